What follows belongs to an exercise in optimizing a design on an open flow for a short achievable clock period and few clock cycles; a production flow would make more cautious choices. The RTL was checked by simulation tests, not by an equivalence proof against the original design. Order is by start time. A run may have started before the one above it ended, and the first run may already hold edits. The series may have gaps, and a smaller design here may also do less where the tests do not look. Power and IR drop assume default switching activity.

==> flow/design.v <==
package mipsPkg;
  localparam int WORD_W   = 32;
  localparam int REG_W    = 5;
  localparam int NUM_REGS = 2 ** REG_W;
  typedef logic [WORD_W-1:0] word_t;
  typedef logic [REG_W-1:0]  regAddr_t;
  typedef enum logic [5:0] {
    R_TYPE = 6'b000000,
    J      = 6'b000010,
    BEQ    = 6'b000100,
    ADDI   = 6'b001000,
    LW     = 6'b100011,
    SW     = 6'b101011
  } opcode_e;
  typedef enum logic [5:0] {
    F_ADD = 6'h20,
    F_SUB = 6'h22,
    F_AND = 6'h24,
    F_OR  = 6'h25,
    F_SLT = 6'h2a
  } funct_e;
  typedef enum logic [2:0] {
    ALU_AND = 3'b000,
    ALU_OR  = 3'b001,
    ALU_ADD = 3'b010,
    ALU_SUB = 3'b110,
    ALU_SLT = 3'b111
  } aluOp_e;
  typedef enum logic [1:0] {
    FWD_REG = 2'b00,
    FWD_WB  = 2'b01,
    FWD_MEM = 2'b10
  } fwdSel_e;
  typedef struct packed {
    logic   regWrite;
    logic   memToReg;
    logic   memWrite;
    logic   aluSrc;
    aluOp_e aluOp;
  } exCtrl_t;
  localparam word_t NOP_WORD = '0;
endpackage
`timescale 1ns/1ps
module fetchStage #(
  parameter int IMEM_DEPTH = 256
) (
  input  logic           clk,
  input  logic           rst,
  input  logic           instLoad_i,
  input  mipsPkg::word_t instAddr_i,
  input  mipsPkg::word_t instData_i,
  input  logic           stallF_i,
  input  logic           redirect_i,
  input  mipsPkg::word_t target_i,
  output mipsPkg::word_t instrD_o,
  output mipsPkg::word_t pcPlus4D_o
);
  mipsPkg::word_t pcF;
  mipsPkg::word_t pcPlus4F;
  mipsPkg::word_t instrF;
  mipsPkg::word_t imem [IMEM_DEPTH];
  always_ff @(posedge clk) begin
    if (instLoad_i) begin
      imem[instAddr_i % IMEM_DEPTH] <= instData_i;
    end
  end
  assign pcPlus4F = pcF + 32'd4;
  assign instrF   = imem[pcF[31:2] % IMEM_DEPTH];   
  always_ff @(posedge clk or posedge rst) begin
    if (rst) begin
      pcF <= '0;
    end else if (instLoad_i) begin
      pcF <= '0;                                   
    end else if (!stallF_i) begin
      pcF <= redirect_i ? target_i : pcPlus4F;
    end
  end
  always_ff @(posedge clk or posedge rst) begin
    if (rst) begin
      instrD_o <= mipsPkg::NOP_WORD;
    end else if (instLoad_i || redirect_i) begin
      instrD_o <= mipsPkg::NOP_WORD;
    end else if (!stallF_i) begin
      instrD_o <= instrF;
    end
  end
  always_ff @(posedge clk) begin
    if (!stallF_i) begin
      pcPlus4D_o <= pcPlus4F;
    end
  end
endmodule
`timescale 1ns/1ps
module decodeStage (
  input  logic              clk,
  input  logic              rst,
  input  mipsPkg::word_t    instrD_i,
  input  mipsPkg::word_t    pcPlus4D_i,
  input  logic              stallD_i,
  input  logic              flushE_i,
  input  logic              fwdAD_i,
  input  logic              fwdBD_i,
  input  mipsPkg::regAddr_t destW_i,
  input  logic              regWriteW_i,
  output mipsPkg::regAddr_t rsD_o,
  output mipsPkg::regAddr_t rtD_o,
  output logic              branchD_o,
  input  mipsPkg::word_t    aluOutM_i,
  input  mipsPkg::word_t    resultW_i,
  output logic              redirect_o,
  output mipsPkg::word_t    target_o,
  output mipsPkg::exCtrl_t  ctrlE_o,
  output mipsPkg::word_t    rd1E_o,
  output mipsPkg::word_t    rd2E_o,
  output mipsPkg::word_t    immE_o,
  output mipsPkg::regAddr_t destE_o
);
  mipsPkg::opcode_e  opcode;
  mipsPkg::funct_e   funct;
  mipsPkg::exCtrl_t  ctrlD;
  logic     regDst, branch, jump;
  mipsPkg::regAddr_t rs, rt, rd, destD;
  mipsPkg::word_t    regFile [mipsPkg::NUM_REGS];
  mipsPkg::word_t    rd1, rd2, cmpA, cmpB, signImm;
  assign opcode = mipsPkg::opcode_e'(instrD_i[31:26]);
  assign funct  = mipsPkg::funct_e'(instrD_i[5:0]);
  assign rs     = instrD_i[25:21];
  assign rt     = instrD_i[20:16];
  assign rd     = instrD_i[15:11];
  always_comb begin
    ctrlD       = '0;
    ctrlD.aluOp = mipsPkg::ALU_ADD;
    regDst      = 1'b0;
    branch      = 1'b0;
    jump        = 1'b0;
    case (opcode)
      mipsPkg::R_TYPE: begin
        regDst         = 1'b1;
        ctrlD.regWrite = 1'b1;
        case (funct)
          mipsPkg::F_ADD:   ctrlD.aluOp = mipsPkg::ALU_ADD;
          mipsPkg::F_SUB:   ctrlD.aluOp = mipsPkg::ALU_SUB;
          mipsPkg::F_AND:   ctrlD.aluOp = mipsPkg::ALU_AND;
          mipsPkg::F_OR:    ctrlD.aluOp = mipsPkg::ALU_OR;
          mipsPkg::F_SLT:   ctrlD.aluOp = mipsPkg::ALU_SLT;
          default: ctrlD.regWrite = 1'b0;   
        endcase
      end
      mipsPkg::LW: begin
        ctrlD.regWrite = 1'b1;
        ctrlD.memToReg = 1'b1;
        ctrlD.aluSrc   = 1'b1;
      end
      mipsPkg::SW: begin
        ctrlD.memWrite = 1'b1;
        ctrlD.aluSrc   = 1'b1;
      end
      mipsPkg::ADDI: begin
        ctrlD.regWrite = 1'b1;
        ctrlD.aluSrc   = 1'b1;
      end
      mipsPkg::BEQ:     branch = 1'b1;
      mipsPkg::J:       jump   = 1'b1;
      default: ;
    endcase
  end
  assign destD = regDst ? rd : rt;
  always_ff @(posedge clk or posedge rst) begin
    if (rst) begin
      for (int i = 0; i < mipsPkg::NUM_REGS; i++) begin
        regFile[i] <= '0;
      end
    end else if (regWriteW_i) begin
      regFile[destW_i] <= resultW_i;
    end
  end
  assign rd1 = (regWriteW_i && destW_i == rs) ? resultW_i : regFile[rs];
  assign rd2 = (regWriteW_i && destW_i == rt) ? resultW_i : regFile[rt];
  assign cmpA       = fwdAD_i ? aluOutM_i : rd1;
  assign cmpB       = fwdBD_i ? aluOutM_i : rd2;
  assign signImm    = {{16{instrD_i[15]}}, instrD_i[15:0]};
  assign redirect_o = !stallD_i && (jump || (branch && cmpA == cmpB));
  assign target_o   = jump ? {pcPlus4D_i[31:28], instrD_i[25:0], 2'b00}
                           : pcPlus4D_i + {signImm[29:0], 2'b00};
  assign rsD_o     = rs;
  assign rtD_o     = rt;
  assign branchD_o = branch;
  always_ff @(posedge clk or posedge rst) begin
    if (rst) begin
      ctrlE_o <= '0;
      destE_o <= '0;
    end else if (flushE_i) begin
      ctrlE_o <= '0;                           
      destE_o <= '0;
    end else begin
      ctrlE_o          <= ctrlD;
      ctrlE_o.regWrite <= ctrlD.regWrite && (destD != '0);   
      destE_o          <= destD;
    end
  end
  always_ff @(posedge clk) begin
    rd1E_o <= rd1;
    rd2E_o <= rd2;
    immE_o <= signImm;
  end
endmodule
`timescale 1ns/1ps
module hazardUnit (
  input  mipsPkg::regAddr_t rsD_i,
  input  mipsPkg::regAddr_t rtD_i,
  input  logic              branchD_i,
  input  logic              redirectD_i,
  input  mipsPkg::regAddr_t rsE_i,
  input  mipsPkg::regAddr_t rtE_i,
  input  mipsPkg::regAddr_t destE_i,
  input  logic              regWriteE_i,
  input  logic              memToRegE_i,
  input  mipsPkg::regAddr_t destM_i,
  input  logic              regWriteM_i,
  input  logic              memToRegM_i,
  input  mipsPkg::regAddr_t destW_i,
  input  logic              regWriteW_i,
  output logic              stallF_o,
  output logic              stallD_o,
  output logic              flushE_o,
  output logic              fwdAD_o,
  output logic              fwdBD_o,
  output mipsPkg::fwdSel_e  fwdAE_o,
  output mipsPkg::fwdSel_e  fwdBE_o
);
  logic srcHitE;
  logic srcHitM;
  logic loadUse;
  logic branchStall;
  logic stall;
  function automatic mipsPkg::fwdSel_e pickFwd(
    input mipsPkg::regAddr_t src,
    input mipsPkg::regAddr_t destM,
    input logic     regWriteM,
    input mipsPkg::regAddr_t destW,
    input logic     regWriteW
  );
    mipsPkg::fwdSel_e sel;
    if (regWriteM && src == destM) begin
      sel = mipsPkg::FWD_MEM;
    end else if (regWriteW && src == destW) begin
      sel = mipsPkg::FWD_WB;
    end else begin
      sel = mipsPkg::FWD_REG;
    end
    pickFwd = sel;
  endfunction
  assign fwdAE_o = pickFwd(rsE_i, destM_i, regWriteM_i, destW_i, regWriteW_i);
  assign fwdBE_o = pickFwd(rtE_i, destM_i, regWriteM_i, destW_i, regWriteW_i);
  assign fwdAD_o = regWriteM_i && rsD_i == destM_i;
  assign fwdBD_o = regWriteM_i && rtD_i == destM_i;
  assign srcHitE     = destE_i == rsD_i || destE_i == rtD_i;
  assign srcHitM     = destM_i == rsD_i || destM_i == rtD_i;
  assign loadUse     = memToRegE_i && srcHitE;
  assign branchStall = branchD_i && ((regWriteE_i && srcHitE) || (memToRegM_i && srcHitM));
  assign stall       = loadUse || branchStall;
  assign stallF_o = stall;
  assign stallD_o = stall;
  assign flushE_o = stall || redirectD_i;   
endmodule
`timescale 1ns/1ps
module executeStage (
  input  logic              clk,
  input  logic              rst,
  input  mipsPkg::exCtrl_t  ctrlE_i,
  input  mipsPkg::word_t    rd1E_i,
  input  mipsPkg::word_t    rd2E_i,
  input  mipsPkg::word_t    immE_i,
  input  mipsPkg::regAddr_t destE_i,
  input  mipsPkg::regAddr_t rsD_i,
  input  mipsPkg::regAddr_t rtD_i,
  input  mipsPkg::fwdSel_e  fwdAE_i,
  input  mipsPkg::fwdSel_e  fwdBE_i,
  output mipsPkg::regAddr_t rsE_o,
  output mipsPkg::regAddr_t rtE_o,
  input  mipsPkg::word_t    aluOutM_i,
  input  mipsPkg::word_t    resultW_i,
  output mipsPkg::word_t    aluOutM_o,
  output mipsPkg::word_t    writeDataM_o,
  output mipsPkg::regAddr_t destM_o,
  output logic              memToRegM_o,
  output logic              memWriteM_o,
  output logic              regWriteM_o
);
  mipsPkg::regAddr_t rsE, rtE;
  mipsPkg::word_t    srcA, writeData, srcB, aluOut;
  function automatic mipsPkg::word_t fwdMux(input mipsPkg::fwdSel_e sel, input mipsPkg::word_t regVal,
                                   input mipsPkg::word_t memVal, input mipsPkg::word_t wbVal);
    mipsPkg::word_t val;
    case (sel)
      mipsPkg::FWD_MEM: val = memVal;
      mipsPkg::FWD_WB:  val = wbVal;
      default: val = regVal;
    endcase
    fwdMux = val;
  endfunction
  always_ff @(posedge clk or posedge rst) begin
    if (rst) begin
      rsE <= '0;
      rtE <= '0;
    end else begin
      rsE <= rsD_i;
      rtE <= rtD_i;
    end
  end
  assign srcA      = fwdMux(fwdAE_i, rd1E_i, aluOutM_i, resultW_i);
  assign writeData = fwdMux(fwdBE_i, rd2E_i, aluOutM_i, resultW_i);
  assign srcB      = ctrlE_i.aluSrc ? immE_i : writeData;
  always_comb begin
    case (ctrlE_i.aluOp)
      mipsPkg::ALU_AND: aluOut = srcA & srcB;
      mipsPkg::ALU_OR:  aluOut = srcA | srcB;
      mipsPkg::ALU_SUB: aluOut = srcA - srcB;
      mipsPkg::ALU_SLT: aluOut = {31'd0, $signed(srcA) < $signed(srcB)};
      default: aluOut = srcA + srcB;
    endcase
  end
  assign rsE_o = rsE;
  assign rtE_o = rtE;
  always_ff @(posedge clk or posedge rst) begin
    if (rst) begin
      destM_o     <= '0;
      memToRegM_o <= 1'b0;
      memWriteM_o <= 1'b0;
      regWriteM_o <= 1'b0;
    end else begin
      destM_o     <= destE_i;
      memToRegM_o <= ctrlE_i.memToReg;
      memWriteM_o <= ctrlE_i.memWrite;
      regWriteM_o <= ctrlE_i.regWrite;
    end
  end
  always_ff @(posedge clk) begin
    aluOutM_o    <= aluOut;
    writeDataM_o <= writeData;
  end
endmodule
`timescale 1ns/1ps
module memWbStage #(
  parameter int DMEM_DEPTH = 64
) (
  input  logic              clk,
  input  logic              rst,
  input  mipsPkg::word_t    aluOutM_i,
  input  mipsPkg::word_t    writeDataM_i,
  input  mipsPkg::regAddr_t destM_i,
  input  logic              memToRegM_i,
  input  logic              memWriteM_i,
  input  logic              regWriteM_i,
  output mipsPkg::regAddr_t destW_o,
  output logic              regWriteW_o,
  output mipsPkg::word_t    aluOutM_o,
  output mipsPkg::word_t    resultW_o,
  output mipsPkg::word_t    memAddr_o,
  output mipsPkg::word_t    memWriteData_o,
  output logic              memWrite_o,
  output mipsPkg::regAddr_t regAddr_o,
  output mipsPkg::word_t    regWriteData_o,
  output logic              regWrite_o
);
  mipsPkg::word_t    dmem [DMEM_DEPTH];
  mipsPkg::word_t    readDataM, resultM, resultW;
  mipsPkg::regAddr_t destW;
  logic     regWriteW;
  always_ff @(posedge clk or posedge rst) begin
    if (rst) begin
      for (int i = 0; i < DMEM_DEPTH; i++) begin
        dmem[i] <= '0;
      end
    end else if (memWriteM_i) begin
      dmem[aluOutM_i[31:2] % DMEM_DEPTH] <= writeDataM_i;
    end
  end
  assign readDataM = dmem[aluOutM_i[31:2] % DMEM_DEPTH];
  assign resultM   = memToRegM_i ? readDataM : aluOutM_i;
  always_ff @(posedge clk or posedge rst) begin
    if (rst) begin
      destW     <= '0;
      regWriteW <= 1'b0;
    end else begin
      destW     <= destM_i;
      regWriteW <= regWriteM_i;
    end
  end
  always_ff @(posedge clk) begin
    resultW <= resultM;
  end
  assign aluOutM_o = aluOutM_i;           
  assign resultW_o = resultW;
  assign destW_o     = destW;
  assign regWriteW_o = regWriteW;
  assign memAddr_o      = aluOutM_i;
  assign memWriteData_o = writeDataM_i;
  assign memWrite_o     = memWriteM_i;
  assign regAddr_o      = destW;
  assign regWriteData_o = resultW;
  assign regWrite_o     = regWriteW;
endmodule
`timescale 1ns/1ps
module mipsCore #(
  parameter int IMEM_DEPTH = 64,
  parameter int DMEM_DEPTH = 64
) (
  input  logic              clk,
  input  logic              rst,
  input  logic              instLoad_i,
  input  mipsPkg::word_t    instAddr_i,
  input  mipsPkg::word_t    instData_i,
  output mipsPkg::word_t    memAddr_o,
  output mipsPkg::word_t    memWriteData_o,
  output logic              memWrite_o,
  output mipsPkg::regAddr_t regAddr_o,
  output mipsPkg::word_t    regWriteData_o,
  output logic              regWrite_o
);
  logic     redirect;
  mipsPkg::word_t    target, instrD, pcPlus4D;
  mipsPkg::exCtrl_t  ctrlE;
  mipsPkg::word_t    rd1E, rd2E, immE;
  mipsPkg::regAddr_t destE, destM;
  mipsPkg::word_t    aluOutRegM, writeDataM, aluOutM, resultW;
  logic     memToRegM, memWriteM, regWriteM;
  mipsPkg::regAddr_t rsD, rtD, rsE, rtE, destW;
  logic     branchD, regWriteW;
  logic     stallF, stallD, flushE, fwdAD, fwdBD;
  mipsPkg::fwdSel_e  fwdAE, fwdBE;
  hazardUnit uHazard (
    .rsD_i(rsD), .rtD_i(rtD), .branchD_i(branchD), .redirectD_i(redirect),
    .rsE_i(rsE), .rtE_i(rtE), .destE_i(destE),
    .regWriteE_i(ctrlE.regWrite), .memToRegE_i(ctrlE.memToReg),
    .destM_i(destM), .regWriteM_i(regWriteM), .memToRegM_i(memToRegM),
    .destW_i(destW), .regWriteW_i(regWriteW),
    .stallF_o(stallF), .stallD_o(stallD), .flushE_o(flushE),
    .fwdAD_o(fwdAD), .fwdBD_o(fwdBD), .fwdAE_o(fwdAE), .fwdBE_o(fwdBE)
  );
  fetchStage #(.IMEM_DEPTH(IMEM_DEPTH)) uFetch (
    .clk(clk), .rst(rst),
    .instLoad_i(instLoad_i), .instAddr_i(instAddr_i), .instData_i(instData_i),
    .stallF_i(stallF),
    .redirect_i(redirect), .target_i(target),
    .instrD_o(instrD), .pcPlus4D_o(pcPlus4D)
  );
  decodeStage uDecode (
    .clk(clk), .rst(rst),
    .instrD_i(instrD), .pcPlus4D_i(pcPlus4D),
    .stallD_i(stallD), .flushE_i(flushE), .fwdAD_i(fwdAD), .fwdBD_i(fwdBD),
    .destW_i(destW), .regWriteW_i(regWriteW),
    .rsD_o(rsD), .rtD_o(rtD), .branchD_o(branchD),
    .aluOutM_i(aluOutM), .resultW_i(resultW),
    .redirect_o(redirect), .target_o(target),
    .ctrlE_o(ctrlE), .rd1E_o(rd1E), .rd2E_o(rd2E), .immE_o(immE), .destE_o(destE)
  );
  executeStage uExecute (
    .clk(clk), .rst(rst),
    .ctrlE_i(ctrlE), .rd1E_i(rd1E), .rd2E_i(rd2E), .immE_i(immE), .destE_i(destE),
    .rsD_i(rsD), .rtD_i(rtD), .fwdAE_i(fwdAE), .fwdBE_i(fwdBE),
    .rsE_o(rsE), .rtE_o(rtE),
    .aluOutM_i(aluOutM), .resultW_i(resultW),
    .aluOutM_o(aluOutRegM), .writeDataM_o(writeDataM), .destM_o(destM),
    .memToRegM_o(memToRegM), .memWriteM_o(memWriteM), .regWriteM_o(regWriteM)
  );
  memWbStage #(.DMEM_DEPTH(DMEM_DEPTH)) uMemWb (
    .clk(clk), .rst(rst),
    .aluOutM_i(aluOutRegM), .writeDataM_i(writeDataM), .destM_i(destM),
    .memToRegM_i(memToRegM), .memWriteM_i(memWriteM), .regWriteM_i(regWriteM),
    .destW_o(destW), .regWriteW_o(regWriteW),
    .aluOutM_o(aluOutM), .resultW_o(resultW),
    .memAddr_o(memAddr_o), .memWriteData_o(memWriteData_o), .memWrite_o(memWrite_o),
    .regAddr_o(regAddr_o), .regWriteData_o(regWriteData_o), .regWrite_o(regWrite_o)
  );
endmodule
==> flow/run.sh <==
#!/bin/bash
# synth_recipe.tcl (not shown) runs the flow's synth.tcl, then flattens the netlist and writes it again
# the make line also repeats each setting of config.mk as NAME=value (left out here)
make -C /OpenROAD-flow-scripts/flow DESIGN_CONFIG=/design/flow/config.mk WORK_HOME=/design/flow/orfs CLKGATE_MAP_FILE= SYNTH_SCRIPT=/design/flow/synth_recipe.tcl finish
==> flow/config.mk <==
export PLATFORM = sky130hd
export DESIGN_NAME = mipsCore
export DESIGN_NICKNAME = mipsCore
export VERILOG_FILES = /design/flow/design.v
export SDC_FILE = /design/flow/constraint.sdc
export NUM_CORES = 4
export LEC_CHECK = 0
export CAP_MARGIN = 20
export CELL_PAD_IN_SITES_DETAIL_PLACEMENT = 1
export CELL_PAD_IN_SITES_GLOBAL_PLACEMENT = 2
export CORE_MARGIN = 2
export CORE_UTILIZATION = 28
export GPL_ROUTABILITY_DRIVEN = 1
export PLACE_DENSITY = 0.5
export SLEW_MARGIN = 20
==> flow/constraint.sdc <==
create_clock -name core_clock -period 7.5 [get_ports {clk}]
set_input_delay 1.5000 -clock core_clock [delete_from_list [all_inputs] [get_ports {clk}]]
set_output_delay 1.5000 -clock core_clock [all_outputs]
set_load 0.01 [all_outputs]
==> flow_summary.json, run 1 <==
{
  "max_slew_margin": 0.1148,
  "synthAdderAreaFrac": 0.005691,
  "crit_path_top_delay_cell": "a311oi_1",
  "io_pins": 170,
  "synth_top_area_cell": "dfrtp_1",
  "cts_buffers": 646,
  "setup_viol": 0,
  "end_kind": "flop",
  "synth-xor-area-share": 0.003432,
  "nets": 16890,
  "grt_pass1_vias": 165100,
  "clk_pin_slew_ns": 0.06,
  "hold_viol": 0,
  "min_path_type": "flop to flop",
  "htree_levels": 6,
  "syn_area_per_cell_sq_um": 14.24,
  "clock_latency_ns": 1.14,
  "cp_max_fo": 13,
  "async_reset_ff_frac": 0.5852,
  "fin_setup_tns_ns": 0,
  "ant_nets": 0,
  "irDropWorstVdd_mv": 0.2479,
  "antenna_found_initial": 137,
  "drt_first_pass_iters": 6,
  "post-route-min-period_ns": 7.108,
  "drc": 0,
  "crit_family": "compound AO/OA/AOI/OAI gates",
  "cp_cell_sequence": "buf_4 > xor2_1 > nor4_1 > and3_2 > mux2i_1 > o21ai_0 > mux2i_1 > inv_1 > ha_1 > fa_1 > a21oi_1 > o21ba_2 > o21ai_0 > a311oi_1 > nor4_1 > nor3_1 > o31ai_1 > a211o_1 > a21oi_1 > o21ba_2 > nor2_1 > o41ai_1 > nand3_1 > nand2_1",
  "netlist_area_sq_mm": 0.2348,
  "drt_wl_total_microns": 1199000,
  "cts_max_path_buffers": 4,
  "totalPowerFinal_mw": 91.65,
  "synth.distinct_cells": 111,
  "num_rows": 336,
  "overflow": 0,
  "holdWs_ns": 0.3487,
  "wl_per_cell_microns": 42.20,
  "post_cts.repair.setup_buffers": 0,
  "yosysMostFrequentCell": "mux2_2",
  "hold_buffers": 0,
  "synth_edf_count": 2054,
  "vias": 163400,
  "crit_start": "uMemWb.destW[4]",
  "cts_sinks": 5376,
  "fin_crit_sh": 0.9477,
  "synth-seq-cells": 5376,
  "drv_slew": 0,
  "critical_path_required_ns": 8.56,
  "clockRootBuffer": "clkbuf_16",
  "dpl.hpwl_microns": 739800,
  "synth-simple-area-share": 0.04451,
  "rsz0062_at_grt": "false",
  "grt_pass1_wl_microns": 1586000,
  "die_h_microns": 919.7,
  "tritoncts": "built",
  "grt_start_max_net_pins": 168,
  "timing.rr.start": "uMemWb.destW[4]",
  "start_util": 0.2807,
  "grt_use_total": 0.2741,
  "coreArea_sq_mm": 0.8366,
  "power_density_mw_per_mm2": 332.6,
  "vias_per_cell": 5.753,
  "path_class": "flop to flop",
  "crit_arrival_ns": 8.17,
  "syn_inst": 16490,
  "synth_area_leaders": "dfrtp_1 (34%), edfxtp_1 (26%), mux2_2 (15%)",
  "outcome": "finished clean",
  "crit_path_start_kind": "flop",
  "final_util": 0.3294,
  "yosysSeqAreaShare": 0.6130,
  "area.growth.synth_to_final_pct": 17.37,
  "cp.depth": 24,
  "skew_ns": 0.1130,
  "worstSetupEndpoint": "uExecute.aluOutM_o[30]",
  "yosysWarnings": 7,
  "worst-r2r-setup-slack_ns": 0.39,
  "drive_above_1_share": 0.3400,
  "cellLeakagePower_nw": 115.0,
  "place.gp.congestion": 0.8920,
  "die_area_sq_mm": 0.8459,
  "synth_compound_area_frac": 0.1046,
  "numPortBuffers": 143,
  "synth_top_cell_area_share": 0.3353,
  "cts_resized": 0,
  "synthFlopType": "dfrtp_1",
  "worstPathBufferInverterCount": 2,
  "drv_cap": 0,
  "syn_nets": 16660,
  "muxShareOfSynthArea": 0.2003,
  "synth_common_cells": "mux2_2 (3195), dfrtp_1 (3146), edfxtp_1 (2054), a22oi_1 (1001), clkbuf_1 (871)",
  "worst_slew_pin_slew_ns": 1.328,
  "drtIter0Drc": 18370,
  "fmax_ghz": 0.1407,
  "die_w_microns": 919.7,
  "r2r-end": "uExecute.aluOutM_o[30]",
  "synth_comb_area_leader": "multiplexers",
  "reg2reg_depth": 24,
  "max_stage_delay_ns": 0.67
}
worst min-delay path by stage:
stage,startpoint,end,cells after the start
6_report,uDecode.ctrlE_o[4],uExecute.memWriteM_o,0
5_1_grt,uDecode.ctrlE_o[4],uExecute.memWriteM_o,0
4_1_cts,uDecode.ctrlE_o[4],uExecute.memWriteM_o,0
3_5_place_dp,uDecode.ctrlE_o[4],uExecute.memWriteM_o,0
3_3_place_gp,uDecode.ctrlE_o[4],uExecute.memWriteM_o,0
2_1_floorplan,uDecode.ctrlE_o[4],uExecute.memWriteM_o,0
cell families after synthesis:
family | Yosys count
xor gates and xnor gates | 92
adders and majority gates | 105
muxes | 3944
buffers and inverters | 1649
AOI/OAI and AO/OA | 3291
DFF | 5376
and+or+nand+nor | 2035
sequential cells by signal, indices dropped and copies added, names as in the netlist, 7 cells and up:
signal,flops
uDecode.rd2E_o,32
uExecute.writeDataM_o,32
uDecode.immE_o,16
uExecute.aluOutM_o,32
uDecode.rd1E_o,32
uMemWb.resultW,32
uDecode.regFile,1024
uMemWb.dmem,2048
uDecode.ctrlE_o,7
uFetch.instrD_o,32
uFetch.imem,2048
cell usage in the layout (no fill, tap or decap), drive strengths merged, types with 57 or more instances in the layout:
master	count
mux2	3195
dfrtp	3146
edfxtp	2054
a22oi	1013
buf	937
clkbuf	916
a221oi	578
o21ai	471
mux2i	465
a22o	451
nor2	428
nand2	421
a21oi	317
nand3	311
nand4	290
mux4	284
inv	197
and3	185
dfxtp	176
clkinv	172
clkdlybuf4s50	111
ha	102
nor3	89
o22ai	88
nor4	70
a2111oi	57
where the power goes:
| part | leakage, nW | internal, mW | switching [mW] | total (mW) |
|---|---|---|---|---|
| Sequential | 63.8 | 32.2 | 2.56 | 34.8 |
| Combinational | 41.1 | 7.12 | 18.1 | 25.2 |
| Clock | 10.2 | 18.2 | 13.5 | 31.7 |
| Total | 115 | 57.6 | 34.1 | 91.7 |
through the flow:
| stage | area [sq um] | setup WS (ns) | std cells |
|---|---|---|---|
| 3_5_place_dp | 254500 | 0.6259 | 27220 |
| 3_3_place_gp | 254400 | 0.4631 | 27220 |
| 5_1_grt | 275500 | 0.1579 | 28380 |
| 4_1_cts | 275500 | 0.6047 | 28370 |
| 6_report | 275600 | 0.3922 | 28410 |
| 2_1_floorplan | 234800 | -37.79 | 16490 |
final cells by class:
type,count,area [sq um]
Fill cell,86540,561000
Sequential cell,5376,144100
Multi-Input combinational cell,9467,86590
Clock buffer,915,18220
Tap cell,11150,13960
Timing Repair Buffer,1049,9304
Clock inverter,235,2708
Inverter,178,671.9
Antenna cell,31,77.57
per-layer routing:
metal	vias to the layer above	global-route usage	part of all wire
li1	64390	-	-
met1	90560	0.3904	0.45
met2	6622	0.4171	0.44
met3	1849	0.04489	0.063
met4	10	0.1080	0.047
met5	-	0	0.000046
Testbench counts, summed over its fixed seeds: cycles 15,677.
==> run 2: changes to the inputs <==
==> flow/design.v (replaced) <==
package mipsPkg;
  localparam int WORD_W   = 32;
  localparam int REG_W    = 5;
  localparam int NUM_REGS = 2 ** REG_W;
  typedef logic [WORD_W-1:0] word_t;
  typedef logic [REG_W-1:0]  regAddr_t;
  typedef enum logic [5:0] {
    R_TYPE = 6'b000000,
    J      = 6'b000010,
    BEQ    = 6'b000100,
    ADDI   = 6'b001000,
    LW     = 6'b100011,
    SW     = 6'b101011
  } opcode_e;
  typedef enum logic [5:0] {
    F_ADD = 6'h20,
    F_SUB = 6'h22,
    F_AND = 6'h24,
    F_OR  = 6'h25,
    F_SLT = 6'h2a
  } funct_e;
  typedef enum logic [2:0] {
    ALU_AND = 3'b000,
    ALU_OR  = 3'b001,
    ALU_ADD = 3'b010,
    ALU_SUB = 3'b110,
    ALU_SLT = 3'b111
  } aluOp_e;
  typedef enum logic [1:0] {
    FWD_REG = 2'b00,
    FWD_WB  = 2'b01,
    FWD_MEM = 2'b10
  } fwdSel_e;
  typedef struct packed {
    logic   regWrite;
    logic   memToReg;
    logic   memWrite;
    logic   aluSrc;
    aluOp_e aluOp;
  } exCtrl_t;
  localparam word_t NOP_WORD = '0;
endpackage
`timescale 1ns/1ps
module mipsCore #(
  parameter int IMEM_DEPTH = 64,
  parameter int DMEM_DEPTH = 64
) (
  input  logic              clk,
  input  logic              rst,
  input  logic              instLoad_i,
  input  mipsPkg::word_t    instAddr_i,
  input  mipsPkg::word_t    instData_i,
  output mipsPkg::word_t    memAddr_o,
  output mipsPkg::word_t    memWriteData_o,
  output logic              memWrite_o,
  output mipsPkg::regAddr_t regAddr_o,
  output mipsPkg::word_t    regWriteData_o,
  output logic              regWrite_o
);
  typedef logic [5:0] widx_t;
  logic [31:0] imRaw  [64];
  logic        imJ    [64];
  logic        imB    [64];
  widx_t       imTgt  [64];
  widx_t       imSucc [64];
  widx_t ldA, ldAm1;
  logic  ldIsJ, ldIsB;
  assign ldA   = instAddr_i[5:0];
  assign ldAm1 = ldA - 6'd1;
  assign ldIsJ = instData_i[31:26] == 6'h02;
  assign ldIsB = instData_i[31:26] == 6'h04;
  always_ff @(posedge clk) begin
    if (instLoad_i) begin
      imRaw[ldA]    <= instData_i;
      imJ[ldA]      <= ldIsJ;
      imB[ldA]      <= ldIsB;
      imTgt[ldA]    <= ldIsJ ? instData_i[5:0] : ldA + 6'd1 + instData_i[5:0];
      imSucc[ldAm1] <= ldIsJ ? instData_i[5:0] : ldA;
    end
  end
  widx_t pcF;
  logic [1:0] bp [64];
  logic        dValid;
  logic [31:0] dIns;
  widx_t       dPc, dTgt, dSucc;
  logic        dPredT;
  logic        eValid, eWr, eLw, eSw, eBeq, eImm, ePredT;
  logic [4:0]  eDest;
  logic [2:0]  eOp;
  logic [31:0] eRA, eRB, eImmV;
  logic        eFAM, eFAW, eFBM, eFBW;
  widx_t       ePc, eTgt, eSucc;
  logic        mWr, mLw, mSw;
  logic [4:0]  mDest;
  logic [31:0] mAlu, mSd;
  logic        wWr;
  logic [4:0]  wDest;
  logic [31:0] wRes;
  logic        stallD, mispE;
  widx_t       redirE;
  logic  fJ, fB, fPredT;
  widx_t fTgt, fSucc, fNext;
  assign fJ     = imJ[pcF];
  assign fB     = imB[pcF];
  assign fTgt   = imTgt[pcF];
  assign fSucc  = imSucc[pcF];
  assign fPredT = fB & bp[pcF][1];
  assign fNext  = (fJ | fPredT) ? fTgt : fSucc;
  always_ff @(posedge clk or posedge rst) begin
    if (rst) begin
      pcF    <= '0;
      dValid <= 1'b0;
    end else if (instLoad_i) begin
      pcF    <= '0;
      dValid <= 1'b0;
    end else if (mispE) begin
      pcF    <= redirE;
      dValid <= 1'b0;
    end else if (!stallD) begin
      pcF    <= fNext;
      dValid <= !fJ;
    end
  end
  always_ff @(posedge clk) begin
    if (!stallD) begin
      dIns   <= imRaw[pcF];
      dPc    <= pcF;
      dTgt   <= fTgt;
      dSucc  <= fSucc;
      dPredT <= fPredT;
    end
  end
  logic [31:0] rf [32];
  logic [31:0] rv;
  logic [5:0] op, fn;
  logic [4:0] rs, rt, rd, dDest;
  logic       isR, fnOk, dWrK, dUseRs, dUseRt, dLw, dSw, dBeq, dImm, dWr;
  logic [2:0] dOp;
  logic [31:0] dRA, dRB;
  assign op = dIns[31:26];
  assign fn = dIns[5:0];
  assign rs = dIns[25:21];
  assign rt = dIns[20:16];
  assign rd = dIns[15:11];
  always_comb begin
    isR = op == 6'h00;
    dOp = mipsPkg::ALU_ADD;
    fnOk = 1'b1;
    case (fn)
      6'h20: dOp = mipsPkg::ALU_ADD;
      6'h22: dOp = mipsPkg::ALU_SUB;
      6'h24: dOp = mipsPkg::ALU_AND;
      6'h25: dOp = mipsPkg::ALU_OR;
      6'h2a: dOp = mipsPkg::ALU_SLT;
      default: fnOk = 1'b0;
    endcase
    if (!isR) dOp = mipsPkg::ALU_ADD;
  end
  assign dLw    = op == 6'h23;
  assign dSw    = op == 6'h2b;
  assign dBeq   = op == 6'h04;
  assign dImm   = op == 6'h08 || dLw || dSw;
  assign dWrK   = (isR && fnOk) || op == 6'h08 || dLw;
  assign dDest  = isR ? rd : rt;
  assign dWr    = dWrK && dDest != 5'd0;
  assign dUseRs = (isR && fnOk) || dImm || dBeq;
  assign dUseRt = (isR && fnOk) || dSw || dBeq;
  assign dRA = (wWr && wDest == rs) ? wRes : (rv[rs] ? rf[rs] : 32'd0);
  assign dRB = (wWr && wDest == rt) ? wRes : (rv[rt] ? rf[rt] : 32'd0);
  assign stallD = dValid && eValid && eLw && eWr &&
                  ((dUseRs && eDest == rs) || (dUseRt && eDest == rt));
  always_ff @(posedge clk or posedge rst) begin
    if (rst) begin
      eValid <= 1'b0;
    end else begin
      eValid <= dValid && !stallD && !mispE && !instLoad_i;
    end
  end
  always_ff @(posedge clk) begin
    eWr   <= dWr;
    eLw   <= dLw;
    eSw   <= dSw;
    eBeq  <= dBeq;
    eImm  <= dImm;
    eOp   <= dOp;
    eDest <= dDest;
    eRA   <= dRA;
    eRB   <= dRB;
    eImmV <= {{16{dIns[15]}}, dIns[15:0]};
    eFAM  <= eValid && eWr && eDest == rs;
    eFAW  <= mWr && mDest == rs;
    eFBM  <= eValid && eWr && eDest == rt;
    eFBW  <= mWr && mDest == rt;
    ePc   <= dPc;
    eTgt  <= dTgt;
    eSucc <= dSucc;
    ePredT <= dPredT;
  end
  logic [31:0] srcA, srcB, valB, aluOut;
  logic        taken;
  assign srcA = eFAM ? mAlu : eFAW ? wRes : eRA;
  assign valB = eFBM ? mAlu : eFBW ? wRes : eRB;
  assign srcB = eImm ? eImmV : valB;
  always_comb begin
    case (eOp)
      mipsPkg::ALU_AND: aluOut = srcA & srcB;
      mipsPkg::ALU_OR:  aluOut = srcA | srcB;
      mipsPkg::ALU_SUB: aluOut = srcA - srcB;
      mipsPkg::ALU_SLT: aluOut = {31'd0, $signed(srcA) < $signed(srcB)};
      default:          aluOut = srcA + srcB;
    endcase
  end
  assign taken  = srcA == valB;
  assign mispE  = eValid && eBeq && (taken != ePredT);
  assign redirE = taken ? eTgt : eSucc;
  always_ff @(posedge clk or posedge rst) begin
    if (rst) begin
      for (int i = 0; i < 64; i++) bp[i] <= 2'b01;
    end else if (eValid && eBeq) begin
      if (taken && bp[ePc] != 2'b11) bp[ePc] <= bp[ePc] + 2'd1;
      else if (!taken && bp[ePc] != 2'b00) bp[ePc] <= bp[ePc] - 2'd1;
    end
  end
  always_ff @(posedge clk or posedge rst) begin
    if (rst) begin
      mWr <= 1'b0;
      mLw <= 1'b0;
      mSw <= 1'b0;
    end else begin
      mWr <= eValid && eWr;
      mLw <= eValid && eLw;
      mSw <= eValid && eSw;
    end
  end
  always_ff @(posedge clk) begin
    mDest <= eDest;
    mAlu  <= aluOut;
    mSd   <= valB;
  end
  logic [31:0] dm [64];
  logic [63:0] dv;
  widx_t       mIdx;
  logic [31:0] mRd;
  assign mIdx = mAlu[7:2];
  assign mRd  = dv[mIdx] ? dm[mIdx] : 32'd0;
  always_ff @(posedge clk) begin
    if (mSw) dm[mIdx] <= mSd;
  end
  always_ff @(posedge clk or posedge rst) begin
    if (rst) dv <= '0;
    else if (mSw) dv[mIdx] <= 1'b1;
  end
  always_ff @(posedge clk or posedge rst) begin
    if (rst) wWr <= 1'b0;
    else     wWr <= mWr;
  end
  always_ff @(posedge clk) begin
    wDest <= mDest;
    wRes  <= mLw ? mRd : mAlu;
  end
  always_ff @(posedge clk) begin
    if (wWr) rf[wDest] <= wRes;
  end
  always_ff @(posedge clk or posedge rst) begin
    if (rst) rv <= '0;
    else if (wWr) rv[wDest] <= 1'b1;
  end
  assign memWrite_o     = mSw;
  assign memAddr_o      = mAlu;
  assign memWriteData_o = mSd;
  assign regWrite_o     = wWr;
  assign regAddr_o      = wDest;
  assign regWriteData_o = wRes;
endmodule
==> flow_summary.json, run 2 <==
{
  "min_path_type": "flop to flop",
  "crit_path_start_kind": "flop",
  "antenna_found_initial": 54,
  "irDropWorstVdd_mv": 0.3375,
  "die_area_sq_mm": 0.9383,
  "yosysMostFrequentCell": "edfxtp_1",
  "drv_slew": 0,
  "cp_cell_sequence": "buf_4 > mux2_2 > mux2i_1 > ha_1 > or3_1 > o31ai_1 > nor3b_1 > a21oi_1 > a221oi_1 > o211ai_1 > a211oi_1 > o21ai_0 > a31oi_1",
  "drive_above_1_share": 0.2553,
  "final_cell_mix": "edfxtp_1 (6067), mux4_2 (1626), a22oi_1 (902)",
  "drt_first_pass_iters": 6,
  "drtIter0Drc": 11900,
  "skew_ns": 0.1058,
  "synth_top_area_cell": "edfxtp_1",
  "fmax_ghz": 0.1886,
  "fin_setup_tns_ns": 0,
  "globalRouteMet2Util": 0.3141,
  "drc": 0,
  "hold_depth": 0,
  "end_kind": "flop",
  "nets": 13970,
  "hold_buffers": 0,
  "grt_use_total": 0.1862,
  "holdWs_ns": 0.3330,
  "async_reset_ff_frac": 0.03617,
  "final_common_cell": "edfxtp_1",
  "max_slew_margin": 0.1933,
  "grt_pass1_vias": 147200,
  "drt_wl_total_microns": 895400,
  "path_class": "flop to flop",
  "critical_path_required_ns": 8.41,
  "place_ws_ns": 1.643,
  "synth_edf_count": 6067,
  "place.gp.congestion": 0.7579,
  "drv_cap": 0,
  "reg2reg_depth": 13,
  "placed_cell_area_sq_mm": 0.2807,
  "timing.rr.start": "eFAW",
  "max_stage_delay_ns": 0.66,
  "hold_viol": 0,
  "power_density_mw_per_mm2": 322.5,
  "yosysSeqAreaShare": 0.7392,
  "totalPowerFinal_mw": 98.07,
  "vias": 137900,
  "post_cts.repair.setup_buffers": 0,
  "area.growth.synth_to_final_pct": 16.71,
  "vias_per_cell": 5.164,
  "worst-r2r-setup-slack_ns": 2.20,
  "rsz0062_at_grt": "false",
  "grt.busiest_layer": "met2",
  "met1_usage": 0.2597,
  "fin_ws_ns": 2.198,
  "netlist_area_sq_mm": 0.2606,
  "cts_sinks": 6525,
  "crit_arrival_ns": 6.21,
  "grt_start_max_net_pins": 130,
  "io_pins": 170,
  "post-route-min-period_ns": 5.302,
  "synth.distinct_cells": 105,
  "cellLeakagePower_nw": 96.15,
  "setup_viol": 0,
  "crit_path_top_delay_cell": "o211ai_1",
  "min-delay-start": "dPredT",
  "r2r-end": "mAlu[0]",
  "cts_buffers": 755,
  "ant_nets": 0,
  "tritoncts": "built",
  "clock_latency_ns": 1.10,
  "synth-seq-cells": 6525,
  "synth_area_leaders": "edfxtp_1 (70%), mux4_2 (14%), a22oi_1 (2.6%)",
  "outcome": "finished clean",
  "coreArea_sq_mm": 0.9284,
  "synthFlopType": "edfxtp_1",
  "start_util": 0.2807,
  "cts_max_path_buffers": 5,
  "holdPathEnd": "ePredT",
  "htree_levels": 6,
  "grtUsageMet3": 0.02370,
  "overflow": 0,
  "synth_common_cells": "edfxtp_1 (6067), mux4_2 (1626), a22oi_1 (902), clkbuf_1 (534), nor2_1 (427)",
  "grt_pass1_wl_microns": 1241000,
  "die_w_microns": 968.7,
  "fillers": 92080,
  "clk_pin_slew_ns": 0.06,
  "dpl.hpwl_microns": 521500,
  "syn_nets": 13380,
  "worst_slew_pin_slew_ns": 1.206,
  "cp_max_fo": 28,
  "fin_crit_sh": 0.7070,
  "final_area_sq_mm": 0.3041,
  "syn_area_per_cell_sq_um": 19.74,
  "clockRootBuffer": "clkbuf_16",
  "numPortBuffers": 143,
  "cts_resized": 0,
  "num_rows": 354,
  "top_regs": "dm (2048), imRaw (2048), rf (1024)",
  "syn_inst": 13200,
  "wl_per_cell_microns": 33.53,
  "yosysWarnings": 2,
  "synth_top_cell_area_share": 0.6992,
  "die_h_microns": 968.7
}
==> run 2: cell count changes after synthesis, sizes merged, moves of 213 or more <==
cell    previous run  this run
o21ai            471       258
mux4             284      1627
buf              597       327
mux2i            465       152
a22o             451       102
a221oi           578       111
mux2            3195        83
nand3            311        58
nand4            290        37
dfrtp           3146       172
edfxtp          2054      6067
clkbuf           874       534
==> run 2: final cells by class <==
type | instances | area [sq um] | share of cell area
multi-input combinational | 5640 | 65320 | 0.2148
sequential | 6525 | 192700 | 0.6336
clock buffer | 988 | 20180 | 0.06636
timing repair buffer | 694 | 6797 | 0.02235
tap | 12280 | 15370 | 0.05053
inverter | 173 | 668.1 | 0.002197
antenna | 20 | 50.05 | 0.0001646
clock inverter | 379 | 3047 | 0.01002
==> run 2: report_power, final <==
group	internal (mW)	total [mW]	switching, mW
registers	40.5	41.1	0.637
clock network	20.1	35.4	15.3
logic	8.42	21.5	13.1
total	69.0	98.1	29.0
==> run 2: metal layers <==
metal	part of all wire	vias to the layer above
li1	-	57060
met1	0.45	76990
met2	0.49	2840
met3	0.039	972
met4	0.021	26
met5	0.00019	-
==> run 2: worst max-delay path by stage <==
stage,start,slack (ns),cells past startpoint,end
after floorplan,instData_i[26],1.39,5,imTgt[0][4]
after global placement,instData_i[29],1.75,9,imSucc[22][5]
after detailed placement,instData_i[29],1.64,9,imSucc[22][5]
after CTS,eFBW,2.17,13,pcF[2]
after global routing,mAlu[6],1.82,14,mAlu[27]
final,eFAW,2.20,13,mAlu[0]
==> run 2: cell families (layout without fill, tap and decap cells) <==
kind of cell,count (synthesis),after routing,synth area share
xor gates and xnor gates,81,81,0.002723
other,0,20,0
muxes,1862,1862,0.1501
buffers and inverters,1034,2234,0.01623
DFF,6525,6525,0.7392
adders and majority gates,112,112,0.005407
AOI/OAI and AO/OA,2422,2422,0.06608
and+or+nand+nor,1163,1163,0.02028
==> run 2: metrics by stage <==
step,util,std cells
4_1_cts,0.3274,26680
5_1_grt,0.3275,26690
6_report,0.3276,26700
3_5_place_dp,0.3024,25310
3_3_place_gp,0.3021,25300
2_1_floorplan,-,13200
==> run 2: worst max-delay path, delay by kind of cell (launching register included) <==
family	cells	cell delay, ns
AOI/OAI and AO/OA	7	2.55
adders and majority gates	1	0.42
buffers and inverters	1	0.40
DFF	1	0.39
muxes	2	0.81
and+or+nand+nor	2	0.54
Testbench counts for the RTL of run 2, summed over its fixed seeds: cycles 12,622.
==> run 3: changes to the inputs <==
--- a/flow/design.v
+++ b/flow/design.v
@@ -63,10 +63,24 @@
   logic        imB    [64];
   widx_t       imTgt  [64];
   widx_t       imSucc [64];
-  widx_t ldA, ldAm1;
-  logic  ldIsJ, ldIsB;
+  logic        imNxNop [64];   
+  widx_t       imSucc2 [64];   
+  widx_t ldA, ldAm1, ldAm2;
+  logic  ldIsJ, ldIsB, ldNop, ldFnOk;
   assign ldA   = instAddr_i[5:0];
   assign ldAm1 = ldA - 6'd1;
+  assign ldAm2 = ldA - 6'd2;
+  assign ldFnOk = instData_i[5:0] == 6'h20 || instData_i[5:0] == 6'h22 ||
+                  instData_i[5:0] == 6'h24 || instData_i[5:0] == 6'h25 ||
+                  instData_i[5:0] == 6'h2a;
+  always_comb begin
+    case (instData_i[31:26])
+      6'h00:        ldNop = !ldFnOk || instData_i[15:11] == 5'd0;
+      6'h08, 6'h23: ldNop = instData_i[20:16] == 5'd0;
+      6'h02, 6'h04, 6'h2b: ldNop = 1'b0;
+      default:      ldNop = 1'b1;
+    endcase
+  end
   assign ldIsJ = instData_i[31:26] == 6'h02;
   assign ldIsB = instData_i[31:26] == 6'h04;
   always_ff @(posedge clk) begin
@@ -76,6 +90,8 @@
       imB[ldA]      <= ldIsB;
       imTgt[ldA]    <= ldIsJ ? instData_i[5:0] : ldA + 6'd1 + instData_i[5:0];
       imSucc[ldAm1] <= ldIsJ ? instData_i[5:0] : ldA;
+      imNxNop[ldAm1] <= ldNop;
+      imSucc2[ldAm2] <= ldIsJ ? instData_i[5:0] : ldA;
     end
   end
   widx_t pcF;
@@ -103,7 +119,7 @@
   assign fJ     = imJ[pcF];
   assign fB     = imB[pcF];
   assign fTgt   = imTgt[pcF];
-  assign fSucc  = imSucc[pcF];
+  assign fSucc  = imNxNop[pcF] ? imSucc2[pcF] : imSucc[pcF];
   assign fPredT = fB & bp[pcF][1];
   assign fNext  = (fJ | fPredT) ? fTgt : fSucc;
   always_ff @(posedge clk or posedge rst) begin
--- a/flow/config.mk
+++ b/flow/config.mk
@@ -5,6 +5,7 @@
 export SDC_FILE = /design/flow/constraint.sdc
 export NUM_CORES = 4
 export LEC_CHECK = 0
+export ABC_CLOCK_PERIOD_IN_PS = 3000
 export CAP_MARGIN = 20
 export CELL_PAD_IN_SITES_DETAIL_PLACEMENT = 1
 export CELL_PAD_IN_SITES_GLOBAL_PLACEMENT = 2
@@ -12,4 +13,6 @@
 export CORE_UTILIZATION = 28
 export GPL_ROUTABILITY_DRIVEN = 1
 export PLACE_DENSITY = 0.5
+export SETUP_SLACK_MARGIN = 4.0
 export SLEW_MARGIN = 20
+export TNS_END_PERCENT = 100
==> flow_summary.json, run 3 <==
{
  "outcome": "finished clean",
  "drt_wl_total_microns": 1014000,
  "vias_per_cell": 5.211,
  "clock_latency_ns": 1.17,
  "coreArea_sq_mm": 0.9914,
  "async_reset_ff_frac": 0.03384,
  "switchingPower_mw": 34.73,
  "place.gp.congestion": 0.7642,
  "max_slew_margin": 0.1230,
  "fin_ws_ns": 3.326,
  "area.growth.synth_to_final_pct": 21.59,
  "final_cell_mix": "edfxtp_1 (6515), mux4_2 (1759), a22oi_1 (842)",
  "cts_max_path_buffers": 5,
  "tritoncts": "built",
  "path_class": "flop to flop",
  "end_kind": "flop",
  "overflow": 0,
  "drtIter0Drc": 14390,
  "die_w_microns": 1000,
  "setup_viol": 0,
  "clockRootBuffer": "clkbuf_16",
  "hold_viol": 0,
  "grt_pass1_vias": 157300,
  "synth_common_cells": "edfxtp_1 (6515), mux4_2 (1759), a22oi_1 (861), clkbuf_1 (588), nor2_1 (423)",
  "htree_levels": 6,
  "totalPowerFinal_mw": 113.7,
  "drv_cap": 0,
  "top_regs": "dm (2048), imRaw (2048), rf (1024)",
  "antenna_found_initial": 48,
  "seqPwrFrac": 0.389,
  "syn_nets": 13930,
  "synth_top_cell_area_share": 0.7039,
  "cts_buffers": 794,
  "drc": 0,
  "final_util": 0.3408,
  "num_rows": 366,
  "share_comb_of_total_power": 0.277,
  "critical_path_required_ns": 8.40,
  "fin_setup_tns_ns": 0,
  "synth.distinct_cells": 97,
  "cp_max_fo": 7,
  "min_path_type": "flop to flop",
  "reg2reg_depth": 17,
  "crit_path_start_kind": "flop",
  "clk_pin_slew_ns": 0.06,
  "fin_crit_sh": 0.5566,
  "synth-seq-cells": 6973,
  "fin_cells": 28810,
  "drive_above_1_share": 0.3355,
  "synth_edf_count": 6515,
  "start_util": 0.2803,
  "yosysMostFrequentCell": "edfxtp_1",
  "holdWs_ns": 0.3347,
  "die_area_sq_mm": 1.001,
  "dpl.hpwl_microns": 556300,
  "numPortBuffers": 143,
  "synth_top_area_cell": "edfxtp_1",
  "p_int_mw": 78.99,
  "placed_cell_area_sq_mm": 0.2994,
  "fmax_ghz": 0.2396,
  "final_area_sq_mm": 0.3379,
  "place_ws_ns": 1.492,
  "rsz0062_at_grt": "true",
  "timing.rr.start": "eFAW",
  "grt_use_total": 0.1980,
  "vias": 150100,
  "grt_start_max_net_pins": 129,
  "worstSetupEndpoint": "bp[49][1]",
  "crit_arrival_ns": 5.07,
  "swShare": 0.3054,
  "crit_start": "eFAW",
  "nets": 15080,
  "r2r-end": "bp[49][1]",
  "io_pins": 170,
  "drv_slew": 0,
  "drt_first_pass_iters": 5,
  "power_density_mw_per_mm2": 336.5,
  "yosysWarnings": 2,
  "post-route-min-period_ns": 4.174,
  "synthFlopType": "edfxtp_1",
  "die_h_microns": 1000,
  "cts_sinks": 6973,
  "wl_per_cell_microns": 35.21,
  "netlist_area_sq_mm": 0.2779,
  "clockPowerShare": 0.334,
  "final_common_cell": "edfxtp_1",
  "syn_area_per_cell_sq_um": 20.21,
  "irDropWorstVdd_mv": 0.4226,
  "dp.cells": 26820,
  "skew_ns": 0.1735,
  "worst-r2r-setup-slack_ns": 3.33,
  "hold_buffers": 0,
  "ant_nets": 0,
  "synth_area_leaders": "edfxtp_1 (70%), mux4_2 (14%), a22oi_1 (2.3%)",
  "yosysSeqAreaShare": 0.7415,
  "cellLeakagePower_nw": 108.1,
  "worst_slew_pin_slew_ns": 1.316,
  "grt_pass1_wl_microns": 1383000,
  "syn_inst": 13750
}
[run 3: area by class of cell]
| class | count | area, sq um |
|---|---|---|
| repair buffers | 1236 | 15270 |
| clock buffers | 1025 | 21250 |
| clock inverters | 398 | 3628 |
| well taps | 13250 | 16580 |
| inverters | 166 | 658.1 |
| multi-input cells | 5730 | 74040 |
| fillers | 97120 | 653500 |
| flip-flops and latches | 6973 | 206400 |
| diodes | 34 | 85.08 |
[run 3: kinds of logic after synthesis]
logic type                 Yosys count  share of synthesized area
xor gates and xnor gates            83                   0.002616
adders and majority gates          113                   0.005105
AOI/OAI and AO/OA                 2201                    0.05786
and+or+nand+nor                   1198                    0.02055
muxes                             2121                     0.1567
DFF                               6973                     0.7415
buffers and inverters             1065                    0.01571
[run 3: worst min-delay path by stage]
stage                     startpoint   endpoint  depth (start not counted)  slack [ns]
final                         dPc[4]     ePc[4]                          0        0.33
after global routing          dPc[4]     ePc[4]                          0        0.35
after CTS                     dPc[4]     ePc[4]                          0        0.34
after detailed placement      dPc[4]     ePc[4]                          0        0.33
after global placement      dSucc[1]   eSucc[1]                          0        0.32
after floorplan             dIns[10]  eImmV[10]                          0        0.32
[run 3: timing repair]
item | in CTS | in global routing
resized for setup | 1803 | 225
setup buffers | 379 | 44
gates cloned | 97 | 12
pin swaps | 203 | 108
endpoints found under the setup margin | 6686 | 1642
[run 3: worst max-delay path, stage by stage, from the launching register on]
cell	delay, ns
dfxtp_4	0.42
buf_12	0.12
buf_16	0.14
mux2_4	0.32
mux2i_4	0.19
xor2_2	0.11
nor4_4	0.48
buf_4	0.21
nand4_1	0.22
buf_6	0.25
o211ai_4	0.19
buf_12	0.13
mux2i_4	0.07
buf_6	0.14
buf_12	0.14
buf_16	0.15
or3_4	0.38
mux2_4	0.30
[run 3: power groups by stage]
stage,logic [mW],registers (mW),clock network [mW]
2_1_floorplan,15.8,44.8,0
3_3_place_gp,26.3,45.2,0
3_5_place_dp,26.3,45.2,0
4_1_cts,31.5,44.3,38.9
5_1_grt,32.9,44.3,40.3
6_report,31.5,44.3,38.0
[run 3: metal layers]
layer | vias up | wire length (microns) | part of all wire | global-route usage
met3 | 1140 | 43040 | 0.042 | 0.02463
met5 | - | 82 | 0.000081 | 0
met2 | 3745 | 488200 | 0.48 | 0.3275
li1 | 60730 | - | - | -
met1 | 84490 | 457000 | 0.45 | 0.2794
met4 | 12 | 25940 | 0.026 | 0.04595
Testbench counts for the RTL of run 3, summed over its fixed seeds: cycles 12,217.
==> run 4: changes to the inputs <==
--- a/flow/design.v
+++ b/flow/design.v
@@ -104,15 +104,16 @@
   logic [4:0]  eDest;
   logic [2:0]  eOp;
   logic [31:0] eRA, eRB, eImmV;
-  logic        eFAM, eFAW, eFBM, eFBW;
+  logic        eFA, eFB;
+  widx_t       eIdxR;           
   widx_t       ePc, eTgt, eSucc;
-  logic        mWr, mLw, mSw;
-  logic [4:0]  mDest;
-  logic [31:0] mAlu, mSd;
   logic        wWr;
   logic [4:0]  wDest;
   logic [31:0] wRes;
-  logic        stallD, mispE;
+  logic        oRegWr, oMemWr;
+  logic [4:0]  oDest;
+  logic [31:0] oRes, oAddr, oSd;
+  logic        mispE;
   widx_t       redirE;
   logic  fJ, fB, fPredT;
   widx_t fTgt, fSucc, fNext;
@@ -132,27 +133,26 @@
     end else if (mispE) begin
       pcF    <= redirE;
       dValid <= 1'b0;
-    end else if (!stallD) begin
+    end else begin
       pcF    <= fNext;
       dValid <= !fJ;
     end
   end
   always_ff @(posedge clk) begin
-    if (!stallD) begin
-      dIns   <= imRaw[pcF];
-      dPc    <= pcF;
-      dTgt   <= fTgt;
-      dSucc  <= fSucc;
-      dPredT <= fPredT;
-    end
+    dIns   <= imRaw[pcF];
+    dPc    <= pcF;
+    dTgt   <= fTgt;
+    dSucc  <= fSucc;
+    dPredT <= fPredT;
   end
   logic [31:0] rf [32];
   logic [31:0] rv;
   logic [5:0] op, fn;
   logic [4:0] rs, rt, rd, dDest;
-  logic       isR, fnOk, dWrK, dUseRs, dUseRt, dLw, dSw, dBeq, dImm, dWr;
+  logic       isR, fnOk, dWrK, dLw, dSw, dBeq, dImm, dWr;
   logic [2:0] dOp;
-  logic [31:0] dRA, dRB;
+  logic [31:0] dRA, dRB, dImmV;
+  logic [7:0]  dAddrLo;
   assign op = dIns[31:26];
   assign fn = dIns[5:0];
   assign rs = dIns[25:21];
@@ -179,17 +179,15 @@
   assign dWrK   = (isR && fnOk) || op == 6'h08 || dLw;
   assign dDest  = isR ? rd : rt;
   assign dWr    = dWrK && dDest != 5'd0;
-  assign dUseRs = (isR && fnOk) || dImm || dBeq;
-  assign dUseRt = (isR && fnOk) || dSw || dBeq;
+  assign dImmV  = {{16{dIns[15]}}, dIns[15:0]};
   assign dRA = (wWr && wDest == rs) ? wRes : (rv[rs] ? rf[rs] : 32'd0);
   assign dRB = (wWr && wDest == rt) ? wRes : (rv[rt] ? rf[rt] : 32'd0);
-  assign stallD = dValid && eValid && eLw && eWr &&
-                  ((dUseRs && eDest == rs) || (dUseRt && eDest == rt));
+  assign dAddrLo = dRA[7:0] + dIns[7:0];
   always_ff @(posedge clk or posedge rst) begin
     if (rst) begin
       eValid <= 1'b0;
     end else begin
-      eValid <= dValid && !stallD && !mispE && !instLoad_i;
+      eValid <= dValid && !mispE && !instLoad_i;
     end
   end
   always_ff @(posedge clk) begin
@@ -202,20 +200,20 @@
     eDest <= dDest;
     eRA   <= dRA;
     eRB   <= dRB;
-    eImmV <= {{16{dIns[15]}}, dIns[15:0]};
-    eFAM  <= eValid && eWr && eDest == rs;
-    eFAW  <= mWr && mDest == rs;
-    eFBM  <= eValid && eWr && eDest == rt;
-    eFBW  <= mWr && mDest == rt;
+    eImmV <= dImmV;
+    eIdxR <= dAddrLo[7:2];
+    eFA   <= eValid && eWr && eDest == rs;
+    eFB   <= eValid && eWr && eDest == rt;
     ePc   <= dPc;
     eTgt  <= dTgt;
     eSucc <= dSucc;
     ePredT <= dPredT;
   end
-  logic [31:0] srcA, srcB, valB, aluOut;
+  logic [31:0] srcA, srcB, valB, aluOut, res;
+  logic [7:0]  fwdAddrLo;
   logic        taken;
-  assign srcA = eFAM ? mAlu : eFAW ? wRes : eRA;
-  assign valB = eFBM ? mAlu : eFBW ? wRes : eRB;
+  assign srcA = eFA ? wRes : eRA;
+  assign valB = eFB ? wRes : eRB;
   assign srcB = eImm ? eImmV : valB;
   always_comb begin
     case (eOp)
@@ -237,42 +235,43 @@
       else if (!taken && bp[ePc] != 2'b00) bp[ePc] <= bp[ePc] - 2'd1;
     end
   end
-  always_ff @(posedge clk or posedge rst) begin
-    if (rst) begin
-      mWr <= 1'b0;
-      mLw <= 1'b0;
-      mSw <= 1'b0;
-    end else begin
-      mWr <= eValid && eWr;
-      mLw <= eValid && eLw;
-      mSw <= eValid && eSw;
-    end
-  end
-  always_ff @(posedge clk) begin
-    mDest <= eDest;
-    mAlu  <= aluOut;
-    mSd   <= valB;
-  end
   logic [31:0] dm [64];
   logic [63:0] dv;
-  widx_t       mIdx;
-  logic [31:0] mRd;
-  assign mIdx = mAlu[7:2];
-  assign mRd  = dv[mIdx] ? dm[mIdx] : 32'd0;
-  always_ff @(posedge clk) begin
-    if (mSw) dm[mIdx] <= mSd;
+  widx_t       eIdx;
+  logic [31:0] eRd;
+  assign fwdAddrLo = wRes[7:0] + eImmV[7:0];
+  assign eIdx = eFA ? fwdAddrLo[7:2] : eIdxR;
+  assign eRd  = dv[eIdx] ? dm[eIdx] : 32'd0;
+  assign res  = eLw ? eRd : aluOut;
+  always_ff @(posedge clk) begin
+    if (eValid && eSw) dm[eIdx] <= valB;
   end
   always_ff @(posedge clk or posedge rst) begin
     if (rst) dv <= '0;
-    else if (mSw) dv[mIdx] <= 1'b1;
-  end
-  always_ff @(posedge clk or posedge rst) begin
-    if (rst) wWr <= 1'b0;
-    else     wWr <= mWr;
-  end
-  always_ff @(posedge clk) begin
-    wDest <= mDest;
-    wRes  <= mLw ? mRd : mAlu;
+    else if (eValid && eSw) dv[eIdx] <= 1'b1;
+  end
+  always_ff @(posedge clk or posedge rst) begin
+    if (rst) begin
+      wWr    <= 1'b0;
+      oRegWr <= 1'b0;
+      oMemWr <= 1'b0;
+    end else begin
+      wWr    <= eValid && eWr;
+      oRegWr <= eValid && eWr;
+      oMemWr <= eValid && eSw;
+    end
+  end
+  always_ff @(posedge clk) begin
+    wDest <= eDest;
+    wRes  <= res;
+    if (eValid && eWr) begin
+      oDest <= eDest;
+      oRes  <= res;
+    end
+    if (eValid && eSw) begin
+      oAddr <= aluOut;
+      oSd   <= valB;
+    end
   end
   always_ff @(posedge clk) begin
     if (wWr) rf[wDest] <= wRes;
@@ -281,10 +280,10 @@
     if (rst) rv <= '0;
     else if (wWr) rv[wDest] <= 1'b1;
   end
-  assign memWrite_o     = mSw;
-  assign memAddr_o      = mAlu;
-  assign memWriteData_o = mSd;
-  assign regWrite_o     = wWr;
-  assign regAddr_o      = wDest;
-  assign regWriteData_o = wRes;
+  assign memWrite_o     = oMemWr;
+  assign memAddr_o      = oAddr;
+  assign memWriteData_o = oSd;
+  assign regWrite_o     = oRegWr;
+  assign regAddr_o      = oDest;
+  assign regWriteData_o = oRes;
 endmodule
==> flow_summary.json, run 4 <==
{
  "path_class": "flop to flop",
  "clockRootBuffer": "clkbuf_16",
  "dpl.hpwl_microns": 595300,
  "die_w_microns": 1013,
  "max_slew_margin": 0.2028,
  "yosysWarnings": 2,
  "drive_above_1_share": 0.3400,
  "holdWs_ns": 0.3248,
  "async_reset_ff_frac": 0.03340,
  "drc": 0,
  "synth_top_area_cell": "edfxtp_1",
  "cp_max_fo": 6,
  "die_h_microns": 1013,
  "cts_max_path_buffers": 5,
  "grt_start_max_net_pins": 137,
  "irDropWorstVdd_mv": 0.2612,
  "final_util": 0.3499,
  "synth_top_cell_area_share": 0.6919,
  "crit_arrival_ns": 5.23,
  "num_rows": 370,
  "min_path_type": "flop to flop",
  "synthFlopType": "edfxtp_1",
  "drt_first_pass_iters": 5,
  "grt_pass1_vias": 165400,
  "syn_inst": 15290,
  "hold_buffers": 0,
  "yosysSeqAreaShare": 0.7273,
  "totalPowerFinal_mw": 129.2,
  "die_area_sq_mm": 1.026,
  "drtIter0Drc": 15520,
  "fin_setup_tns_ns": 0,
  "cts_buffers": 796,
  "final_cell_mix": "edfxtp_1 (6565), mux4_2 (1772), nand2_1 (1668)",
  "fillers": 100300,
  "cts_sinks": 7007,
  "antenna_found_initial": 115,
  "top_regs": "dm (2048), imRaw (2048), rf (1024)",
  "setup_viol": 0,
  "wl_per_cell_microns": 34.78,
  "outcome": "finished clean",
  "coreArea_sq_mm": 1.015,
  "final_common_cell": "edfxtp_1",
  "cellLeakagePower_nw": 112.3,
  "vias_per_cell": 5.135,
  "overflow": 0,
  "synth.distinct_cells": 98,
  "netlist_area_sq_mm": 0.2849,
  "worst_slew_pin_slew_ns": 1.196,
  "drv_slew": 0,
  "fmax_ghz": 0.2371,
  "nets": 17050,
  "drt_wl_total_microns": 1084000,
  "syn_area_per_cell_sq_um": 18.64,
  "crit_path_start_kind": "flop",
  "place.gp.congestion": 0.7747,
  "ant_nets": 0,
  "fin_crit_sh": 0.5623,
  "rsz0062_at_grt": "true",
  "drv_cap": 0,
  "clk_pin_slew_ns": 0.06,
  "htree_levels": 6,
  "skew_ns": 0.1162,
  "vias": 160100,
  "grt_use_total": 0.2045,
  "synth_common_cells": "edfxtp_1 (6565), mux4_2 (1772), nand2_1 (1732), clkbuf_1 (524), nor2_1 (507)",
  "power_density_mw_per_mm2": 364.0,
  "critical_path_required_ns": 8.51,
  "synth_area_leaders": "edfxtp_1 (69%), mux4_2 (14%), nand2_1 (2.3%)",
  "clock_latency_ns": 1.20,
  "yosysMostFrequentCell": "edfxtp_1",
  "syn_nets": 15480,
  "end_kind": "flop",
  "hold_viol": 0,
  "io_pins": 170,
  "tritoncts": "built",
  "grt_pass1_wl_microns": 1460000,
  "area.growth.synth_to_final_pct": 24.62,
  "synth-seq-cells": 7007,
  "synth_edf_count": 6565,
  "numPortBuffers": 143,
  "post-route-min-period_ns": 4.217,
  "start_util": 0.2808
}
==> run 4: cell type report <==
cell class | count | area [sq um] | area share
repair inverters | 7 | 97.59 | 0.0002748
repair buffers | 1691 | 22290 | 0.06276
multi-input cells | 7227 | 83000 | 0.2337
clock buffers | 1025 | 21120 | 0.05948
well taps | 13580 | 16990 | 0.04784
inverters | 134 | 601.8 | 0.001695
flip-flops and latches | 7007 | 207400 | 0.5840
diodes | 90 | 225.2 | 0.0006343
clock inverters | 417 | 3408 | 0.009598
==> run 4: routing by layer <==
layer / routed length, microns / track usage / vias up
li1: - / - / 65740
met1: 481500 / 0.2860 / 88960
met2: 520000 / 0.3391 / 4172
met3: 57460 / 0.03136 / 1168
met4: 25190 / 0.04244 / 38
met5: 246 / 0 / -
==> run 4: per-stage QoR <==
| step | cells | area (sq um) | setup slack (ns) |
|---|---|---|---|
| 2_1_floorplan | 15290 | 285700 | 2.988 |
| 3_3_place_gp | 28680 | 307000 | 1.329 |
| 3_5_place_dp | 28690 | 307100 | 1.427 |
| 4_1_cts | 30840 | 348800 | 3.297 |
| 5_1_grt | 31130 | 355000 | 3.219 |
| 6_report | 31180 | 355100 | 3.283 |
==> run 4: kinds of logic (layout without fill, tap and decap cells) <==
logic type | Yosys count | in the layout | synth area share
AND/OR/NAND/NOR | 3115 | 3134 | 0.04728
other | 0 | 90 | 0
XOR/XNOR | 118 | 118 | 0.003627
buffers and inverters | 1088 | 3274 | 0.01593
AO/OA/AOI/OAI | 1381 | 1387 | 0.03524
flip-flops | 7007 | 7007 | 0.7273
multiplexers | 2456 | 2465 | 0.1652
adder cells (fa/ha/maj) | 123 | 123 | 0.005427
==> run 4: power breakdown <==
group / internal, mW / switching [mW] / total [mW] / leakage [nW]
logic: 19.5 / 27.3 / 46.8 / 40.8
clock network: 21.0 / 16.5 / 37.5 / 12.0
registers: 44.0 / 0.917 / 44.9 / 59.5
total: 84.5 / 44.7 / 129 / 112
==> run 4: path summary, 6_finish.rpt <==
check | depth (start not counted) | start | endpoint | slack, ns
min in group asynchronous | 3 | rst | rv[27] | 0.95
worst max register to register | 16 | wRes[2] | oRes[31] | 3.28
worst min register to register | 0 | dSucc[4] | eSucc[4] | 0.32
max in group asynchronous | 4 | rst | pcF[4] | 5.24
worst max-delay path | 16 | wRes[2] | oRes[31] | 3.28
worst min-delay path | 0 | dSucc[4] | eSucc[4] | 0.32
==> run 4: worst max-delay path, cell delays in order (launching register included) <==
cell and delay [ns]:
dfxtp_4 0.35, buf_12 0.13, ha_4 0.17, a311o_1 0.32, a211o_1 0.38, a31oi_4 0.22, buf_12 0.15, buf_12 0.11
nor2_4 0.05, buf_12 0.14, buf_16 0.14, buf_4 0.15, a32oi_4 0.19, a31oi_4 0.14, or4_4 0.62, or4_4 0.58
o2bb2ai_4 0.21
==> run 4: what timing repair did <==
action / 4_1_cts / 5_1_grt
pin swaps: 275 / 225
setup endpoints to repair: 6248 / 2602
hold endpoints to repair: 0 / 0
setup buffers: 560 / 187
cloned: 149 / 61
resized for setup: 1969 / 600
Testbench counts for the RTL of run 4, summed over its fixed seeds: cycles 11,624.
==> run 5: changes to the inputs <==
==> flow/design.v (replaced) <==
package mipsPkg;
  localparam int WORD_W   = 32;
  localparam int REG_W    = 5;
  localparam int NUM_REGS = 2 ** REG_W;
  typedef logic [WORD_W-1:0] word_t;
  typedef logic [REG_W-1:0]  regAddr_t;
  typedef enum logic [5:0] {
    R_TYPE = 6'b000000,
    J      = 6'b000010,
    BEQ    = 6'b000100,
    ADDI   = 6'b001000,
    LW     = 6'b100011,
    SW     = 6'b101011
  } opcode_e;
  typedef enum logic [5:0] {
    F_ADD = 6'h20,
    F_SUB = 6'h22,
    F_AND = 6'h24,
    F_OR  = 6'h25,
    F_SLT = 6'h2a
  } funct_e;
  typedef enum logic [2:0] {
    ALU_AND = 3'b000,
    ALU_OR  = 3'b001,
    ALU_ADD = 3'b010,
    ALU_SUB = 3'b110,
    ALU_SLT = 3'b111
  } aluOp_e;
  typedef enum logic [1:0] {
    FWD_REG = 2'b00,
    FWD_WB  = 2'b01,
    FWD_MEM = 2'b10
  } fwdSel_e;
  typedef struct packed {
    logic   regWrite;
    logic   memToReg;
    logic   memWrite;
    logic   aluSrc;
    aluOp_e aluOp;
  } exCtrl_t;
  localparam word_t NOP_WORD = '0;
endpackage
`timescale 1ns/1ps
module mipsCore #(
  parameter int IMEM_DEPTH = 64,
  parameter int DMEM_DEPTH = 64
) (
  input  logic              clk,
  input  logic              rst,
  input  logic              instLoad_i,
  input  mipsPkg::word_t    instAddr_i,
  input  mipsPkg::word_t    instData_i,
  output mipsPkg::word_t    memAddr_o,
  output mipsPkg::word_t    memWriteData_o,
  output logic              memWrite_o,
  output mipsPkg::regAddr_t regAddr_o,
  output mipsPkg::word_t    regWriteData_o,
  output logic              regWrite_o
);
  typedef logic [5:0] widx_t;
  function automatic logic [63:0] dec64(input logic [5:0] a);
    dec64 = 64'd1 << a;
  endfunction
  function automatic logic [31:0] dec32(input logic [4:0] a);
    dec32 = 32'd1 << a;
  endfunction
  logic [31:0] imRaw   [64];
  logic        imJ     [64];
  logic        imB     [64];
  widx_t       imTgt   [64];
  widx_t       imSucc  [64];
  logic        imNxNop [64];   
  widx_t       imSucc2 [64];   
  widx_t ldA, ldAm1, ldAm2;
  logic  ldIsJ, ldIsB, ldNop, ldFnOk;
  assign ldA   = instAddr_i[5:0];
  assign ldAm1 = ldA - 6'd1;
  assign ldAm2 = ldA - 6'd2;
  assign ldFnOk = instData_i[5:0] == 6'h20 || instData_i[5:0] == 6'h22 ||
                  instData_i[5:0] == 6'h24 || instData_i[5:0] == 6'h25 ||
                  instData_i[5:0] == 6'h2a;
  always_comb begin
    case (instData_i[31:26])
      6'h00:        ldNop = !ldFnOk || instData_i[15:11] == 5'd0;
      6'h08, 6'h23: ldNop = instData_i[20:16] == 5'd0;
      6'h02, 6'h04, 6'h2b: ldNop = 1'b0;
      default:      ldNop = 1'b1;
    endcase
  end
  always_ff @(posedge clk) begin
    if (instLoad_i) begin
      imRaw[ldA]     <= instData_i;
      imJ[ldA]       <= ldIsJ;
      imB[ldA]       <= ldIsB;
      imTgt[ldA]     <= ldIsJ ? instData_i[5:0] : ldA + 6'd1 + instData_i[5:0];
      imSucc[ldAm1]  <= ldIsJ ? instData_i[5:0] : ldA;
      imNxNop[ldAm1] <= ldNop;
      imSucc2[ldAm2] <= ldIsJ ? instData_i[5:0] : ldA;
    end
  end
  assign ldIsJ = instData_i[31:26] == 6'h02;
  assign ldIsB = instData_i[31:26] == 6'h04;
  widx_t       pcF;
  logic [63:0] pcOH;           
  logic [1:0]  bp [64];
  logic        dValid;
  logic [31:0] dIns;
  logic [31:0] dRsOH, dRtOH;
  widx_t       dPc, dTgt, dSucc;
  logic        dPredT;
  logic [1:0]  dCtr;
  logic        dBV, dBPred;
  logic [4:0]  dBRs, dBRt;
  logic [31:0] dBRsOH, dBRtOH;
  widx_t       dBPc, dBTgt, dBSucc;
  logic [1:0]  dBCtr;
  logic        eValid, eWr, eLw, eSw, eBeq, eImm, ePredT;
  logic [4:0]  eDest;
  logic [2:0]  eOp;
  logic [31:0] eRA, eRB, eImmV;
  logic        eFA, eFB, eEq;
  logic [63:0] eIdxOH;
  widx_t       ePc, eTgt, eSucc;
  logic [1:0]  eCtr;
  logic        eBV, eBPred, eFBA, eFBB, eBEq;
  logic [31:0] eBRA, eBRB;
  widx_t       eBPc, eBTgt, eBSucc;
  logic [1:0]  eBCtr;
  logic        uValid;
  widx_t       uPc;
  logic [1:0]  uCtr;
  logic        wWr;
  logic [4:0]  wDest;
  logic [31:0] wRes;
  logic        oMemWr;
  logic [31:0] oAddr, oSd;
  logic        mispE, split, agi;
  widx_t       redirE;
  logic [63:0] pcOH1;
  logic        fJ, fB, fNxNop, gB, gNxNop;
  widx_t       fTgt, fSucc1, fSucc2, gTgt, gSucc1, gSucc2;
  logic [1:0]  fCtr, gCtr;
  logic [31:0] fRaw, gRaw;
  assign pcOH1 = {pcOH[62:0], pcOH[63]};
  always_comb begin
    fJ = 1'b0; fB = 1'b0; fNxNop = 1'b0; fTgt = '0; fSucc1 = '0; fSucc2 = '0;
    fCtr = '0; fRaw = '0;
    gB = 1'b0; gNxNop = 1'b0; gTgt = '0; gSucc1 = '0; gSucc2 = '0; gCtr = '0; gRaw = '0;
    for (int i = 0; i < 64; i++) begin
      fJ     = fJ     | (pcOH[i] & imJ[i]);
      fB     = fB     | (pcOH[i] & imB[i]);
      fNxNop = fNxNop | (pcOH[i] & imNxNop[i]);
      fTgt   = fTgt   | ({6{pcOH[i]}} & imTgt[i]);
      fSucc1 = fSucc1 | ({6{pcOH[i]}} & imSucc[i]);
      fSucc2 = fSucc2 | ({6{pcOH[i]}} & imSucc2[i]);
      fCtr   = fCtr   | ({2{pcOH[i]}} & bp[i]);
      fRaw   = fRaw   | ({32{pcOH[i]}} & imRaw[i]);
      gB     = gB     | (pcOH1[i] & imB[i]);
      gNxNop = gNxNop | (pcOH1[i] & imNxNop[i]);
      gTgt   = gTgt   | ({6{pcOH1[i]}} & imTgt[i]);
      gSucc1 = gSucc1 | ({6{pcOH1[i]}} & imSucc[i]);
      gSucc2 = gSucc2 | ({6{pcOH1[i]}} & imSucc2[i]);
      gCtr   = gCtr   | ({2{pcOH1[i]}} & bp[i]);
      gRaw   = gRaw   | ({32{pcOH1[i]}} & imRaw[i]);
    end
  end
  widx_t fSucc, gSucc, fNext;
  logic  fPredT, fPair;
  assign fSucc  = fNxNop ? fSucc2 : fSucc1;
  assign gSucc  = gNxNop ? gSucc2 : gSucc1;
  assign fPredT = fB & fCtr[1];
  assign fPair  = !fJ && !fB && gB;
  assign fNext  = (fJ | fPredT) ? fTgt : fPair ? (gCtr[1] ? gTgt : gSucc) : fSucc;
  always_ff @(posedge clk or posedge rst) begin
    if (rst) begin
      pcF    <= '0;
      pcOH   <= 64'd1;
      dValid <= 1'b0;
      dBV    <= 1'b0;
    end else if (instLoad_i) begin
      pcF    <= '0;
      pcOH   <= 64'd1;
      dValid <= 1'b0;
      dBV    <= 1'b0;
    end else if (mispE) begin
      pcF    <= redirE;
      pcOH   <= dec64(redirE);
      dValid <= 1'b0;
      dBV    <= 1'b0;
    end else if (agi) begin
      ;                                 
    end else if (split) begin
      dValid <= 1'b0;                   
    end else begin
      pcF    <= fNext;
      pcOH   <= dec64(fNext);
      dValid <= !fJ;
      dBV    <= fPair;
    end
  end
  always_ff @(posedge clk) begin
    if (!split && !agi) begin
      dBRs   <= gRaw[25:21];
      dBRt   <= gRaw[20:16];
      dBRsOH <= dec32(gRaw[25:21]);
      dBRtOH <= dec32(gRaw[20:16]);
      dBPc   <= pcF + 6'd1;
      dBTgt  <= gTgt;
      dBSucc <= gSucc;
      dBPred <= gCtr[1];
      dBCtr  <= gCtr;
    end
    if (!agi) begin
      dIns   <= fRaw;
      dRsOH  <= dec32(fRaw[25:21]);
      dRtOH  <= dec32(fRaw[20:16]);
      dPc    <= pcF;
      dTgt   <= fTgt;
      dSucc  <= fSucc;
      dPredT <= fPredT;
      dCtr   <= fCtr;
    end
  end
  logic [31:0] rf [32];
  logic [31:0] rv;
  logic [5:0] op, fn;
  logic [4:0] rs, rt, rd, dDest;
  logic       isR, fnOk, dWrK, dLw, dSw, dBeq, dImm, dWr;
  logic [2:0] dOp;
  logic [31:0] dImmV;
  assign op = dIns[31:26];
  assign fn = dIns[5:0];
  assign rs = dIns[25:21];
  assign rt = dIns[20:16];
  assign rd = dIns[15:11];
  always_comb begin
    isR = op == 6'h00;
    dOp = mipsPkg::ALU_ADD;
    fnOk = 1'b1;
    case (fn)
      6'h20: dOp = mipsPkg::ALU_ADD;
      6'h22: dOp = mipsPkg::ALU_SUB;
      6'h24: dOp = mipsPkg::ALU_AND;
      6'h25: dOp = mipsPkg::ALU_OR;
      6'h2a: dOp = mipsPkg::ALU_SLT;
      default: fnOk = 1'b0;
    endcase
    if (!isR) dOp = mipsPkg::ALU_ADD;
  end
  assign dLw    = op == 6'h23;
  assign dSw    = op == 6'h2b;
  assign dBeq   = op == 6'h04;
  assign dImm   = op == 6'h08 || dLw || dSw;
  assign dWrK   = (isR && fnOk) || op == 6'h08 || dLw;
  assign dDest  = isR ? rd : rt;
  assign dWr    = dWrK && dDest != 5'd0;
  assign dImmV  = {{16{dIns[15]}}, dIns[15:0]};
  logic [31:0] rfA, rfB, rfBA, rfBB, dRA, dRB, dBA, dBB;
  always_comb begin
    rfA = '0; rfB = '0; rfBA = '0; rfBB = '0;
    for (int i = 1; i < 32; i++) begin
      rfA  = rfA  | ({32{dRsOH[i]  & rv[i]}} & rf[i]);
      rfB  = rfB  | ({32{dRtOH[i]  & rv[i]}} & rf[i]);
      rfBA = rfBA | ({32{dBRsOH[i] & rv[i]}} & rf[i]);
      rfBB = rfBB | ({32{dBRtOH[i] & rv[i]}} & rf[i]);
    end
  end
  assign dRA = (wWr && wDest == rs)   ? wRes : rfA;
  assign dRB = (wWr && wDest == rt)   ? wRes : rfB;
  assign dBA = (wWr && wDest == dBRs) ? wRes : rfBA;
  assign dBB = (wWr && wDest == dBRt) ? wRes : rfBB;
  logic [7:0] dAddrLo;
  assign dAddrLo = dRA[7:0] + dIns[7:0];
  assign split = dBV && dValid && dWr && (dDest == dBRs || dDest == dBRt);
  assign agi = dValid && (dLw || dSw) && eValid && eWr && eDest == rs;
  always_ff @(posedge clk or posedge rst) begin
    if (rst) begin
      eValid <= 1'b0;
      eBV    <= 1'b0;
    end else begin
      eValid <= dValid && !agi && !mispE && !instLoad_i;
      eBV    <= dBV && !agi && !split && !mispE && !instLoad_i;
    end
  end
  always_ff @(posedge clk) begin
    eWr    <= dWr;
    eLw    <= dLw;
    eSw    <= dSw;
    eBeq   <= dBeq;
    eImm   <= dImm;
    eOp    <= dOp;
    eDest  <= dDest;
    eRA    <= dRA;
    eRB    <= dRB;
    eEq    <= dRA == dRB;
    eImmV  <= dImmV;
    eIdxOH <= dec64(dAddrLo[7:2]);
    eFA    <= eValid && eWr && eDest == rs;
    eFB    <= eValid && eWr && eDest == rt;
    ePc    <= dPc;
    eTgt   <= dTgt;
    eSucc  <= dSucc;
    ePredT <= dPredT;
    eCtr   <= dCtr;
    eBRA   <= dBA;
    eBRB   <= dBB;
    eBEq   <= dBA == dBB;
    eFBA   <= eValid && eWr && eDest == dBRs;
    eFBB   <= eValid && eWr && eDest == dBRt;
    eBPc   <= dBPc;
    eBTgt  <= dBTgt;
    eBSucc <= dBSucc;
    eBPred <= dBPred;
    eBCtr  <= dBCtr;
  end
  logic [31:0] srcA, srcB, valB, aluOut, res;
  assign srcA = eFA ? wRes : eRA;
  assign valB = eFB ? wRes : eRB;
  assign srcB = eImm ? eImmV : valB;
  always_comb begin
    case (eOp)
      mipsPkg::ALU_AND: aluOut = srcA & srcB;
      mipsPkg::ALU_OR:  aluOut = srcA | srcB;
      mipsPkg::ALU_SUB: aluOut = srcA - srcB;
      mipsPkg::ALU_SLT: aluOut = {31'd0, $signed(srcA) < $signed(srcB)};
      default:          aluOut = srcA + srcB;
    endcase
  end
  logic taken, takenB, mispMain, mispPair, anyBr, brTaken;
  logic [1:0] brCtr;
  always_comb begin
    case ({eFA, eFB})
      2'b00:   taken = eEq;
      2'b10:   taken = wRes == eRB;
      2'b01:   taken = eRA == wRes;
      default: taken = 1'b1;
    endcase
    case ({eFBA, eFBB})
      2'b00:   takenB = eBEq;
      2'b10:   takenB = wRes == eBRB;
      2'b01:   takenB = eBRA == wRes;
      default: takenB = 1'b1;
    endcase
  end
  assign mispMain = eValid && eBeq && (taken != ePredT);
  assign mispPair = eBV && (takenB != eBPred);
  assign mispE    = mispMain || mispPair;
  assign redirE   = mispMain ? (taken ? eTgt : eSucc) : (takenB ? eBTgt : eBSucc);
  assign anyBr   = (eValid && eBeq) || eBV;
  assign brTaken = eBV ? takenB : taken;
  assign brCtr   = eBV ? eBCtr : eCtr;
  always_ff @(posedge clk or posedge rst) begin
    if (rst) begin
      uValid <= 1'b0;
    end else begin
      uValid <= anyBr;
    end
  end
  always_ff @(posedge clk) begin
    uPc  <= eBV ? eBPc : ePc;
    uCtr <= brTaken ? ((brCtr == 2'b11) ? 2'b11 : brCtr + 2'd1)
                    : ((brCtr == 2'b00) ? 2'b00 : brCtr - 2'd1);
  end
  always_ff @(posedge clk or posedge rst) begin
    if (rst) begin
      for (int i = 0; i < 64; i++) bp[i] <= 2'b01;
    end else if (uValid) begin
      bp[uPc] <= uCtr;
    end
  end
  logic [31:0] dm [64];
  logic [63:0] dv;
  logic [31:0] eRd;
  always_comb begin
    eRd = '0;
    for (int i = 0; i < 64; i++) eRd = eRd | ({32{eIdxOH[i] & dv[i]}} & dm[i]);
  end
  assign res = eLw ? eRd : aluOut;
  always_ff @(posedge clk) begin
    for (int i = 0; i < 64; i++) begin
      if (eValid && eSw && eIdxOH[i]) dm[i] <= valB;
    end
  end
  always_ff @(posedge clk or posedge rst) begin
    if (rst) begin
      dv <= '0;
    end else begin
      for (int i = 0; i < 64; i++) begin
        if (eValid && eSw && eIdxOH[i]) dv[i] <= 1'b1;
      end
    end
  end
  always_ff @(posedge clk or posedge rst) begin
    if (rst) begin
      wWr    <= 1'b0;
      oMemWr <= 1'b0;
    end else begin
      wWr    <= eValid && eWr;
      oMemWr <= eValid && eSw;
    end
  end
  always_ff @(posedge clk) begin
    wDest <= eDest;
    wRes  <= res;
    oAddr <= aluOut;
    oSd   <= valB;
  end
  always_ff @(posedge clk) begin
    if (wWr) rf[wDest] <= wRes;
  end
  always_ff @(posedge clk or posedge rst) begin
    if (rst) rv <= '0;
    else if (wWr) rv[wDest] <= 1'b1;
  end
  assign memWrite_o     = oMemWr;
  assign memAddr_o      = oAddr;
  assign memWriteData_o = oSd;
  assign regWrite_o     = wWr;
  assign regAddr_o      = wDest;
  assign regWriteData_o = wRes;
endmodule
==> flow_summary.json, run 5 <==
{
  "die_h_microns": 1033,
  "syn_inst": 19160,
  "globalRouteMet2Util": 0.5288,
  "max_slew_margin": 0.1354,
  "synth-seq-cells": 7316,
  "fmax_ghz": 0.2252,
  "drtIter0Drc": 53200,
  "worst_slew_pin_slew_ns": 1.297,
  "cts_sinks": 7316,
  "top_regs": "dm (2048), imRaw (2048), rf (992)",
  "drt_first_pass_iters": 14,
  "cp_cell_sequence": "inv_2 > ha_4 > buf_12 > mux2i_4 > xnor2_4 > nor4_4 > nand4_1 > buf_6 > nor3_4 > buf_6 > o21ai_4 > nand3_4 > buf_6 > o311ai_4 > buf_6 > buf_12 > or2_4 > nor2_4 > a22o_1",
  "synth_compound_area_frac": 0.1763,
  "end_kind": "flop",
  "yosysSeqAreaShare": 0.7239,
  "fillers": 106300,
  "synth_common_cells": "edfxtp_1 (6639), a22o_1 (1870), a221oi_1 (1868), a22oi_1 (1832), clkbuf_1 (1103)",
  "irDropWorstVdd_mv": 0.7629,
  "power_density_mw_per_mm2": 347.7,
  "min_path_type": "flop to flop",
  "synth.distinct_cells": 90,
  "totalPowerFinal_mw": 129.5,
  "drt_wl_total_microns": 2026000,
  "drv_cap": 0,
  "place.gp.congestion": 0.9525,
  "grt_start_max_net_pins": 127,
  "critical_path_required_ns": 8.62,
  "io_pins": 170,
  "synthAdderAreaFrac": 0.005303,
  "overflow": 0,
  "nets": 21020,
  "clockRootBuffer": "clkbuf_16",
  "clock_latency_ns": 1.22,
  "dpl.hpwl_microns": 1121000,
  "vias_per_cell": 6.994,
  "yosysWarnings": 3,
  "grt_pass1_wl_microns": 2534000,
  "wl_per_cell_microns": 56.46,
  "max_stage_delay_ns": 0.52,
  "area.growth.synth_to_final_pct": 25.71,
  "tritoncts": "built",
  "final_cell_mix": "edfxtp_1 (6639), a22o_1 (1869), a22oi_1 (1823)",
  "path_class": "flop to flop",
  "fin_setup_tns_ns": 0,
  "crit_path_start_kind": "flop",
  "htree_levels": 6,
  "start_util": 0.2811,
  "crit_path_frequent_cell": "buf_6",
  "ant_nets": 1,
  "numPortBuffers": 143,
  "synth_edf_count": 6639,
  "synth-xor-area-share": 0.005823,
  "post-route-min-period_ns": 4.441,
  "antenna_found_initial": 255,
  "drv_slew": 0,
  "drc": 0,
  "synth_top_area_cell": "edfxtp_1",
  "syn_nets": 19350,
  "hold_viol": 0,
  "synthFlopType": "edfxtp_1",
  "synth_area_leaders": "edfxtp_1 (67%), a22o_1 (5.5%), a221oi_1 (5.5%)",
  "grt_pass1_vias": 228500,
  "die_w_microns": 1033,
  "muxShareOfSynthArea": 0.01149,
  "outcome": "finished with violations",
  "vias": 250900,
  "die_area_sq_mm": 1.067,
  "clk_pin_slew_ns": 0.06,
  "dp.cells": 32840,
  "skew_ns": 0.1385,
  "cp_max_fo": 6,
  "fin_cells": 35880,
  "so_faults": "antenna rules",
  "setup_viol": 0,
  "grt.busiest_layer": "met2",
  "hold_buffers": 0,
  "drive_above_1_share": 0.2539,
  "final_common_cell": "edfxtp_1",
  "crit_path_top_delay_cell": "nor3_4",
  "cts_buffers": 836,
  "num_rows": 377,
  "met1_usage": 0.4676,
  "rsz0062_at_grt": "true",
  "grt_use_total": 0.3631,
  "fin_crit_sh": 0.5921,
  "coreArea_sq_mm": 1.054,
  "grtUsageMet3": 0.1230,
  "crit_arrival_ns": 5.56,
  "synth_top_cell_area_share": 0.6728,
  "syn_area_per_cell_sq_um": 15.47,
  "async_reset_ff_frac": 0.04101,
  "yosysMostFrequentCell": "edfxtp_1",
  "synth-simple-area-share": 0.05456,
  "cts_max_path_buffers": 5,
  "netlist_area_sq_mm": 0.2963,
  "cellLeakagePower_nw": 119.4,
  "synth_comb_area_leader": "compound AO/OA/AOI/OAI gates"
}
run 5: cell types whose count changed after synthesis, sizes merged, moves of 261 or more:
| cell | delta |
|---|---|
| a22oi | +1798 |
| a22o | +1856 |
| a32oi | -261 |
| a221oi | +1818 |
| nand4 | +699 |
| clkbuf | +579 |
| mux4 | -1772 |
| nand2 | -1430 |
| mux2i | -404 |
run 5: repair_timing:
item,4_1_cts,5_1_grt
setup buffers,865,233
gates resized for setup,1896,576
pin swaps,409,254
endpoints found under the setup margin,4034,967
cloned,71,13
run 5: stage by stage:
stage	setup WS (ns)	hold slack (ns)	cell area, sq um	util
after floorplan	2.066	0.3233	296600	-
after global placement	0.9992	0.3247	321100	0.3046
after detailed placement	1.043	0.3285	321500	0.3050
after CTS	3.160	0.3431	366700	0.3479
after global routing	2.985	0.3463	372000	0.3528
final	3.059	0.3411	372500	0.3533
run 5: final cells by class:
type	count	area (sq um)	share of cell area
diodes	302	755.7	0.002029
inverters	152	591.8	0.001589
multi-input cells	10140	84600	0.2271
flip-flops and latches	7316	215000	0.5771
clock inverters	483	5132	0.01378
well taps	14020	17550	0.04710
clock buffers	1074	22530	0.06049
repair buffers	2392	26370	0.07078
run 5: worst paths after layout:
path / slack (ns) / start / cells past startpoint / endpoint
max in group asynchronous: 4.89 / rst / 4 / rv[4]
hold / removal: 0.34 / dPc[4] / 0 / ePc[4]
hold reg to reg: 0.34 / dPc[4] / 0 / ePc[4]
setup / recovery: 3.06 / eFBA / 19 / pcOH[25]
min in group asynchronous: 0.64 / rst / 2 / bp[40][1]
setup reg to reg: 3.06 / eFBA / 19 / pcOH[25]
run 5: logic make-up after synthesis:
logic type | count (synthesis)
buffers and inverters | 1733
xor gates and xnor gates | 197
adders and majority gates | 124
muxes | 314
and+or+nand+nor | 3089
AOI/OAI and AO/OA | 6385
DFF | 7316
run 5: routing by layer:
| metal | vias to the layer above | wire [microns] | share of wire |
|---|---|---|---|
| met5 | - | 1205 | 0.00059 |
| met4 | 74 | 158800 | 0.078 |
| met3 | 7126 | 255800 | 0.13 |
| met2 | 24640 | 844100 | 0.42 |
| met1 | 133900 | 765800 | 0.38 |
| li1 | 85180 | - | - |
run 5: power by group:
group / internal [mW] / switching, mW / total (mW)
sequential: 46.4 / 1.12 / 47.5
clock: 24.2 / 18.5 / 42.6
combinational: 13.6 / 25.8 / 39.4
run 5: critical path: cells and delay by family (launching register included):
family / cells / cell delay (ns)
simple gates: 6 / 1.72
buf+inv: 7 / 1.08
mux: 1 / 0.48
compound gates: 3 / 0.35
flops: 1 / 0.32
xor+xnor: 1 / 0.18
fa+ha+maj: 1 / 0.15
Testbench counts for the RTL of run 5, summed over its fixed seeds: cycles 11,203.
==> run 6: changes to the inputs <==
==> flow/design.v (replaced) <==
package mipsPkg;
  localparam int WORD_W   = 32;
  localparam int REG_W    = 5;
  localparam int NUM_REGS = 2 ** REG_W;
  typedef logic [WORD_W-1:0] word_t;
  typedef logic [REG_W-1:0]  regAddr_t;
  typedef enum logic [5:0] {
    R_TYPE = 6'b000000,
    J      = 6'b000010,
    BEQ    = 6'b000100,
    ADDI   = 6'b001000,
    LW     = 6'b100011,
    SW     = 6'b101011
  } opcode_e;
  typedef enum logic [5:0] {
    F_ADD = 6'h20,
    F_SUB = 6'h22,
    F_AND = 6'h24,
    F_OR  = 6'h25,
    F_SLT = 6'h2a
  } funct_e;
  typedef enum logic [2:0] {
    ALU_AND = 3'b000,
    ALU_OR  = 3'b001,
    ALU_ADD = 3'b010,
    ALU_SUB = 3'b110,
    ALU_SLT = 3'b111
  } aluOp_e;
  typedef enum logic [1:0] {
    FWD_REG = 2'b00,
    FWD_WB  = 2'b01,
    FWD_MEM = 2'b10
  } fwdSel_e;
  typedef struct packed {
    logic   regWrite;
    logic   memToReg;
    logic   memWrite;
    logic   aluSrc;
    aluOp_e aluOp;
  } exCtrl_t;
  localparam word_t NOP_WORD = '0;
endpackage
`timescale 1ns/1ps
module mipsCore #(
  parameter int IMEM_DEPTH = 64,
  parameter int DMEM_DEPTH = 64
) (
  input  logic              clk,
  input  logic              rst,
  input  logic              instLoad_i,
  input  mipsPkg::word_t    instAddr_i,
  input  mipsPkg::word_t    instData_i,
  output mipsPkg::word_t    memAddr_o,
  output mipsPkg::word_t    memWriteData_o,
  output logic              memWrite_o,
  output mipsPkg::regAddr_t regAddr_o,
  output mipsPkg::word_t    regWriteData_o,
  output logic              regWrite_o
);
  typedef logic [5:0] widx_t;
  logic [31:0] imRaw   [64];
  logic        imJ     [64];
  logic        imB     [64];
  logic        imBA    [64];   
  widx_t       imTgt   [64];
  widx_t       imSucc  [64];
  logic        imNxNop [64];   
  widx_t       imSucc2 [64];   
  widx_t ldA, ldAm1, ldAm2;
  logic  ldIsJ, ldIsB, ldNop, ldFnOk;
  assign ldA   = instAddr_i[5:0];
  assign ldAm1 = ldA - 6'd1;
  assign ldAm2 = ldA - 6'd2;
  assign ldFnOk = instData_i[5:0] == 6'h20 || instData_i[5:0] == 6'h22 ||
                  instData_i[5:0] == 6'h24 || instData_i[5:0] == 6'h25 ||
                  instData_i[5:0] == 6'h2a;
  always_comb begin
    case (instData_i[31:26])
      6'h00:        ldNop = !ldFnOk || instData_i[15:11] == 5'd0;
      6'h08, 6'h23: ldNop = instData_i[20:16] == 5'd0;
      6'h02, 6'h04, 6'h2b: ldNop = 1'b0;
      default:      ldNop = 1'b1;
    endcase
  end
  always_ff @(posedge clk) begin
    if (instLoad_i) begin
      imRaw[ldA]     <= instData_i;
      imJ[ldA]       <= ldIsJ;
      imB[ldA]       <= ldIsB;
      imBA[ldA]      <= ldIsB && instData_i[25:21] == instData_i[20:16];
      imTgt[ldA]     <= ldIsJ ? instData_i[5:0] : ldA + 6'd1 + instData_i[5:0];
      imSucc[ldAm1]  <= ldIsJ ? instData_i[5:0] : ldA;
      imNxNop[ldAm1] <= ldNop;
      imSucc2[ldAm2] <= ldIsJ ? instData_i[5:0] : ldA;
    end
  end
  assign ldIsJ = instData_i[31:26] == 6'h02;
  assign ldIsB = instData_i[31:26] == 6'h04;
  widx_t       pcF;
  logic [1:0]  bp [64];
  logic        dValid;
  logic [31:0] dIns;
  widx_t       dPc, dTgt, dSucc;
  logic        dPredT;
  logic [1:0]  dCtr;
  logic        dBV, dBPred;
  logic [4:0]  dBRs, dBRt;
  widx_t       dBPc, dBTgt, dBSucc;
  logic [1:0]  dBCtr;
  logic        eValid, eWr, eLw, eSw, eBeq, ePredT;
  logic [4:0]  eDest;
  logic [31:0] eRA, eRB, eOpB;    
  logic        eFA, eFB;
  logic [4:0]  eS00, eS10, eS01;
  logic        eS11Dbl, eS11Pass, eSLw;
  widx_t       eIdx;
  widx_t       ePc, eTgt, eSucc;
  logic [1:0]  eCtr;
  logic        eBV, eBPred, eFBA, eFBB;
  logic        eBL, eBDepA, eBDepB;    
  logic [31:0] eBRA, eBRB;
  widx_t       eBPc, eBTgt, eBSucc;
  logic [1:0]  eBCtr;
  logic        uValid, u2Valid;
  widx_t       uPc, u2Pc;
  logic [1:0]  uCtr, u2Ctr;
  logic        wBL, wBDepA, wBDepB, wBPred;
  logic [31:0] wBRA, wBRB;
  widx_t       wBPc, wBTgt, wBSucc;
  logic [1:0]  wBCtr;
  logic        wSw;
  widx_t       wSIdx;
  logic [31:0] wSd;
  logic        wWr;
  logic [4:0]  wDest;
  logic [31:0] wRes;
  logic [31:0] wRfD;           
  logic        oMemWr;
  logic [31:0] oAddr, oSd, oRes;
  logic        mispE, mispL, flush, agi;
  widx_t       pcF1;
  logic        fJ, fB, fNxNop, gB, gNxNop, fBA, gBA;
  widx_t       fTgt, fSucc1, fSucc2, gTgt, gSucc1, gSucc2;
  logic [1:0]  fCtr, gCtr;
  logic [31:0] fRaw, gRaw;
  assign pcF1   = pcF + 6'd1;
  assign fJ     = imJ[pcF];
  assign fB     = imB[pcF];
  assign fBA    = imBA[pcF];
  assign fNxNop = imNxNop[pcF];
  assign fTgt   = imTgt[pcF];
  assign fSucc1 = imSucc[pcF];
  assign fSucc2 = imSucc2[pcF];
  assign fCtr   = bp[pcF];
  assign fRaw   = imRaw[pcF];
  assign gB     = imB[pcF1];
  assign gBA    = imBA[pcF1];
  assign gNxNop = imNxNop[pcF1];
  assign gTgt   = imTgt[pcF1];
  assign gSucc1 = imSucc[pcF1];
  assign gSucc2 = imSucc2[pcF1];
  assign gCtr   = bp[pcF1];
  assign gRaw   = imRaw[pcF1];
  widx_t fSucc, gSucc, fNext;
  logic  fPredT, fPair;
  assign fSucc  = fNxNop ? fSucc2 : fSucc1;
  assign gSucc  = gNxNop ? gSucc2 : gSucc1;
  assign fPredT = fB & (fCtr[1] | fBA);
  assign fPair  = !fJ && !fB && gB;
  assign fNext  = (fJ | fPredT) ? fTgt : fPair ? ((gCtr[1] | gBA) ? gTgt : gSucc) : fSucc;
  always_ff @(posedge clk or posedge rst) begin
    if (rst) begin
      pcF    <= '0;
      dValid <= 1'b0;
      dBV    <= 1'b0;
    end else if (instLoad_i) begin
      pcF    <= '0;
      dValid <= 1'b0;
      dBV    <= 1'b0;
    end else if (flush) begin
      pcF    <= redir;
      dValid <= 1'b0;
      dBV    <= 1'b0;
    end else if (agi) begin
      ;                                 
    end else begin
      pcF    <= fNext;
      dValid <= !fJ;
      dBV    <= fPair;
    end
  end
  always_ff @(posedge clk) begin
    if (!agi) begin
      dBRs   <= gRaw[25:21];
      dBRt   <= gRaw[20:16];
      dBPc   <= pcF1;
      dBTgt  <= gTgt;
      dBSucc <= gSucc;
      dBPred <= gCtr[1] | gBA;
      dBCtr  <= gCtr;
    end
    if (!agi) begin
      dIns   <= fRaw;
      dPc    <= pcF;
      dTgt   <= fTgt;
      dSucc  <= fSucc;
      dPredT <= fPredT;
      dCtr   <= fCtr;
    end
  end
  logic [31:0] rf [32];
  logic [31:0] rv;
  logic [5:0] op, fn;
  logic [4:0] rs, rt, rd, dDest;
  logic       isR, fnOk, dWrK, dLw, dSw, dBeq, dImm, dWr;
  logic [2:0] dOp;
  logic [31:0] dImmV;
  assign op = dIns[31:26];
  assign fn = dIns[5:0];
  assign rs = dIns[25:21];
  assign rt = dIns[20:16];
  assign rd = dIns[15:11];
  always_comb begin
    isR = op == 6'h00;
    dOp = mipsPkg::ALU_ADD;
    fnOk = 1'b1;
    case (fn)
      6'h20: dOp = mipsPkg::ALU_ADD;
      6'h22: dOp = mipsPkg::ALU_SUB;
      6'h24: dOp = mipsPkg::ALU_AND;
      6'h25: dOp = mipsPkg::ALU_OR;
      6'h2a: dOp = mipsPkg::ALU_SLT;
      default: fnOk = 1'b0;
    endcase
    if (!isR) dOp = mipsPkg::ALU_ADD;
  end
  assign dLw    = op == 6'h23;
  assign dSw    = op == 6'h2b;
  assign dBeq   = op == 6'h04;
  assign dImm   = op == 6'h08 || dLw || dSw;
  assign dWrK   = (isR && fnOk) || op == 6'h08 || dLw;
  assign dDest  = isR ? rd : rt;
  assign dWr    = dWrK && dDest != 5'd0;
  assign dImmV  = {{16{dIns[15]}}, dIns[15:0]};
  logic [31:0] rfA, rfB, rfBA, rfBB, dRA, dRB, dBA, dBB;
  logic        wHitA, wHitB, wHitBA, wHitBB;
  assign rfA  = rv[rs]   ? rf[rs]   : 32'd0;
  assign rfB  = rv[rt]   ? rf[rt]   : 32'd0;
  assign rfBA = rv[dBRs] ? rf[dBRs] : 32'd0;
  assign rfBB = rv[dBRt] ? rf[dBRt] : 32'd0;
  assign wHitA  = wWr && wDest == rs;
  assign wHitB  = wWr && wDest == rt;
  assign wHitBA = wWr && wDest == dBRs;
  assign wHitBB = wWr && wDest == dBRt;
  assign dRA = wHitA  ? wRfD : rfA;
  assign dRB = wHitB  ? wRfD : rfB;
  assign dBA = wHitBA ? wRfD : rfBA;
  assign dBB = wHitBB ? wRfD : rfBB;
  logic [7:0] dAddrLo;
  assign dAddrLo = dRA[7:0] + dIns[7:0];
  logic fwdA, fwdOpB;
  logic [4:0] dOpOH;
  assign dOpOH = {dOp == mipsPkg::ALU_SLT, dOp == mipsPkg::ALU_OR, dOp == mipsPkg::ALU_AND,
                  dOp == mipsPkg::ALU_SUB, dOp == mipsPkg::ALU_ADD};
  assign fwdA   = eValid && eWr && eDest == rs;
  assign fwdOpB = eValid && eWr && eDest == rt && !dImm;
  logic dDepA, dDepB;
  assign dDepA = dValid && dWr && dDest == dBRs;
  assign dDepB = dValid && dWr && dDest == dBRt;
  assign agi = dValid && (dLw || dSw) && eValid && eWr && eDest == rs;
  always_ff @(posedge clk or posedge rst) begin
    if (rst) begin
      eValid <= 1'b0;
      eBV    <= 1'b0;
    end else begin
      eValid <= dValid && !agi && !flush && !instLoad_i;
      eBV    <= dBV && !agi && !flush && !instLoad_i;
    end
  end
  always_ff @(posedge clk) begin
    eWr    <= dWr;
    eLw    <= dLw;
    eSw    <= dSw;
    eBeq   <= dBeq;
    eS00   <= (!fwdA && !fwdOpB && !dLw) ? dOpOH : 5'd0;
    eS10   <= ( fwdA && !fwdOpB && !dLw) ? dOpOH : 5'd0;
    eS01   <= (!fwdA &&  fwdOpB && !dLw) ? dOpOH : 5'd0;
    eS11Dbl  <= fwdA && fwdOpB && !dLw && dOpOH[0];
    eS11Pass <= fwdA && fwdOpB && !dLw && (dOpOH[2] || dOpOH[3]);
    eSLw   <= dLw;
    eDest  <= dDest;
    eRA    <= dRA;
    eRB    <= dRB;
    eOpB   <= dImm ? dImmV : dRB;
    eIdx   <= dAddrLo[7:2];
    eFA    <= eValid && eWr && eDest == rs;
    eFB    <= eValid && eWr && eDest == rt;
    ePc    <= dPc;
    eTgt   <= dTgt;
    eSucc  <= dSucc;
    ePredT <= dPredT;
    eCtr   <= dCtr;
    eBRA   <= dBA;
    eBRB   <= dBB;
    eFBA   <= eValid && eWr && eDest == dBRs;
    eFBB   <= eValid && eWr && eDest == dBRt;
    eBPc   <= dBPc;
    eBTgt  <= dBTgt;
    eBSucc <= dBSucc;
    eBPred <= dBPred;
    eBCtr  <= dBCtr;
    eBL    <= dDepA || dDepB;
    eBDepA <= dDepA;
    eBDepB <= dDepB;
  end
  logic [31:0] valB, aluOut, res;
  assign valB = eFB ? wRes : eRB;
  logic [31:0] sum00, dif00, sum10, dif10, sum01, dif01;
  logic        lt00, lt10, lt01;
  assign sum00 = eRA + eOpB;
  assign dif00 = eRA - eOpB;
  assign lt00  = $signed(eRA) < $signed(eOpB);
  assign sum10 = wRes + eOpB;
  assign dif10 = wRes - eOpB;
  assign lt10  = $signed(wRes) < $signed(eOpB);
  assign sum01 = eRA + wRes;
  assign dif01 = eRA - wRes;
  assign lt01  = $signed(eRA) < $signed(wRes);
  assign aluOut =
      ({32{eS00[0]}} & sum00) | ({32{eS00[1]}} & dif00) | ({32{eS00[2]}} & (eRA & eOpB)) |
      ({32{eS00[3]}} & (eRA | eOpB)) | {31'd0, eS00[4] & lt00} |
      ({32{eS10[0]}} & sum10) | ({32{eS10[1]}} & dif10) | ({32{eS10[2]}} & (wRes & eOpB)) |
      ({32{eS10[3]}} & (wRes | eOpB)) | {31'd0, eS10[4] & lt10} |
      ({32{eS01[0]}} & sum01) | ({32{eS01[1]}} & dif01) | ({32{eS01[2]}} & (eRA & wRes)) |
      ({32{eS01[3]}} & (eRA | wRes)) | {31'd0, eS01[4] & lt01} |
      ({32{eS11Dbl}} & {wRes[30:0], 1'b0}) | ({32{eS11Pass}} & wRes);
  logic taken, takenB, mispMain, mispPair, anyBr, brTaken, eEq, eBEq;
  assign eEq  = eRA == eRB;
  assign eBEq = eBRA == eBRB;
  logic [1:0] brCtr;
  always_comb begin
    case ({eFA, eFB})
      2'b00:   taken = eEq;
      2'b10:   taken = wRes == eRB;
      2'b01:   taken = eRA == wRes;
      default: taken = 1'b1;
    endcase
    case ({eFBA, eFBB})
      2'b00:   takenB = eBEq;
      2'b10:   takenB = wRes == eBRB;
      2'b01:   takenB = eBRA == wRes;
      default: takenB = 1'b1;
    endcase
  end
  logic takenL, eLive, eBE;
  always_comb begin
    case ({wBDepA, wBDepB})
      2'b10:   takenL = wRes == wBRB;
      2'b01:   takenL = wBRA == wRes;
      default: takenL = 1'b1;
    endcase
  end
  assign mispL  = wBL && (takenL != wBPred);
  widx_t redirL, redirE, redir;
  assign redirL = takenL ? wBTgt : wBSucc;
  assign eLive  = eValid && !mispL;      
  assign eBE    = eBV && !eBL;           
  assign mispMain = eValid && eBeq && (taken != ePredT);
  assign mispPair = eBE && (takenB != eBPred);
  assign mispE    = mispMain || mispPair;
  assign redirE   = mispMain ? (taken ? eTgt : eSucc) : (takenB ? eBTgt : eBSucc);
  assign flush    = mispL || mispE;
  assign redir    = mispL ? redirL : redirE;
  assign anyBr   = (eValid && eBeq) || eBE;
  assign brTaken = eBE ? takenB : taken;
  assign brCtr   = eBE ? eBCtr : eCtr;
  always_ff @(posedge clk or posedge rst) begin
    if (rst) begin
      uValid  <= 1'b0;
      u2Valid <= 1'b0;
      wBL     <= 1'b0;
    end else begin
      uValid  <= anyBr && !mispL;
      u2Valid <= wBL;
      wBL     <= eBV && eBL && !mispL;
    end
  end
  always_ff @(posedge clk) begin
    uPc   <= eBE ? eBPc : ePc;
    uCtr  <= brTaken ? ((brCtr == 2'b11) ? 2'b11 : brCtr + 2'd1)
                     : ((brCtr == 2'b00) ? 2'b00 : brCtr - 2'd1);
    u2Pc  <= wBPc;
    u2Ctr <= takenL ? ((wBCtr == 2'b11) ? 2'b11 : wBCtr + 2'd1)
                    : ((wBCtr == 2'b00) ? 2'b00 : wBCtr - 2'd1);
    wBDepA <= eBDepA;
    wBDepB <= eBDepB;
    wBRA   <= eFBA ? wRes : eBRA;
    wBRB   <= eFBB ? wRes : eBRB;
    wBPred <= eBPred;
    wBPc   <= eBPc;
    wBTgt  <= eBTgt;
    wBSucc <= eBSucc;
    wBCtr  <= eBCtr;
  end
  always_ff @(posedge clk or posedge rst) begin
    if (rst) begin
      for (int i = 0; i < 64; i++) bp[i] <= 2'b01;
    end else begin
      if (uValid)  bp[uPc]  <= uCtr;
      if (u2Valid) bp[u2Pc] <= u2Ctr;
    end
  end
  logic [31:0] dm [64];
  logic [63:0] dv;
  logic [31:0] eRd;
  logic [31:0] dmRd;
  assign dmRd = dv[eIdx] ? dm[eIdx] : 32'd0;
  assign eRd = (wSw && wSIdx == eIdx) ? wSd : dmRd;
  assign res = aluOut | ({32{eSLw}} & eRd);
  always_ff @(posedge clk) begin
    if (wSw) dm[wSIdx] <= wSd;
  end
  always_ff @(posedge clk or posedge rst) begin
    if (rst) dv <= '0;
    else if (wSw) dv[wSIdx] <= 1'b1;
  end
  always_ff @(posedge clk or posedge rst) begin
    if (rst) begin
      wWr    <= 1'b0;
      oMemWr <= 1'b0;
      wSw    <= 1'b0;
    end else begin
      wWr    <= eLive && eWr;
      oMemWr <= eLive && eSw;
      wSw    <= eLive && eSw;
    end
  end
  always_ff @(posedge clk) begin
    wDest <= eDest;
    wRes  <= res;
    wRfD  <= res & {32{eValid && eWr}};
    oAddr <= sum00;                       
    oSd   <= valB;
    oRes  <= res & {32{eWr}};
    wSIdx <= eIdx;
    if (eSw) wSd <= valB;
  end
  always_ff @(posedge clk) begin
    if (wWr) rf[wDest] <= wRfD;
  end
  always_ff @(posedge clk or posedge rst) begin
    if (rst) rv <= '0;
    else if (wWr) rv[wDest] <= 1'b1;
  end
  assign memWrite_o     = oMemWr;
  assign memAddr_o      = oAddr;
  assign memWriteData_o = oSd;
  assign regWrite_o     = wWr;
  assign regAddr_o      = wDest;
  assign regWriteData_o = oRes;
endmodule
==> flow_summary.json, run 6 <==
{
  "fin_cells": 35910,
  "path_class": "flop to flop",
  "min_path_type": "flop to flop",
  "drc": 0,
  "overflow": 0,
  "drv_cap": 0,
  "placed_cell_area_sq_mm": 0.3651,
  "nets": 19490,
  "drt_wl_total_microns": 1418000,
  "synth_area_leaders": "edfxtp_1 (59%), mux4_2 (25%), dfxtp_1 (3.0%)",
  "top_regs": "dm (2048), imRaw (2048), rf (1024)",
  "io_pins": 170,
  "synth_top_cell_area_share": 0.5867,
  "power_density_mw_per_mm2": 363.4,
  "vias": 198500,
  "syn_nets": 18040,
  "drv_slew": 0,
  "fin_setup_tns_ns": 0,
  "final_cell_mix": "edfxtp_1 (6644), mux4_2 (3782), buf_4 (930)",
  "synth_common_cells": "edfxtp_1 (6644), mux4_2 (3782), clkbuf_1 (807), nand2_1 (699), nor2_1 (655)",
  "final_common_cell": "edfxtp_1",
  "setup_viol": 0,
  "outcome": "finished clean",
  "cp_max_fo": 7,
  "start_util": 0.2809,
  "multi_input_area_sq_mm": 0.1247,
  "antenna_found_initial": 124,
  "numPortBuffers": 143,
  "cts_max_path_buffers": 5,
  "hold_buffers": 0,
  "regArea_sq_mm": 0.2161,
  "p_int_mw": 96.73,
  "post-route-min-period_ns": 4.276,
  "die_area_sq_mm": 1.223,
  "end_kind": "flop",
  "vias_per_cell": 5.529,
  "synth_top_area_cell": "edfxtp_1",
  "area.growth.synth_to_final_pct": 21.94,
  "drtIter0Drc": 22830,
  "crit_arrival_ns": 5.26,
  "drt_first_pass_iters": 8,
  "max_slew_margin": 0.2333,
  "syn_area_per_cell_sq_um": 19.27,
  "grt_start_max_net_pins": 129,
  "worst_slew_pin_slew_ns": 1.141,
  "drive_above_1_share": 0.4046,
  "yosysWarnings": 2,
  "tritoncts": "built",
  "die_w_microns": 1106,
  "seqPwrFrac": 0.312,
  "htree_levels": 6,
  "cts_buffers": 852,
  "cellLeakagePower_nw": 134.2,
  "fin_crit_sh": 0.5701,
  "place.gp.congestion": 0.8514,
  "fmax_ghz": 0.2339,
  "timing.rr.start": "eIdx[0]",
  "share_comb_of_total_power": 0.412,
  "grt_use_total": 0.2240,
  "rsz0062_at_grt": "true",
  "syn_inst": 17650,
  "grt_pass1_wl_microns": 1887000,
  "crit_start": "eIdx[0]",
  "ant_nets": 0,
  "swShare": 0.3580,
  "clock_latency_ns": 1.22,
  "synth-seq-cells": 7398,
  "fin_ws_ns": 3.224,
  "async_reset_ff_frac": 0.03231,
  "critical_path_required_ns": 8.48,
  "wl_per_cell_microns": 39.50,
  "dp.cells": 33280,
  "irDropWorstVdd_mv": 0.3301,
  "synth_edf_count": 6644,
  "grt_pass1_vias": 204600,
  "clk_pin_slew_ns": 0.06,
  "netlist_area_sq_mm": 0.3400,
  "crit_path_start_kind": "flop",
  "switchingPower_mw": 53.95,
  "hold_viol": 0,
  "num_rows": 404,
  "cts_sinks": 7398,
  "synthFlopType": "edfxtp_1",
  "skew_ns": 0.1217,
  "final_util": 0.3425,
  "die_h_microns": 1106,
  "fillers": 118800,
  "final_area_sq_mm": 0.4147,
  "place_ws_ns": 1.427,
  "coreArea_sq_mm": 1.211,
  "yosysSeqAreaShare": 0.6349,
  "yosysMostFrequentCell": "edfxtp_1",
  "dpl.hpwl_microns": 804800,
  "clockPowerShare": 0.276,
  "min-delay-start": "eBPc[5]",
  "clockRootBuffer": "clkbuf_16",
  "synth.distinct_cells": 97
}
-- run 6: cell types whose count changed after synthesis, sizes merged, moves of 330 or more --
cell,delta
a22o,-1850
nand3,-342
o21ai,+330
nand2,+397
mux4,+3782
a221oi,-1795
a22oi,-1776
nand4,-671
-- run 6: cells by family (layout without fill, tap and decap cells) --
family          after synthesis  count (layout)  synth area share
flops                      7398            7398            0.6349
mux                        4295            4295            0.2661
simple gates               2084            2091           0.02811
compound gates             1678            1678           0.03253
buf+inv                    1557            3710           0.01821
fa+ha+maj                   326             326           0.01212
xor+xnor                    312             312          0.008058
other cells                   0              58                 0
-- run 6: final cells by class --
| cell class | count | area share |
|---|---|---|
| antenna | 58 | 0.0003500 |
| clock buffer | 1083 | 0.05479 |
| clock inverter | 485 | 0.01167 |
| inverter | 288 | 0.003036 |
| multi-input combinational | 8702 | 0.3007 |
| sequential | 7398 | 0.5213 |
| tap | 16040 | 0.04839 |
| timing repair buffer | 1852 | 0.05976 |
| timing repair inverter | 2 | 0.00003319 |
-- run 6: per-layer routing --
| metal | track usage | vias up | wire length [microns] | share of wire |
|---|---|---|---|---|
| li1 | - | 77830 | - | - |
| met1 | 0.3120 | 112200 | 614100 | 0.43 |
| met2 | 0.3700 | 6940 | 684400 | 0.48 |
| met3 | 0.03226 | 1544 | 80630 | 0.057 |
| met4 | 0.05551 | 26 | 38810 | 0.027 |
| met5 | 0 | - | 166 | 0.00012 |
-- run 6: path summary, 6_finish.rpt --
path	slack, ns	end	cells past startpoint
max in group asynchronous	5.08	wWr	3
setup reg to reg	3.22	wRfD[0]	14
hold / removal	0.28	wBPc[5]	0
min in group asynchronous	0.95	bp[14][1]	2
hold reg to reg	0.28	wBPc[5]	0
setup / recovery	3.22	wRfD[0]	14
-- run 6: critical path, cell delays in order (launching register included) --
cell       delay [ns]
dfxtp_4          0.39
buf_16           0.17
buf_12           0.14
buf_16           0.16
buf_12           0.13
buf_16           0.13
mux4_2           0.51
mux4_2           0.60
mux4_2           0.55
nand2b_4         0.12
nand2_8          0.08
a2111oi_4        0.43
nor4b_4          0.28
buf_6            0.19
nor2_1           0.06
-- run 6: per-stage QoR --
step,power [mW],hold WS [ns]
6_report,150.7,0.2791
5_1_grt,155.5,0.2729
4_1_cts,149.5,0.2467
3_5_place_dp,97.96,0.3146
3_3_place_gp,98.05,0.3138
2_1_floorplan,78.25,0.3096
-- run 6: power groups by stage --
stage | Combinational (mW) | Clock [mW] | Sequential [mW]
after floorplan | 31.1 | 0 | 47.1
after global placement | 49.8 | 0 | 48.3
after detailed placement | 49.7 | 0 | 48.3
after CTS | 59.8 | 42.6 | 47.0
after global routing | 64.4 | 44.1 | 47.1
final | 62.1 | 41.6 | 47.0
-- run 6: what timing repair did --
item                                    in CTS  in global routing
setup buffers                              476                287
gates resized for setup                   1527                544
endpoints found under the setup margin    5028               1318
pin swaps                                  159                141
gates cloned                               177                 59
Testbench counts for the RTL of run 6, summed over its fixed seeds: cycles 10,424.
==> run 7: changes to the inputs <==
--- a/flow/design.v
+++ b/flow/design.v
@@ -97,6 +97,7 @@
   assign ldIsJ = instData_i[31:26] == 6'h02;
   assign ldIsB = instData_i[31:26] == 6'h04;
   widx_t       pcF;
+  widx_t       pcF1;           
   logic [1:0]  bp [64];
   logic        dValid;
   logic [31:0] dIns;
@@ -112,8 +113,10 @@
   logic [31:0] eRA, eRB, eOpB;    
   logic        eFA, eFB;
   logic [4:0]  eS00, eS10, eS01;
-  logic        eS11Dbl, eS11Pass, eSLw;
+  logic        eS11Dbl, eS11Pass;
+  logic        eSLwMem, eSLwByp;    
   widx_t       eIdx;
+  widx_t       eIdxN;               
   widx_t       ePc, eTgt, eSucc;
   logic [1:0]  eCtr;
   logic        eBV, eBPred, eFBA, eFBB;
@@ -138,12 +141,10 @@
   logic        oMemWr;
   logic [31:0] oAddr, oSd, oRes;
   logic        mispE, mispL, flush, agi;
-  widx_t       pcF1;
   logic        fJ, fB, fNxNop, gB, gNxNop, fBA, gBA;
   widx_t       fTgt, fSucc1, fSucc2, gTgt, gSucc1, gSucc2;
   logic [1:0]  fCtr, gCtr;
   logic [31:0] fRaw, gRaw;
-  assign pcF1   = pcF + 6'd1;
   assign fJ     = imJ[pcF];
   assign fB     = imB[pcF];
   assign fBA    = imBA[pcF];
@@ -171,20 +172,24 @@
   always_ff @(posedge clk or posedge rst) begin
     if (rst) begin
       pcF    <= '0;
+      pcF1   <= 6'd1;
       dValid <= 1'b0;
       dBV    <= 1'b0;
     end else if (instLoad_i) begin
       pcF    <= '0;
+      pcF1   <= 6'd1;
       dValid <= 1'b0;
       dBV    <= 1'b0;
     end else if (flush) begin
       pcF    <= redir;
+      pcF1   <= redir + 6'd1;
       dValid <= 1'b0;
       dBV    <= 1'b0;
     end else if (agi) begin
       ;                                 
     end else begin
       pcF    <= fNext;
+      pcF1   <= fNext + 6'd1;
       dValid <= !fJ;
       dBV    <= fPair;
     end
@@ -258,6 +263,8 @@
   assign dBB = wHitBB ? wRfD : rfBB;
   logic [7:0] dAddrLo;
   assign dAddrLo = dRA[7:0] + dIns[7:0];
+  logic ldHit;
+  assign ldHit = eValid && eSw && eIdx == dAddrLo[7:2];
   logic fwdA, fwdOpB;
   logic [4:0] dOpOH;
   assign dOpOH = {dOp == mipsPkg::ALU_SLT, dOp == mipsPkg::ALU_OR, dOp == mipsPkg::ALU_AND,
@@ -287,12 +294,14 @@
     eS01   <= (!fwdA &&  fwdOpB && !dLw) ? dOpOH : 5'd0;
     eS11Dbl  <= fwdA && fwdOpB && !dLw && dOpOH[0];
     eS11Pass <= fwdA && fwdOpB && !dLw && (dOpOH[2] || dOpOH[3]);
-    eSLw   <= dLw;
+    eSLwMem <= dLw && !ldHit;
+    eSLwByp <= dLw && ldHit;
     eDest  <= dDest;
     eRA    <= dRA;
     eRB    <= dRB;
     eOpB   <= dImm ? dImmV : dRB;
     eIdx   <= dAddrLo[7:2];
+    eIdxN  <= ~dAddrLo[7:2];
     eFA    <= eValid && eWr && eDest == rs;
     eFB    <= eValid && eWr && eDest == rt;
     ePc    <= dPc;
@@ -414,9 +423,14 @@
   logic [63:0] dv;
   logic [31:0] eRd;
   logic [31:0] dmRd;
-  assign dmRd = dv[eIdx] ? dm[eIdx] : 32'd0;
-  assign eRd = (wSw && wSIdx == eIdx) ? wSd : dmRd;
-  assign res = aluOut | ({32{eSLw}} & eRd);
+  logic        dvRd;
+  widx_t       eIdxB;
+  assign eIdxB = ~eIdxN;
+  assign dvRd  = dv[eIdx];
+  assign dmRd[15:0]  = dm[eIdx][15:0];
+  assign dmRd[31:16] = dm[eIdxB][31:16];
+  assign eRd = dmRd;
+  assign res = aluOut | ({32{eSLwMem && dvRd}} & dmRd) | ({32{eSLwByp}} & wSd);
   always_ff @(posedge clk) begin
     if (wSw) dm[wSIdx] <= wSd;
   end
==> flow_summary.json, run 7 <==
{
  "htree_levels": 6,
  "top_layer": "met5",
  "wl_per_cell_microns": 38.59,
  "holdPathEnd": "eBSucc[4]",
  "route.met3.wl_microns": 73670,
  "dr_wl_met2_microns": 663000,
  "place.gp.congestion": 0.8505,
  "ant_nets": 0,
  "num_rows": 404,
  "numPortBuffers": 143,
  "drv_slew": 0,
  "worst_slew_pin_slew_ns": 1.349,
  "setup_viol": 0,
  "coreArea_sq_mm": 1.209,
  "synth_area_leaders": "edfxtp_1 (59%), mux4_2 (24%), dfxtp_1 (3.1%)",
  "crit_arrival_ns": 5.68,
  "path_class": "flop to flop",
  "nets": 19470,
  "multi_input_area_sq_mm": 0.1240,
  "drt_wl_total_microns": 1385000,
  "final_cell_mix": "edfxtp_1 (6644), mux4_2 (3619), buf_4 (936)",
  "grt_start_max_net_pins": 129,
  "tritoncts": "built",
  "antenna_found_initial": 105,
  "yosysWarnings": 2,
  "syn_area_per_cell_sq_um": 19.08,
  "synth_top_cell_area_share": 0.5879,
  "reg2reg_depth": 18,
  "drc": 0,
  "crit_family": "compound AO/OA/AOI/OAI gates",
  "die_h_microns": 1105,
  "yosysSeqAreaShare": 0.6370,
  "placed_cell_area_sq_mm": 0.3644,
  "drv_cap": 0,
  "min-delay-start": "dBSucc[4]",
  "rsz0062_at_grt": "true",
  "final_common_cell": "edfxtp_1",
  "power_density_mw_per_mm2": 364.5,
  "synth_edf_count": 6644,
  "grt_pass1_wl_microns": 1868000,
  "fin_cells": 35890,
  "synth.distinct_cells": 115,
  "drive_above_1_share": 0.3931,
  "worstPathBufferInverterCount": 5,
  "totalPowerFinal_mw": 149.6,
  "syn_nets": 18170,
  "crit_path_frequent_cell": "buf_12",
  "grt_use_total": 0.2210,
  "vias": 196500,
  "drt_first_pass_iters": 6,
  "end_kind": "flop",
  "fmax_ghz": 0.2184,
  "drtIter0Drc": 21410,
  "final_area_sq_mm": 0.4105,
  "async_reset_ff_frac": 0.03306,
  "syn_inst": 17780,
  "netlist_area_sq_mm": 0.3394,
  "overflow": 0,
  "post-route-min-period_ns": 4.579,
  "regArea_sq_mm": 0.2164,
  "synth_common_cells": "edfxtp_1 (6644), mux4_2 (3619), clkbuf_1 (748), nor2_1 (701), nand2_1 (655)",
  "irDropWorstVdd_mv": 0.3975,
  "fin_setup_tns_ns": 0,
  "hold_depth": 0,
  "synth-seq-cells": 7411,
  "vias_per_cell": 5.475,
  "synth_top_area_cell": "edfxtp_1",
  "dp.cells": 33490,
  "die_area_sq_mm": 1.221,
  "r2r-end": "pcF1[4]",
  "yosysMostFrequentCell": "edfxtp_1",
  "cp_max_fo": 8,
  "min_path_type": "flop to flop",
  "cts_sinks": 7411,
  "max_slew_margin": 0.09086,
  "fillers": 119400,
  "crit_path_top_delay_cell": "dfstp_4",
  "cp_cell_sequence": "buf_12 > buf_12 > buf_16 > buf_6 > mux4_2 > a22o_4 > a221oi_4 > o22ai_4 > nor3_4 > mux2i_4 > mux2i_1 > nand2_1 > a311oi_4 > inv_2 > ha_4 > nor3b_2 > xor2_1 > o31ai_2",
  "wl_met1_microns": 612400,
  "hold_viol": 0,
  "start_util": 0.2807,
  "cts_max_path_buffers": 5,
  "max_stage_delay_ns": 0.62,
  "cellLeakagePower_nw": 130.8,
  "fin_crit_sh": 0.6106,
  "outcome": "finished clean",
  "crit_start": "pcF1[0]",
  "die_w_microns": 1105,
  "cts_buffers": 858,
  "critical_path_required_ns": 8.60,
  "worst-r2r-setup-slack_ns": 2.92,
  "area.growth.synth_to_final_pct": 20.95,
  "timing.rr.start": "pcF1[0]",
  "synthFlopType": "edfxtp_1",
  "clk_pin_slew_ns": 0.06,
  "skew_ns": 0.08491,
  "dpl.hpwl_microns": 818800,
  "io_pins": 170,
  "clockRootBuffer": "clkbuf_16",
  "crit_path_start_kind": "flop",
  "clock_latency_ns": 1.20,
  "grt_pass1_vias": 205200,
  "top_regs": "dm (2048), imRaw (2048), rf (1024)"
}
==> run 7: cell types whose count changed in the layout (fill, tap and decap cells not counted), moves of 39 or more <==
cell / previous run / this run
mux4_2: 3782 / 3619
a22oi_1: 52 / 159
buf_16: 212 / 150
a21oi_1: 281 / 336
nor2_1: 403 / 454
xnor2_1: 210 / 163
buf_12: 280 / 238
a22o_1: 20 / 59
==> run 7: report_power, final <==
part           switching (mW)  internal (mW)  total (mW)
clock network            17.9           23.4        41.4
registers                1.58           46.2        47.8
logic                    34.5           25.9        60.4
total                    54.0           95.6         150
==> run 7: final cells by class <==
| class | instances | area share |
|---|---|---|
| Multi-Input combinational cell | 8788 | 0.3020 |
| Antenna cell | 44 | 0.0002682 |
| Inverter | 308 | 0.003228 |
| Clock inverter | 483 | 0.01066 |
| Timing Repair Buffer | 1716 | 0.05168 |
| Sequential cell | 7411 | 0.5273 |
| Clock buffer | 1098 | 0.05598 |
| Tap cell | 16040 | 0.04888 |
==> run 7: what timing repair did <==
action | CTS | global route
setup endpoints to repair | 4581 | 1246
setup buffers | 473 | 160
hold buffers | 0 | 0
gates resized for setup | 1841 | 290
pin swaps | 203 | 132
cloned | 116 | 24
==> run 7: layer usage <==
metal,GRT usage,vias to the layer above
met2,0.3626,6556
met1,0.3130,110500
met4,0.05119,22
li1,-,77860
met5,0,-
met3,0.02903,1524
==> run 7: worst register-to-register path: cells and delay by family (launching register included) <==
family,cells,cell delay (ns)
DFF,1,0.62
buffers and inverters,5,0.69
adders and majority gates,1,0.17
and+or+nand+nor,3,0.65
xor gates and xnor gates,1,0.19
AOI/OAI and AO/OA,5,1.33
muxes,3,0.92
==> run 7: how the worst max path moves through the flow <==
stage | end | slack, ns | cells after the start
finish | pcF1[4] | 2.92 | 18
global route | pcF1[4] | 2.92 | 17
CTS | pcF1[4] | 2.99 | 17
detailed placement | pcF1[4] | 1.30 | 18
global placement | pcF1[4] | 1.31 | 16
floorplan | bp[0][1] | 2.84 | 1
==> run 7: through the flow <==
step	util	worst slack, ns	hold slack (ns)
detailed placement	0.3014	1.302	0.3135
global placement	0.3014	1.311	0.3137
CTS	0.3366	2.985	0.3057
global route	0.3394	2.920	0.3003
floorplan	-	2.835	0.3096
finish	0.3395	2.921	0.3126
==> run 7: cells by family after synthesis <==
group | after synthesis | share of synthesized area
muxes | 4156 | 0.2574
adders and majority gates | 318 | 0.01188
buffers and inverters | 1589 | 0.01954
AOI/OAI and AO/OA | 1918 | 0.03796
xor gates and xnor gates | 287 | 0.007407
DFF | 7411 | 0.6370
and+or+nand+nor | 2104 | 0.02879
Testbench counts for the RTL of run 7, summed over its fixed seeds: cycles 10,424.
==> run 8: changes to the inputs <==
--- a/flow/design.v
+++ b/flow/design.v
@@ -97,7 +97,6 @@
   assign ldIsJ = instData_i[31:26] == 6'h02;
   assign ldIsB = instData_i[31:26] == 6'h04;
   widx_t       pcF;
-  widx_t       pcF1;           
   logic [1:0]  bp [64];
   logic        dValid;
   logic [31:0] dIns;
@@ -113,8 +112,7 @@
   logic [31:0] eRA, eRB, eOpB;    
   logic        eFA, eFB;
   logic [4:0]  eS00, eS10, eS01;
-  logic        eS11Dbl, eS11Pass;
-  logic        eSLwMem, eSLwByp;    
+  logic        eS11Dbl, eS11Pass, eSLw;
   widx_t       eIdx;
   widx_t       eIdxN;               
   widx_t       ePc, eTgt, eSucc;
@@ -141,10 +139,12 @@
   logic        oMemWr;
   logic [31:0] oAddr, oSd, oRes;
   logic        mispE, mispL, flush, agi;
+  widx_t       pcF1;
   logic        fJ, fB, fNxNop, gB, gNxNop, fBA, gBA;
   widx_t       fTgt, fSucc1, fSucc2, gTgt, gSucc1, gSucc2;
   logic [1:0]  fCtr, gCtr;
   logic [31:0] fRaw, gRaw;
+  assign pcF1   = pcF + 6'd1;
   assign fJ     = imJ[pcF];
   assign fB     = imB[pcF];
   assign fBA    = imBA[pcF];
@@ -172,24 +172,20 @@
   always_ff @(posedge clk or posedge rst) begin
     if (rst) begin
       pcF    <= '0;
-      pcF1   <= 6'd1;
       dValid <= 1'b0;
       dBV    <= 1'b0;
     end else if (instLoad_i) begin
       pcF    <= '0;
-      pcF1   <= 6'd1;
       dValid <= 1'b0;
       dBV    <= 1'b0;
     end else if (flush) begin
       pcF    <= redir;
-      pcF1   <= redir + 6'd1;
       dValid <= 1'b0;
       dBV    <= 1'b0;
     end else if (agi) begin
       ;                                 
     end else begin
       pcF    <= fNext;
-      pcF1   <= fNext + 6'd1;
       dValid <= !fJ;
       dBV    <= fPair;
     end
@@ -263,8 +259,6 @@
   assign dBB = wHitBB ? wRfD : rfBB;
   logic [7:0] dAddrLo;
   assign dAddrLo = dRA[7:0] + dIns[7:0];
-  logic ldHit;
-  assign ldHit = eValid && eSw && eIdx == dAddrLo[7:2];
   logic fwdA, fwdOpB;
   logic [4:0] dOpOH;
   assign dOpOH = {dOp == mipsPkg::ALU_SLT, dOp == mipsPkg::ALU_OR, dOp == mipsPkg::ALU_AND,
@@ -294,8 +288,7 @@
     eS01   <= (!fwdA &&  fwdOpB && !dLw) ? dOpOH : 5'd0;
     eS11Dbl  <= fwdA && fwdOpB && !dLw && dOpOH[0];
     eS11Pass <= fwdA && fwdOpB && !dLw && (dOpOH[2] || dOpOH[3]);
-    eSLwMem <= dLw && !ldHit;
-    eSLwByp <= dLw && ldHit;
+    eSLw   <= dLw;
     eDest  <= dDest;
     eRA    <= dRA;
     eRB    <= dRB;
@@ -423,14 +416,12 @@
   logic [63:0] dv;
   logic [31:0] eRd;
   logic [31:0] dmRd;
-  logic        dvRd;
   widx_t       eIdxB;
   assign eIdxB = ~eIdxN;
-  assign dvRd  = dv[eIdx];
-  assign dmRd[15:0]  = dm[eIdx][15:0];
-  assign dmRd[31:16] = dm[eIdxB][31:16];
-  assign eRd = dmRd;
-  assign res = aluOut | ({32{eSLwMem && dvRd}} & dmRd) | ({32{eSLwByp}} & wSd);
+  assign dmRd[15:0]  = dv[eIdx]  ? dm[eIdx][15:0]   : 16'd0;
+  assign dmRd[31:16] = dv[eIdxB] ? dm[eIdxB][31:16] : 16'd0;
+  assign eRd = (wSw && wSIdx == eIdx) ? wSd : dmRd;
+  assign res = aluOut | ({32{eSLw}} & eRd);
   always_ff @(posedge clk) begin
     if (wSw) dm[wSIdx] <= wSd;
   end
==> flow_summary.json, run 8 <==
{
  "outcome": "finished clean",
  "fin_ws_ns": 3.261,
  "irDropWorstVdd_mv": 0.5438,
  "min_path_type": "flop to flop",
  "clockRootBuffer": "clkbuf_16",
  "dpl.hpwl_microns": 824600,
  "synth_top_cell_area_share": 0.5851,
  "synth_comb_area_leader": "multiplexers",
  "clock_latency_ns": 1.23,
  "nets": 19600,
  "synth-seq-cells": 7404,
  "drt_first_pass_iters": 6,
  "clockPowerShare": 0.263,
  "swShare": 0.3671,
  "num_rows": 405,
  "share_comb_of_total_power": 0.430,
  "syn_nets": 18170,
  "overflow": 0,
  "synth-simple-area-share": 0.02825,
  "fillers": 119800,
  "fin_setup_tns_ns": 0,
  "start_util": 0.2806,
  "max_slew_margin": 0.2086,
  "synthFlopType": "edfxtp_1",
  "numPortBuffers": 143,
  "grt_use_total": 0.2272,
  "hold_viol": 0,
  "yosysMostFrequentCell": "edfxtp_1",
  "vias_per_cell": 5.572,
  "grt_start_max_net_pins": 103,
  "post-route-min-period_ns": 4.239,
  "place_ws_ns": 1.350,
  "crit_path_start_kind": "flop",
  "cts_max_path_buffers": 5,
  "holdWs_ns": 0.2966,
  "cts_sinks": 7404,
  "switchingPower_mw": 57.62,
  "worst_slew_pin_slew_ns": 1.179,
  "hold_buffers": 0,
  "power_density_mw_per_mm2": 378.0,
  "die_w_microns": 1108,
  "async_reset_ff_frac": 0.03228,
  "antenna_found_initial": 120,
  "vias": 200800,
  "synth_top_area_cell": "edfxtp_1",
  "fmax_ghz": 0.2359,
  "top_regs": "dm (2048), imRaw (2048), rf (1024)",
  "drt_wl_total_microns": 1431000,
  "fin_crit_sh": 0.5652,
  "die_area_sq_mm": 1.227,
  "muxShareOfSynthArea": 0.2615,
  "yosysWarnings": 2,
  "drtIter0Drc": 22690,
  "totalPowerFinal_mw": 157.0,
  "coreArea_sq_mm": 1.215,
  "end_kind": "flop",
  "final_cell_mix": "edfxtp_1 (6644), mux4_2 (3702), buf_4 (906)",
  "wl_per_cell_microns": 39.70,
  "drc": 0,
  "setup_viol": 0,
  "grt_pass1_wl_microns": 1919000,
  "yosysSeqAreaShare": 0.6335,
  "p_int_mw": 99.34,
  "area.growth.synth_to_final_pct": 21.78,
  "cellLeakagePower_nw": 134.3,
  "syn_inst": 17780,
  "final_common_cell": "edfxtp_1",
  "multi_input_area_sq_mm": 0.1252,
  "grt_pass1_vias": 207400,
  "synth_common_cells": "edfxtp_1 (6644), mux4_2 (3702), nand2_1 (686), nor2_1 (670), clkbuf_1 (648)",
  "die_h_microns": 1108,
  "synth_edf_count": 6644,
  "drive_above_1_share": 0.4057,
  "path_class": "flop to flop",
  "regArea_sq_mm": 0.2163,
  "synth_compound_area_frac": 0.03671,
  "cts_buffers": 841,
  "htree_levels": 6,
  "synth-xor-area-share": 0.007989,
  "rsz0062_at_grt": "true",
  "place.gp.congestion": 0.8601,
  "io_pins": 170,
  "synth_area_leaders": "edfxtp_1 (59%), mux4_2 (24%), dfxtp_1 (3.1%)",
  "seqPwrFrac": 0.307,
  "drv_slew": 0,
  "cp_max_fo": 8,
  "drv_cap": 0,
  "synthAdderAreaFrac": 0.01209,
  "tritoncts": "built",
  "critical_path_required_ns": 8.55,
  "worst-r2r-setup-slack_ns": 3.26,
  "crit_arrival_ns": 5.29,
  "syn_area_per_cell_sq_um": 19.18,
  "skew_ns": 0.1056,
  "clk_pin_slew_ns": 0.06,
  "synth.distinct_cells": 121,
  "ant_nets": 0,
  "netlist_area_sq_mm": 0.3410
}
[run 8: cell count changes after synthesis, moves of 24 or more]
cell	previous run	this run
mux2_2	117	145
buf_1	271	221
a21oi_1	393	355
mux2i_1	398	366
mux4_2	3619	3702
xor2_1	107	83
nand2_1	655	686
inv_1	305	277
xnor2_1	180	223
a22oi_1	175	133
buf_2	187	334
nor2_1	701	670
clkbuf_1	748	648
[run 8: worst max-delay path, cell delays in order, from the launching register on]
cell      delay [ns]
dfxtp_4         0.37
buf_12          0.14
buf_12          0.16
buf_16          0.17
mux4_2          0.55
mux4_2          0.56
nor2_4          0.15
nor4_4          0.06
or2_4           0.29
buf_12          0.16
and2_4          0.21
a221oi_2        0.27
nand3_1         0.16
a221o_1         0.36
a211oi_4        0.18
buf_6           0.16
nor2_2          0.03
[run 8: kinds of logic (layout without fill, tap and decap cells)]
kind of cell | Yosys count | in the layout
adder cells (fa/ha/maj) | 326 | 326
AO/OA/AOI/OAI | 1848 | 1848
flip-flops | 7404 | 7404
AND/OR/NAND/NOR | 2087 | 2093
multiplexers | 4235 | 4235
buffers and inverters | 1569 | 3710
XOR/XNOR | 308 | 308
other | 0 | 43
[run 8: power groups by stage]
stage / sequential [mW] / clock [mW] / combinational, mW
floorplan: 47.6 / 0 / 33.5
global placement: 49.4 / 0 / 53.1
detailed placement: 49.5 / 0 / 53.0
CTS: 48.1 / 42.2 / 65.5
global route: 48.2 / 43.7 / 70.0
finish: 48.1 / 41.3 / 67.5
[run 8: cell type report]
| class | count | area share |
|---|---|---|
| flip-flops and latches | 7404 | 0.5209 |
| multi-input cells | 8810 | 0.3016 |
| repair buffers | 1867 | 0.06066 |
| clock buffers | 1054 | 0.05396 |
| well taps | 16080 | 0.04844 |
| clock inverters | 504 | 0.01124 |
| inverters | 285 | 0.002983 |
| diodes | 43 | 0.0002591 |
[run 8: path summary, 6_finish.rpt]
path / start / to / depth (start not counted)
min reg2reg: dBSucc[0] / eBSucc[0] / 0
max: eIdxN[0] / wRfD[28] / 16
max in group asynchronous: rst / pcF[4] / 3
max reg2reg: eIdxN[0] / wRfD[28] / 16
min: dBSucc[0] / eBSucc[0] / 0
min in group asynchronous: rst / bp[3][1] / 2
[run 8: per-layer routing]
layer | vias to the layer above | track usage | wire (microns)
li1 | 78380 | - | -
met1 | 113700 | 0.3214 | 628700
met2 | 7200 | 0.3704 | 679400
met3 | 1571 | 0.03338 | 83370
met4 | 30 | 0.05317 | 39170
met5 | - | 0 | 194
[run 8: timing repair]
action,CTS,global route
setup buffers,597,156
gates resized for setup,1900,407
setup endpoints to repair,5348,1615
cloned,194,34
pin swaps,221,153
[run 8: per-stage QoR]
stage                     cells    util  area (sq um)
after detailed placement  33460  0.3007        365400
after CTS                 35810  0.3384        411200
after global placement    33450  0.3006        365200
after floorplan           17780       -        341100
after global routing      36020  0.3417        415200
final                     36040  0.3417        415200
Testbench counts for the RTL of run 8, summed over its fixed seeds: cycles 10,424.
==> run 9: changes to the inputs <==
--- a/flow/design.v
+++ b/flow/design.v
@@ -114,7 +114,6 @@
   logic [4:0]  eS00, eS10, eS01;
   logic        eS11Dbl, eS11Pass, eSLw;
   widx_t       eIdx;
-  widx_t       eIdxN;               
   widx_t       ePc, eTgt, eSucc;
   logic [1:0]  eCtr;
   logic        eBV, eBPred, eFBA, eFBB;
@@ -294,7 +293,6 @@
     eRB    <= dRB;
     eOpB   <= dImm ? dImmV : dRB;
     eIdx   <= dAddrLo[7:2];
-    eIdxN  <= ~dAddrLo[7:2];
     eFA    <= eValid && eWr && eDest == rs;
     eFB    <= eValid && eWr && eDest == rt;
     ePc    <= dPc;
@@ -416,10 +414,7 @@
   logic [63:0] dv;
   logic [31:0] eRd;
   logic [31:0] dmRd;
-  widx_t       eIdxB;
-  assign eIdxB = ~eIdxN;
-  assign dmRd[15:0]  = dv[eIdx]  ? dm[eIdx][15:0]   : 16'd0;
-  assign dmRd[31:16] = dv[eIdxB] ? dm[eIdxB][31:16] : 16'd0;
+  assign dmRd = dv[eIdx] ? dm[eIdx] : 32'd0;
   assign eRd = (wSw && wSIdx == eIdx) ? wSd : dmRd;
   assign res = aluOut | ({32{eSLw}} & eRd);
   always_ff @(posedge clk) begin
--- a/flow/config.mk
+++ b/flow/config.mk
@@ -10,9 +10,9 @@
 export CELL_PAD_IN_SITES_DETAIL_PLACEMENT = 1
 export CELL_PAD_IN_SITES_GLOBAL_PLACEMENT = 2
 export CORE_MARGIN = 2
-export CORE_UTILIZATION = 28
+export CORE_UTILIZATION = 35
 export GPL_ROUTABILITY_DRIVEN = 1
-export PLACE_DENSITY = 0.5
+export PLACE_DENSITY = 0.6
 export SETUP_SLACK_MARGIN = 4.0
 export SLEW_MARGIN = 20
 export TNS_END_PERCENT = 100
==> flow_summary.json, run 9 <==
{
  "outcome": "finished clean",
  "grt_start_max_net_pins": 121,
  "start_util": 0.3505,
  "syn_inst": 17650,
  "die_h_microns": 989.7,
  "coreArea_sq_mm": 0.9702,
  "wl_per_cell_microns": 40.08,
  "fin_crit_sh": 0.5657,
  "async_reset_ff_frac": 0.03231,
  "drtIter0Drc": 24720,
  "swShare": 0.3511,
  "clock_latency_ns": 1.20,
  "crit_path_frequent_cell": "mux4_2",
  "p_int_mw": 95.36,
  "place.gp.congestion": 0.9127,
  "grt_use_total": 0.2577,
  "final_common_cell": "edfxtp_1",
  "synthFlopType": "edfxtp_1",
  "synth_edf_count": 6644,
  "worst-r2r-setup-slack_ns": 3.26,
  "cts_buffers": 833,
  "synth.distinct_cells": 97,
  "fmax_ghz": 0.2357,
  "grt_pass1_wl_microns": 1753000,
  "drv_cap": 0,
  "numPortBuffers": 143,
  "share_comb_of_total_power": 0.406,
  "clockPowerShare": 0.274,
  "synth_common_cells": "edfxtp_1 (6644), mux4_2 (3782), clkbuf_1 (807), nand2_1 (699), nor2_1 (655)",
  "path_class": "flop to flop",
  "die_area_sq_mm": 0.9795,
  "setup_viol": 0,
  "skew_ns": 0.1604,
  "synth_area_leaders": "edfxtp_1 (59%), mux4_2 (25%), dfxtp_1 (3.0%)",
  "crit_path_start_kind": "flop",
  "vias": 198500,
  "yosysSeqAreaShare": 0.6349,
  "tritoncts": "built",
  "dpl.hpwl_microns": 743700,
  "clk_pin_slew_ns": 0.06,
  "die_w_microns": 989.7,
  "grt_pass1_vias": 201900,
  "hold_viol": 0,
  "nets": 19200,
  "yosysMostFrequentCell": "edfxtp_1",
  "irDropWorstVdd_mv": 0.4507,
  "synth_top_cell_area_share": 0.5867,
  "seqPwrFrac": 0.319,
  "netlist_area_sq_mm": 0.3400,
  "top_regs": "dm (2048), imRaw (2048), rf (1024)",
  "cts_max_path_buffers": 5,
  "crit_path_top_delay_cell": "mux4_2",
  "fin_setup_tns_ns": 0,
  "post-route-min-period_ns": 4.243,
  "drive_above_1_share": 0.3921,
  "yosysWarnings": 2,
  "drt_wl_total_microns": 1300000,
  "syn_nets": 18040,
  "drc": 0,
  "antenna_found_initial": 99,
  "switchingPower_mw": 51.60,
  "final_cell_mix": "edfxtp_1 (6644), mux4_2 (3782), clkbuf_16 (892)",
  "power_density_mw_per_mm2": 362.8,
  "htree_levels": 6,
  "cp_max_fo": 10,
  "rsz0062_at_grt": "true",
  "drt_first_pass_iters": 6,
  "hold_depth": 0,
  "overflow": 0,
  "ant_nets": 0,
  "max_stage_delay_ns": 0.61,
  "cellLeakagePower_nw": 131.7,
  "cts_sinks": 7398,
  "vias_per_cell": 6.120,
  "syn_area_per_cell_sq_um": 19.27,
  "io_pins": 170,
  "critical_path_required_ns": 8.47,
  "worst_slew_pin_slew_ns": 1.320,
  "reg2reg_depth": 12,
  "end_kind": "flop",
  "synth_top_area_cell": "edfxtp_1",
  "max_slew_margin": 0.1140,
  "num_rows": 362,
  "area.growth.synth_to_final_pct": 19.13,
  "cp_cell_sequence": "buf_12 > buf_12 > buf_16 > mux4_2 > mux4_2 > mux4_2 > nand2b_1 > a21boi_4 > o221ai_2 > a221o_1 > a211o_4 > nor2b_1",
  "synth-seq-cells": 7398,
  "drv_slew": 0,
  "clockRootBuffer": "clkbuf_16",
  "holdWs_ns": 0.2893,
  "min_path_type": "flop to flop",
  "crit_arrival_ns": 5.22
}
-- run 9: changes by cell type after synthesis, sizes merged, moves of 17 or more --
cell and change:
nor2b -27, a31oi +17, a22o -47, mux4 +63, buf -173, a22oi -77
clkbuf +159, and3 -18, a21oi -32, a221oi -51, nand2b +29
-- run 9: cell type report --
type                    count  area [sq um]
repair buffers           1581         21170
diodes                     53         132.6
clock buffers            1042         22250
inverters                 288          1274
fillers                 91350        565100
well taps               12920         16170
clock inverters           450          4055
multi-input cells        8707        123900
flip-flops and latches   7398        216100
-- run 9: logic make-up (layout without fill, tap and decap cells) --
family	count (synthesis)	count (layout)	share of synthesized area
flops	7398	7398	0.6349
mux	4295	4295	0.2661
simple gates	2084	2094	0.02811
compound gates	1678	1680	0.03253
buf+inv	1557	3361	0.01821
fa+ha+maj	326	326	0.01212
xor+xnor	312	312	0.008058
other cells	0	53	0
-- run 9: repair_timing --
action / in CTS / in global routing
pin swaps: 133 / 111
cloned: 145 / 54
gates resized for setup: 1472 / 400
setup buffers: 392 / 185
setup endpoints to repair: 5611 / 1764
hold buffers: 0 / 0
-- run 9: path summary, 6_finish.rpt --
path	start	end
worst max-delay path	eIdx[0]	wRfD[19]
worst min-delay path	dPredT	ePredT
worst max register to register	eIdx[0]	wRfD[19]
worst min register to register	dPredT	ePredT
max in group asynchronous	rst	pcF[0]
min in group asynchronous	rst	dv[18]
-- run 9: critical path, delay by kind of cell (launching register included) --
family / cells / cell delay (ns)
AOI/OAI and AO/OA: 4 / 1.06
buffers and inverters: 3 / 0.48
DFF: 1 / 0.39
muxes: 3 / 1.72
and+or+nand+nor: 2 / 0.28
-- run 9: layer usage --
| layer | share of wire | track usage | wire length [microns] | vias up |
|---|---|---|---|---|
| met5 | 0.00019 | 0 | 250 | - |
| met4 | 0.035 | 0.07784 | 45580 | 38 |
| met3 | 0.073 | 0.04366 | 94350 | 1899 |
| met2 | 0.48 | 0.4153 | 618300 | 8918 |
| met1 | 0.42 | 0.3604 | 541700 | 110500 |
| li1 | - | - | - | 77210 |
-- run 9: power by group through the flow --
stage / clock [mW] / combinational (mW) / sequential [mW]
after floorplan: 0 / 31.1 / 47.1
after global placement: 0 / 48.2 / 48.1
after detailed placement: 0 / 48.2 / 48.1
after CTS: 41.0 / 57.4 / 46.9
after global routing: 42.5 / 61.7 / 47.0
final: 40.3 / 59.7 / 46.9
-- run 9: through the flow --
step,cells,instance area [sq um],setup WS (ns),total power [mW],utilization
after floorplan,17650,340900,2.918,78.25,-
after global placement,30120,360300,1.265,96.29,0.3714
after detailed placement,30120,360400,1.350,96.29,0.3714
after CTS,32150,400300,3.260,145.4,0.4126
after global routing,32410,405000,3.188,151.2,0.4175
final,32440,405100,3.257,147.0,0.4176
Testbench counts for the RTL of run 9, summed over its fixed seeds: cycles 10,424.
==> run 10: changes to the inputs <==
--- a/flow/design.v
+++ b/flow/design.v
@@ -97,6 +97,7 @@
   assign ldIsJ = instData_i[31:26] == 6'h02;
   assign ldIsB = instData_i[31:26] == 6'h04;
   widx_t       pcF;
+  widx_t       pcFN;           
   logic [1:0]  bp [64];
   logic        dValid;
   logic [31:0] dIns;
@@ -114,6 +115,7 @@
   logic [4:0]  eS00, eS10, eS01;
   logic        eS11Dbl, eS11Pass, eSLw;
   widx_t       eIdx;
+  widx_t       eIdxN;               
   widx_t       ePc, eTgt, eSucc;
   logic [1:0]  eCtr;
   logic        eBV, eBPred, eFBA, eFBB;
@@ -152,7 +154,9 @@
   assign fSucc1 = imSucc[pcF];
   assign fSucc2 = imSucc2[pcF];
   assign fCtr   = bp[pcF];
-  assign fRaw   = imRaw[pcF];
+  widx_t pcFR;
+  assign pcFR   = ~pcFN;
+  assign fRaw   = imRaw[pcFR];
   assign gB     = imB[pcF1];
   assign gBA    = imBA[pcF1];
   assign gNxNop = imNxNop[pcF1];
@@ -171,20 +175,24 @@
   always_ff @(posedge clk or posedge rst) begin
     if (rst) begin
       pcF    <= '0;
+      pcFN   <= '1;
       dValid <= 1'b0;
       dBV    <= 1'b0;
     end else if (instLoad_i) begin
       pcF    <= '0;
+      pcFN   <= '1;
       dValid <= 1'b0;
       dBV    <= 1'b0;
     end else if (flush) begin
       pcF    <= redir;
+      pcFN   <= ~redir;
       dValid <= 1'b0;
       dBV    <= 1'b0;
     end else if (agi) begin
       ;                                 
     end else begin
       pcF    <= fNext;
+      pcFN   <= ~fNext;
       dValid <= !fJ;
       dBV    <= fPair;
     end
@@ -293,6 +301,7 @@
     eRB    <= dRB;
     eOpB   <= dImm ? dImmV : dRB;
     eIdx   <= dAddrLo[7:2];
+    eIdxN  <= ~dAddrLo[7:2];
     eFA    <= eValid && eWr && eDest == rs;
     eFB    <= eValid && eWr && eDest == rt;
     ePc    <= dPc;
@@ -414,7 +423,10 @@
   logic [63:0] dv;
   logic [31:0] eRd;
   logic [31:0] dmRd;
-  assign dmRd = dv[eIdx] ? dm[eIdx] : 32'd0;
+  widx_t       eIdxB;
+  assign eIdxB = ~eIdxN;
+  assign dmRd[15:0]  = dv[eIdx]  ? dm[eIdx][15:0]   : 16'd0;
+  assign dmRd[31:16] = dv[eIdxB] ? dm[eIdxB][31:16] : 16'd0;
   assign eRd = (wSw && wSIdx == eIdx) ? wSd : dmRd;
   assign res = aluOut | ({32{eSLw}} & eRd);
   always_ff @(posedge clk) begin
==> flow_summary.json, run 10 <==
{
  "syn_nets": 18400,
  "htree_levels": 6,
  "synth.distinct_cells": 111,
  "yosysMostFrequentCell": "edfxtp_1",
  "cts_max_path_buffers": 5,
  "max_slew_margin": 0.1607,
  "place.gp.congestion": 0.8886,
  "timing.rr.start": "pcF[0]",
  "synthFlopType": "edfxtp_1",
  "grt_pass1_wl_microns": 1789000,
  "setup_viol": 0,
  "coreArea_sq_mm": 0.9751,
  "vias": 202500,
  "wl_per_cell_microns": 40.04,
  "area.growth.synth_to_final_pct": 19.64,
  "worstSetupEndpoint": "pcF[1]",
  "worst_slew_pin_slew_ns": 1.253,
  "synth_top_cell_area_share": 0.5838,
  "holdWs_ns": 0.2364,
  "clock_latency_ns": 1.18,
  "async_reset_ff_frac": 0.03306,
  "path_class": "flop to flop",
  "drtIter0Drc": 24990,
  "numPortBuffers": 143,
  "synth_compound_area_frac": 0.03626,
  "final_area_sq_mm": 0.4088,
  "grt_use_total": 0.2624,
  "drv_slew": 0,
  "skew_ns": 0.1416,
  "clk_pin_slew_ns": 0.06,
  "antenna_found_initial": 103,
  "end_kind": "flop",
  "drive_above_1_share": 0.3949,
  "syn_area_per_cell_sq_um": 18.98,
  "r2r-end": "pcF[1]",
  "fillers": 91550,
  "cp_cell_sequence": "clkinvlp_4 > buf_6 > ha_4 > buf_4 > buf_16 > mux4_2 > mux4_2 > mux2i_2 > mux2i_1 > mux2_4 > a32o_1 > or4_4 > o311a_4 > a21o_1",
  "crit_path_start_kind": "flop",
  "hold_viol": 0,
  "power_density_mw_per_mm2": 367.7,
  "nets": 19730,
  "crit_start": "pcF[0]",
  "worstPathBufferInverterCount": 4,
  "cp.depth": 14,
  "dpl.hpwl_microns": 757000,
  "max_stage_delay_ns": 0.59,
  "tritoncts": "built",
  "min_path_type": "flop to flop",
  "fin_setup_tns_ns": 0,
  "synth-seq-cells": 7410,
  "ant_nets": 0,
  "yosysWarnings": 2,
  "die_h_microns": 992.1,
  "crit_path_frequent_cell": "mux4_2",
  "cellLeakagePower_nw": 133.1,
  "vias_per_cell": 6.135,
  "synth_comb_area_leader": "multiplexers",
  "overflow": 0,
  "cp_max_fo": 15,
  "yosysSeqAreaShare": 0.6326,
  "die_w_microns": 992.1,
  "grt_pass1_vias": 206400,
  "top_regs": "dm (2048), imRaw (2048), rf (1024)",
  "cts_buffers": 837,
  "synth-simple-area-share": 0.03032,
  "netlist_area_sq_mm": 0.3417,
  "grt_start_max_net_pins": 125,
  "crit_family": "multiplexers",
  "placed_cell_area_sq_mm": 0.3625,
  "synth-xor-area-share": 0.008143,
  "rsz0062_at_grt": "true",
  "reg2reg_depth": 14,
  "synthAdderAreaFrac": 0.01209,
  "fin_crit_sh": 0.5971,
  "crit_arrival_ns": 5.45,
  "final_common_cell": "edfxtp_1",
  "critical_path_required_ns": 8.47,
  "synth_common_cells": "edfxtp_1 (6644), mux4_2 (3709), nand2_1 (782), clkbuf_1 (737), nor2_1 (668)",
  "hold_buffers": 0,
  "num_rows": 363,
  "post-route-min-period_ns": 4.478,
  "drv_cap": 0,
  "syn_inst": 18010,
  "die_area_sq_mm": 0.9843,
  "clockRootBuffer": "clkbuf_16",
  "outcome": "finished clean",
  "worst-r2r-setup-slack_ns": 3.02,
  "muxShareOfSynthArea": 0.2611,
  "synth_edf_count": 6644,
  "drt_wl_total_microns": 1321000,
  "crit_path_top_delay_cell": "mux4_2",
  "fmax_ghz": 0.2233,
  "cts_sinks": 7410,
  "start_util": 0.3504,
  "synth_area_leaders": "edfxtp_1 (58%), mux4_2 (24%), dfxtp_1 (3.1%)",
  "drt_first_pass_iters": 6,
  "io_pins": 170,
  "final_cell_mix": "edfxtp_1 (6644), mux4_2 (3709), buf_4 (937)",
  "synth_top_area_cell": "edfxtp_1",
  "irDropWorstVdd_mv": 0.3834,
  "drc": 0
}
-- run 10: changes by cell type in the layout (fill, tap and decap cells not counted), moves of 20 or more --
cell	delta
a22oi_1	+24
o21ai_0	-20
clkbuf_1	+28
buf_4	+156
nand2_1	+86
a211oi_2	+24
mux4_2	-73
buf_12	+64
a21oi_1	+23
-- run 10: worst min path at each step --
stage               startpoint  depth (start not counted)  endpoint
floorplan              wBPc[0]                          0   u2Pc[0]
global placement       wBPc[5]                          0   u2Pc[5]
detailed placement     wBPc[5]                          0   u2Pc[5]
CTS                    dBPc[4]                          0   eBPc[4]
global route           dBPc[4]                          0   eBPc[4]
finish                 dBPc[4]                          0   eBPc[4]
-- run 10: logic make-up (layout without fill, tap and decap cells) --
| kind of cell | Yosys count | after routing |
|---|---|---|
| AO/OA/AOI/OAI | 1865 | 1865 |
| XOR/XNOR | 316 | 316 |
| adder cells (fa/ha/maj) | 327 | 327 |
| buffers and inverters | 1590 | 3563 |
| flip-flops | 7410 | 7410 |
| multiplexers | 4256 | 4256 |
| other | 0 | 55 |
| AND/OR/NAND/NOR | 2243 | 2250 |
-- run 10: timing repair --
| item | 4_1_cts | 5_1_grt |
|---|---|---|
| pin swaps | 212 | 153 |
| setup buffers | 545 | 217 |
| cloned | 131 | 30 |
| setup endpoints to repair | 5246 | 1037 |
| gates resized for setup | 1662 | 401 |
-- run 10: area by class of cell --
| class | instances | area [sq um] | share of cell area |
|---|---|---|---|
| timing repair inverter | 1 | 8.758 | 0.00002142 |
| antenna | 55 | 137.6 | 0.0003367 |
| timing repair buffer | 1773 | 22460 | 0.05494 |
| inverter | 299 | 1284 | 0.003140 |
| multi-input combinational | 9014 | 126100 | 0.3086 |
| clock inverter | 426 | 3860 | 0.009442 |
| clock buffer | 1064 | 22260 | 0.05445 |
| tap | 12960 | 16210 | 0.03966 |
| sequential | 7410 | 216500 | 0.5295 |
-- run 10: stage by stage --
stage          worst slack (ns)    util  std cells  power, mW
2_1_floorplan             2.839       -      18010      80.07
3_3_place_gp              1.641  0.3717      30530      99.28
3_5_place_dp              1.616  0.3717      30530      99.30
4_1_cts                   3.040  0.4145      32700      148.7
5_1_grt                   3.020  0.4192      32970      154.6
6_report                  3.022  0.4192      33000      150.3
-- run 10: where the power goes --
part | total (mW) | internal, mW | switching, mW
sequential | 47.9 | 46.2 | 1.66
combinational | 62.3 | 27.8 | 34.4
clock | 40.2 | 23.0 | 17.1
-- run 10: routing by layer --
| layer | routed length [microns] | vias to the layer above | GRT usage |
|---|---|---|---|
| met1 | 546500 | 112500 | 0.3645 |
| met5 | 286 | - | 0 |
| met2 | 630200 | 9295 | 0.4242 |
| met3 | 95460 | 1976 | 0.04301 |
| met4 | 48810 | 44 | 0.08450 |
| li1 | - | 78670 | - |
Testbench counts for the RTL of run 10, summed over its fixed seeds: cycles 10,424.

static timing again, ports no longer ideal:
The results above use ideal ports. As a check the final layouts listed here were re-extracted and re-timed, cells and wires unchanged. Step 1 sets driving cells, clkbuf_16 on the clock port and buf_2 on the other inputs (assumed; they add their load-dependent delay and slew). Step 2 times the ports against the registers' clock, not the clock port: input delays grow and output delays shrink by t, the midpoint of the rising clock arrivals with the driver on. Slacks: ideal / step 1 / step 2; pairs: ideal / step 1.
run | t (ns) | setup slack, ns | hold WS [ns]
run 1 | 1.239 | 0.392 / 0.392 / 0.392 | 0.349 / 0.349 / 0.349
run 2 | 1.199 | 2.198 / 2.198 / 1.689 | 0.333 / 0.333 / 0.333
run 3 | 1.243 | 3.326 / 3.326 / 2.688 | 0.335 / 0.335 / 0.335
run 4 | 1.285 | 3.283 / 3.283 / 2.773 | 0.325 / 0.325 / 0.325
run 5 | 1.333 | 3.059 / 3.059 / 2.503 | 0.341 / 0.341 / 0.341
run 6 | 1.319 | 3.224 / 3.224 / 2.784 | 0.279 / 0.279 / 0.279
run 7 | 1.325 | 2.921 / 2.921 / 2.716 | 0.313 / 0.313 / 0.313
run 8 | 1.327 | 3.261 / 3.261 / 2.782 | 0.297 / 0.297 / 0.297
run 9 | 1.275 | 3.257 / 3.257 / 2.772 | 0.289 / 0.289 / 0.289
run 10 | 1.269 | 3.022 / 3.022 / 2.889 | 0.236 / 0.236 / 0.236
For run 3, which loses most, drivers alone change the setup slack by 0.000 ns; drivers and shift together by -0.638 ns.
